This design comes from an exercise in tuning for small area, a short achievable clock period and few clock cycles per item on the open sky130 flow, not from production work. RTL that was checked went through simulation tests only; none was proved equivalent to the original. The runs stand in the order in which they began. Some may have run side by side, so a run need not build on the results above it, and the first need not be the original design. Not every run is shown, and edits may drop behaviour that the tests do not exercise. Function not checked in run 2: the RTL went through the layout flow alone. No activity file was given, so power comes from the tool's default toggle rates.

$ cat flow/design.v
package pps_pkg;
  localparam int NumStagesDef  = 16;
  localparam int ValueWidthDef = 16;
  localparam int ValueBits     = 16;
  typedef struct packed {
    logic alive;
    logic done;
  } pps_tok_t;
endpackage
module pps_cell #(
  parameter int VALUE_WIDTH = 16,
  parameter int BIT_W       = 4
) (
  input  logic                   clk_i,
  input  logic                   rst_ni,
  input  logic                   step_i,
  input  logic                   first_i,
  input  logic                   last_i,
  input  logic [BIT_W-1:0]       bit_idx_i,
  input  pps_pkg::pps_tok_t      tok_i,
  input  logic [VALUE_WIDTH-1:0] value_i,
  output pps_pkg::pps_tok_t      tok_o,
  output logic [VALUE_WIDTH-1:0] value_o,
  output logic                   filled_o
);
  pps_pkg::pps_tok_t               tok_q;
  logic [VALUE_WIDTH-1:0] value_q;
  logic [VALUE_WIDTH-1:0] prime_q;
  logic                   filled_q;
  logic [VALUE_WIDTH-1:0] rem_q, rem_d;
  logic [VALUE_WIDTH-1:0] rem_in;
  logic [VALUE_WIDTH:0]   trial;
  logic [VALUE_WIDTH:0]   trial_sub;
  logic                   drop;
  logic                   capture;
  always_comb begin
    rem_in    = first_i ? '0 : rem_q;
    trial     = {rem_in, value_q[bit_idx_i]};
    trial_sub = trial - {1'b0, prime_q};
    if (trial >= {1'b0, prime_q}) begin
      rem_d = trial_sub[VALUE_WIDTH-1:0];
    end else begin
      rem_d = trial[VALUE_WIDTH-1:0];
    end
    drop        = tok_q.alive && !tok_q.done && filled_q && (rem_d == '0);
    tok_o.alive = tok_q.alive && !drop;
    tok_o.done  = tok_q.done;
    capture     = tok_i.alive && !tok_i.done && !filled_q;
  end
  assign value_o  = value_q;
  assign filled_o = filled_q;
  always_ff @(posedge clk_i or negedge rst_ni) begin
    if (!rst_ni) begin
      tok_q    <= '0;
      filled_q <= 1'b0;
      prime_q  <= '0;
    end else if (step_i && last_i) begin
      tok_q.alive <= tok_i.alive;
      tok_q.done  <= tok_i.done || capture;
      if (capture) begin
        filled_q <= 1'b1;
        prime_q  <= value_i;
      end
    end
  end
  always_ff @(posedge clk_i) begin
    if (step_i) begin
      rem_q <= rem_d;
      if (last_i) begin
        value_q <= value_i;
      end
    end
  end
endmodule
module pipelined_prime_sieve #(
  parameter int NUM_STAGES  = pps_pkg::NumStagesDef,
  parameter int VALUE_WIDTH = pps_pkg::ValueWidthDef
) (
  input  logic                          clk_i,
  input  logic                          rst_ni,
  input  logic                          in_valid_i,
  output logic                          in_stall_o,
  input  logic [pps_pkg::ValueBits-1:0] in_value_i,
  output logic                          out_valid_o,
  input  logic                          out_stall_i,
  output logic [pps_pkg::ValueBits-1:0] out_prime_value_o,
  output logic                          out_overflow_o
);
  localparam int BitW = $clog2(VALUE_WIDTH);
  logic [BitW-1:0]        bit_idx_q, bit_idx_d;
  logic                   first, last;
  logic                   adv;
  logic                   emit;
  logic                   out_load;
  logic [VALUE_WIDTH-1:0] vin;
  logic [NUM_STAGES:0]    alive_chain;
  logic [NUM_STAGES:0]    done_chain;
  logic [NUM_STAGES:0][VALUE_WIDTH-1:0] val_chain;
  logic [NUM_STAGES-1:0]  filled_vec;
  logic                   out_valid_q;
  logic [pps_pkg::ValueBits-1:0]   out_value_q;
  logic                   out_ovf_q;
  assign first = (bit_idx_q == BitW'(VALUE_WIDTH - 1));
  assign last  = (bit_idx_q == '0);
  assign emit  = last && alive_chain[NUM_STAGES];
  assign adv   = !(emit && out_valid_q && out_stall_i);
  assign out_load   = emit && adv;
  assign in_stall_o = !(adv && last);
  assign vin                = VALUE_WIDTH'(in_value_i);
  assign alive_chain[0] = in_valid_i && (vin > VALUE_WIDTH'(1));
  assign done_chain[0]  = 1'b0;
  assign val_chain[0]       = vin;
  always_comb begin
    bit_idx_d = bit_idx_q;
    if (adv) begin
      bit_idx_d = last ? BitW'(VALUE_WIDTH - 1) : bit_idx_q - BitW'(1);
    end
  end
  always_ff @(posedge clk_i or negedge rst_ni) begin
    if (!rst_ni) begin
      bit_idx_q <= BitW'(VALUE_WIDTH - 1);
    end else begin
      bit_idx_q <= bit_idx_d;
    end
  end
  for (genvar g = 0; g < NUM_STAGES; g++) begin : g_cell
    pps_cell #(
      .VALUE_WIDTH (VALUE_WIDTH),
      .BIT_W       (BitW)
    ) u_cell (
      .clk_i     (clk_i),
      .rst_ni    (rst_ni),
      .step_i    (adv),
      .first_i   (first),
      .last_i    (last),
      .bit_idx_i (bit_idx_q),
      .tok_i     ({alive_chain[g], done_chain[g]}),
      .value_i   (val_chain[g]),
      .tok_o     ({alive_chain[g+1], done_chain[g+1]}),
      .value_o   (val_chain[g+1]),
      .filled_o  (filled_vec[g])
    );
  end
  always_ff @(posedge clk_i or negedge rst_ni) begin
    if (!rst_ni) begin
      out_valid_q <= 1'b0;
    end else if (out_load) begin
      out_valid_q <= 1'b1;
    end else if (!out_stall_i) begin
      out_valid_q <= 1'b0;
    end
  end
  always_ff @(posedge clk_i) begin
    if (out_load) begin
      out_value_q <= pps_pkg::ValueBits'(val_chain[NUM_STAGES]);
      out_ovf_q   <= !done_chain[NUM_STAGES];
    end
  end
  assign out_valid_o       = out_valid_q;
  assign out_prime_value_o = out_value_q;
  assign out_overflow_o    = out_ovf_q;
endmodule
$ cat flow/run.sh
#!/bin/bash
# synth_recipe.tcl (not shown) runs the flow's synth.tcl, then flattens the netlist and writes it again
# the make line also repeats each setting of config.mk as NAME=value (left out here)
make -C /OpenROAD-flow-scripts/flow DESIGN_CONFIG=/design/flow/config.mk WORK_HOME=/design/flow/orfs CLKGATE_MAP_FILE= SYNTH_SCRIPT=/design/flow/synth_recipe.tcl finish
$ cat flow/config.mk
export PLATFORM = sky130hd
export DESIGN_NAME = pipelined_prime_sieve
export DESIGN_NICKNAME = pipelined_prime_sieve
export VERILOG_FILES = /design/flow/design.v
export SDC_FILE = /design/flow/constraint.sdc
export NUM_CORES = 4
export LEC_CHECK = 0
export CAP_MARGIN = 20
export CORE_MARGIN = 2
export CORE_UTILIZATION = 40
export SLEW_MARGIN = 20
$ cat flow/constraint.sdc
create_clock -name core_clock -period 7.0 [get_ports {clk_i}]
set_input_delay 1.4000 -clock core_clock [delete_from_list [all_inputs] [get_ports {clk_i}]]
set_output_delay 1.4000 -clock core_clock [all_outputs]
set_load 0.01 [all_outputs]
==> results of run 1 <==
## power by group through the flow
stage	registers [W]	clock network [W]	logic [W]
2_1_floorplan	0.00583	0	0.00385
3_3_place_gp	0.00588	0	0.00499
3_5_place_dp	0.00588	0	0.00503
4_1_cts	0.00579	0.00502	0.00505
5_1_grt	0.00581	0.00523	0.00566
6_report	0.00579	0.00491	0.00509
## cell usage after synthesis, drive strengths merged, types with 84 or more instances
library cell and count:
nand3 85, o21ai 262, nand2 365, a21oi 250, edfxtp 529, and2 230, nor2 209, mux2i 98
mux2 316, a21o 84, clkbuf 138, ha 259, inv 363, xnor2 101, dfrtp 305
## layout make-up
type | instances | area [µm²] | area share
Clock buffer | 142 | 2810 | 0.0501
Inverter | 363 | 1370 | 0.0245
Tap cell | 1650 | 2060 | 0.0368
Timing Repair Buffer | 109 | 1050 | 0.0188
Multi-Input combinational cell | 3286 | 24900 | 0.444
Sequential cell | 838 | 23600 | 0.421
Clock inverter | 34 | 260 | 0.00464
## path summary, 6_finish.rpt
check | slack, ns | start | endpoint | depth (start not counted)
setup reg to reg | 0.73 | bit_idx_q[0]$_DFFE_PN1N_ | g_cell[3].u_cell.prime_q[7]$_DFFE_PN0P_ | 16
hold reg to reg | 0.48 | g_cell[7].u_cell.value_q[12]$_DFFE_PP_ | g_cell[8].u_cell.value_q[12]$_DFFE_PP_ | 0
max in group asynchronous | 4.75 | rst_ni | g_cell[3].u_cell.prime_q[5]$_DFFE_PN0P_ | 2
min in group asynchronous | 0.71 | rst_ni | g_cell[13].u_cell.prime_q[6]$_DFFE_PN0P_ | 1
setup / recovery | 0.41 | bit_idx_q[0]$_DFFE_PN1N_ | in_stall_o | 15
hold / removal | 0.48 | g_cell[7].u_cell.value_q[12]$_DFFE_PP_ | g_cell[8].u_cell.value_q[12]$_DFFE_PP_ | 0
## cells by family (layout without fill, tap and decap cells)
group,after synthesis,count (layout),share of synthesized area
AND/OR/NAND/NOR,1329,1329,0.139
buffers and inverters,551,648,0.0443
adder cells (fa/ha/maj),275,275,0.0704
XOR/XNOR,181,181,0.0313
flip-flops,838,838,0.467
multiplexers,459,459,0.112
AO/OA/AOI/OAI,1042,1042,0.135
## cell usage in the layout, fill, tap and decap left out, drive strengths merged, types with 46 or more instances in the layout
cell type / Yosys / final
and2: 230 / 230
nor3: 60 / 60
nand3: 85 / 85
a31oi: 48 / 48
a21o: 84 / 84
buf: 50 / 72
nor4: 62 / 62
nor2: 209 / 209
mux2: 316 / 316
o21ai: 262 / 262
and3: 47 / 47
nand4: 51 / 51
mux2i: 98 / 98
ha: 259 / 259
inv: 363 / 371
clkbuf: 138 / 142
a21oi: 250 / 250
xor2: 80 / 80
nand2b: 46 / 46
nand2: 365 / 365
dfrtp: 305 / 305
edfxtp: 529 / 529
xnor2: 101 / 101
## worst register-to-register path: stages (launching register included)
cell and delay (ns):
dfstp_4 0.80, mux4_2 0.55, mux4_2 0.54, inv_1 0.09, ha_1 0.16, inv_1 0.06
fa_1 0.40, a211o_1 0.29, a221o_1 0.39, a31oi_1 0.31, mux2_2 0.38, a2111oi_0 0.61
a41oi_1 0.23, o41ai_1 0.61, or2_2 0.25, nor3_4 0.11, mux2_1 0.36
## stage by stage
stage          setup slack, ns  area [µm²]   util  hold slack (ns)  total power (W)
6_report                 0.405       56100  0.447            0.476           0.0158
5_1_grt                  0.133       56100  0.447            0.488           0.0167
3_3_place_gp             0.538       53000  0.422            0.468           0.0109
2_1_floorplan           -0.905       50900      -            0.421          0.00969
3_5_place_dp             0.558       53000  0.422            0.461           0.0109
4_1_cts                  0.197       56100  0.447            0.479           0.0159
## flip-flops by register name, indices dropped and copies added, names as in the netlist
name,flops
bit_idx_q,4
g_cell.u_cell.filled_q,16
g_cell.u_cell.prime_q,256
g_cell.u_cell.rem_q,256
g_cell.u_cell.tok_q,32
g_cell.u_cell.value_q,256
out_ovf_q,1
out_valid_q,1
out_value_q,16
## metal layers
| layer | GRT usage | share of wire | up-vias | routed length [µm] |
|---|---|---|---|---|
| met1 | 0.290 | 0.48 | 17612 | 62200 |
| li1 | - | - | 17352 | - |
| met2 | 0.307 | 0.45 | 809 | 58100 |
| met3 | 0.0212 | 0.044 | 169 | 5680 |
| met4 | 0.0491 | 0.023 | 0 | 2920 |
| met5 | 0 | 0 | - | 0 |
## repair_timing
item	CTS	global route
resized for setup	1	0
pin swaps	0	0
setup buffers	0	1
endpoints found under the setup margin	1	1
==> impl_metrics.toml, run 1 <==
[sta]
period_needed_ns = 6.59
slew_headroom = 0.327
finClkSkew_ns = 0.0217
drv_slew = 0
fin_tns_setup_ns = 0
worst_slew_pin_slew_ns = 1.00
min_period_over_period = 0.942
rsz0062_at_grt = "false"
fmax_mhz = 152
setup_viol = 0
hold_viol_final = 0

[pwr]
p_clk_frac = 0.311
pwr-share-seq = 0.367
p_leak_nw = 23.9
combPwrFrac = 0.323
p_sw_frac = 0.328
ir_drop_mv = 0.172
intPower_w = 0.0106
power_density_mw_per_mm2 = 281
power.switching_w = 0.00518

[setup_path]
crit_type = "reg2out"
crit_family = "compound AO/OA/AOI/OAI gates"
endpoint_kind = "output pin"
path_cells = "mux2i_1 -> a221oi_1 -> nor2_1 -> o21a_1 -> ha_1 -> fa_1 -> nand2b_4 -> a21oi_2 -> mux2i_1 -> a2111oi_4 -> o221ai_2 -> or4b_4 -> a21oi_2 -> nand2_4 -> dlygate4sd2_1"
cp_num_buf_inv = 1
arrival_ns = 5.19
cp_max_fo = 14
max_stage_delay_ns = 0.80
cp.required_ns = 5.60
critical-path-slowest-cell = "dfstp_4"
start_kind = "flip-flop"

[detailed_routing]
viasPerCell = 5.60
first_iter_violations = 3105
drc = 0
first_pass_iters = 7
vias = 35942
routedWlPerCell_um = 20.1
antenna_left = 0
wl_um = 129000

[logic_synthesis]
syn_inst = 4675
synth.largest_area_cell = "edfxtp_1"
synth_seq_cells = 838
ys_top_cells_by_area = "edfxtp_1 (31%), dfrtp_1 (15%), ha_1 (6.4%), mux2_2 (5.3%), and2_1 (2.8%)"
yosys_warnings = 2
synth-edff-count = 529
postSynth.asyncResetShare = 0.369
postSynthAreaPerCell_um2 = 10.8
synth_nets = 4970
seq_area_frac_synth = 0.467
synth_cell_types = 100
yosys_most_used_dff = "edfxtp_1"
syn_area_mm2 = 0.0506
synth_top_area_frac = 0.314

[placed_design]
io_buffers = 38
dp_hpwl_um = 94000
dp.cells = 6244
routabilityCongestion = 0.879

[floorplan]
dieHeight_um = 360
core_mm2 = 0.126
die_w_um = 360
rows = 130
die_area_mm2 = 0.129
top_level_ports = 39
start_util = 0.403

[clock_network]
cts.sinks = 838
cts-buffers-inserted = 94
tritoncts = "built"
cts_root_buf = "clkbuf_16"
path_clk_slew_ns = 0.06
clock_latency_ns = 0.67
htreeDepth = 3
max-clock-path-buffers = 3
ctsHoldBuffers = 0

[grt]
grt_pass1_vias = 35121
grt_usage = 0.196
grt_max_degree = 145
gr-total-overflow = 0
grt_pass1_wl_um = 204000
antenna_found_initial = 1

[cells_and_area]
fin_cells = 6422
diodes = 0
syn_to_final_growth_pct = 10.9
drive_above_1_share = 0.133
fin_nets = 4987
n_fill_cell = 11725

[run]
drv_cap = 0

[worst_hold_path]
hp-class = "reg2reg"

[run_status]
status = "finished clean"
Testbench counts, summed over its fixed seeds: cycles 51,328, items 3,080.
==> run 2, diff against run 1 <==
==> flow/design.v (replaced) <==
package pps_pkg;
  localparam int NumSlots  = 16;   
  localparam int ValueBits = 16;   
  localparam int NumTest   = 4;    
  localparam int InitSteps = 2;    
endpackage
module pps_cell (
  input  logic [15:0] v_i,
  input  logic [15:0] v3_i,     
  input  logic [15:1] inv_i,
  input  logic [14:0] lim_i,
  input  logic [3:0]  sh_i,
  output logic        div_o
);
  logic [7:0][15:0] pp;
  logic [15:0] x;
  logic [15:0] lim;
  logic [15:0] mask;
  assign x = {inv_i, 1'b1};
  always_comb begin
    for (int j = 0; j < 8; j++) begin
      unique case ({x[2*j+1], x[2*j]})
        2'd0: pp[j] = '0;
        2'd1: pp[j] = v_i << (2 * j);
        2'd2: pp[j] = v_i << (2 * j + 1);
        default: pp[j] = v3_i << (2 * j);
      endcase
    end
  end
  function automatic logic [31:0] csa(input logic [15:0] a, b, c);
    logic [15:0] s, cy;
    s  = a ^ b ^ c;
    cy = ((a & b) | (a & c) | (b & c)) << 1;
    csa = {s, cy};
  endfunction
  logic [15:0] s1, c1, s2, c2, s3, c3, s4, c4, s5, c5, s6, c6;
  assign {s1, c1} = csa(pp[0], pp[1], pp[2]);
  assign {s2, c2} = csa(pp[3], pp[4], pp[5]);
  assign {s3, c3} = csa(s1, c1, s2);
  assign {s4, c4} = csa(c2, pp[6], pp[7]);
  assign {s5, c5} = csa(s3, c3, s4);
  assign {s6, c6} = csa(s5, c5, c4);
  logic [16:0] xs;
  logic [17:0] ys;
  logic [15:0] ts, tc;
  logic [16:0] tcw;
  assign lim = {lim_i[14] & lim_i[13], lim_i};
  assign ts  = s6 ^ c6 ^ ~lim;
  assign tcw = {(s6 & c6) | (s6 & ~lim) | (c6 & ~lim), 1'b0};
  assign xs  = {1'b0, s6} + {1'b0, c6};
  assign ys  = {2'b0, ts} + {1'b0, tcw};
  assign mask  = ~(16'hffff << sh_i);
  assign div_o = (ys[17:16] <= {1'b0, xs[16]}) && ((v_i & mask) == 16'h0);
endmodule
module pipelined_prime_sieve (
  input  logic                          clk_i,
  input  logic                          rst_ni,
  input  logic                          in_valid_i,
  output logic                          in_stall_o,
  input  logic [pps_pkg::ValueBits-1:0] in_value_i,
  output logic                          out_valid_o,
  input  logic                          out_stall_i,
  output logic [pps_pkg::ValueBits-1:0] out_prime_value_o,
  output logic                          out_overflow_o
);
  localparam int NS = pps_pkg::NumSlots;
  localparam int T  = pps_pkg::NumTest;
  localparam int G  = NS / T;
  localparam int K  = pps_pkg::InitSteps;
  localparam int NC = (16 + K - 1) / K;    
  localparam int XW = NC * K;              
  localparam int CW = (NC > 1) ? $clog2(NC) : 1;
  logic [NS-1:0][15:1] inv_q;
  logic [NS-1:0][14:0] lim_q;
  logic [NS-1:0][3:0]  sh_q;
  logic [NS-1:0]       filled_q;    
  logic                pend_q;      
  logic [NS-1:0]       top_slot;    
  assign top_slot = filled_q & ~{1'b0, filled_q[NS-1:1]};
  logic        b_valid_q;
  logic [15:0] b_v_q;
  logic        acc, alive_in;
  assign in_stall_o = b_valid_q;
  assign acc        = in_valid_i && !b_valid_q;
  assign alive_in   = |in_value_i[15:1];
  logic         a_valid_q, a_old_q;
  logic [15:0]  a_v_q, a_v3_q;      
  logic [G-1:0] a_goh_q;            
  logic [T-1:0] div_t, wt_t;
  logic         last_grp;
  for (genvar t = 0; t < T; t++) begin : g_test
    logic [15:1] inv_s;
    logic [14:0] lim_s;
    logic [3:0]  sh_s;
    logic        fil_s, top_s, cdiv;
    always_comb begin
      inv_s = '0;
      lim_s = '0;
      sh_s  = '0;
      fil_s = 1'b0;
      top_s = 1'b0;
      for (int g = 0; g < G; g++) begin
        if (a_goh_q[g]) begin
          inv_s = inv_s | inv_q[g*T+t];
          lim_s = lim_s | lim_q[g*T+t];
          sh_s  = sh_s  | sh_q[g*T+t];
          fil_s = fil_s | filled_q[g*T+t];
          top_s = top_s | top_slot[g*T+t];
        end
      end
    end
    pps_cell u_cell (
      .v_i   (a_v_q),
      .v3_i  (a_v3_q),
      .inv_i (inv_s),
      .lim_i (lim_s),
      .sh_i  (sh_s),
      .div_o (cdiv)
    );
    assign wt_t[t]  = pend_q && top_s;
    assign div_t[t] = fil_s && !wt_t[t] && cdiv;
  end
  always_comb begin
    last_grp = 1'b1;
    for (int g = 0; g < G - 1; g++) begin
      if (a_goh_q[g]) last_grp = !filled_q[(g+1)*T];
    end
  end
  logic         d_valid_q, d_old_q, d_div_q, d_wt_q, d_last_q;
  logic [15:0]  d_v_q, d_v3_q;
  logic [G-1:0] d_goh_q;
  logic         st_q;               
  logic         pass, surv, drop, depart, keep, adv, store, out_ok;
  logic         n_valid, take;
  logic [15:0]  n_v;
  assign out_ok = !out_valid_q || !out_stall_i;
  assign pass   = d_valid_q && !d_div_q && !d_wt_q && !st_q;
  assign surv   = pass && d_last_q && d_old_q && out_ok;
  assign drop   = d_valid_q && d_div_q;
  assign depart = drop || surv;
  assign keep   = d_valid_q && !depart;
  assign adv    = pass && !d_last_q;
  assign store  = surv && !filled_q[NS-1];
  assign n_valid = b_valid_q || (acc && alive_in);
  assign n_v     = b_valid_q ? b_v_q : in_value_i;
  assign take    = !keep;           
  always_ff @(posedge clk_i or negedge rst_ni) begin
    if (!rst_ni) begin
      b_valid_q <= 1'b0;
      a_valid_q <= 1'b0;
      a_old_q   <= 1'b0;
      a_goh_q   <= G'(1);
      d_valid_q <= 1'b0;
      d_old_q   <= 1'b0;
      st_q      <= 1'b0;
    end else begin
      st_q      <= store;
      d_valid_q <= a_valid_q;
      d_old_q   <= a_old_q || (d_old_q && depart);
      d_goh_q   <= a_goh_q;
      if (keep) begin
        a_valid_q <= 1'b1;
        a_old_q   <= d_old_q;
        a_goh_q   <= adv ? {d_goh_q[G-2:0], 1'b0} : d_goh_q;
      end else begin
        a_valid_q <= n_valid;
        a_old_q   <= !a_valid_q;
        a_goh_q   <= G'(1);
      end
      if (take) b_valid_q <= 1'b0;
      else if (acc && alive_in) b_valid_q <= 1'b1;
    end
  end
  always_ff @(posedge clk_i) begin
    d_v_q    <= a_v_q;
    d_v3_q   <= a_v3_q;
    d_div_q  <= |div_t;
    d_wt_q   <= |wt_t;
    d_last_q <= last_grp;
    if (keep) begin
      a_v_q  <= d_v_q;
      a_v3_q <= d_v3_q;
    end else begin
      a_v_q  <= n_v;
      a_v3_q <= n_v + {n_v[14:0], 1'b0};
    end
    if (acc) b_v_q <= in_value_i;
  end
  logic        out_valid_q;
  logic [15:0] out_value_q;
  logic        out_ovf_q;
  always_ff @(posedge clk_i or negedge rst_ni) begin
    if (!rst_ni) begin
      out_valid_q <= 1'b0;
    end else if (surv) begin
      out_valid_q <= 1'b1;
    end else if (!out_stall_i) begin
      out_valid_q <= 1'b0;
    end
  end
  always_ff @(posedge clk_i) begin
    if (out_ok) begin
      out_value_q <= d_v_q;
      out_ovf_q   <= filled_q[NS-1];
    end
  end
  assign out_valid_o       = out_valid_q;
  assign out_prime_value_o = out_value_q;
  assign out_overflow_o    = out_ovf_q;
  logic          i_norm_q, i_calc_q, i_done_q, i_sync_q;
  logic          odep_q;     
  logic [15:0]   i_m_q;
  logic [3:0]    i_s_q;
  logic [15:0]   i_e_q;
  logic [15:0]   i_r_q;
  logic [XW-1:0] i_x_q, i_l_q;
  logic [CW-1:0] i_c_q;
  logic          o_valid, wr, ld_spec, ld_st, ld;
  logic [15:0]   o_v, ld_v;
  logic [15:0]   e_n, r_n;
  logic [K-1:0]  xb, lb;
  assign o_valid = (d_valid_q && d_old_q) || (a_valid_q && a_old_q);
  assign o_v     = (d_valid_q && d_old_q) ? d_v_q : a_v_q;
  assign ld_st   = st_q && !i_sync_q;
  assign wr      = pend_q && i_done_q && !ld_st;
  assign ld_spec = (!pend_q || wr) && o_valid && (odep_q || !i_sync_q);
  assign ld      = ld_spec || ld_st;
  assign ld_v    = ld_st ? out_value_q : o_v;
  always_comb begin
    logic [16:0] es;
    logic [16:0] r2;
    logic [17:0] df;
    e_n = i_e_q;
    r_n = i_r_q;
    for (int k = 0; k < K; k++) begin
      xb[k] = e_n[0];
      es    = {1'b0, e_n} + (e_n[0] ? {1'b0, i_m_q} : 17'h0);
      e_n   = es[16:1];
      r2    = {r_n, 1'b1};
      df    = {1'b0, r2} - {2'b0, i_m_q};
      lb[K-1-k] = !df[17];
      r_n   = df[17] ? r2[15:0] : df[15:0];
    end
  end
  always_ff @(posedge clk_i or negedge rst_ni) begin
    if (!rst_ni) begin
      i_norm_q <= 1'b0;
      i_calc_q <= 1'b0;
      i_done_q <= 1'b0;
      i_sync_q <= 1'b0;
      odep_q   <= 1'b0;
      pend_q   <= 1'b0;
      filled_q <= '0;
    end else begin
      odep_q <= depart && d_old_q;
      if (store) begin
        pend_q   <= 1'b1;
        filled_q <= {filled_q[NS-2:0], 1'b1};
      end else if (wr) begin
        pend_q   <= 1'b0;
      end
      if (ld) begin
        i_sync_q <= ld_spec;
        i_norm_q <= !ld_v[0];
        i_calc_q <= ld_v[0];
        i_done_q <= 1'b0;
      end else begin
        if (odep_q) i_sync_q <= 1'b0;
        if (i_norm_q && i_m_q[1]) begin
          i_norm_q <= 1'b0;
          i_calc_q <= 1'b1;
        end
        if (i_calc_q && i_c_q == CW'(NC - 1)) begin
          i_calc_q <= 1'b0;
          i_done_q <= 1'b1;
        end
      end
    end
  end
  always_ff @(posedge clk_i) begin
    if (ld) begin
      i_m_q <= ld_v;
      i_s_q <= '0;
      i_e_q <= {1'b0, ld_v[15:1]};
      i_r_q <= '0;
      i_c_q <= '0;
    end else if (i_norm_q) begin
      i_m_q <= {1'b0, i_m_q[15:1]};
      i_s_q <= i_s_q + 4'd1;
      i_e_q <= {2'b0, i_m_q[15:2]};
    end else if (i_calc_q) begin
      i_e_q <= e_n;
      i_r_q <= r_n;
      i_c_q <= i_c_q + CW'(1);
      i_x_q <= {xb, i_x_q[XW-1:K]};
      i_l_q <= {i_l_q[XW-K-1:0], lb};
    end
  end
  for (genvar k = 0; k < NS; k++) begin : g_slot
    always_ff @(posedge clk_i) begin
      if (wr && top_slot[k]) begin
        inv_q[k] <= i_x_q[14:0];
        lim_q[k] <= i_l_q[XW-2 -: 15];
        sh_q[k]  <= i_s_q;
      end
    end
  end
endmodule
==> run 2 against run 1 <==
Compared with the run above:
- the layout now fails its checks (setup timing)
- clock skew is 0.012 ns higher
- critical path depth is 20 higher
- global-route usage is 5.7 points higher
- die area is 9.7% lower
- critical path type is now reg2reg
==> impl_metrics.toml, run 2 <==
[logic_synthesis]
synthTopCellsByCount = "edfxtp_1 (643), a21oi_1 (303), nand2_1 (298)"
synth-edff-count = 643
ys_top_cells_by_area = "edfxtp_1 (42%), fa_1 (7.9%), ha_1 (7.8%), mux2i_1 (5.1%), dfxtp_1 (4.0%)"
syn_area_mm2 = 0.0456
syn_inst = 3918
synth_nets = 4404
synth_cell_types = 93
yosysMostFrequentCell = "edfxtp_1"
yosys_warnings = 2
postSynth.asyncResetShare = 0.0430
synth_top_area_frac = 0.423
yosys_most_used_dff = "edfxtp_1"
synth_seq_cells = 767
synth.largest_area_cell = "edfxtp_1"
seq_area_frac_synth = 0.481
postSynthAreaPerCell_um2 = 11.6

[sta]
slew_headroom = 0.287
period_needed_ns = 7.18
min_period_over_period = 1.03
worst_slew_pin_slew_ns = 1.07
hold_viol_final = 0
setup_slack_ns = -0.178
rsz0062_at_grt = "true"
finClkSkew_ns = 0.0337
fmax_mhz = 139
drv_slew = 0
setup_viol = 1

[cells_and_area]
syn_to_final_growth_pct = 18.4
layout_common_cells = "edfxtp_1 (643), buf_4 (413), a21oi_1 (297)"
fin_nets = 4749
drive_above_1_share = 0.191
fin_cells = 5824
layout_commonest_cell = "edfxtp_1"
top_regs = "inv_q: 240 flops, lim_q: 240 flops, sh_q: 64 flops"
seq_area_mm2 = 0.0220
multiInputGateArea_mm2 = 0.0222
n_fill_cell = 10077
postLayoutCellArea_mm2 = 0.0540

[worst_hold_path]
hp-class = "reg2reg"
hp-start = "d_v3_q[1]$_DFF_P_"

[run_status]
status = "complete, but fails checks"
so_faults = "setup timing"

[setup_path]
cp_common_cell = "xnor2_1"
cp_max_fo = 7
start_kind = "flip-flop"
r2r_start = "a_goh_q[1]$_DFF_PN0_"
crit_type = "reg2reg"
reg2reg_to = "d_div_q$_DFF_P_"
worstRegToRegCells = 35
critical-path-slowest-cell = "fa_1"
endpoint = "d_div_q$_DFF_P_"
max_stage_delay_ns = 0.54
rrSetupSlack_ns = -0.18
arrival_ns = 7.74
endpoint_kind = "flip-flop"
startpoint = "a_goh_q[1]$_DFF_PN0_"
cp.required_ns = 7.56

[placed_design]
dp.cells = 5623
routabilityCongestion = 0.968
dpl_cell_area_mm2 = 0.0503
dp_hpwl_um = 105000
io_buffers = 38

[floorplan]
core_mm2 = 0.113
die_w_um = 342
dieHeight_um = 342
top_level_ports = 39
start_util = 0.404
die_area_mm2 = 0.117
rows = 123

[clock_network]
clock_latency_ns = 0.70
cts.sinks = 767
path_clk_slew_ns = 0.06
tritoncts = "built"
max-clock-path-buffers = 3
htreeDepth = 3
cts_root_buf = "clkbuf_16"
cts-buffers-inserted = 82

[detailed_routing]
viasPerCell = 5.72
first_pass_iters = 6
routedWlPerCell_um = 25.6
drc = 0
vias = 33305
antenna_left = 0
wl_um = 149000
first_iter_violations = 2995

[grt]
grt_usage = 0.253
gr-total-overflow = 0
grt_pass1_wl_um = 218000
antenna_found_initial = 3
grt_max_degree = 53
grt_pass1_vias = 32844

[run]
drv_cap = 0
-- run 2: cell count changes after synthesis, moves of 110 or more --
cell and delta:
a22oi_1 +110, mux2_2 -166, fa_1 +165, dfrtp_1 -273, and2_1 -168, mux2i_1 +133
edfxtp_1 +114
-- run 2: critical path: cells and delay by family (launching register included) --
| family | cells | cell delay, ns |
|---|---|---|
| AOI/OAI and AO/OA | 7 | 1.00 |
| xor gates and xnor gates | 8 | 1.20 |
| adders and majority gates | 6 | 2.26 |
| buffers and inverters | 8 | 1.11 |
| DFF | 1 | 0.51 |
| muxes | 1 | 0.23 |
| and+or+nand+nor | 5 | 0.71 |
-- run 2: metal layers --
metal / vias up / wire length, µm / GRT usage
met2: 1430 / 67400 / 0.396
met5: - / 13 / 0
met3: 317 / 12600 / 0.0549
li1: 15057 / - / -
met4: 2 / 6610 / 0.103
met1: 16499 / 62300 / 0.341
-- run 2: worst min path at each step --
stage,to,cells after the start
CTS,i_x_q[13]$_DFFE_PP_,0
finish,a_v3_q[1]$_DFF_P_,2
global placement,a_v3_q[1]$_DFF_P_,2
detailed placement,i_x_q[13]$_DFFE_PP_,0
floorplan,d_v3_q[2]$_DFF_P_,0
global route,i_x_q[13]$_DFFE_PP_,0
-- run 2: cell type report --
class	count	share of cell area
multi-input cells	2662	0.411
flip-flops and latches	767	0.407
repair buffers	493	0.0794
clock buffers	106	0.0404
well taps	1500	0.0348
inverters	257	0.0179
clock inverters	38	0.00973
diodes	1	0.0000463
-- run 2: repair_timing --
action	CTS	global route
gates resized for setup	84	20
endpoints found under the setup margin	1	1
cloned	2	0
hold buffers	0	0
pin swaps	74	33
setup buffers	47	8
-- run 2: logic make-up (layout without fill, tap and decap cells) --
logic type / count (synthesis) / after routing / share of synthesized area
flops: 767 / 767 / 0.481
fa+ha+maj: 470 / 470 / 0.158
simple gates: 795 / 795 / 0.0784
buf+inv: 489 / 894 / 0.0437
other cells: 0 / 1 / 0
xor+xnor: 115 / 115 / 0.0222
mux: 307 / 307 / 0.0695
compound gates: 975 / 975 / 0.146
-- run 2: per-stage QoR --
step	worst slack [ns]	hold slack (ns)	TNS (ns)	util
3_3_place_gp	-0.480	0.406	-0.480	0.446
4_1_cts	-0.124	0.429	-0.124	0.477
3_5_place_dp	-0.508	0.411	-0.508	0.446
5_1_grt	-0.542	0.452	-0.542	0.479
2_1_floorplan	0.00890	0.329	0	-
6_report	-0.178	0.426	-0.178	0.479
Power of run 2 is not shown: default switching activity piles up to over one toggle a cycle in this logic, so the estimate is an artifact.
==> run 3, diff against run 2 <==
--- a/flow/design.v
+++ b/flow/design.v
@@ -85,28 +85,12 @@
   assign alive_in   = |in_value_i[15:1];
-  logic         a_valid_q, a_old_q;
+  logic         a_valid_q, a_old_q, a_last_q;
   logic [15:0]  a_v_q, a_v3_q;      
   logic [G-1:0] a_goh_q;            
-  logic [T-1:0] div_t, wt_t;
-  logic         last_grp;
+  logic [T-1:0][15:1] a_inv_q;
+  logic [T-1:0][14:0] a_lim_q;
+  logic [T-1:0][3:0]  a_sh_q;
+  logic [T-1:0]       a_fil_q, a_wt_q;
+  logic [T-1:0] div_t;
   for (genvar t = 0; t < T; t++) begin : g_test
-    logic [15:1] inv_s;
-    logic [14:0] lim_s;
-    logic [3:0]  sh_s;
-    logic        fil_s, top_s, cdiv;
-    always_comb begin
-      inv_s = '0;
-      lim_s = '0;
-      sh_s  = '0;
-      fil_s = 1'b0;
-      top_s = 1'b0;
-      for (int g = 0; g < G; g++) begin
-        if (a_goh_q[g]) begin
-          inv_s = inv_s | inv_q[g*T+t];
-          lim_s = lim_s | lim_q[g*T+t];
-          sh_s  = sh_s  | sh_q[g*T+t];
-          fil_s = fil_s | filled_q[g*T+t];
-          top_s = top_s | top_slot[g*T+t];
-        end
-      end
-    end
+    logic cdiv;
     pps_cell u_cell (
@@ -114,15 +98,8 @@
       .v3_i  (a_v3_q),
-      .inv_i (inv_s),
-      .lim_i (lim_s),
-      .sh_i  (sh_s),
+      .inv_i (a_inv_q[t]),
+      .lim_i (a_lim_q[t]),
+      .sh_i  (a_sh_q[t]),
       .div_o (cdiv)
     );
-    assign wt_t[t]  = pend_q && top_s;
-    assign div_t[t] = fil_s && !wt_t[t] && cdiv;
-  end
-  always_comb begin
-    last_grp = 1'b1;
-    for (int g = 0; g < G - 1; g++) begin
-      if (a_goh_q[g]) last_grp = !filled_q[(g+1)*T];
-    end
+    assign div_t[t] = a_fil_q[t] && !a_wt_q[t] && cdiv;
   end
@@ -132,2 +109,3 @@
   logic         st_q;               
+  logic         st2_q;              
   logic         pass, surv, drop, depart, keep, adv, store, out_ok;
@@ -136,3 +114,3 @@
   assign out_ok = !out_valid_q || !out_stall_i;
-  assign pass   = d_valid_q && !d_div_q && !d_wt_q && !st_q;
+  assign pass   = d_valid_q && !d_div_q && !d_wt_q && !st_q && !st2_q;
   assign surv   = pass && d_last_q && d_old_q && out_ok;
@@ -146,2 +124,31 @@
   assign take    = !keep;           
+  logic [G-1:0] n_goh;
+  logic         n_last;
+  logic [T-1:0][15:1] n_inv;
+  logic [T-1:0][14:0] n_lim;
+  logic [T-1:0][3:0]  n_sh;
+  logic [T-1:0]       n_fil, n_wt;
+  assign n_goh = !keep ? G'(1) : adv ? {d_goh_q[G-2:0], 1'b0} : d_goh_q;
+  always_comb begin
+    n_last = 1'b1;
+    for (int g = 0; g < G - 1; g++) begin
+      if (n_goh[g]) n_last = !filled_q[(g+1)*T];
+    end
+    for (int t = 0; t < T; t++) begin
+      n_inv[t] = '0;
+      n_lim[t] = '0;
+      n_sh[t]  = '0;
+      n_fil[t] = 1'b0;
+      n_wt[t]  = 1'b0;
+      for (int g = 0; g < G; g++) begin
+        if (n_goh[g]) begin
+          n_inv[t] = n_inv[t] | inv_q[g*T+t];
+          n_lim[t] = n_lim[t] | lim_q[g*T+t];
+          n_sh[t]  = n_sh[t]  | sh_q[g*T+t];
+          n_fil[t] = n_fil[t] | filled_q[g*T+t];
+          n_wt[t]  = n_wt[t]  | (pend_q && top_slot[g*T+t]);
+        end
+      end
+    end
+  end
   always_ff @(posedge clk_i or negedge rst_ni) begin
@@ -155,4 +162,6 @@
       st_q      <= 1'b0;
+      st2_q     <= 1'b0;
     end else begin
       st_q      <= store;
+      st2_q     <= st_q;
       d_valid_q <= a_valid_q;
@@ -160,2 +169,3 @@
       d_goh_q   <= a_goh_q;
+      a_goh_q   <= n_goh;
       if (keep) begin
@@ -163,3 +173,2 @@
         a_old_q   <= d_old_q;
-        a_goh_q   <= adv ? {d_goh_q[G-2:0], 1'b0} : d_goh_q;
       end else begin
@@ -167,3 +176,2 @@
         a_old_q   <= !a_valid_q;
-        a_goh_q   <= G'(1);
       end
@@ -177,4 +185,10 @@
     d_div_q  <= |div_t;
-    d_wt_q   <= |wt_t;
-    d_last_q <= last_grp;
+    d_wt_q   <= |(a_fil_q & a_wt_q);
+    d_last_q <= a_last_q;
+    a_last_q <= n_last;
+    a_inv_q  <= n_inv;
+    a_lim_q  <= n_lim;
+    a_sh_q   <= n_sh;
+    a_fil_q  <= n_fil;
+    a_wt_q   <= n_wt;
     if (keep) begin
==> run 3 against run 2 <==
Compared with the run above:
- now clean on timing, DRC and antenna
- largest cell class is now registers
- first-iteration DRC count is 2.3% lower
- critical path depth is 9 lower
- cell count is 0.31% lower
- highest routed layer is now met4
- sequential share of layout area is 4.7 points higher
- utilization is 2.7 points lower
==> impl_metrics.toml, run 3 <==
[clock_network]
cts-buffers-inserted = 94
ctsHoldBuffers = 0
max-clock-path-buffers = 3
path_clk_slew_ns = 0.07
cts_root_buf = "clkbuf_16"
clock_latency_ns = 0.71
htreeDepth = 3
tritoncts = "built"
cts.sinks = 913

[logic_synthesis]
synthXorXnorAreaFrac = 0.0205
synth_nets = 4547
synth_compound_area_frac = 0.137
synth-edff-count = 643
synth.largest_area_cell = "edfxtp_1"
yosys_most_used_dff = "edfxtp_1"
seq_area_frac_synth = 0.510
synthTopCellsByCount = "edfxtp_1 (643), a22oi_1 (366), inv_1 (357)"
postSynthAreaPerCell_um2 = 12.0
synth_seq_cells = 913
ys_top_cells_by_area = "edfxtp_1 (40%), dfxtp_1 (9.7%), fa_1 (7.4%), ha_1 (7.3%), mux2_2 (6.1%)"
yosys_warnings = 2
syn_area_mm2 = 0.0488
synthMuxAreaShare = 0.0720
syn_inst = 4061
synth_comb_area_leader = "adder cells"
yosysMostFrequentCell = "edfxtp_1"
synth-simple-area-share = 0.0633
postSynth.asyncResetShare = 0.0372
synth_cell_types = 73
synthAdderAreaFrac = 0.148
synth_top_area_frac = 0.396

[detailed_routing]
first_pass_iters = 5
vias = 32280
routedWlPerCell_um = 24.1
drc = 0
first_iter_violations = 2927
wl_um = 140000
viasPerCell = 5.56
antenna_left = 0

[cells_and_area]
fin_cells = 5806
drive_above_1_share = 0.148
layout_commonest_cell = "edfxtp_1"
top_regs = "inv_q: 240 flops, lim_q: 240 flops, sh_q: 64 flops"
syn_to_final_growth_pct = 12.3
fin_nets = 4582
layout_common_cells = "edfxtp_1 (643), a22oi_1 (366), inv_1 (356)"

[worst_hold_path]
hp-class = "reg2reg"

[placed_design]
routabilityCongestion = 0.940
dp_hpwl_um = 97400
io_buffers = 38
dp.cells = 5625

[grt]
grt_pass1_wl_um = 212000
antenna_found_initial = 2
grt_max_degree = 58
grt_usage = 0.223
grt_pass1_vias = 32048
gr-total-overflow = 0

[floorplan]
start_util = 0.402
die_area_mm2 = 0.125
core_mm2 = 0.121
dieHeight_um = 353
rows = 128
die_w_um = 353
top_level_ports = 39

[setup_path]
start_kind = "flip-flop"
arrival_ns = 7.37
crit_type = "reg2reg"
cp_max_fo = 9
cp.required_ns = 7.64
endpoint_kind = "flip-flop"

[sta]
fmax_mhz = 149
min_period_over_period = 0.962
hold_viol_final = 0
fin_tns_setup_ns = 0
period_needed_ns = 6.73
setup_viol = 0
drv_slew = 0
finClkSkew_ns = 0.0476
worst_slew_pin_slew_ns = 0.988
slew_headroom = 0.340
rsz0062_at_grt = "false"

[run]
drv_cap = 0

[run_status]
status = "finished clean"
run 3: cell count changes after synthesis, moves of 57 or more:
cell,delta
nor2_1,-93
a22oi_1,+244
inv_1,+102
a21oi_1,-150
mux2i_1,-177
clkbuf_1,+57
dfxtp_1,+145
mux2_2,+190
run 3: layout make-up:
class / count / area [µm²]
Fill cell: 11151 / 66600
Sequential cell: 913 / 24900
Multi-Input combinational cell: 2529 / 21600
Clock buffer: 139 / 2690
Tap cell: 1625 / 2030
Timing Repair Buffer: 196 / 1750
Inverter: 362 / 1370
Clock inverter: 38 / 394
Antenna cell: 4 / 10.0
run 3: cell families (layout without fill, tap and decap cells):
| family | Yosys count | in the layout |
|---|---|---|
| mux | 318 | 318 |
| fa+ha+maj | 469 | 469 |
| buf+inv | 619 | 735 |
| flops | 913 | 913 |
| xor+xnor | 114 | 114 |
| other cells | 0 | 4 |
| compound gates | 960 | 960 |
| simple gates | 668 | 668 |
run 3: through the flow:
| step | util | setup slack, ns | instance area (µm²) | hold WS (ns) |
|---|---|---|---|---|
| floorplan | - | 0.632 | 48800 | 0.310 |
| global placement | 0.426 | 0.431 | 51700 | 0.316 |
| global route | 0.451 | 0.00530 | 54800 | 0.352 |
| CTS | 0.451 | 0.238 | 54800 | 0.348 |
| detailed placement | 0.426 | 0.291 | 51700 | 0.335 |
| finish | 0.451 | 0.269 | 54800 | 0.340 |
run 3: worst paths after layout:
kind	startpoint	to	slack, ns	cells past startpoint
max	a_inv_q[16]$_DFF_P_	d_div_q$_DFF_P_	0.27	26
min	a_last_q$_DFF_P_	d_last_q$_DFF_P_	0.34	0
max reg2reg	a_inv_q[16]$_DFF_P_	d_div_q$_DFF_P_	0.27	26
min reg2reg	a_last_q$_DFF_P_	d_last_q$_DFF_P_	0.34	0
max in group asynchronous	rst_ni	a_goh_q[0]$_DFF_PN1_	5.82	2
min in group asynchronous	rst_ni	b_valid_q$_DFFE_PN0P_	0.77	2
run 3: per-layer routing:
| layer | up-vias | GRT usage | wire, µm |
|---|---|---|---|
| met5 | - | 0 | 0 |
| met4 | 0 | 0.0637 | 3500 |
| met3 | 189 | 0.0301 | 8530 |
| met2 | 1056 | 0.362 | 65800 |
| met1 | 16210 | 0.314 | 62400 |
| li1 | 14825 | - | - |
run 3: what timing repair did:
item | in CTS | in global routing
endpoints found under the setup margin | 0 | 1
setup buffers | 0 | 0
gates resized for setup | 0 | 12
run 3: worst max-delay path: stages (launching register included):
cell and delay, ns:
dfxtp_1 0.68, mux2_2 0.40, a22o_1 0.20, fa_1 0.52
inv_1 0.06, fa_1 0.38, fa_1 0.42, xor2_1 0.18
xnor2_1 0.14, xnor2_1 0.16, xnor2_1 0.27, xor2_1 0.26
inv_1 0.09, fa_1 0.52, inv_1 0.04, ha_1 0.29
a21oi_1 0.16, o21ai_0 0.11, a31oi_1 0.25, xnor2_1 0.11
ha_1 0.27, o21ai_0 0.09, nor4b_1 0.31, o2111ai_1 0.16
a211oi_1 0.31, o41ai_1 0.19, nand4_1 0.12
Testbench counts for the RTL of run 3, summed over its fixed seeds: cycles 5,221, items 3,080.
Power of run 3 is left out for the same reason.
==> run 4, diff against run 3 <==
--- a/flow/design.v
+++ b/flow/design.v
@@ -10,5 +10,5 @@
   input  logic [15:1] inv_i,
-  input  logic [14:0] lim_i,
   input  logic [3:0]  sh_i,
-  output logic        div_o
+  output logic [15:0] q_o,
+  output logic        mok_o
 );
@@ -16,3 +16,2 @@
   logic [15:0] x;
-  logic [15:0] lim;
   logic [15:0] mask;
@@ -31,4 +30,4 @@
     logic [15:0] s, cy;
-    s  = a ^ b ^ c;
-    cy = ((a & b) | (a & c) | (b & c)) << 1;
+    s   = a ^ b ^ c;
+    cy  = ((a & b) | (a & c) | (b & c)) << 1;
     csa = {s, cy};
@@ -42,13 +41,5 @@
   assign {s6, c6} = csa(s5, c5, c4);
-  logic [16:0] xs;
-  logic [17:0] ys;
-  logic [15:0] ts, tc;
-  logic [16:0] tcw;
-  assign lim = {lim_i[14] & lim_i[13], lim_i};
-  assign ts  = s6 ^ c6 ^ ~lim;
-  assign tcw = {(s6 & c6) | (s6 & ~lim) | (c6 & ~lim), 1'b0};
-  assign xs  = {1'b0, s6} + {1'b0, c6};
-  assign ys  = {2'b0, ts} + {1'b0, tcw};
+  assign q_o   = s6 + c6;
   assign mask  = ~(16'hffff << sh_i);
-  assign div_o = (ys[17:16] <= {1'b0, xs[16]}) && ((v_i & mask) == 16'h0);
+  assign mok_o = (v_i & mask) == 16'h0;
 endmodule
@@ -69,3 +60,3 @@
   localparam int K  = pps_pkg::InitSteps;
-  localparam int NC = (16 + K - 1) / K;    
+  localparam int NC = (15 + K - 1) / K;    
   localparam int XW = NC * K;              
@@ -92,5 +83,5 @@
   logic [T-1:0]       a_fil_q, a_wt_q;
-  logic [T-1:0] div_t;
+  logic [T-1:0][15:0] q_t;
+  logic [T-1:0]       mok_t;
   for (genvar t = 0; t < T; t++) begin : g_test
-    logic cdiv;
     pps_cell u_cell (
@@ -99,9 +90,17 @@
       .inv_i (a_inv_q[t]),
-      .lim_i (a_lim_q[t]),
       .sh_i  (a_sh_q[t]),
-      .div_o (cdiv)
+      .q_o   (q_t[t]),
+      .mok_o (mok_t[t])
     );
-    assign div_t[t] = a_fil_q[t] && !a_wt_q[t] && cdiv;
   end
-  logic         d_valid_q, d_old_q, d_div_q, d_wt_q, d_last_q;
+  logic         d_valid_q, d_old_q, d_div, d_wt_q, d_last_q;
+  logic [T-1:0][15:0] d_q_q;        
+  logic [T-1:0][14:0] d_lim_q;
+  logic [T-1:0]       d_ok_q;       
+  logic [T-1:0]       d_div_t;
+  for (genvar t = 0; t < T; t++) begin : g_cmp
+    assign d_div_t[t] = d_ok_q[t] &&
+        (d_q_q[t] <= {d_lim_q[t][14] & d_lim_q[t][13], d_lim_q[t]});
+  end
+  assign d_div = |d_div_t;
   logic [15:0]  d_v_q, d_v3_q;
@@ -114,5 +113,5 @@
   assign out_ok = !out_valid_q || !out_stall_i;
-  assign pass   = d_valid_q && !d_div_q && !d_wt_q && !st_q && !st2_q;
+  assign pass   = d_valid_q && !d_div && !d_wt_q && !st_q && !st2_q;
   assign surv   = pass && d_last_q && d_old_q && out_ok;
-  assign drop   = d_valid_q && d_div_q;
+  assign drop   = d_valid_q && d_div;
   assign depart = drop || surv;
@@ -184,3 +183,5 @@
     d_v3_q   <= a_v3_q;
-    d_div_q  <= |div_t;
+    d_q_q    <= q_t;
+    d_lim_q  <= a_lim_q;
+    d_ok_q   <= a_fil_q & ~a_wt_q & mok_t;
     d_wt_q   <= |(a_fil_q & a_wt_q);
@@ -224,3 +225,2 @@
   logic          i_norm_q, i_calc_q, i_done_q, i_sync_q;
-  logic          odep_q;     
   logic [15:0]   i_m_q;
@@ -228,20 +228,28 @@
   logic [15:0]   i_e_q;
-  logic [15:0]   i_r_q;
+  logic [17:0]   i_r_q;     
   logic [XW-1:0] i_x_q, i_l_q;
   logic [CW-1:0] i_c_q;
-  logic          o_valid, wr, ld_spec, ld_st, ld;
-  logic [15:0]   o_v, ld_v;
-  logic [15:0]   e_n, r_n;
+  logic          o_valid, odep, nold_valid, nold_ev, i_free, i_last;
+  logic          ld_spec, ld_st, ld, wr_fin;
+  logic [15:0]   o_v, nold_v, ld_v;
+  logic [15:0]   e_n;
+  logic [17:0]   r_n;
   logic [K-1:0]  xb, lb;
-  assign o_valid = (d_valid_q && d_old_q) || (a_valid_q && a_old_q);
-  assign o_v     = (d_valid_q && d_old_q) ? d_v_q : a_v_q;
-  assign ld_st   = st_q && !i_sync_q;
-  assign wr      = pend_q && i_done_q && !ld_st;
-  assign ld_spec = (!pend_q || wr) && o_valid && (odep_q || !i_sync_q);
+  logic [XW-1:0] x_fin, l_fin;
+  logic [14:0]   w_inv, w_lim;
+  assign o_valid    = (d_valid_q && d_old_q) || (a_valid_q && a_old_q);
+  assign o_v        = (d_valid_q && d_old_q) ? d_v_q : a_v_q;
+  assign odep       = depart && d_old_q;
+  assign nold_valid = a_valid_q || (take && n_valid);
+  assign nold_v     = a_valid_q ? a_v_q : n_v;
+  assign nold_ev    = (odep || !o_valid) && nold_valid;
+  assign i_last  = i_calc_q && (i_c_q == CW'(NC - 1));
+  assign wr_fin  = pend_q && (i_done_q || i_last);
+  assign i_free  = !pend_q || wr_fin;
+  assign ld_st   = store && !i_sync_q;
+  assign ld_spec = !store && i_free && (nold_ev || (!i_sync_q && o_valid && !odep));
   assign ld      = ld_spec || ld_st;
-  assign ld_v    = ld_st ? out_value_q : o_v;
+  assign ld_v    = ld_st ? d_v_q : nold_ev ? nold_v : o_v;
   always_comb begin
     logic [16:0] es;
-    logic [16:0] r2;
-    logic [17:0] df;
     e_n = i_e_q;
@@ -252,8 +260,11 @@
       e_n   = es[16:1];
-      r2    = {r_n, 1'b1};
-      df    = {1'b0, r2} - {2'b0, i_m_q};
-      lb[K-1-k] = !df[17];
-      r_n   = df[17] ? r2[15:0] : df[15:0];
+      if (!r_n[17]) r_n = {r_n[16:0], 1'b1} - {2'b0, i_m_q};
+      else          r_n = {r_n[16:0], 1'b1} + {2'b0, i_m_q};
+      lb[K-1-k] = !r_n[17];
     end
   end
+  assign x_fin = {xb, i_x_q[XW-1:K]};
+  assign l_fin = {i_l_q[XW-K-1:0], lb};
+  assign w_inv = i_last ? x_fin[14:0] : i_x_q[14:0];
+  assign w_lim = i_last ? l_fin[XW-1 -: 15] : i_l_q[XW-1 -: 15];
   always_ff @(posedge clk_i or negedge rst_ni) begin
@@ -264,3 +275,2 @@
       i_sync_q <= 1'b0;
-      odep_q   <= 1'b0;
       pend_q   <= 1'b0;
@@ -268,3 +278,2 @@
     end else begin
-      odep_q <= depart && d_old_q;
       if (store) begin
@@ -272,3 +281,3 @@
         filled_q <= {filled_q[NS-2:0], 1'b1};
-      end else if (wr) begin
+      end else if (wr_fin) begin
         pend_q   <= 1'b0;
@@ -281,3 +290,3 @@
       end else begin
-        if (odep_q) i_sync_q <= 1'b0;
+        if (store || odep) i_sync_q <= 1'b0;
         if (i_norm_q && i_m_q[1]) begin
@@ -286,3 +295,3 @@
         end
-        if (i_calc_q && i_c_q == CW'(NC - 1)) begin
+        if (i_last) begin
           i_calc_q <= 1'b0;
@@ -298,3 +307,3 @@
       i_e_q <= {1'b0, ld_v[15:1]};
-      i_r_q <= '0;
+      i_r_q <= 18'd1;
       i_c_q <= '0;
@@ -308,4 +317,4 @@
       i_c_q <= i_c_q + CW'(1);
-      i_x_q <= {xb, i_x_q[XW-1:K]};
-      i_l_q <= {i_l_q[XW-K-1:0], lb};
+      i_x_q <= x_fin;
+      i_l_q <= l_fin;
     end
@@ -314,5 +323,5 @@
     always_ff @(posedge clk_i) begin
-      if (wr && top_slot[k]) begin
-        inv_q[k] <= i_x_q[14:0];
-        lim_q[k] <= i_l_q[XW-2 -: 15];
+      if (wr_fin && top_slot[k]) begin
+        inv_q[k] <= w_inv;
+        lim_q[k] <= w_lim;
         sh_q[k]  <= i_s_q;
==> run 4 against run 3 <==
Compared with the run above:
- still clean
- synthesized area rose by 7.0%
- clock skew barely moved
- routed wire length rose by 3.3%
- sequential share of layout area rose by 1.9 points
- via count rose by 4.3%
- design area rose by 6.0%
- highest routed layer is now met5
==> impl_metrics.toml, run 4 <==
[clock_network]
postCtsSetupBuffers = 0
cts.sinks = 1042
cts_resized = 0
cts-buffers-inserted = 106
path_clk_slew_ns = 0.07
tritoncts = "built"
cts_root_buf = "clkbuf_16"
max-clock-path-buffers = 3
ctsHoldBuffers = 0
htreeDepth = 3
clock_latency_ns = 0.76

[logic_synthesis]
postSynthAreaPerCell_um2 = 12.5
synth-edff-count = 644
synth_nets = 4634
postSynth.asyncResetShare = 0.0317
synth.largest_area_cell = "edfxtp_1"
synth_top_area_frac = 0.371
syn_inst = 4172
yosys_warnings = 2
syn_area_mm2 = 0.0522
synthTopCellsByCount = "edfxtp_1 (644), dfxtp_1 (365), ha_1 (296)"
yosys_most_used_dff = "edfxtp_1"
synth_cell_types = 85
ys_top_cells_by_area = "edfxtp_1 (37%), dfxtp_1 (14%), ha_1 (7.1%), fa_1 (5.6%), mux2_2 (5.6%)"
synth_seq_cells = 1042
seq_area_frac_synth = 0.526
yosysMostFrequentCell = "edfxtp_1"

[setup_path]
start_kind = "flip-flop"
reg2reg_to = "d_q_q[46]$_DFF_P_"
cp_num_buf_inv = 1
worstRegToRegCells = 17
r2r_start = "a_inv_q[31]$_DFF_P_"
crit_type = "reg2reg"
crit_cells = 17
critical-path-slowest-cell = "nor2b_1"
cp.required_ns = 7.68
arrival_ns = 6.23
rrSetupSlack_ns = 1.45
path_cells = "nor2b_1 -> a22oi_1 -> fa_1 -> inv_1 -> fa_1 -> ha_1 -> ha_1 -> ha_1 -> fa_1 -> a21oi_1 -> nor2_1 -> nor2_1 -> o21bai_1 -> a21oi_1 -> o21bai_1 -> a21oi_1 -> xnor2_1"
startpoint = "a_inv_q[31]$_DFF_P_"
cp_max_fo = 16
endpoint = "d_q_q[46]$_DFF_P_"
crit_family = "adder cells"
max_stage_delay_ns = 0.91
endpoint_kind = "flip-flop"

[placed_design]
dp_hpwl_um = 93900
routabilityCongestion = 0.919
place_ws_ns = 1.43
io_buffers = 38

[sta]
setup_slack_ns = 1.45
min_period_over_period = 0.793
hold_viol_final = 0
drv_slew = 0
fmax_mhz = 180
fin_tns_setup_ns = 0
worst_slew_pin_slew_ns = 1.06
setup_viol = 0
period_needed_ns = 5.55
slew_headroom = 0.293
rsz0062_at_grt = "false"
finClkSkew_ns = 0.0477

[grt]
antenna_found_initial = 6
grt_max_degree = 122
grt_pass1_vias = 33125
grt_pass1_wl_um = 216000
grt_usage = 0.216
gr-total-overflow = 0

[floorplan]
top_level_ports = 39
core_mm2 = 0.129
start_util = 0.403
die_w_um = 365
die_area_mm2 = 0.133
dieHeight_um = 365
rows = 132

[cells_and_area]
top_regs = "inv_q: 240 flops, lim_q: 240 flops"
layout_commonest_cell = "edfxtp_1"
diodes = 0
drive_above_1_share = 0.135
layout_common_cells = "edfxtp_1 (644), dfxtp_1 (359), ha_1 (296)"
fin_nets = 4588
syn_to_final_growth_pct = 11.3

[detailed_routing]
first_iter_violations = 3136
first_pass_iters = 5
drc = 0
wl_um = 145000
vias = 33670
viasPerCell = 5.65
routedWlPerCell_um = 24.3
antenna_left = 0

[run]
drv_cap = 0

[worst_hold_path]
holdPathStages = 0
hp-class = "reg2reg"

[run_status]
status = "finished clean"
run 4: logic make-up after synthesis:
group / count (synthesis) / share of synthesized area
compound gates: 1042 / 0.149
buf+inv: 560 / 0.0442
xor+xnor: 155 / 0.0260
simple gates: 600 / 0.0571
fa+ha+maj: 444 / 0.127
mux: 329 / 0.0696
flops: 1042 / 0.526
run 4: worst min path at each step:
| stage | from | to |
|---|---|---|
| after CTS | a_lim_q[51]$_DFF_P_ | d_lim_q[51]$_DFF_P_ |
| after floorplan | a_last_q$_DFF_P_ | d_last_q$_DFF_P_ |
| after global routing | a_lim_q[51]$_DFF_P_ | d_lim_q[51]$_DFF_P_ |
| after detailed placement | a_lim_q[39]$_DFF_P_ | d_lim_q[39]$_DFF_P_ |
| after global placement | a_lim_q[52]$_DFF_P_ | d_lim_q[52]$_DFF_P_ |
| final | a_lim_q[51]$_DFF_P_ | d_lim_q[51]$_DFF_P_ |
run 4: per-stage QoR:
| step | hold slack, ns | util | cell area, µm² | std cells |
|---|---|---|---|---|
| 2_1_floorplan | 0.310 | - | 52200 | 4172 |
| 3_3_place_gp | 0.310 | 0.420 | 54400 | 5760 |
| 3_5_place_dp | 0.312 | 0.420 | 54400 | 5760 |
| 4_1_cts | 0.302 | 0.448 | 58100 | 5962 |
| 5_1_grt | 0.308 | 0.448 | 58100 | 5962 |
| 6_report | 0.303 | 0.448 | 58100 | 5962 |
run 4: cell type report:
cell class                      count  area (µm²)
Fill cell                       11787       71400
Sequential cell                  1042       27500
Tap cell                         1742        2180
Timing Repair Buffer              123        1090
Clock buffer                      146        3000
Inverter                          283        1060
Multi-Input combinational cell   2570       22600
Clock inverter                     56         673
run 4: metal layers:
metal,up-vias,track usage,part of all wire
met2,1091,0.339,0.45
met5,-,0,0.00018
met3,218,0.0312,0.064
li1,15379,-,-
met4,4,0.0670,0.025
met1,16978,0.309,0.46
run 4: worst reg2reg max path, stage by stage, from the launching register on:
cell and delay, ns:
dfxtp_1 0.83, nor2b_1 0.92, a22oi_1 0.25, fa_1 0.56, inv_1 0.05, fa_1 0.48, ha_1 0.31, ha_1 0.28
ha_1 0.23, fa_1 0.46, a21oi_1 0.15, nor2_1 0.05, nor2_1 0.16, o21bai_1 0.10, a21oi_1 0.24, o21bai_1 0.09
a21oi_1 0.17, xnor2_1 0.16
Testbench counts for the RTL of run 4, summed over its fixed seeds: cycles 5,085, items 3,080.
Power of run 4 is left out for the same reason.
==> run 5, diff against run 4 <==
--- a/flow/design.v
+++ b/flow/design.v
@@ -14,30 +14,166 @@
 );
-  logic [7:0][15:0] pp;
   logic [15:0] x;
+  logic [7:0]  d1, d2, d3;      
+  logic [15:0] ra, rb;
   logic [15:0] mask;
   assign x = {inv_i, 1'b1};
-  always_comb begin
-    for (int j = 0; j < 8; j++) begin
-      unique case ({x[2*j+1], x[2*j]})
-        2'd0: pp[j] = '0;
-        2'd1: pp[j] = v_i << (2 * j);
-        2'd2: pp[j] = v_i << (2 * j + 1);
-        default: pp[j] = v3_i << (2 * j);
-      endcase
-    end
+  for (genvar j = 0; j < 8; j++) begin : g_dig
+    assign d1[j] =  x[2*j] && !x[2*j+1];
+    assign d2[j] = !x[2*j] &&  x[2*j+1];
+    assign d3[j] =  x[2*j] &&  x[2*j+1];
   end
-  function automatic logic [31:0] csa(input logic [15:0] a, b, c);
-    logic [15:0] s, cy;
-    s   = a ^ b ^ c;
-    cy  = ((a & b) | (a & c) | (b & c)) << 1;
-    csa = {s, cy};
-  endfunction
-  logic [15:0] s1, c1, s2, c2, s3, c3, s4, c4, s5, c5, s6, c6;
-  assign {s1, c1} = csa(pp[0], pp[1], pp[2]);
-  assign {s2, c2} = csa(pp[3], pp[4], pp[5]);
-  assign {s3, c3} = csa(s1, c1, s2);
-  assign {s4, c4} = csa(c2, pp[6], pp[7]);
-  assign {s5, c5} = csa(s3, c3, s4);
-  assign {s6, c6} = csa(s5, c5, c4);
-  assign q_o   = s6 + c6;
+  logic p1, p2, p3, p4, p5, p6, p7, p8, p9, p10, p11, p12, p13, p14, p15, p16, p17, p18, p19, p20, p21, p22, p23, p24, p25, p26, p27, p28, p29, p30, p31, p32, p33, p34, p35, p36, p37, p38, p39, p40, p41, p42, p43, p44, p45, p46, p47, p48, p49, p50, p51, p52, p53, p54, p55, p56, p57, p58, p59, p60, p61, p62, p63, p64, p65, p66, p67, p68, p69, p70, p71, p72, s73, c74, s75, c76, s77, c78, s79, c80, s81, s82, s83, c84, s85, c86, s87, c88, s89, c90, s91, c92, s93, c94, s95, c96, s97, c98, s99, c100, s101, c102, s103, c104, s105, c106, s107, s108, s109, c110, s111, c112, s113, c114, s115, c116, s117, c118, s119, c120, s121, c122, s123, c124, s125, c126, s127, s128, c129, s130, c131, s132, c133, s134, c135, s136, c137, s138, c139, s140, c141, s142, c143, s144, c145, s146, c147, s148, c149, s150;
+  assign p1 = x[1] ? v3_i[0] : v_i[0];
+  assign p2 = x[1] ? v3_i[1] : v_i[1];
+  assign p3 = x[1] ? v3_i[2] : v_i[2];
+  assign p4 = x[1] ? v3_i[3] : v_i[3];
+  assign p5 = x[1] ? v3_i[4] : v_i[4];
+  assign p6 = x[1] ? v3_i[5] : v_i[5];
+  assign p7 = x[1] ? v3_i[6] : v_i[6];
+  assign p8 = x[1] ? v3_i[7] : v_i[7];
+  assign p9 = x[1] ? v3_i[8] : v_i[8];
+  assign p10 = x[1] ? v3_i[9] : v_i[9];
+  assign p11 = x[1] ? v3_i[10] : v_i[10];
+  assign p12 = x[1] ? v3_i[11] : v_i[11];
+  assign p13 = x[1] ? v3_i[12] : v_i[12];
+  assign p14 = x[1] ? v3_i[13] : v_i[13];
+  assign p15 = x[1] ? v3_i[14] : v_i[14];
+  assign p16 = x[1] ? v3_i[15] : v_i[15];
+  assign p17 = (d1[1] & v_i[0]) | (d3[1] & v3_i[0]);
+  assign p18 = (d1[1] & v_i[1]) | (d2[1] & v_i[0]) | (d3[1] & v3_i[1]);
+  assign p19 = (d1[1] & v_i[2]) | (d2[1] & v_i[1]) | (d3[1] & v3_i[2]);
+  assign p20 = (d1[1] & v_i[3]) | (d2[1] & v_i[2]) | (d3[1] & v3_i[3]);
+  assign p21 = (d1[1] & v_i[4]) | (d2[1] & v_i[3]) | (d3[1] & v3_i[4]);
+  assign p22 = (d1[1] & v_i[5]) | (d2[1] & v_i[4]) | (d3[1] & v3_i[5]);
+  assign p23 = (d1[1] & v_i[6]) | (d2[1] & v_i[5]) | (d3[1] & v3_i[6]);
+  assign p24 = (d1[1] & v_i[7]) | (d2[1] & v_i[6]) | (d3[1] & v3_i[7]);
+  assign p25 = (d1[1] & v_i[8]) | (d2[1] & v_i[7]) | (d3[1] & v3_i[8]);
+  assign p26 = (d1[1] & v_i[9]) | (d2[1] & v_i[8]) | (d3[1] & v3_i[9]);
+  assign p27 = (d1[1] & v_i[10]) | (d2[1] & v_i[9]) | (d3[1] & v3_i[10]);
+  assign p28 = (d1[1] & v_i[11]) | (d2[1] & v_i[10]) | (d3[1] & v3_i[11]);
+  assign p29 = (d1[1] & v_i[12]) | (d2[1] & v_i[11]) | (d3[1] & v3_i[12]);
+  assign p30 = (d1[1] & v_i[13]) | (d2[1] & v_i[12]) | (d3[1] & v3_i[13]);
+  assign p31 = (d1[2] & v_i[0]) | (d3[2] & v3_i[0]);
+  assign p32 = (d1[2] & v_i[1]) | (d2[2] & v_i[0]) | (d3[2] & v3_i[1]);
+  assign p33 = (d1[2] & v_i[2]) | (d2[2] & v_i[1]) | (d3[2] & v3_i[2]);
+  assign p34 = (d1[2] & v_i[3]) | (d2[2] & v_i[2]) | (d3[2] & v3_i[3]);
+  assign p35 = (d1[2] & v_i[4]) | (d2[2] & v_i[3]) | (d3[2] & v3_i[4]);
+  assign p36 = (d1[2] & v_i[5]) | (d2[2] & v_i[4]) | (d3[2] & v3_i[5]);
+  assign p37 = (d1[2] & v_i[6]) | (d2[2] & v_i[5]) | (d3[2] & v3_i[6]);
+  assign p38 = (d1[2] & v_i[7]) | (d2[2] & v_i[6]) | (d3[2] & v3_i[7]);
+  assign p39 = (d1[2] & v_i[8]) | (d2[2] & v_i[7]) | (d3[2] & v3_i[8]);
+  assign p40 = (d1[2] & v_i[9]) | (d2[2] & v_i[8]) | (d3[2] & v3_i[9]);
+  assign p41 = (d1[2] & v_i[10]) | (d2[2] & v_i[9]) | (d3[2] & v3_i[10]);
+  assign p42 = (d1[2] & v_i[11]) | (d2[2] & v_i[10]) | (d3[2] & v3_i[11]);
+  assign p43 = (d1[3] & v_i[0]) | (d3[3] & v3_i[0]);
+  assign p44 = (d1[3] & v_i[1]) | (d2[3] & v_i[0]) | (d3[3] & v3_i[1]);
+  assign p45 = (d1[3] & v_i[2]) | (d2[3] & v_i[1]) | (d3[3] & v3_i[2]);
+  assign p46 = (d1[3] & v_i[3]) | (d2[3] & v_i[2]) | (d3[3] & v3_i[3]);
+  assign p47 = (d1[3] & v_i[4]) | (d2[3] & v_i[3]) | (d3[3] & v3_i[4]);
+  assign p48 = (d1[3] & v_i[5]) | (d2[3] & v_i[4]) | (d3[3] & v3_i[5]);
+  assign p49 = (d1[3] & v_i[6]) | (d2[3] & v_i[5]) | (d3[3] & v3_i[6]);
+  assign p50 = (d1[3] & v_i[7]) | (d2[3] & v_i[6]) | (d3[3] & v3_i[7]);
+  assign p51 = (d1[3] & v_i[8]) | (d2[3] & v_i[7]) | (d3[3] & v3_i[8]);
+  assign p52 = (d1[3] & v_i[9]) | (d2[3] & v_i[8]) | (d3[3] & v3_i[9]);
+  assign p53 = (d1[4] & v_i[0]) | (d3[4] & v3_i[0]);
+  assign p54 = (d1[4] & v_i[1]) | (d2[4] & v_i[0]) | (d3[4] & v3_i[1]);
+  assign p55 = (d1[4] & v_i[2]) | (d2[4] & v_i[1]) | (d3[4] & v3_i[2]);
+  assign p56 = (d1[4] & v_i[3]) | (d2[4] & v_i[2]) | (d3[4] & v3_i[3]);
+  assign p57 = (d1[4] & v_i[4]) | (d2[4] & v_i[3]) | (d3[4] & v3_i[4]);
+  assign p58 = (d1[4] & v_i[5]) | (d2[4] & v_i[4]) | (d3[4] & v3_i[5]);
+  assign p59 = (d1[4] & v_i[6]) | (d2[4] & v_i[5]) | (d3[4] & v3_i[6]);
+  assign p60 = (d1[4] & v_i[7]) | (d2[4] & v_i[6]) | (d3[4] & v3_i[7]);
+  assign p61 = (d1[5] & v_i[0]) | (d3[5] & v3_i[0]);
+  assign p62 = (d1[5] & v_i[1]) | (d2[5] & v_i[0]) | (d3[5] & v3_i[1]);
+  assign p63 = (d1[5] & v_i[2]) | (d2[5] & v_i[1]) | (d3[5] & v3_i[2]);
+  assign p64 = (d1[5] & v_i[3]) | (d2[5] & v_i[2]) | (d3[5] & v3_i[3]);
+  assign p65 = (d1[5] & v_i[4]) | (d2[5] & v_i[3]) | (d3[5] & v3_i[4]);
+  assign p66 = (d1[5] & v_i[5]) | (d2[5] & v_i[4]) | (d3[5] & v3_i[5]);
+  assign p67 = (d1[6] & v_i[0]) | (d3[6] & v3_i[0]);
+  assign p68 = (d1[6] & v_i[1]) | (d2[6] & v_i[0]) | (d3[6] & v3_i[1]);
+  assign p69 = (d1[6] & v_i[2]) | (d2[6] & v_i[1]) | (d3[6] & v3_i[2]);
+  assign p70 = (d1[6] & v_i[3]) | (d2[6] & v_i[2]) | (d3[6] & v3_i[3]);
+  assign p71 = (d1[7] & v_i[0]) | (d3[7] & v3_i[0]);
+  assign p72 = (d1[7] & v_i[1]) | (d2[7] & v_i[0]) | (d3[7] & v3_i[1]);
+  assign s73 = p13 ^ p27;
+  assign c74 = p13 & p27;
+  assign s75 = p14 ^ p28 ^ p40;
+  assign c76 = (p14 & p28) | (p14 & p40) | (p28 & p40);
+  assign s77 = p15 ^ p29 ^ p41;
+  assign c78 = (p15 & p29) | (p15 & p41) | (p29 & p41);
+  assign s79 = p51 ^ p59;
+  assign c80 = p51 & p59;
+  assign s81 = p16 ^ p30 ^ p42;
+  assign s82 = p52 ^ p60 ^ p66;
+  assign s83 = p9 ^ p23;
+  assign c84 = p9 & p23;
+  assign s85 = p10 ^ p24 ^ p36;
+  assign c86 = (p10 & p24) | (p10 & p36) | (p24 & p36);
+  assign s87 = p11 ^ p25 ^ p37;
+  assign c88 = (p11 & p25) | (p11 & p37) | (p25 & p37);
+  assign s89 = p47 ^ p55;
+  assign c90 = p47 & p55;
+  assign s91 = p12 ^ p26 ^ p38;
+  assign c92 = (p12 & p26) | (p12 & p38) | (p26 & p38);
+  assign s93 = p48 ^ p56 ^ p62;
+  assign c94 = (p48 & p56) | (p48 & p62) | (p56 & p62);
+  assign s95 = s73 ^ p39 ^ p49;
+  assign c96 = (s73 & p39) | (s73 & p49) | (p39 & p49);
+  assign s97 = p57 ^ p63 ^ p67;
+  assign c98 = (p57 & p63) | (p57 & p67) | (p63 & p67);
+  assign s99 = s75 ^ p50 ^ p58;
+  assign c100 = (s75 & p50) | (s75 & p58) | (p50 & p58);
+  assign s101 = p64 ^ p68 ^ c74;
+  assign c102 = (p64 & p68) | (p64 & c74) | (p68 & c74);
+  assign s103 = s77 ^ s79 ^ p65;
+  assign c104 = (s77 & s79) | (s77 & p65) | (s79 & p65);
+  assign s105 = p69 ^ p71 ^ c76;
+  assign c106 = (p69 & p71) | (p69 & c76) | (p71 & c76);
+  assign s107 = s81 ^ s82 ^ p70;
+  assign s108 = p72 ^ c78 ^ c80;
+  assign s109 = p7 ^ p21;
+  assign c110 = p7 & p21;
+  assign s111 = p8 ^ p22 ^ p34;
+  assign c112 = (p8 & p22) | (p8 & p34) | (p22 & p34);
+  assign s113 = s83 ^ p35 ^ p45;
+  assign c114 = (s83 & p35) | (s83 & p45) | (p35 & p45);
+  assign s115 = s85 ^ p46 ^ p54;
+  assign c116 = (s85 & p46) | (s85 & p54) | (p46 & p54);
+  assign s117 = s87 ^ s89 ^ p61;
+  assign c118 = (s87 & s89) | (s87 & p61) | (s89 & p61);
+  assign s119 = s91 ^ s93 ^ c88;
+  assign c120 = (s91 & s93) | (s91 & c88) | (s93 & c88);
+  assign s121 = s95 ^ s97 ^ c92;
+  assign c122 = (s95 & s97) | (s95 & c92) | (s97 & c92);
+  assign s123 = s99 ^ s101 ^ c96;
+  assign c124 = (s99 & s101) | (s99 & c96) | (s101 & c96);
+  assign s125 = s103 ^ s105 ^ c100;
+  assign c126 = (s103 & s105) | (s103 & c100) | (s105 & c100);
+  assign s127 = s107 ^ s108 ^ c104;
+  assign s128 = p5 ^ p19;
+  assign c129 = p5 & p19;
+  assign s130 = p6 ^ p20 ^ p32;
+  assign c131 = (p6 & p20) | (p6 & p32) | (p20 & p32);
+  assign s132 = s109 ^ p33 ^ p43;
+  assign c133 = (s109 & p33) | (s109 & p43) | (p33 & p43);
+  assign s134 = s111 ^ p44 ^ c110;
+  assign c135 = (s111 & p44) | (s111 & c110) | (p44 & c110);
+  assign s136 = s113 ^ p53 ^ c112;
+  assign c137 = (s113 & p53) | (s113 & c112) | (p53 & c112);
+  assign s138 = s115 ^ c84 ^ c114;
+  assign c139 = (s115 & c84) | (s115 & c114) | (c84 & c114);
+  assign s140 = s117 ^ c86 ^ c116;
+  assign c141 = (s117 & c86) | (s117 & c116) | (c86 & c116);
+  assign s142 = s119 ^ c90 ^ c118;
+  assign c143 = (s119 & c90) | (s119 & c118) | (c90 & c118);
+  assign s144 = s121 ^ c94 ^ c120;
+  assign c145 = (s121 & c94) | (s121 & c120) | (c94 & c120);
+  assign s146 = s123 ^ c98 ^ c122;
+  assign c147 = (s123 & c98) | (s123 & c122) | (c98 & c122);
+  assign s148 = s125 ^ c102 ^ c124;
+  assign c149 = (s125 & c102) | (s125 & c124) | (c102 & c124);
+  assign s150 = s127 ^ c106 ^ c126;
+  assign ra = {s150, s148, s146, s144, s142, s140, s138, s136, s134, s132, s130, s128, p4, p3, p2, p1};
+  assign rb = {c149, c147, c145, c143, c141, c139, c137, c135, c133, c131, c129, p31, p18, p17, 1'b0, 1'b0};
+  assign q_o   = ra + rb;
   assign mask  = ~(16'hffff << sh_i);
==> run 5 against run 4 <==
Compared with the run above:
- sequential share of layout area is 0.76 points higher
- largest cell class unchanged
- critical path depth is 3 lower
- die area is 1.4% lower
- design area is 1.6% lower
- first-iteration DRC count is 13% higher
- worst setup slack better by 0.050 ns
- still clean on timing, DRC and antenna
- utilization hardly changed
- flip-flop and latch count stayed put
==> impl_metrics.toml, run 5 <==
[run_status]
status = "finished clean"

[clock_network]
path_clk_slew_ns = 0.06
clock_latency_ns = 0.71
htreeDepth = 3
tritoncts = "built"
ctsHoldBuffers = 0
cts_root_buf = "clkbuf_16"
cts_resized = 0
cts-buffers-inserted = 106
max-clock-path-buffers = 3
cts.sinks = 1042
postCtsSetupBuffers = 0

[worst_hold_path]
hp-class = "reg2reg"

[sta]
period_needed_ns = 5.50
finClkSkew_ns = 0.0576
slew_headroom = 0.234
hold_viol_final = 0
rsz0062_at_grt = "false"
fmax_mhz = 182
worst_slew_pin_slew_ns = 1.15
fin_tns_setup_ns = 0
setup_slack_ns = 1.50
min_period_over_period = 0.786
drv_slew = 0
setup_viol = 0

[detailed_routing]
wl_um = 146000
vias = 34006
viasPerCell = 5.64
first_pass_iters = 6
antenna_left = 0
first_iter_violations = 3533
drc = 0
routedWlPerCell_um = 24.2

[setup_path]
cp.required_ns = 7.54
arrival_ns = 6.04
endpoint_kind = "flip-flop"
start_kind = "flip-flop"
crit_type = "reg2reg"
cp_max_fo = 17

[run]
drv_cap = 0

[placed_design]
dp_hpwl_um = 95600
routabilityCongestion = 0.904
io_buffers = 38
place_ws_ns = 1.58
dp.cells = 5822

[floorplan]
die_area_mm2 = 0.131
start_util = 0.403
core_mm2 = 0.128
dieHeight_um = 363
rows = 131
top_level_ports = 39
die_w_um = 363

[logic_synthesis]
postSynth.asyncResetShare = 0.0317
syn_inst = 4325
yosysMostFrequentCell = "edfxtp_1"
yosys_most_used_dff = "edfxtp_1"
synthTopCellsByCount = "edfxtp_1 (644), dfxtp_1 (365), a22oi_1 (345)"
synth_seq_cells = 1042
synth.largest_area_cell = "edfxtp_1"
yosys_warnings = 1
ys_top_cells_by_area = "edfxtp_1 (38%), dfxtp_1 (14%), ha_1 (6.0%), mux2_2 (5.7%), fa_1 (5.1%)"
postSynthAreaPerCell_um2 = 11.9
synth-edff-count = 644
synth_nets = 4723
synth_top_area_frac = 0.376
synth_cell_types = 96
seq_area_frac_synth = 0.534
syn_area_mm2 = 0.0514

[cells_and_area]
n_fill_cell = 11519
drive_above_1_share = 0.128
layout_common_cells = "edfxtp_1 (644), dfxtp_1 (359), a22oi_1 (345)"
fin_cells = 6026
top_regs = "inv_q: 240 flops, lim_q: 240 flops"
layout_commonest_cell = "edfxtp_1"
syn_to_final_growth_pct = 11.1
fin_nets = 4666

[grt]
grt_pass1_vias = 33028
gr-total-overflow = 0
grt_pass1_wl_um = 218000
antenna_found_initial = 5
grt_usage = 0.219
grt_max_degree = 143
## run 5: cell types whose count changed after synthesis, sizes merged, moves of 37 or more
cell   before  now
inv       283  246
nand2     165  327
a22o      256  128
a22oi      79  345
o21ai     112  208
a221o     142    1
ha        296  248
## run 5: cells by family (layout without fill, tap and decap cells)
logic type / count (synthesis) / in the layout / share of synthesized area
AO/OA/AOI/OAI: 1084 / 1084 / 0.145
XOR/XNOR: 162 / 162 / 0.0276
adder cells (fa/ha/maj): 380 / 380 / 0.111
buffers and inverters: 523 / 560 / 0.0395
flip-flops: 1042 / 1042 / 0.534
multiplexers: 313 / 313 / 0.0672
other: 0 / 2 / 0
AND/OR/NAND/NOR: 821 / 821 / 0.0756
## run 5: cell type report
cell class,count,area (µm²),share of cell area
clock inverter,42,434,0.00760
tap,1662,2080,0.0364
multi-input combinational,2760,22100,0.386
sequential,1042,27500,0.481
timing repair buffer,111,986,0.0173
antenna,2,5.00,0.0000876
inverter,247,937,0.0164
clock buffer,160,3160,0.0553
## run 5: path summary, 6_finish.rpt
| kind | startpoint | end | slack (ns) | depth (start not counted) |
|---|---|---|---|---|
| min in group asynchronous | rst_ni | out_valid_q$_DFFE_PN0P_ | 0.85 | 1 |
| max in group asynchronous | rst_ni | b_valid_q$_DFFE_PN0P_ | 5.57 | 1 |
| worst max-delay path | a_inv_q[1]$_DFF_P_ | d_q_q[15]$_DFF_P_ | 1.50 | 14 |
| worst min register to register | a_lim_q[34]$_DFF_P_ | d_lim_q[34]$_DFF_P_ | 0.31 | 0 |
| worst min-delay path | a_lim_q[34]$_DFF_P_ | d_lim_q[34]$_DFF_P_ | 0.31 | 0 |
| worst max register to register | a_inv_q[1]$_DFF_P_ | d_q_q[15]$_DFF_P_ | 1.50 | 14 |
## run 5: per-stage QoR
| stage | area, µm² | hold WS, ns | util |
|---|---|---|---|
| floorplan | 51400 | 0.310 | - |
| global placement | 53500 | 0.311 | 0.420 |
| detailed placement | 53500 | 0.312 | 0.420 |
| CTS | 57100 | 0.299 | 0.448 |
| global route | 57100 | 0.303 | 0.448 |
| finish | 57100 | 0.307 | 0.448 |
## run 5: layer usage
layer | track usage | vias up | part of all wire
li1 | - | 15686 | -
met1 | 0.316 | 16973 | 0.45
met2 | 0.344 | 1171 | 0.46
met3 | 0.0312 | 174 | 0.067
met4 | 0.0625 | 2 | 0.026
met5 | 0 | - | 0.000089
## run 5: critical path, stage by stage (launching register included)
cell and delay [ns]:
dfxtp_1 0.94, nor2b_1 0.85, a22oi_1 0.26, fa_1 0.48, fa_1 0.55, inv_1 0.05, fa_1 0.49, inv_1 0.05
fa_1 0.37, xnor2_1 0.20, xnor2_1 0.16, xnor2_1 0.15, xnor2_1 0.16, xnor2_1 0.13, xnor2_1 0.49
Testbench counts for the RTL of run 5, summed over its fixed seeds: cycles 5,085, items 3,080.
Power of run 5 is left out for the same reason.
==> run 6, diff against run 5 <==
--- a/flow/config.mk
+++ b/flow/config.mk
@@ -10,2 +10,3 @@
 export CORE_UTILIZATION = 40
+export SETUP_SLACK_MARGIN = 2.5
 export SLEW_MARGIN = 20
==> run 6 against run 5 <==
Compared with the run above:
- still clean on timing, DRC and antenna
- worst hold slack got worse by 0.0023 ns
- synthesized cell count unchanged
- clock skew increased by 0.0014 ns
- routed wire length increased by 1.3%
- count of clock-buffer cells in the layout unchanged
- via count increased by 1.3%
- synthesized area unchanged
- flip-flop and latch count unchanged
- utilization increased by 0.90 points
==> impl_metrics.toml, run 6 <==
[run_status]
status = "finished clean"

[sta]
rsz0062_at_grt = "true"
setup_viol = 0
period_needed_ns = 4.42
slew_headroom = 0.304
finClkSkew_ns = 0.0590
min_period_over_period = 0.632
fin_tns_setup_ns = 0
drv_slew = 0
worst_slew_pin_slew_ns = 1.04
fmax_mhz = 226
hold_viol_final = 0

[detailed_routing]
drc = 0
first_pass_iters = 7
antenna_left = 0
viasPerCell = 5.66
vias = 34447
first_iter_violations = 3587
routedWlPerCell_um = 24.3
wl_um = 148000

[logic_synthesis]
syn_inst = 4325
synth.largest_area_cell = "edfxtp_1"
synth-edff-count = 644
postSynth.asyncResetShare = 0.0317
synth_cell_types = 96
synth_top_area_frac = 0.376
seq_area_frac_synth = 0.534
synth_nets = 4723
ys_top_cells_by_area = "edfxtp_1 (38%), dfxtp_1 (14%), ha_1 (6.0%), mux2_2 (5.7%), fa_1 (5.1%)"
synthTopCellsByCount = "edfxtp_1 (644), dfxtp_1 (365), a22oi_1 (345)"
yosysMostFrequentCell = "edfxtp_1"
postSynthAreaPerCell_um2 = 11.9
syn_area_mm2 = 0.0514
synth_seq_cells = 1042
yosys_warnings = 1
yosys_most_used_dff = "edfxtp_1"

[worst_hold_path]
hp-class = "reg2reg"
holdPathStages = 0

[setup_path]
cp.required_ns = 7.56
worstRegToRegCells = 17
crit_type = "reg2reg"
path_cells = "inv_1 -> ha_1 -> nor2b_2 -> o41ai_4 -> nor3_1 -> o21ai_0 -> o31ai_2 -> xnor2_2 -> ha_4 -> a21o_1 -> a21o_1 -> o21ai_1 -> o21ai_2 -> and3_4 -> o41ai_4 -> mux2i_1 -> o31ai_1"
cp_max_fo = 7
endpoint_kind = "flip-flop"
start_kind = "flip-flop"
arrival_ns = 4.98
critical-path-slowest-cell = "edfxtp_1"
max_stage_delay_ns = 0.50

[floorplan]
dieHeight_um = 363
start_util = 0.403
top_level_ports = 39
die_w_um = 363
core_mm2 = 0.128
rows = 131
die_area_mm2 = 0.131

[grt]
gr-total-overflow = 0
grt_usage = 0.220
grt_pass1_wl_um = 218000
grt_max_degree = 143
antenna_found_initial = 4
grt_pass1_vias = 33163

[clock_network]
max-clock-path-buffers = 3
clock_latency_ns = 0.71
cts-buffers-inserted = 106
cts.sinks = 1042
tritoncts = "built"
htreeDepth = 3
path_clk_slew_ns = 0.06
cts_root_buf = "clkbuf_16"

[cells_and_area]
n_fill_cell = 11450
layout_common_cells = "edfxtp_1 (644), a22oi_1 (343), nand2_1 (324)"
multiInputGateArea_mm2 = 0.0226
syn_to_final_growth_pct = 13.3
layout_commonest_cell = "edfxtp_1"
fin_nets = 4722
top_regs = "inv_q: 240 flops, lim_q: 240 flops"
drive_above_1_share = 0.167
seq_area_mm2 = 0.0275

[placed_design]
routabilityCongestion = 0.904
io_buffers = 38
dp_hpwl_um = 95600

[run]
drv_cap = 0
## run 6: cell counts after synthesis
Identical to the previous run, type by type.
## run 6: final timing paths
check	from	end	slack [ns]
hold reg to reg	a_lim_q[34]$_DFF_P_	d_lim_q[34]$_DFF_P_	0.30
min in group asynchronous	rst_ni	out_valid_q$_DFFE_PN0P_	0.84
setup / recovery	i_m_q[6]$_DFFE_PP_	i_r_q[17]$_SDFFE_PP0P_	2.58
hold / removal	a_lim_q[34]$_DFF_P_	d_lim_q[34]$_DFF_P_	0.30
max in group asynchronous	rst_ni	a_valid_q$_DFF_PN0_	5.58
setup reg to reg	i_m_q[6]$_DFFE_PP_	i_r_q[17]$_SDFFE_PP0P_	2.58
## run 6: area by class of cell
| cell class | instances | area share |
|---|---|---|
| clock buffer | 160 | 0.0543 |
| clock inverter | 42 | 0.00745 |
| multi-input combinational | 2760 | 0.388 |
| tap | 1662 | 0.0357 |
| antenna | 1 | 0.0000429 |
| inverter | 247 | 0.0163 |
| sequential | 1042 | 0.473 |
| timing repair buffer | 167 | 0.0259 |
## run 6: cells by family after synthesis
| kind of cell | Yosys count | share of synthesized area |
|---|---|---|
| buf+inv | 523 | 0.0395 |
| mux | 313 | 0.0672 |
| simple gates | 821 | 0.0756 |
| compound gates | 1084 | 0.145 |
| xor+xnor | 162 | 0.0276 |
| flops | 1042 | 0.534 |
| fa+ha+maj | 380 | 0.111 |
## run 6: metal layers
layer  share of wire  up-vias  GRT usage
met1            0.45    17184      0.319
met5               0        -          0
met2            0.45     1273      0.345
met3           0.070      190     0.0299
li1                -    15800          -
met4           0.028        0     0.0619
## run 6: what timing repair did
| item | 4_1_cts | 5_1_grt |
|---|---|---|
| setup buffers | 16 | 39 |
| setup endpoints to repair | 283 | 213 |
| pin swaps | 2 | 29 |
| hold buffers | 0 | 0 |
| gates resized for setup | 69 | 109 |
| cloned | 0 | 1 |
## run 6: worst max-delay path: cells and delay by family (launching register included)
family / cells / cell delay, ns
simple gates: 3 / 0.41
xor+xnor: 1 / 0.25
flops: 1 / 0.50
mux: 1 / 0.26
fa+ha+maj: 2 / 0.69
buf+inv: 1 / 0.12
compound gates: 9 / 2.09
## run 6: per-stage QoR
stage | util | worst slack (ns) | instances | hold WS [ns] | instance area [µm²]
3_3_place_gp | 0.420 | 1.58 | 5822 | 0.311 | 53500
2_1_floorplan | - | 2.65 | 4325 | 0.310 | 51400
6_report | 0.457 | 2.58 | 6081 | 0.305 | 58300
3_5_place_dp | 0.420 | 1.58 | 5822 | 0.312 | 53500
4_1_cts | 0.451 | 2.31 | 6040 | 0.299 | 57500
5_1_grt | 0.457 | 2.37 | 6080 | 0.303 | 58300
Power of run 6 is left out for the same reason.
==> run 7, diff against run 6 <==
--- a/flow/config.mk
+++ b/flow/config.mk
@@ -11,2 +11,2 @@
 export SETUP_SLACK_MARGIN = 2.5
-export SLEW_MARGIN = 20
+export SLEW_MARGIN = 60
==> run 7 against run 6 <==
Compared with the run above:
- still clean on timing, DRC and antenna
- non-clock buffer count rose by 39
- design area is 0.91% higher
- flip-flop and latch count stayed put
- highest routed layer is now met5
==> impl_metrics.toml, run 7 <==
[run_status]
status = "finished clean"

[logic_synthesis]
yosys_warnings = 1
postSynth.asyncResetShare = 0.0317
synth-simple-area-share = 0.0756
ys_top_cells_by_area = "edfxtp_1 (38%), dfxtp_1 (14%), ha_1 (6.0%), mux2_2 (5.7%), fa_1 (5.1%)"
synth_seq_cells = 1042
synth.largest_area_cell = "edfxtp_1"
synthAdderAreaFrac = 0.111
postSynthAreaPerCell_um2 = 11.9
synth_nets = 4723
yosys_most_used_dff = "edfxtp_1"
synth_compound_area_frac = 0.145
yosysMostFrequentCell = "edfxtp_1"
synth_comb_area_leader = "compound AO/OA/AOI/OAI gates"
synthTopCellsByCount = "edfxtp_1 (644), dfxtp_1 (365), a22oi_1 (345)"
synthXorXnorAreaFrac = 0.0276
syn_inst = 4325
synth_top_area_frac = 0.376
seq_area_frac_synth = 0.534
syn_area_mm2 = 0.0514
synthMuxAreaShare = 0.0672
synth-edff-count = 644
synth_cell_types = 96

[setup_path]
path_cells = "clkinvlp_4 -> fa_2 -> a21o_1 -> nand4_1 -> nand2_2 -> a21oi_2 -> nor2b_1 -> o31ai_2 -> xnor2_2 -> ha_4 -> or3_4 -> a211oi_4 -> nor2_2 -> a211oi_2 -> a211o_1 -> o211ai_1 -> o41ai_4 -> buf_4 -> xnor2_2"
cp_max_fo = 6
start_kind = "flip-flop"
critical-path-slowest-cell = "fa_2"
arrival_ns = 4.82
max_stage_delay_ns = 0.44
endpoint_kind = "flip-flop"
cp_common_cell = "xnor2_2"
crit_type = "reg2reg"
cp.required_ns = 7.42

[detailed_routing]
first_iter_violations = 3386
wl_um = 148000
first_pass_iters = 6
vias = 34668
antenna_left = 0
routedWlPerCell_um = 24.2
viasPerCell = 5.67
drc = 0

[sta]
rsz0062_at_grt = "true"
period_needed_ns = 4.40
worst_slew_pin_slew_ns = 0.639
slew_headroom = 0.569
hold_viol_final = 0
fmax_mhz = 227
finClkSkew_ns = 0.0574
min_period_over_period = 0.629
worst_hold_slack_ns = 0.307
setup_viol = 0
fin_tns_setup_ns = 0
drv_slew = 0

[worst_hold_path]
hp-class = "reg2reg"

[grt]
antenna_found_initial = 6
grt_max_degree = 69
grt_pass1_vias = 33511
grt_pass1_wl_um = 219000
grt_usage = 0.222
gr-total-overflow = 0

[floorplan]
core_mm2 = 0.128
die_w_um = 363
rows = 131
top_level_ports = 39
start_util = 0.403
die_area_mm2 = 0.131
dieHeight_um = 363

[cells_and_area]
top_regs = "inv_q: 240 flops, lim_q: 240 flops"
syn_to_final_growth_pct = 14.4
drive_above_1_share = 0.179
n_fill_cell = 11346
layout_common_cells = "edfxtp_1 (644), a22oi_1 (345), nand2_1 (324)"
fin_nets = 4759
multiInputGateArea_mm2 = 0.0227
seq_area_mm2 = 0.0276
fin_cells = 6119
layout_commonest_cell = "edfxtp_1"
fin_util = 0.461

[placed_design]
dp_hpwl_um = 96900
io_buffers = 38
dp.cells = 5832
routabilityCongestion = 0.904

[clock_network]
tritoncts = "built"
cts_root_buf = "clkbuf_16"
cts.sinks = 1042
htreeDepth = 3
max-clock-path-buffers = 3
cts-buffers-inserted = 104
clock_latency_ns = 0.73
path_clk_slew_ns = 0.06

[run]
drv_cap = 0
[run 7: cell types whose count changed in the layout (fill, tap and decap cells not counted), sizes merged]
cell	before	now
diode	1	4
clkbuf	162	149
clkinv	22	35
bufinv	6	8
buf	128	166
clkinvlp	8	7
inv	253	249
[run 7: stage by stage]
step	instance area, µm²	setup WS, ns
floorplan	51400	2.65
global placement	53500	1.58
detailed placement	54000	1.80
CTS	57800	2.46
global route	58800	2.40
finish	58800	2.60
[run 7: layer usage]
metal	share of wire	global-route usage
met3	0.071	0.0335
met5	0.000088	0
met4	0.028	0.0675
met1	0.45	0.315
met2	0.45	0.348
[run 7: cells by family (layout without fill, tap and decap cells)]
logic type                 after synthesis  after routing
DFF                                   1042           1042
xor gates and xnor gates               162            162
AOI/OAI and AO/OA                     1084           1084
adders and majority gates              380            380
buffers and inverters                  523            651
muxes                                  313            313
and+or+nand+nor                        821            821
other                                    0              4
[run 7: timing repair]
action / 4_1_cts / 5_1_grt
hold buffers: 0 / 0
gates resized for setup: 40 / 86
setup endpoints to repair: 21 / 55
pin swaps: 1 / 31
gates cloned: 0 / 1
setup buffers: 16 / 65
[run 7: worst max-delay path: cells and delay by family, from the launching register on]
kind / cells / cell delay [ns]
compound gates: 8 / 1.56
xor+xnor: 2 / 0.29
fa+ha+maj: 2 / 0.70
buf+inv: 2 / 0.43
flops: 1 / 0.42
simple gates: 5 / 0.70
[run 7: path summary, 6_finish.rpt]
| kind | from | end | slack (ns) | cells after the start |
|---|---|---|---|---|
| setup / recovery | i_m_q[2]$_DFFE_PP_ | i_l_q[0]$_DFFE_PP_ | 2.60 | 19 |
| hold reg to reg | a_lim_q[34]$_DFF_P_ | d_lim_q[34]$_DFF_P_ | 0.31 | 0 |
| setup reg to reg | i_m_q[2]$_DFFE_PP_ | i_l_q[0]$_DFFE_PP_ | 2.60 | 19 |
| min in group asynchronous | rst_ni | out_valid_q$_DFFE_PN0P_ | 0.59 | 1 |
| max in group asynchronous | rst_ni | a_goh_q[0]$_DFF_PN1_ | 6.05 | 1 |
| hold / removal | a_lim_q[34]$_DFF_P_ | d_lim_q[34]$_DFF_P_ | 0.31 | 0 |
[run 7: cell type report]
cell class	count	share of cell area
Antenna cell	4	0.000170
Clock buffer	146	0.0496
Clock inverter	52	0.0106
Inverter	247	0.0163
Multi-Input combinational cell	2760	0.385
Sequential cell	1042	0.469
Tap cell	1662	0.0353
Timing Repair Buffer	206	0.0339
Power of run 7 is left out for the same reason.
==> run 8, diff against run 7 <==
--- a/flow/config.mk
+++ b/flow/config.mk
@@ -10,3 +10,3 @@
 export CORE_UTILIZATION = 40
-export SETUP_SLACK_MARGIN = 2.5
-export SLEW_MARGIN = 60
+export SETUP_SLACK_MARGIN = 3.2
+export SLEW_MARGIN = 20
==> run 8 against run 7 <==
Compared with the run above:
- synthesized area did not move
- critical path type unchanged
- largest cell class unchanged
- utilization grew 2.2 points
- worst setup slack gained 0.088 ns
- routed wire length grew 8.7%
- cell count increased by 2.3%
- die area stayed put
- register-to-register slack gained 0.09 ns
- flip-flop and latch count unchanged
- fmax increased by 2.0%
- first-iteration DRC count grew 22%
==> impl_metrics.toml, run 8 <==
[grt]
grt_pass1_wl_um = 234000
grt_pass1_vias = 34883
antenna_found_initial = 10
gr-total-overflow = 0
grt_max_degree = 55
grt_usage = 0.240

[cells_and_area]
seq_area_mm2 = 0.0276
fin_nets = 4905
n_fill_cell = 11149
fin_util = 0.483
layout_commonest_cell = "edfxtp_1"
top_regs = "inv_q: 240 flops, lim_q: 240 flops"
syn_to_final_growth_pct = 19.7
layout_common_cells = "edfxtp_1 (644), a22oi_1 (331), nand2_1 (317)"
drive_above_1_share = 0.244
multiInputGateArea_mm2 = 0.0238

[floorplan]
start_util = 0.403
core_mm2 = 0.128
rows = 131
dieHeight_um = 363
die_area_mm2 = 0.131
die_w_um = 363
top_level_ports = 39

[setup_path]
cp.required_ns = 7.57
worstRegToRegCells = 24
start_kind = "flip-flop"
endpoint_kind = "flip-flop"
arrival_ns = 4.88
cp_max_fo = 8
crit_type = "reg2reg"

[sta]
fmax_mhz = 232
hold_viol_final = 0
setup_viol = 0
finClkSkew_ns = 0.0373
fin_tns_setup_ns = 0
worst_slew_pin_slew_ns = 0.979
slew_headroom = 0.343
period_needed_ns = 4.32
rsz0062_at_grt = "true"
drv_slew = 0
min_period_over_period = 0.616

[detailed_routing]
antenna_left = 0
vias = 36283
wl_um = 161000
routedWlPerCell_um = 25.7
viasPerCell = 5.79
first_iter_violations = 4132
drc = 0
first_pass_iters = 7

[clock_network]
htreeDepth = 3
cts_root_buf = "clkbuf_16"
tritoncts = "built"
path_clk_slew_ns = 0.06
max-clock-path-buffers = 3
cts-buffers-inserted = 104
cts.sinks = 1042
clock_latency_ns = 0.73

[logic_synthesis]
syn_inst = 4325
yosysMostFrequentCell = "edfxtp_1"
ys_top_cells_by_area = "edfxtp_1 (38%), dfxtp_1 (14%), ha_1 (6.0%), mux2_2 (5.7%), fa_1 (5.1%)"
synth_seq_cells = 1042
syn_area_mm2 = 0.0514
yosys_most_used_dff = "edfxtp_1"
synth_cell_types = 96
synth_nets = 4723
synth_top_area_frac = 0.376
postSynthAreaPerCell_um2 = 11.9
postSynth.asyncResetShare = 0.0317
synth-edff-count = 644
seq_area_frac_synth = 0.534
synth.largest_area_cell = "edfxtp_1"
synthTopCellsByCount = "edfxtp_1 (644), dfxtp_1 (365), a22oi_1 (345)"
yosys_warnings = 1

[run_status]
status = "finished clean"

[worst_hold_path]
hp-class = "reg2reg"
holdPathStages = 0

[placed_design]
routabilityCongestion = 0.910
io_buffers = 38
dp_hpwl_um = 96100

[run]
drv_cap = 0
run 8: layer usage:
metal,vias up,track usage,share of wire
met2,1712,0.365,0.44
li1,16176,-,-
met1,18073,0.340,0.43
met3,320,0.0395,0.084
met5,-,0,0.000081
met4,2,0.0980,0.041
run 8: logic make-up after synthesis:
group | count (synthesis) | synth area share
compound gates | 1084 | 0.145
simple gates | 821 | 0.0756
fa+ha+maj | 380 | 0.111
xor+xnor | 162 | 0.0276
flops | 1042 | 0.534
buf+inv | 523 | 0.0395
mux | 313 | 0.0672
run 8: final timing paths:
check                               startpoint  slack (ns)                       to
max                         i_m_q[1]$_DFFE_PP_        2.68   i_r_q[17]$_SDFFE_PP0P_
min                        a_lim_q[41]$_DFF_P_        0.33      d_lim_q[41]$_DFF_P_
max reg2reg                 i_m_q[1]$_DFFE_PP_        2.68   i_r_q[17]$_SDFFE_PP0P_
min reg2reg                a_lim_q[41]$_DFF_P_        0.33      d_lim_q[41]$_DFF_P_
max in group asynchronous               rst_ni        5.85    b_valid_q$_DFFE_PN0P_
min in group asynchronous               rst_ni        0.73  out_valid_q$_DFFE_PN0P_
run 8: area by class of cell:
type                    count  share of cell area
inverters                 247              0.0170
repair buffers            344              0.0552
multi-input cells        2762               0.387
flip-flops and latches   1042               0.449
clock buffers             151              0.0503
clock inverters            46             0.00766
diodes                      2           0.0000813
repair inverters            6            0.000772
well taps                1662              0.0338
run 8: timing repair:
action / CTS / global route
gates resized for setup: 368 / 173
hold buffers: 0 / 0
endpoints found under the setup margin: 324 / 283
hold endpoints to repair: 0 / 0
gates cloned: 14 / 2
setup buffers: 183 / 41
pin swaps: 149 / 105
run 8: stage by stage:
stage                     instance area (µm²)  hold slack [ns]  cells  setup WS, ns
after CTS                               60500            0.326   6217          2.69
after global routing                    61600            0.328   6260          2.47
after global placement                  53800            0.311   5823          1.88
after detailed placement                53800            0.312   5823          1.81
final                                   61600            0.326   6262          2.68
after floorplan                         52000            0.310   4325          3.02
run 8: critical path, stage by stage, from the launching register on:
cell and delay [ns]:
edfxtp_1 0.38, buf_6 0.12, buf_8 0.12, ha_4 0.13
inv_2 0.04, fa_2 0.34, a21o_1 0.19, nand4_1 0.08
nand2_2 0.10, buf_4 0.17, nor2_1 0.08, a21oi_1 0.06
xor2_1 0.15, buf_4 0.15, ha_4 0.27, or3_4 0.40
a211oi_4 0.20, nor2_2 0.09, a211oi_2 0.25, a211o_1 0.16
o211ai_1 0.13, o41ai_4 0.09, buf_4 0.19, mux2i_1 0.19
o31ai_1 0.08
Power of run 8 is left out for the same reason.
==> run 9, diff against run 8 <==
--- a/flow/design.v
+++ b/flow/design.v
@@ -216,5 +216,17 @@
   logic [T-1:0][15:1] a_inv_q;
-  logic [T-1:0][14:0] a_lim_q;
-  logic [T-1:0][3:0]  a_sh_q;
+  logic [T-1:0][14:0] s_lim;         
+  logic [T-1:0][3:0]  s_sh;
   logic [T-1:0]       a_fil_q, a_wt_q;
+  always_comb begin
+    for (int t = 0; t < T; t++) begin
+      s_lim[t] = '0;
+      s_sh[t]  = '0;
+      for (int g = 0; g < G; g++) begin
+        if (a_goh_q[g]) begin
+          s_lim[t] = s_lim[t] | lim_q[g*T+t];
+          s_sh[t]  = s_sh[t]  | sh_q[g*T+t];
+        end
+      end
+    end
+  end
   logic [T-1:0][15:0] q_t;
@@ -226,3 +238,3 @@
       .inv_i (a_inv_q[t]),
-      .sh_i  (a_sh_q[t]),
+      .sh_i  (s_sh[t]),
       .q_o   (q_t[t]),
@@ -262,4 +274,2 @@
   logic [T-1:0][15:1] n_inv;
-  logic [T-1:0][14:0] n_lim;
-  logic [T-1:0][3:0]  n_sh;
   logic [T-1:0]       n_fil, n_wt;
@@ -273,4 +283,2 @@
       n_inv[t] = '0;
-      n_lim[t] = '0;
-      n_sh[t]  = '0;
       n_fil[t] = 1'b0;
@@ -280,4 +288,2 @@
           n_inv[t] = n_inv[t] | inv_q[g*T+t];
-          n_lim[t] = n_lim[t] | lim_q[g*T+t];
-          n_sh[t]  = n_sh[t]  | sh_q[g*T+t];
           n_fil[t] = n_fil[t] | filled_q[g*T+t];
@@ -320,3 +326,3 @@
     d_q_q    <= q_t;
-    d_lim_q  <= a_lim_q;
+    d_lim_q  <= s_lim;
     d_ok_q   <= a_fil_q & ~a_wt_q & mok_t;
@@ -326,4 +332,2 @@
     a_inv_q  <= n_inv;
-    a_lim_q  <= n_lim;
-    a_sh_q   <= n_sh;
     a_fil_q  <= n_fil;
@@ -367,5 +371,6 @@
   logic [CW-1:0] i_c_q;
-  logic          o_valid, odep, nold_valid, nold_ev, i_free, i_last;
+  logic          odep_q;     
+  logic          o_valid, i_free, i_last;
   logic          ld_spec, ld_st, ld, wr_fin;
-  logic [15:0]   o_v, nold_v, ld_v;
+  logic [15:0]   o_v, ld_v;
   logic [15:0]   e_n;
@@ -375,8 +380,4 @@
   logic [14:0]   w_inv, w_lim;
-  assign o_valid    = (d_valid_q && d_old_q) || (a_valid_q && a_old_q);
-  assign o_v        = (d_valid_q && d_old_q) ? d_v_q : a_v_q;
-  assign odep       = depart && d_old_q;
-  assign nold_valid = a_valid_q || (take && n_valid);
-  assign nold_v     = a_valid_q ? a_v_q : n_v;
-  assign nold_ev    = (odep || !o_valid) && nold_valid;
+  assign o_valid = (d_valid_q && d_old_q) || (a_valid_q && a_old_q);
+  assign o_v     = (d_valid_q && d_old_q) ? d_v_q : a_v_q;
   assign i_last  = i_calc_q && (i_c_q == CW'(NC - 1));
@@ -384,6 +385,6 @@
   assign i_free  = !pend_q || wr_fin;
-  assign ld_st   = store && !i_sync_q;
-  assign ld_spec = !store && i_free && (nold_ev || (!i_sync_q && o_valid && !odep));
+  assign ld_st   = st_q && !i_sync_q;
+  assign ld_spec = !ld_st && i_free && o_valid && (odep_q || !i_sync_q);
   assign ld      = ld_spec || ld_st;
-  assign ld_v    = ld_st ? d_v_q : nold_ev ? nold_v : o_v;
+  assign ld_v    = ld_st ? out_value_q : o_v;
   always_comb begin
@@ -411,2 +412,3 @@
       i_sync_q <= 1'b0;
+      odep_q   <= 1'b0;
       pend_q   <= 1'b0;
@@ -414,2 +416,3 @@
     end else begin
+      odep_q <= depart && d_old_q;
       if (store) begin
@@ -426,3 +429,3 @@
       end else begin
-        if (store || odep) i_sync_q <= 1'b0;
+        if (odep_q) i_sync_q <= 1'b0;
         if (i_norm_q && i_m_q[1]) begin
--- a/flow/config.mk
+++ b/flow/config.mk
@@ -10,3 +10,3 @@
 export CORE_UTILIZATION = 40
-export SETUP_SLACK_MARGIN = 3.2
+export SETUP_SLACK_MARGIN = 2.5
 export SLEW_MARGIN = 20
==> run 9 against run 8 <==
Compared with the run above:
- global-route usage fell by 1.4 points
- fmax down 1.4%
- routed wire length fell by 8.8%
- critical path type unchanged
- sequential share of layout area up 0.94 points
- flip-flop and latch count decreased by 75
- design area shrank 7.7%
- die area fell by 2.2%
- synthesized cell count fell by 2.9%
- still clean
==> impl_metrics.toml, run 9 <==
[run_status]
status = "finished clean"

[sta]
worst_hold_slack_ns = 0.326
period_needed_ns = 4.38
fmax_mhz = 229
slew_headroom = 0.328
setup_slack_ns = 2.62
drv_slew = 0
min_period_over_period = 0.625
setup_viol = 0
fin_tns_setup_ns = 0
worst_slew_pin_slew_ns = 0.998
finClkSkew_ns = 0.0606
rsz0062_at_grt = "true"
hold_viol_final = 0

[detailed_routing]
first_iter_violations = 3426
viasPerCell = 5.75
antenna_left = 0
first_pass_iters = 6
drc = 0
routedWlPerCell_um = 24.8
wl_um = 147000
vias = 34034

[grt]
met2_usage = 0.345
grt_use_met3 = 0.0348
grt_usage = 0.226
antenna_found_initial = 7
met1_usage = 0.331
busiest_layer = "met2"
grt_max_degree = 72
gr-total-overflow = 0
grt_pass1_wl_um = 218000
grt_pass1_vias = 33455

[setup_path]
arrival_ns = 4.81
cp.required_ns = 7.43
start_kind = "flip-flop"
endpoint_kind = "flip-flop"
rrSetupSlack_ns = 2.62
r2r_start = "i_m_q[1]$_DFFE_PP_"
startpoint = "i_m_q[1]$_DFFE_PP_"
max_stage_delay_ns = 0.47
reg2reg_to = "i_e_q[14]$_DFFE_PP_"
crit_type = "reg2reg"
critical-path-slowest-cell = "edfxtp_1"
worstRegToRegCells = 18
cp_max_fo = 4
path_cells = "and2_4 -> fa_2 -> a21o_1 -> a21oi_4 -> o21bai_1 -> a21oi_2 -> o21bai_1 -> a41o_1 -> o41ai_4 -> xnor2_1 -> ha_1 -> and3_1 -> a21oi_1 -> o21ai_1 -> or4_1 -> a31oi_2 -> xnor2_1 -> a21o_1"

[clock_network]
cts_root_buf = "clkbuf_16"
max-clock-path-buffers = 3
cts-buffers-inserted = 101
clock_latency_ns = 0.72
path_clk_slew_ns = 0.06
tritoncts = "built"
htreeDepth = 3
cts.sinks = 967

[logic_synthesis]
synth-simple-area-share = 0.0776
synth_nets = 4596
synth.largest_area_cell = "edfxtp_1"
yosys_warnings = 1
synth_cell_types = 95
synth_compound_area_frac = 0.139
syn_area_mm2 = 0.0503
ys_top_cells_by_area = "edfxtp_1 (38%), dfxtp_1 (12%), mux2_2 (7.1%), ha_1 (6.2%), fa_1 (5.2%)"
postSynth.asyncResetShare = 0.0352
synth-edff-count = 644
synthTopCellsByCount = "edfxtp_1 (644), a22oi_1 (331), mux2_2 (315)"
synthAdderAreaFrac = 0.113
yosysMostFrequentCell = "edfxtp_1"
synthMuxAreaShare = 0.0861
seq_area_frac_synth = 0.517
synth_seq_cells = 967
synth_top_area_frac = 0.385
syn_inst = 4198
postSynthAreaPerCell_um2 = 12.0
synth_comb_area_leader = "compound AO/OA/AOI/OAI gates"
synthXorXnorAreaFrac = 0.0277
yosys_most_used_dff = "edfxtp_1"

[pwr]
power_density_mw_per_mm2 = 336
p_leak_nw = 21.7
p_total_w = 0.0191
ir_drop_mv = 0.218

[worst_hold_path]
hp-class = "reg2reg"
hp-start = "a_last_q$_DFF_P_"
holdPathStages = 0
whs_endpoint = "d_last_q$_DFF_P_"

[cells_and_area]
syn_to_final_growth_pct = 13.0
top_regs = "inv_q: 240 flops, lim_q: 240 flops"
diodes = 0
drive_above_1_share = 0.179
layout_common_cells = "edfxtp_1 (644), a22oi_1 (331), mux2_2 (315)"
fin_nets = 4581
n_fill_cell = 11324
fin_cells = 5922
layout_commonest_cell = "edfxtp_1"

[floorplan]
die_w_um = 359
core_mm2 = 0.125
rows = 130
start_util = 0.402
top_level_ports = 39
die_area_mm2 = 0.129
dieHeight_um = 359

[placed_design]
io_buffers = 38
routabilityCongestion = 0.919
dp_hpwl_um = 97700
dp.cells = 5700
place_ws_ns = 1.97

[run]
drv_cap = 0
[run 9: stage by stage]
stage          instance area [µm²]   util
4_1_cts                      56400  0.450
3_5_place_dp                 52500  0.419
2_1_floorplan                50300      -
5_1_grt                      56800  0.454
6_report                     56800  0.454
3_3_place_gp                 52500  0.419
[run 9: timing repair]
item,CTS,global route
pin swaps,1,25
setup endpoints to repair,28,29
hold buffers,0,0
endpoints found under the hold margin,0,0
gates resized for setup,41,81
setup buffers,14,16
[run 9: logic make-up (layout without fill, tap and decap cells)]
family                   after synthesis  count (layout)
flip-flops                           967             967
adder cells (fa/ha/maj)              378             378
AO/OA/AOI/OAI                        985             985
XOR/XNOR                             159             159
buffers and inverters                515             589
AND/OR/NAND/NOR                      802             802
multiplexers                         392             392
[run 9: worst max-delay path by stage]
| stage | cells past startpoint | to |
|---|---|---|
| 5_1_grt | 20 | i_r_q[17]$_SDFFE_PN0P_ |
| 4_1_cts | 18 | i_e_q[14]$_DFFE_PP_ |
| 6_report | 18 | i_e_q[14]$_DFFE_PP_ |
| 2_1_floorplan | 19 | i_e_q[14]$_DFFE_PP_ |
| 3_3_place_gp | 14 | d_q_q[63]$_DFF_P_ |
| 3_5_place_dp | 18 | i_e_q[14]$_DFFE_PP_ |
[run 9: layout make-up]
cell class	instances	area (µm²)	area share
Inverter	248	933	0.0164
Multi-Input combinational cell	2716	22900	0.403
Clock buffer	138	2950	0.0520
Clock inverter	54	646	0.0114
Tap cell	1650	2060	0.0363
Timing Repair Buffer	149	1280	0.0225
Sequential cell	967	26000	0.458
[run 9: critical path, delay by kind of cell, from the launching register on]
kind	cells	cell delay, ns
fa+ha+maj	2	0.70
flops	1	0.47
xor+xnor	2	0.22
simple gates	3	0.79
compound gates	11	1.94
[run 9: where the power goes]
part	total [W]	switching, W	internal, W	leakage, nW
clock	0.00567	0.00236	0.00332	1.76
sequential	0.00771	0.000988	0.00672	8.48
combinational	0.00569	0.00337	0.00232	11.4
total	0.0191	0.00671	0.0124	21.7
[run 9: metal layers]
layer  wire length, µm  vias up
li1                  -    15372
met1             67400    17181
met2             64800     1255
met3             10200      224
met4              4600        2
met5                13        -
Testbench counts for the RTL of run 9, summed over its fixed seeds: cycles 5,093, items 3,080.
==> run 10, diff against run 9 <==
--- a/flow/design.v
+++ b/flow/design.v
@@ -199,2 +199,3 @@
   localparam int CW = (NC > 1) ? $clog2(NC) : 1;
+  localparam bit PreBypass = 1'b1;
   logic [NS-1:0][15:1] inv_q;
@@ -206,5 +207,8 @@
   assign top_slot = filled_q & ~{1'b0, filled_q[NS-1:1]};
-  logic        b_valid_q;
-  logic [15:0] b_v_q;
-  logic        acc, alive_in;
+  logic        b_valid_q, p_valid_q, q_valid_q, r_valid_q;
+  logic [15:0] b_v_q, p_v_q, p_v3_q, q_v_q, q_v3_q, q_q0_q, r_v_q, r_v3_q, p_nv;
+  logic        q_ok0_q;           
+  logic        acc, alive_in, q_drop, p_go;
+  logic [15:0] p_q0;
+  logic        p_mok0;
   assign in_stall_o = b_valid_q;
@@ -212,2 +216,12 @@
   assign alive_in   = |in_value_i[15:1];
+  pps_cell u_pre (
+    .v_i   (p_v_q),
+    .v3_i  (p_v3_q),
+    .inv_i (inv_q[0]),
+    .sh_i  (sh_q[0]),
+    .q_o   (p_q0),
+    .mok_o (p_mok0)
+  );
+  assign q_drop = q_ok0_q &&
+      (q_q0_q <= {lim_q[0][14] & lim_q[0][13], lim_q[0]});
   logic         a_valid_q, a_old_q, a_last_q;
@@ -268,5 +282,18 @@
   assign store  = surv && !filled_q[NS-1];
-  assign n_valid = b_valid_q || (acc && alive_in);
-  assign n_v     = b_valid_q ? b_v_q : in_value_i;
-  assign take    = !keep;           
+  logic q_fwd, e_from_r, e_from_q, e_from_p, r_free, q_free, q_to_r, p_to_q;
+  logic [15:0] n_v3;
+  assign take     = !keep;           
+  assign q_fwd    = q_valid_q && !q_drop;
+  assign e_from_r = take && r_valid_q;
+  assign e_from_q = take && !r_valid_q && q_fwd;
+  assign e_from_p = PreBypass && take && !r_valid_q && !q_fwd && p_valid_q;
+  assign r_free   = !r_valid_q || e_from_r;
+  assign q_to_r   = q_fwd && !e_from_q && r_free;
+  assign q_free   = !q_valid_q || q_drop || e_from_q || q_to_r;
+  assign p_to_q   = p_valid_q && !e_from_p && q_free;
+  assign p_go     = !p_valid_q || e_from_p || p_to_q;    
+  assign n_valid  = r_valid_q || q_fwd || (PreBypass && p_valid_q);
+  assign n_v      = r_valid_q ? r_v_q : q_fwd ? q_v_q : p_v_q;
+  assign n_v3     = r_valid_q ? r_v3_q : q_fwd ? q_v3_q : p_v3_q;
+  assign p_nv     = b_valid_q ? b_v_q : in_value_i;
   logic [G-1:0] n_goh;
@@ -297,2 +324,5 @@
       b_valid_q <= 1'b0;
+      p_valid_q <= 1'b0;
+      q_valid_q <= 1'b0;
+      r_valid_q <= 1'b0;
       a_valid_q <= 1'b0;
@@ -318,4 +348,10 @@
       end
-      if (take) b_valid_q <= 1'b0;
-      else if (acc && alive_in) b_valid_q <= 1'b1;
+      if (r_free) r_valid_q <= q_to_r;
+      if (q_free) q_valid_q <= p_to_q;
+      if (p_go) begin
+        p_valid_q <= b_valid_q || (acc && alive_in);
+        b_valid_q <= 1'b0;
+      end else if (acc && alive_in) begin
+        b_valid_q <= 1'b1;
+      end
     end
@@ -339,3 +375,17 @@
       a_v_q  <= n_v;
-      a_v3_q <= n_v + {n_v[14:0], 1'b0};
+      a_v3_q <= n_v3;
+    end
+    if (r_free) begin
+      r_v_q  <= q_v_q;
+      r_v3_q <= q_v3_q;
+    end
+    if (q_free) begin
+      q_v_q   <= p_v_q;
+      q_v3_q  <= p_v3_q;
+      q_q0_q  <= p_q0;
+      q_ok0_q <= filled_q[0] && !(pend_q && top_slot[0]) && p_mok0;
+    end
+    if (p_go) begin
+      p_v_q  <= p_nv;
+      p_v3_q <= p_nv + {p_nv[14:0], 1'b0};
     end
==> run 10 against run 9 <==
Compared with the run above:
- still clean on timing, DRC and antenna
- clock skew fell by 0.010 ns
- critical path depth fell by 5
- fmax fell by 0.74%
- global-route usage fell by 0.33 points
- worst setup slack got worse by 0.032 ns
- cell count rose by 13%
- worst hold slack improved by 0.0080 ns
- non-clock buffer count rose by 37
- via count rose by 12%
- count of clock-buffer cells in the layout rose by 16
- flip-flop and latch count rose by 113
- routed wire length rose by 13%
==> impl_metrics.toml, run 10 <==
[sta]
drv_slew = 0
finClkSkew_ns = 0.0504
rsz0062_at_grt = "true"
min_period_over_period = 0.630
period_needed_ns = 4.41
slew_headroom = 0.293
worst_hold_slack_ns = 0.334
fin_tns_setup_ns = 0
fmax_mhz = 227
worst_slew_pin_slew_ns = 1.06
hold_viol_final = 0
setup_viol = 0

[cells_and_area]
drive_above_1_share = 0.185
fin_util = 0.453
top_regs = "inv_q: 240 flops, lim_q: 240 flops"
layout_commonest_cell = "edfxtp_1"
n_fill_cell = 12757
fin_nets = 5157
syn_to_final_growth_pct = 12.4
layout_common_cells = "edfxtp_1 (754), mux2_2 (397), a22oi_1 (350)"
fin_cells = 6679

[worst_hold_path]
whs_endpoint = "d_last_q$_DFF_P_"
holdPathStages = 0
hp-start = "a_last_q$_DFF_P_"
hp-class = "reg2reg"

[detailed_routing]
drc = 0
first_iter_violations = 3459
first_pass_iters = 5
vias = 37982
wl_um = 165000
antenna_left = 0
viasPerCell = 5.69
routedWlPerCell_um = 24.8

[logic_synthesis]
synth-edff-count = 754
syn_area_mm2 = 0.0572
yosys_warnings = 1
synthTopCellsByCount = "edfxtp_1 (754), mux2_2 (397), a22oi_1 (350)"
synthXorXnorAreaFrac = 0.0275
synth.largest_area_cell = "edfxtp_1"
postSynthAreaPerCell_um2 = 12.2
yosys_most_used_dff = "edfxtp_1"
synth_nets = 5161
synth_cell_types = 86
synth_seq_cells = 1080
synthMuxAreaShare = 0.0984
syn_inst = 4697
synth_top_area_frac = 0.396
synth_comb_area_leader = "compound AO/OA/AOI/OAI gates"
seq_area_frac_synth = 0.513
yosysMostFrequentCell = "edfxtp_1"
synth_compound_area_frac = 0.134
synth-simple-area-share = 0.0668
synthAdderAreaFrac = 0.119
postSynth.asyncResetShare = 0.0343
ys_top_cells_by_area = "edfxtp_1 (40%), dfxtp_1 (10%), mux2_2 (7.8%), ha_1 (6.2%), fa_1 (5.6%)"

[grt]
antenna_found_initial = 3
grt_usage = 0.223
grt_max_degree = 71
grt_pass1_wl_um = 247000
gr-total-overflow = 0
grt_pass1_vias = 37698

[floorplan]
die_area_mm2 = 0.146
core_mm2 = 0.142
start_util = 0.403
die_w_um = 382
rows = 138
top_level_ports = 39
dieHeight_um = 382

[clock_network]
clock_latency_ns = 0.74
path_clk_slew_ns = 0.06
cts.sinks = 1080
htreeDepth = 3
tritoncts = "built"
max-clock-path-buffers = 3
cts_root_buf = "clkbuf_16"
cts-buffers-inserted = 109

[setup_path]
cp_max_fo = 24
cp.required_ns = 7.62
r2r_start = "d_lim_q[13]$_DFF_P_"
endpoint_kind = "flip-flop"
worstRegToRegCells = 13
crit_type = "reg2reg"
arrival_ns = 5.03
start_kind = "flip-flop"
reg2reg_to = "a_inv_q[49]$_DFF_P_"
rrSetupSlack_ns = 2.59

[run_status]
status = "finished clean"

[placed_design]
dp.cells = 6401
io_buffers = 38
dp_hpwl_um = 108000
routabilityCongestion = 0.854

[run]
drv_cap = 0
-- run 10: cell types whose count changed in the layout (fill, tap and decap cells not counted), moves of 33 or more --
cell,delta
mux2i_1,+37
ha_1,+37
inv_1,+49
buf_4,+33
mux2_2,+82
edfxtp_1,+110
-- run 10: critical path: stages, from the launching register on --
cell	delay (ns)
dfxtp_1	0.51
nand2_1	0.12
ha_1	0.31
nand4_1	0.10
or2_1	0.26
a21oi_1	0.45
o22ai_1	0.24
a2111oi_2	0.37
buf_4	0.28
and3_4	0.45
nor2b_4	0.49
buf_4	0.40
a22oi_1	0.13
nand2_1	0.16
-- run 10: through the flow --
stage | instance area [µm²] | worst slack, ns
after floorplan | 57200 | 2.54
final | 64300 | 2.59
after detailed placement | 59500 | 2.00
after CTS | 63500 | 2.44
after global placement | 59500 | 2.07
after global routing | 64300 | 2.36
-- run 10: cell type report --
type / instances / area (µm²) / share of cell area
inverter: 298 / 1120 / 0.0175
multi-input combinational: 3018 / 26200 / 0.407
clock buffer: 154 / 3190 / 0.0497
timing repair buffer: 186 / 1580 / 0.0245
tap: 1890 / 2360 / 0.0368
antenna: 1 / 2.50 / 0.0000389
clock inverter: 52 / 439 / 0.00683
sequential: 1080 / 29400 / 0.457
-- run 10: per-layer routing --
| metal | wire [µm] | global-route usage | vias up |
|---|---|---|---|
| li1 | - | - | 17269 |
| met1 | 73800 | 0.314 | 19072 |
| met2 | 75300 | 0.354 | 1378 |
| met3 | 11200 | 0.0328 | 261 |
| met4 | 5070 | 0.0728 | 2 |
| met5 | 15 | 0 | - |
-- run 10: repair_timing --
item,CTS,global route
gates resized for setup,35,99
hold buffers,0,0
pin swaps,11,42
cloned,2,1
setup endpoints to repair,99,54
setup buffers,29,38
-- run 10: worst max path at each step --
stage,slack (ns),cells past startpoint,from,end
6_report,2.59,13,d_lim_q[13]$_DFF_P_,a_inv_q[49]$_DFF_P_
5_1_grt,2.36,22,i_m_q[1]$_DFFE_PP_,i_r_q[17]$_SDFFE_PN0P_
3_5_place_dp,2.00,14,a_inv_q[31]$_DFF_P_,d_q_q[47]$_DFF_P_
2_1_floorplan,2.54,16,inv_q[1]$_DFFE_PP_,q_q0_q[15]$_DFFE_PP_
3_3_place_gp,2.07,13,inv_q[1]$_DFFE_PP_,q_q0_q[14]$_DFFE_PP_
4_1_cts,2.44,13,a_inv_q[35]$_DFF_P_,d_q_q[47]$_DFF_P_
-- run 10: logic make-up (layout without fill, tap and decap cells) --
family          Yosys count  in the layout
mux                     511            511
xor+xnor                178            178
simple gates            786            788
buf+inv                 601            690
other cells               0              1
flops                  1080           1080
fa+ha+maj               450            450
compound gates         1091           1091
Testbench counts for the RTL of run 10, summed over its fixed seeds: cycles 4,157, items 3,080.
Power of run 10 is not shown: the default activity estimate is doubtful for this run.
==> run 11, diff against run 10 <==
--- a/flow/config.mk
+++ b/flow/config.mk
@@ -7,2 +7,3 @@
 export LEC_CHECK = 0
+export ABC_AREA = 1
 export CAP_MARGIN = 20
==> run 11 against run 10 <==
Compared with the run above:
- register-to-register slack got worse by 0.07 ns
- largest cell class unchanged
- die area decreased by 1.3%
- first-iteration DRC count increased by 53%
- synthesized cell count increased by 23%
- highest routed layer unchanged
- critical path depth increased by 2
- sequential share of layout area increased by 0.13 points
- non-clock buffer count increased by 37
- still clean on timing, DRC and antenna
- cell count increased by 17%
==> impl_metrics.toml, run 11 <==
[grt]
grt_max_degree = 63
grt_use_met3 = 0.0522
busiest_layer = "met2"
gr-total-overflow = 0
met2_usage = 0.376
grt_usage = 0.245
met1_usage = 0.337
grt_pass1_wl_um = 266000
antenna_found_initial = 6
grt_pass1_vias = 41059

[detailed_routing]
routedWlPerCell_um = 23.1
first_pass_iters = 8
first_iter_violations = 5307
viasPerCell = 5.53
wl_um = 182000
drc = 0
antenna_left = 0
vias = 43411

[floorplan]
rows = 137
start_util = 0.404
dieHeight_um = 380
die_area_mm2 = 0.144
core_mm2 = 0.140
die_w_um = 380
top_level_ports = 39

[logic_synthesis]
ys_top_cells_by_area = "edfxtp_1 (40%), dfxtp_1 (10%), nand2_1 (9.9%), ha_1 (6.3%), fa_1 (5.7%)"
syn_area_mm2 = 0.0564
synth.largest_area_cell = "edfxtp_1"
seq_area_frac_synth = 0.520
yosys_most_used_dff = "edfxtp_1"
synthTopCellsByCount = "nand2_1 (1485), edfxtp_1 (754), inv_1 (643)"
synth-edff-count = 754
synth_top_area_frac = 0.401
syn_inst = 5773
postSynth.asyncResetShare = 0.0343
yosysMostFrequentCell = "nand2_1"
synth_cell_types = 52
synth_nets = 6237
synth_seq_cells = 1080
postSynthAreaPerCell_um2 = 9.78
yosys_warnings = 1

[cells_and_area]
layout_commonest_cell = "nand2_1"
fin_cells = 7845
multiInputGateArea_mm2 = 0.0241
fin_nets = 6333
syn_to_final_growth_pct = 13.5
layout_common_cells = "nand2_1 (1470), edfxtp_1 (754), inv_1 (621)"
seq_area_mm2 = 0.0294
top_regs = "inv_q: 240 flops, lim_q: 240 flops"
drive_above_1_share = 0.0848
diodes = 0
n_fill_cell = 13101

[clock_network]
cts-buffers-inserted = 112
path_clk_slew_ns = 0.06
ctsHoldBuffers = 0
max-clock-path-buffers = 3
tritoncts = "built"
clock_latency_ns = 0.79
htreeDepth = 3
cts_root_buf = "clkbuf_16"
cts.sinks = 1080

[setup_path]
endpoint_kind = "flip-flop"
cp_max_fo = 8
cp.required_ns = 7.62
r2r_start = "a_v3_q[13]$_DFF_P_"
arrival_ns = 5.10
start_kind = "flip-flop"
crit_type = "reg2reg"
rrSetupSlack_ns = 2.52
worstRegToRegCells = 15
reg2reg_to = "d_q_q[15]$_DFF_P_"

[worst_hold_path]
hp-class = "reg2reg"
hp-start = "a_last_q$_DFF_P_"
holdPathStages = 0
whs_endpoint = "d_last_q$_DFF_P_"

[sta]
fmax_mhz = 223
worst_slew_pin_slew_ns = 1.06
min_period_over_period = 0.639
finClkSkew_ns = 0.0965
setup_viol = 0
slew_headroom = 0.293
rsz0062_at_grt = "true"
fin_tns_setup_ns = 0
period_needed_ns = 4.48
drv_slew = 0
hold_viol_final = 0

[run_status]
status = "finished clean"

[placed_design]
io_buffers = 38
dp_hpwl_um = 125000
dp.cells = 7548
routabilityCongestion = 0.983

[run]
drv_cap = 0
==> run 11: cell types whose count changed after synthesis, sizes merged, moves of 174 or more <==
cell,previous run,this run
mux2,405,0
inv,297,647
nand2,283,1485
a22oi,350,2
o221ai,4,178
==> run 11: timing repair <==
action / CTS / global route
pin swaps: 1 / 13
endpoints found under the setup margin: 14 / 40
gates resized for setup: 51 / 107
setup buffers: 18 / 60
cloned: 0 / 4
endpoints found under the hold margin: 0 / 0
==> run 11: worst max-delay path by stage <==
stage | start | endpoint | slack, ns | cells after the start
2_1_floorplan | inv_q[3]$_DFFE_PP_ | q_q0_q[15]$_DFFE_PP_ | 2.69 | 19
3_3_place_gp | a_inv_q[1]$_DFF_P_ | d_q_q[15]$_DFF_P_ | 1.98 | 19
3_5_place_dp | in_value_i[1] | p_v3_q[15]$_DFFE_PN_ | 2.00 | 15
4_1_cts | a_v_q[8]$_DFF_P_ | d_q_q[15]$_DFF_P_ | 2.38 | 19
5_1_grt | i_m_q[3]$_DFFE_PP_ | i_r_q[12]$_SDFFE_PN0P_ | 2.33 | 21
6_report | a_v3_q[13]$_DFF_P_ | d_q_q[15]$_DFF_P_ | 2.52 | 15
==> run 11: routing by layer <==
| layer | part of all wire | wire, µm |
|---|---|---|
| met5 | 0.000077 | 14 |
| met4 | 0.045 | 8190 |
| met3 | 0.096 | 17400 |
| met2 | 0.44 | 79800 |
| met1 | 0.42 | 76200 |
==> run 11: critical path, stage by stage (launching register included) <==
cell and delay (ns):
dfxtp_1 0.31, inv_1 0.47, nand2_1 0.10, o21ai_0 0.15, fa_2 0.52, fa_1 0.49
inv_1 0.05, fa_1 0.49, fa_1 0.43, ha_1 0.35, nand2_1 0.10, nor2_1 0.04
inv_1 0.08, o221ai_1 0.12, a21oi_1 0.16, xor3_1 0.43
==> run 11: stage by stage <==
step,area (µm²),hold WS (ns),util,worst slack (ns)
floorplan,56400,0.310,-,2.69
global placement,59200,0.317,0.423,1.98
detailed placement,59200,0.326,0.423,2.00
CTS,63200,0.342,0.453,2.38
global route,64000,0.355,0.458,2.33
finish,64000,0.344,0.458,2.52
==> run 11: logic make-up after synthesis <==
logic type / Yosys count / synth area share
flip-flops: 1080 / 0.520
XOR/XNOR: 203 / 0.0318
AND/OR/NAND/NOR: 2077 / 0.152
AO/OA/AOI/OAI: 1064 / 0.116
buffers and inverters: 905 / 0.0608
adder cells (fa/ha/maj): 444 / 0.120
==> run 11: layout make-up <==
type | instances | area share
Sequential cell | 1080 | 0.459
Timing Repair inverter | 2 | 0.000156
Clock inverter | 59 | 0.0109
Clock buffer | 155 | 0.0485
Timing Repair Buffer | 223 | 0.0293
Tap cell | 1876 | 0.0366
Inverter | 660 | 0.0397
Multi-Input combinational cell | 3790 | 0.376
Power of run 11 is not shown: the default activity estimate is doubtful for this run.
==> run 12, diff against run 11 <==
--- a/flow/config.mk
+++ b/flow/config.mk
@@ -10,3 +10,4 @@
 export CORE_MARGIN = 2
-export CORE_UTILIZATION = 40
+export CORE_UTILIZATION = 60
+export PLACE_DENSITY = 0.72
 export SETUP_SLACK_MARGIN = 2.5
==> run 12 against run 11 <==
Compared with the run above:
- critical path depth grew 3
- routed wire length decreased by 3.4%
- register-to-register slack got worse by 0.07 ns
- synthesized area unchanged
- critical path type unchanged
- highest routed layer unchanged
==> impl_metrics.toml, run 12 <==
[logic_synthesis]
synth.largest_area_cell = "edfxtp_1"
yosys_most_used_dff = "edfxtp_1"
yosysMostFrequentCell = "nand2_1"
syn_inst = 5773
syn_area_mm2 = 0.0564
ys_top_cells_by_area = "edfxtp_1 (40%), dfxtp_1 (10%), nand2_1 (9.9%), ha_1 (6.3%), fa_1 (5.7%)"
synth_top_area_frac = 0.401
postSynth.asyncResetShare = 0.0343
synth_cell_types = 52
synth-edff-count = 754
synth_nets = 6237
yosys_warnings = 1
synthTopCellsByCount = "nand2_1 (1485), edfxtp_1 (754), inv_1 (643)"
postSynthAreaPerCell_um2 = 9.78
seq_area_frac_synth = 0.520
synth_seq_cells = 1080

[detailed_routing]
wl_um = 175000
viasPerCell = 6.17
drc = 0
first_iter_violations = 6180
first_pass_iters = 7
routedWlPerCell_um = 24.3
vias = 44451
antenna_left = 0

[grt]
grt_usage = 0.356
gr-total-overflow = 0
grt_pass1_vias = 41664
grt_max_degree = 66
antenna_found_initial = 4
grt_pass1_wl_um = 259000

[setup_path]
start_kind = "flip-flop"
endpoint_kind = "flip-flop"
arrival_ns = 5.01
cp.required_ns = 7.46
worstRegToRegCells = 18
crit_type = "reg2reg"
cp_max_fo = 4

[floorplan]
dieHeight_um = 311
start_util = 0.605
rows = 112
top_level_ports = 39
die_w_um = 311
die_area_mm2 = 0.0965
core_mm2 = 0.0933

[clock_network]
path_clk_slew_ns = 0.06
tritoncts = "built"
clock_latency_ns = 0.75
htreeDepth = 3
cts.sinks = 1080
ctsHoldBuffers = 0
max-clock-path-buffers = 3
cts-buffers-inserted = 108
cts_root_buf = "clkbuf_16"

[placed_design]
dp_hpwl_um = 119000
io_buffers = 38
routabilityCongestion = 1.03

[sta]
fmax_mhz = 220
slew_headroom = 0.262
drv_slew = 0
min_period_over_period = 0.650
worst_slew_pin_slew_ns = 1.09
fin_tns_setup_ns = 0
period_needed_ns = 4.55
hold_viol_final = 0
rsz0062_at_grt = "true"
setup_viol = 0
finClkSkew_ns = 0.0635

[cells_and_area]
fin_nets = 6317
layout_common_cells = "nand2_1 (1472), edfxtp_1 (754), inv_1 (621)"
top_regs = "inv_q: 240 flops, lim_q: 240 flops"
drive_above_1_share = 0.0827
layout_commonest_cell = "nand2_1"
syn_to_final_growth_pct = 11.9

[worst_hold_path]
holdPathStages = 0
hp-class = "reg2reg"

[run]
drv_cap = 0

[run_status]
status = "finished clean"
-- run 12: cell counts after synthesis --
Identical to the previous run, type by type.
-- run 12: worst paths after layout --
kind / start / endpoint / slack [ns]
min in group asynchronous: rst_ni / q_valid_q$_DFFE_PN0P_ / 0.80
setup reg to reg: inv_q[3]$_DFFE_PP_ / q_q0_q[15]$_DFFE_PP_ / 2.45
setup / recovery: inv_q[3]$_DFFE_PP_ / q_q0_q[15]$_DFFE_PP_ / 2.45
hold / removal: a_last_q$_DFF_P_ / d_last_q$_DFF_P_ / 0.34
max in group asynchronous: rst_ni / a_goh_q[3]$_DFF_PN0_ / 5.64
hold reg to reg: a_last_q$_DFF_P_ / d_last_q$_DFF_P_ / 0.34
-- run 12: layout make-up --
type                    instances  area (µm²)
fillers                      7249       30200
flip-flops and latches       1080       29400
multi-input cells            3789       24100
clock buffers                 143        3020
inverters                     660        2540
repair buffers                213        1810
well taps                    1254        1570
clock inverters                63         751
repair inverters                1        5.00
diodes                          2        5.00
-- run 12: cells by family (layout without fill, tap and decap cells) --
family,Yosys count,count (layout),synth area share
DFF,1080,1080,0.520
adders and majority gates,444,444,0.120
AOI/OAI and AO/OA,1064,1064,0.116
buffers and inverters,905,1080,0.0608
and+or+nand+nor,2077,2078,0.152
xor gates and xnor gates,203,203,0.0318
other,0,2,0
-- run 12: timing repair --
action | 4_1_cts | 5_1_grt
gates cloned | 0 | 2
setup buffers | 31 | 36
setup endpoints to repair | 15 | 35
pin swaps | 12 | 14
gates resized for setup | 68 | 90
-- run 12: worst max-delay path, cell delays in order (launching register included) --
cell and delay [ns]:
edfxtp_1 0.53, inv_1 0.12, nor2_2 0.04, inv_2 0.09
buf_4 0.15, o221ai_4 0.10, fa_2 0.59, inv_1 0.06
fa_1 0.49, inv_1 0.05, fa_1 0.52, fa_1 0.43
ha_1 0.36, nand2_1 0.09, nor2_1 0.09, inv_1 0.08
o221ai_1 0.21, a21oi_1 0.09, xor2_1 0.20
-- run 12: through the flow --
step           utilization  instance area (µm²)  hold WS [ns]  instances  setup slack (ns)
4_1_cts              0.671                62600         0.342       7165              2.34
5_1_grt              0.677                63100         0.349       7203              2.35
6_report             0.677                63100         0.345       7205              2.45
3_5_place_dp         0.626                58400         0.327       6928              1.96
2_1_floorplan            -                56400         0.310       5773              2.69
3_3_place_gp         0.625                58400         0.327       6928              1.99
-- run 12: routing by layer --
metal / up-vias / part of all wire / GRT usage
met5: - / 0.000063 / 0
met4: 2 / 0.046 / 0.149
met3: 518 / 0.13 / 0.0896
met2: 2763 / 0.43 / 0.531
met1: 21193 / 0.39 / 0.499
li1: 19975 / - / -
Power of run 12 is not shown: the default activity estimate is doubtful for this run.
==> run 13, diff against run 12 <==
--- a/flow/design.v
+++ b/flow/design.v
@@ -208,3 +208,5 @@
   logic        b_valid_q, p_valid_q, q_valid_q, r_valid_q;
-  logic [15:0] b_v_q, p_v_q, p_v3_q, q_v_q, q_v3_q, q_q0_q, r_v_q, r_v3_q, p_nv;
+  logic [15:0] b_v_q, p_v_q, p_v3_q, q_v_q, q_v3_q, r_v_q, r_v3_q, p_nv;
+  logic [7:0]  q_q0h_q;           
+  logic        q_lel0_q;          
   logic        q_ok0_q;           
@@ -224,4 +226,6 @@
   );
+  logic [7:0] lim0h;
+  assign lim0h  = {lim_q[0][14] & lim_q[0][13], lim_q[0][14:8]};
   assign q_drop = q_ok0_q &&
-      (q_q0_q <= {lim_q[0][14] & lim_q[0][13], lim_q[0]});
+      ((q_q0h_q < lim0h) || ((q_q0h_q == lim0h) && q_lel0_q));
   logic         a_valid_q, a_old_q, a_last_q;
@@ -258,4 +262,5 @@
   logic         d_valid_q, d_old_q, d_div, d_wt_q, d_last_q;
-  logic [T-1:0][15:0] d_q_q;        
-  logic [T-1:0][14:0] d_lim_q;
+  logic [T-1:0][7:0]  d_qh_q;       
+  logic [T-1:0][7:0]  d_lh_q;       
+  logic [T-1:0]       d_lel_q;      
   logic [T-1:0]       d_ok_q;       
@@ -264,3 +269,3 @@
     assign d_div_t[t] = d_ok_q[t] &&
-        (d_q_q[t] <= {d_lim_q[t][14] & d_lim_q[t][13], d_lim_q[t]});
+        ((d_qh_q[t] < d_lh_q[t]) || ((d_qh_q[t] == d_lh_q[t]) && d_lel_q[t]));
   end
@@ -361,4 +366,7 @@
     d_v3_q   <= a_v3_q;
-    d_q_q    <= q_t;
-    d_lim_q  <= s_lim;
+    for (int t = 0; t < T; t++) begin
+      d_qh_q[t]  <= q_t[t][15:8];
+      d_lh_q[t]  <= {s_lim[t][14] & s_lim[t][13], s_lim[t][14:8]};
+      d_lel_q[t] <= q_t[t][7:0] <= s_lim[t][7:0];
+    end
     d_ok_q   <= a_fil_q & ~a_wt_q & mok_t;
@@ -384,3 +392,4 @@
       q_v3_q  <= p_v3_q;
-      q_q0_q  <= p_q0;
+      q_q0h_q  <= p_q0[15:8];
+      q_lel0_q <= p_q0[7:0] <= lim_q[0][7:0];
       q_ok0_q <= filled_q[0] && !(pend_q && top_slot[0]) && p_mok0;
--- a/flow/config.mk
+++ b/flow/config.mk
@@ -7,7 +7,5 @@
 export LEC_CHECK = 0
-export ABC_AREA = 1
 export CAP_MARGIN = 20
 export CORE_MARGIN = 2
-export CORE_UTILIZATION = 60
-export PLACE_DENSITY = 0.72
+export CORE_UTILIZATION = 40
 export SETUP_SLACK_MARGIN = 2.5
==> run 13 against run 12 <==
Compared with the run above:
- die area is 48% higher
- design area is 0.68% lower
- first-iteration DRC count is 42% lower
- non-clock buffer count is 32 lower
- fmax is 2.4% higher
- utilization is 23 points lower
- via count is 15% lower
- critical endpoint is now q_q0h_q[7]$_DFFE_PP_
- highest routed layer is now met4
==> impl_metrics.toml, run 13 <==
[grt]
grt_pass1_wl_um = 242000
gr-total-overflow = 0
grt_usage = 0.226
grt_pass1_vias = 36901
grt_max_degree = 69
antenna_found_initial = 5

[logic_synthesis]
syn_area_mm2 = 0.0559
yosysMostFrequentCell = "edfxtp_1"
ys_top_cells_by_area = "edfxtp_1 (40%), dfxtp_1 (8.4%), mux2_2 (8.1%), ha_1 (6.3%), fa_1 (5.8%)"
synth_cell_types = 84
synth_seq_cells = 1017
yosys_warnings = 1
postSynthAreaPerCell_um2 = 12.1
synth_top_area_frac = 0.402
syn_inst = 4604
synth.largest_area_cell = "edfxtp_1"
seq_area_frac_synth = 0.502
yosys_most_used_dff = "edfxtp_1"
postSynth.asyncResetShare = 0.0364
synth-edff-count = 747
synth_nets = 5068
synthTopCellsByCount = "edfxtp_1 (747), mux2_2 (401), ha_1 (283)"

[sta]
finClkSkew_ns = 0.112
rsz0062_at_grt = "true"
min_period_over_period = 0.634
slew_headroom = 0.241
fin_tns_setup_ns = 0
period_needed_ns = 4.44
hold_viol_final = 0
drv_slew = 0
setup_viol = 0
fmax_mhz = 225
worst_slew_pin_slew_ns = 1.14

[detailed_routing]
antenna_left = 0
first_iter_violations = 3577
vias = 37624
viasPerCell = 5.74
wl_um = 164000
routedWlPerCell_um = 25.0
first_pass_iters = 6
drc = 0

[clock_network]
cts-buffers-inserted = 102
tritoncts = "built"
htreeDepth = 3
cts.sinks = 1017
clock_latency_ns = 0.78
max-clock-path-buffers = 3
ctsHoldBuffers = 0
path_clk_slew_ns = 0.07
cts_root_buf = "clkbuf_16"

[floorplan]
start_util = 0.402
die_area_mm2 = 0.143
core_mm2 = 0.139
rows = 137
top_level_ports = 39
die_w_um = 378
dieHeight_um = 378

[setup_path]
r2r_start = "inv_q[4]$_DFFE_PP_"
arrival_ns = 4.88
path_cells = "mux2_4 -> a22o_1 -> fa_1 -> inv_1 -> fa_1 -> inv_1 -> fa_1 -> inv_1 -> fa_2 -> xor2_2 -> xnor2_1 -> xnor2_1 -> xnor2_2 -> xnor2_2 -> xnor2_1"
worstRegToRegCells = 15
cp_max_fo = 5
cp_num_buf_inv = 3
start_kind = "flip-flop"
max_stage_delay_ns = 0.54
rrSetupSlack_ns = 2.56
critical-path-slowest-cell = "edfxtp_1"
crit_type = "reg2reg"
reg2reg_to = "q_q0h_q[7]$_DFFE_PP_"
endpoint_kind = "flip-flop"
crit_family = "adder cells"
cp.required_ns = 7.44

[cells_and_area]
fin_nets = 5052
layout_commonest_cell = "edfxtp_1"
top_regs = "inv_q: 240 flops, lim_q: 240 flops, sh_q: 64 flops"
layout_common_cells = "edfxtp_1 (747), mux2_2 (399), a22oi_1 (282)"
n_fill_cell = 12494
syn_to_final_growth_pct = 12.3
drive_above_1_share = 0.186
postLayoutCellArea_mm2 = 0.0627

[run_status]
status = "finished clean"

[worst_hold_path]
whs_endpoint = "d_last_q$_DFF_P_"
hp-start = "a_last_q$_DFF_P_"
holdPathStages = 0
hp-class = "reg2reg"

[placed_design]
dp_hpwl_um = 109000
io_buffers = 38
dpl_cell_area_mm2 = 0.0581
routabilityCongestion = 0.910

[run]
drv_cap = 0
==> run 13: changes by cell type after synthesis, moves of 80 or more <==
cell | before | now
inv_1 | 643 | 258
a22o_1 | 8 | 203
nor2b_1 | 0 | 80
mux2_2 | 0 | 401
xor2_1 | 136 | 30
mux2i_1 | 0 | 90
a21oi_1 | 313 | 165
xnor2_1 | 66 | 166
nand2_1 | 1485 | 271
nand4_1 | 134 | 12
a22oi_1 | 2 | 282
o221ai_1 | 178 | 0
o21ai_0 | 324 | 149
==> run 13: area by class of cell <==
class	count	area, µm²	area share
repair buffers	181	1530	0.0243
clock inverters	55	606	0.00966
well taps	1876	2350	0.0374
inverters	258	968	0.0154
flip-flops and latches	1017	28100	0.448
multi-input cells	3028	26300	0.420
diodes	1	2.50	0.0000399
clock buffers	139	2830	0.0452
==> run 13: timing repair <==
item | CTS | global route
pin swaps | 5 | 28
cloned | 0 | 3
setup buffers | 29 | 37
setup endpoints to repair | 33 | 77
gates resized for setup | 52 | 102
==> run 13: cells by family (layout without fill, tap and decap cells) <==
family                     Yosys count  after routing  share of synthesized area
AOI/OAI and AO/OA                 1111           1111                      0.143
xor gates and xnor gates           196            196                     0.0307
adders and majority gates          447            447                      0.122
buffers and inverters              562            633                     0.0394
DFF                               1017           1017                      0.502
muxes                              492            492                     0.0972
other                                0              1                          0
and+or+nand+nor                    779            782                     0.0666
==> run 13: worst max path at each step <==
stage	to	from	cells past startpoint	slack (ns)
2_1_floorplan	q_q0h_q[6]$_DFFE_PP_	inv_q[2]$_DFFE_PP_	14	2.57
3_3_place_gp	d_qh_q[31]$_DFF_P_	a_inv_q[46]$_DFF_P_	14	1.65
3_5_place_dp	d_qh_q[31]$_DFF_P_	a_inv_q[46]$_DFF_P_	14	1.64
4_1_cts	d_qh_q[31]$_DFF_P_	a_inv_q[46]$_DFF_P_	14	2.41
5_1_grt	i_r_q[17]$_SDFFE_PN0P_	i_m_q[1]$_DFFE_PP_	19	2.38
6_report	q_q0h_q[7]$_DFFE_PP_	inv_q[4]$_DFFE_PP_	15	2.56
==> run 13: through the flow <==
stage	hold WS, ns	util	setup slack (ns)	instances
final	0.328	0.451	2.56	6555
after global placement	0.317	0.418	1.65	6291
after floorplan	0.310	-	2.57	4604
after detailed placement	0.315	0.418	1.64	6291
after CTS	0.330	0.446	2.41	6514
after global routing	0.334	0.451	2.38	6554
==> run 13: per-layer routing <==
metal	track usage	routed length, µm	vias up
li1	-	-	17022
met1	0.317	72400	18942
met2	0.354	73700	1402
met3	0.0414	12600	258
met4	0.0694	4850	0
met5	0	0	-
Testbench counts for the RTL of run 13, summed over its fixed seeds: cycles 4,157, items 3,080.
Power of run 13 is not shown: default switching activity piles up to over one toggle a cycle in this logic, so the estimate is an artifact.
==> run 14, diff against run 13 <==
--- a/flow/config.mk
+++ b/flow/config.mk
@@ -10,3 +10,3 @@
 export CORE_UTILIZATION = 40
-export SETUP_SLACK_MARGIN = 2.5
+export SETUP_SLACK_MARGIN = 2.8
 export SLEW_MARGIN = 20
==> run 14 against run 13 <==
Compared with the run above:
- sequential share of layout area decreased by 1.0 points
- global-route usage increased by 0.087 points
- highest routed layer is now met5
- count of clock-buffer cells in the layout decreased by 5
- fmax increased by 2.4%
- largest cell class unchanged
- synthesized area unchanged
==> impl_metrics.toml, run 14 <==
[logic_synthesis]
syn_inst = 4604
yosys_warnings = 1
ys_top_cells_by_area = "edfxtp_1 (40%), dfxtp_1 (8.4%), mux2_2 (8.1%), ha_1 (6.3%), fa_1 (5.8%)"
seq_area_frac_synth = 0.502
yosys_most_used_dff = "edfxtp_1"
synth-edff-count = 747
yosysMostFrequentCell = "edfxtp_1"
synth_cell_types = 84
synth_top_area_frac = 0.402
postSynthAreaPerCell_um2 = 12.1
syn_area_mm2 = 0.0559
synthTopCellsByCount = "edfxtp_1 (747), mux2_2 (401), ha_1 (283)"
synth_nets = 5068
synth.largest_area_cell = "edfxtp_1"
synth_seq_cells = 1017
postSynth.asyncResetShare = 0.0364

[clock_network]
htreeDepth = 3
cts.sinks = 1017
path_clk_slew_ns = 0.07
tritoncts = "built"
cts-buffers-inserted = 100
max-clock-path-buffers = 3
cts_root_buf = "clkbuf_16"
ctsHoldBuffers = 0
clock_latency_ns = 0.75

[sta]
finClkSkew_ns = 0.0755
worst_slew_pin_slew_ns = 1.12
fmax_mhz = 231
period_needed_ns = 4.33
slew_headroom = 0.251
hold_viol_final = 0
setup_viol = 0
fin_tns_setup_ns = 0
drv_slew = 0
min_period_over_period = 0.619
rsz0062_at_grt = "true"

[floorplan]
rows = 137
die_area_mm2 = 0.143
die_w_um = 378
top_level_ports = 39
start_util = 0.402
dieHeight_um = 378
core_mm2 = 0.139

[grt]
gr-total-overflow = 0
grt_pass1_vias = 36998
antenna_found_initial = 5
grt_max_degree = 68
grt_usage = 0.227
grt_pass1_wl_um = 243000

[placed_design]
dp_hpwl_um = 109000
routabilityCongestion = 0.881
io_buffers = 38

[cells_and_area]
syn_to_final_growth_pct = 15.2
layout_common_cells = "edfxtp_1 (747), mux2_2 (400), a22oi_1 (275)"
n_fill_cell = 12322
drive_above_1_share = 0.231
layout_commonest_cell = "edfxtp_1"
fin_nets = 5142
top_regs = "inv_q: 240 flops, lim_q: 240 flops, sh_q: 64 flops"

[detailed_routing]
antenna_left = 0
drc = 0
route.met2.wl_um = 75300
vias = 38032
first_iter_violations = 3502
routedWlPerCell_um = 24.9
wl_met1_um = 72500
first_pass_iters = 6
dr_wl_met3_um = 12800
top_layer = "met5"
viasPerCell = 5.72
wl_um = 166000

[run]
drv_cap = 0

[setup_path]
crit_type = "reg2reg"
endpoint_kind = "flip-flop"
cp.required_ns = 7.64
arrival_ns = 4.98
cp_max_fo = 13
start_kind = "flip-flop"

[worst_hold_path]
hp-class = "reg2reg"

[run_status]
status = "finished clean"
-- run 14: cell counts after synthesis --
Identical to the previous run, type by type.
-- run 14: area by class of cell --
cell class | count | area [µm²] | share of cell area
Sequential cell | 1017 | 28200 | 0.438
Multi-Input combinational cell | 3027 | 26900 | 0.419
Clock buffer | 134 | 2860 | 0.0444
Timing Repair Buffer | 274 | 2350 | 0.0365
Tap cell | 1876 | 2350 | 0.0365
Inverter | 258 | 968 | 0.0151
Clock inverter | 56 | 696 | 0.0108
Antenna cell | 4 | 10.0 | 0.000156
-- run 14: kinds of logic (layout without fill, tap and decap cells) --
| group | after synthesis | in the layout | synth area share |
|---|---|---|---|
| adders and majority gates | 447 | 447 | 0.122 |
| other | 0 | 4 | 0 |
| AOI/OAI and AO/OA | 1111 | 1111 | 0.143 |
| xor gates and xnor gates | 196 | 196 | 0.0307 |
| DFF | 1017 | 1017 | 0.502 |
| and+or+nand+nor | 779 | 781 | 0.0666 |
| buffers and inverters | 562 | 722 | 0.0394 |
| muxes | 492 | 492 | 0.0972 |
-- run 14: layer usage --
| layer | vias up | global-route usage |
|---|---|---|
| li1 | 17221 | - |
| met1 | 19105 | 0.318 |
| met5 | - | 0 |
| met2 | 1430 | 0.357 |
| met4 | 2 | 0.0662 |
| met3 | 274 | 0.0407 |
-- run 14: worst max-delay path: stages (launching register included) --
cell     delay, ns
dfxtp_4       0.50
nor2b_4       0.40
a22oi_2       0.15
fa_1          0.47
fa_1          0.56
inv_1         0.06
fa_1          0.49
inv_1         0.05
fa_1          0.40
xor2_1        0.19
xnor2_1       0.14
xnor2_1       0.22
xnor2_1       0.12
xnor2_1       0.35
xnor2_1       0.16
-- run 14: per-stage QoR --
stage          setup WS (ns)  cell area [µm²]  hold WS [ns]   util  cells
3_3_place_gp            1.62            58200         0.313  0.418   6289
4_1_cts                 2.54            63000         0.338  0.453   6571
6_report                2.67            64300         0.338  0.463   6646
2_1_floorplan           2.81            55900         0.310      -   4604
5_1_grt                 2.49            64300         0.357  0.463   6642
3_5_place_dp            1.60            58200         0.324  0.418   6289
-- run 14: timing repair --
item / 4_1_cts / 5_1_grt
setup buffers: 91 / 70
pin swaps: 61 / 87
endpoints found under the setup margin: 192 / 159
gates cloned: 1 / 1
resized for setup: 173 / 173
-- run 14: path summary, 6_finish.rpt --
kind | start | to | slack [ns] | cells past startpoint
setup / recovery | a_inv_q[48]$_DFF_P_ | d_qh_q[31]$_DFF_P_ | 2.67 | 14
hold / removal | a_last_q$_DFF_P_ | d_last_q$_DFF_P_ | 0.34 | 0
setup reg to reg | a_inv_q[48]$_DFF_P_ | d_qh_q[31]$_DFF_P_ | 2.67 | 14
hold reg to reg | a_last_q$_DFF_P_ | d_last_q$_DFF_P_ | 0.34 | 0
max in group asynchronous | rst_ni | a_goh_q[2]$_DFF_PN0_ | 5.71 | 2
min in group asynchronous | rst_ni | b_valid_q$_DFFE_PN0P_ | 0.74 | 2
Power of run 14 is left out for the same reason.
==> run 15, diff against run 14 <==
--- a/flow/design.v
+++ b/flow/design.v
@@ -208,3 +208,3 @@
   logic        b_valid_q, p_valid_q, q_valid_q, r_valid_q;
-  logic [15:0] b_v_q, p_v_q, p_v3_q, q_v_q, q_v3_q, r_v_q, r_v3_q, p_nv;
+  logic [15:0] b_v_q, p_v_q, p_v3_q, q_v_q, r_v_q, p_nv;
   logic [7:0]  q_q0h_q;           
@@ -272,3 +272,3 @@
   assign d_div = |d_div_t;
-  logic [15:0]  d_v_q, d_v3_q;
+  logic [15:0]  d_v_q;
   logic [G-1:0] d_goh_q;
@@ -301,3 +301,3 @@
   assign n_v      = r_valid_q ? r_v_q : q_fwd ? q_v_q : p_v_q;
-  assign n_v3     = r_valid_q ? r_v3_q : q_fwd ? q_v3_q : p_v3_q;
+  assign n_v3     = n_v + {n_v[14:0], 1'b0};
   assign p_nv     = b_valid_q ? b_v_q : in_value_i;
@@ -365,3 +365,2 @@
     d_v_q    <= a_v_q;
-    d_v3_q   <= a_v3_q;
     for (int t = 0; t < T; t++) begin
@@ -380,3 +379,3 @@
       a_v_q  <= d_v_q;
-      a_v3_q <= d_v3_q;
+      a_v3_q <= d_v_q + {d_v_q[14:0], 1'b0};
     end else begin
@@ -387,3 +386,2 @@
       r_v_q  <= q_v_q;
-      r_v3_q <= q_v3_q;
     end
@@ -391,3 +389,2 @@
       q_v_q   <= p_v_q;
-      q_v3_q  <= p_v3_q;
       q_q0h_q  <= p_q0[15:8];
--- a/flow/config.mk
+++ b/flow/config.mk
@@ -10,3 +10,3 @@
 export CORE_UTILIZATION = 40
-export SETUP_SLACK_MARGIN = 2.8
+export SETUP_SLACK_MARGIN = 2.5
 export SLEW_MARGIN = 20
==> run 15 against run 14 <==
Compared with the run above:
- synthesized area shrank 1.5%
- global-route usage is 0.41 points lower
- still clean
- count of clock-buffer cells in the layout unchanged
- critical path type unchanged
==> impl_metrics.toml, run 15 <==
[run_status]
status = "finished clean"

[cells_and_area]
top_regs = "inv_q: 240 flops, lim_q: 240 flops, sh_q: 64 flops"
fin_cells = 6570
fin_util = 0.452
layout_commonest_cell = "edfxtp_1"
fin_nets = 5182
syn_to_final_growth_pct = 12.5
layout_common_cells = "edfxtp_1 (717), mux2_2 (351), nand2_1 (344)"
drive_above_1_share = 0.178
diodes = 0
n_fill_cell = 12408

[floorplan]
core_mm2 = 0.137
rows = 136
top_level_ports = 39
die_area_mm2 = 0.141
start_util = 0.402
dieHeight_um = 375
die_w_um = 375

[logic_synthesis]
synth_comb_area_leader = "compound AO/OA/AOI/OAI gates"
postSynthAreaPerCell_um2 = 11.7
postSynth.asyncResetShare = 0.0381
synth.largest_area_cell = "edfxtp_1"
synth-simple-area-share = 0.0814
synth-edff-count = 717
synth_top_area_frac = 0.391
syn_inst = 4699
ys_top_cells_by_area = "edfxtp_1 (39%), dfxtp_1 (7.9%), mux2_2 (7.2%), ha_1 (7.1%), fa_1 (5.9%)"
synthAdderAreaFrac = 0.131
synthTopCellsByCount = "edfxtp_1 (717), mux2_2 (351), nand2_1 (346)"
syn_area_mm2 = 0.0550
seq_area_frac_synth = 0.487
synthXorXnorAreaFrac = 0.0339
synthMuxAreaShare = 0.0810
yosysMostFrequentCell = "edfxtp_1"
synth_seq_cells = 970
yosys_warnings = 1
synth_compound_area_frac = 0.146
synth_nets = 5193
synth_cell_types = 93
yosys_most_used_dff = "edfxtp_1"

[clock_network]
cts.sinks = 970
clock_latency_ns = 0.77
htreeDepth = 3
path_clk_slew_ns = 0.06
cts-buffers-inserted = 101
ctsHoldBuffers = 0
tritoncts = "built"
cts_root_buf = "clkbuf_16"
max-clock-path-buffers = 3

[setup_path]
rrSetupSlack_ns = 2.62
r2r_start = "p_v_q[7]$_DFFE_PN_"
cp.required_ns = 7.45
cp_max_fo = 11
crit_type = "reg2reg"
reg2reg_to = "q_q0h_q[7]$_DFFE_PP_"
start_kind = "flip-flop"
worstRegToRegCells = 14
arrival_ns = 4.83
endpoint_kind = "flip-flop"

[placed_design]
io_buffers = 38
dp_hpwl_um = 105000
place_ws_ns = 1.97
routabilityCongestion = 0.896
dp.cells = 6309

[sta]
fin_tns_setup_ns = 0
fmax_mhz = 228
min_period_over_period = 0.626
drv_slew = 0
rsz0062_at_grt = "true"
slew_headroom = 0.286
setup_slack_ns = 2.62
finClkSkew_ns = 0.0885
period_needed_ns = 4.38
setup_viol = 0
worst_slew_pin_slew_ns = 1.07
hold_viol_final = 0

[detailed_routing]
first_iter_violations = 3733
viasPerCell = 5.77
antenna_left = 0
routedWlPerCell_um = 24.2
first_pass_iters = 8
drc = 0
wl_um = 159000
vias = 37924

[worst_hold_path]
whs_endpoint = "d_last_q$_DFF_P_"
hp-class = "reg2reg"
holdPathStages = 0
hp-start = "a_last_q$_DFF_P_"

[run]
drv_cap = 0

[grt]
grt_pass1_wl_um = 238000
antenna_found_initial = 2
grt_max_degree = 63
grt_usage = 0.223
grt_pass1_vias = 37267
gr-total-overflow = 0
-- run 15: layout make-up --
class | instances | area (µm²) | share of cell area
repair buffers | 190 | 1640 | 0.0265
clock buffers | 134 | 2770 | 0.0448
multi-input cells | 3156 | 26800 | 0.432
well taps | 1794 | 2240 | 0.0363
inverters | 269 | 1010 | 0.0163
flip-flops and latches | 970 | 26900 | 0.434
clock inverters | 57 | 636 | 0.0103
-- run 15: kinds of logic after synthesis --
group,after synthesis
AOI/OAI and AO/OA,1132
xor gates and xnor gates,213
adders and majority gates,478
buffers and inverters,573
DFF,970
muxes,401
and+or+nand+nor,932
-- run 15: worst max-delay path: stages, from the launching register on --
cell      delay (ns)
edfxtp_1        0.62
mux2_2          0.37
a22o_1          0.20
fa_1            0.50
inv_1           0.06
fa_1            0.48
inv_1           0.05
fa_1            0.44
ha_1            0.36
and3_1          0.18
a21oi_1         0.11
o21ai_1         0.11
o41ai_2         0.36
o21ai_1         0.14
xnor2_1         0.13
-- run 15: timing repair --
item	CTS	global route
pin swaps	7	53
cloned	0	1
setup endpoints to repair	61	38
setup buffers	23	45
gates resized for setup	67	128
-- run 15: worst max-delay path by stage --
stage	startpoint	endpoint	slack [ns]
6_report	p_v_q[7]$_DFFE_PN_	q_q0h_q[7]$_DFFE_PP_	2.62
5_1_grt	i_m_q[1]$_DFFE_PP_	i_e_q[14]$_DFFE_PP_	2.42
4_1_cts	a_inv_q[49]$_DFF_P_	d_qh_q[31]$_DFF_P_	2.41
3_5_place_dp	a_inv_q[46]$_DFF_P_	d_qh_q[31]$_DFF_P_	1.97
2_1_floorplan	q_q0h_q[1]$_DFFE_PP_	a_v3_q[15]$_DFF_P_	2.57
3_3_place_gp	a_inv_q[46]$_DFF_P_	d_qh_q[31]$_DFF_P_	2.01
-- run 15: per-stage QoR --
step                hold WS (ns)  area, µm²
detailed placement         0.317      57300
global placement           0.313      57300
finish                     0.329      61900
CTS                        0.331      61000
global route               0.341      61900
floorplan                  0.310      55000
-- run 15: per-layer routing --
| metal | track usage | vias to the layer above | wire length [µm] |
|---|---|---|---|
| met5 | 0 | - | 0 |
| met2 | 0.359 | 1289 | 73400 |
| met3 | 0.0293 | 250 | 9420 |
| met4 | 0.0792 | 0 | 5310 |
| met1 | 0.307 | 19003 | 70900 |
| li1 | - | 17382 | - |
Testbench counts for the RTL of run 15, summed over its fixed seeds: cycles 4,157, items 3,080.
Power of run 15 is left out for the same reason.
==> run 16, diff against run 15 <==
--- a/flow/config.mk
+++ b/flow/config.mk
@@ -12 +12,2 @@
 export SLEW_MARGIN = 20
+export TNS_END_PERCENT = 5
==> run 16 against run 15 <==
Compared with the run above:
- cell count is 0.43% lower
- critical endpoint is now d_qh_q[15]$_DFF_P_
- die area stayed put
- utilization is 0.38 points lower
- routed wire length is 0.37% lower
- via count is 0.31% lower
- non-clock buffer count is 28 lower
- flip-flop and latch count stayed put
- register-to-register slack worse by 0.09 ns
- clock skew is 0.0037 ns higher
- count of clock-buffer cells in the layout stayed put
==> impl_metrics.toml, run 16 <==
[logic_synthesis]
postSynthAreaPerCell_um2 = 11.7
syn_inst = 4699
yosys_most_used_dff = "edfxtp_1"
syn_area_mm2 = 0.0550
yosys_warnings = 1
seq_area_frac_synth = 0.487
synth-edff-count = 717
synthTopCellsByCount = "edfxtp_1 (717), mux2_2 (351), nand2_1 (346)"
synth_nets = 5193
ys_top_cells_by_area = "edfxtp_1 (39%), dfxtp_1 (7.9%), mux2_2 (7.2%), ha_1 (7.1%), fa_1 (5.9%)"
synth_cell_types = 93
synth_seq_cells = 970
synth.largest_area_cell = "edfxtp_1"
synth_top_area_frac = 0.391
yosysMostFrequentCell = "edfxtp_1"
postSynth.asyncResetShare = 0.0381

[placed_design]
dp.cells = 6309
dp_hpwl_um = 105000
io_buffers = 38
routabilityCongestion = 0.896

[setup_path]
r2r_start = "a_v3_q[7]$_DFF_P_"
endpoint_kind = "flip-flop"
cp.required_ns = 7.61
arrival_ns = 5.08
startpoint = "a_v3_q[7]$_DFF_P_"
crit_type = "reg2reg"
start_kind = "flip-flop"
cp_max_fo = 12

[sta]
period_needed_ns = 4.47
setup_viol = 0
hold_viol_final = 0
fin_tns_setup_ns = 0
worst_slew_pin_slew_ns = 1.03
min_period_over_period = 0.639
fmax_mhz = 224
slew_headroom = 0.311
drv_slew = 0
finClkSkew_ns = 0.0921
rsz0062_at_grt = "true"

[cells_and_area]
layout_commonest_cell = "edfxtp_1"
layout_common_cells = "edfxtp_1 (717), mux2_2 (351), nand2_1 (345)"
fin_nets = 5154
drive_above_1_share = 0.165
diodes = 0
syn_to_final_growth_pct = 11.6
fin_cells = 6542
top_regs = "inv_q: 240 flops, lim_q: 240 flops, sh_q: 64 flops"

[detailed_routing]
first_iter_violations = 3731
first_pass_iters = 9
vias = 37808
antenna_left = 0
viasPerCell = 5.78
routedWlPerCell_um = 24.2
drc = 0
wl_um = 158000

[grt]
grt_max_degree = 63
antenna_found_initial = 2
grt_pass1_wl_um = 238000
grt_pass1_vias = 37208
gr-total-overflow = 0
grt_usage = 0.222

[worst_hold_path]
hp-class = "reg2reg"
hp-start = "a_last_q$_DFF_P_"

[floorplan]
top_level_ports = 39
rows = 136
dieHeight_um = 375
start_util = 0.402
core_mm2 = 0.137
die_w_um = 375
die_area_mm2 = 0.141

[clock_network]
tritoncts = "built"
cts.sinks = 970
cts_root_buf = "clkbuf_16"
htreeDepth = 3
max-clock-path-buffers = 3
cts-buffers-inserted = 101
path_clk_slew_ns = 0.06
clock_latency_ns = 0.77
ctsHoldBuffers = 0

[run]
drv_cap = 0

[run_status]
status = "finished clean"
==> run 16: cell count changes in the layout (fill, tap and decap cells not counted), sizes merged <==
cell	change
buf	-27
clkbuf	-1
==> run 16: area by class of cell <==
cell class | instances | area [µm²]
fillers | 12443 | 75600
flip-flops and latches | 970 | 26800
multi-input cells | 3156 | 26500
clock buffers | 134 | 2770
well taps | 1794 | 2240
repair buffers | 162 | 1360
inverters | 269 | 1010
clock inverters | 57 | 636
==> run 16: cells by family after synthesis <==
| logic type | Yosys count | synth area share |
|---|---|---|
| AO/OA/AOI/OAI | 1132 | 0.146 |
| flip-flops | 970 | 0.487 |
| AND/OR/NAND/NOR | 932 | 0.0814 |
| buffers and inverters | 573 | 0.0398 |
| adder cells (fa/ha/maj) | 478 | 0.131 |
| multiplexers | 401 | 0.0810 |
| XOR/XNOR | 213 | 0.0339 |
==> run 16: routing by layer <==
metal | global-route usage | vias up | routed length, µm
met4 | 0.0795 | 0 | 5460
met5 | 0 | - | 0
met2 | 0.359 | 1335 | 72800
met3 | 0.0291 | 260 | 10000
li1 | - | 17328 | -
met1 | 0.307 | 18885 | 70200
==> run 16: through the flow <==
step	cell area, µm²	hold slack, ns	util	setup slack, ns
3_3_place_gp	57300	0.313	0.418	2.01
2_1_floorplan	55000	0.310	-	2.57
3_5_place_dp	57300	0.317	0.418	1.97
5_1_grt	61400	0.341	0.448	2.31
4_1_cts	61000	0.331	0.445	2.41
6_report	61400	0.330	0.448	2.53
==> run 16: what timing repair did <==
item / CTS / global route
pin swaps: 2 / 32
gates resized for setup: 49 / 69
endpoints found under the setup margin: 61 / 81
setup buffers: 20 / 21
==> run 16: worst max-delay path, cell delays in order, from the launching register on <==
cell and delay [ns]:
dfxtp_1 0.74, buf_4 0.37, mux2_2 0.20, a22o_1 0.14, fa_1 0.42, inv_1 0.08
fa_1 0.40, inv_1 0.08, fa_1 0.42, ha_1 0.36, and3_1 0.18, a21oi_1 0.10
o21ai_0 0.14, o41ai_2 0.35, o21ai_0 0.18, xnor2_1 0.15
==> run 16: worst paths after layout <==
| kind | endpoint | slack [ns] | depth (start not counted) |
|---|---|---|---|
| min | d_last_q$_DFF_P_ | 0.33 | 0 |
| max reg2reg | d_qh_q[15]$_DFF_P_ | 2.53 | 15 |
| min reg2reg | d_last_q$_DFF_P_ | 0.33 | 0 |
| min in group asynchronous | out_valid_q$_DFFE_PN0P_ | 0.75 | 2 |
| max | d_qh_q[15]$_DFF_P_ | 2.53 | 15 |
| max in group asynchronous | a_goh_q[3]$_DFF_PN0_ | 5.72 | 2 |
Power of run 16 is left out for the same reason.
==> run 17, diff against run 16 <==
--- a/flow/config.mk
+++ b/flow/config.mk
@@ -10,4 +10,4 @@
 export CORE_UTILIZATION = 40
+export CTS_BUF_LIST = sky130_fd_sc_hd__clkbuf_4
 export SETUP_SLACK_MARGIN = 2.5
 export SLEW_MARGIN = 20
-export TNS_END_PERCENT = 5
==> run 17 against run 16 <==
Compared with the run above:
- still clean
- via count up 3.2%
- non-clock buffer count up 31
- die area unchanged
- sequential share of layout area down 0.23 points
- synthesized cell count unchanged
- critical path depth down 1
- utilization up 0.29 points
- worst setup slack better by 0.098 ns
- cell count up 4.6%
- synthesized area unchanged
- design area up 0.64%
- routed wire length up 0.99%
==> impl_metrics.toml, run 17 <==
[run_status]
status = "finished clean"

[clock_network]
clock_latency_ns = 1.25
htreeDepth = 4
cts.sinks = 970
cts-buffers-inserted = 239
cts_root_buf = "clkbuf_4"
max-clock-path-buffers = 3
ctsHoldBuffers = 0
tritoncts = "built"
path_clk_slew_ns = 0.08

[sta]
slew_headroom = 0.302
setup_slack_ns = 2.62
period_needed_ns = 4.38
rsz0062_at_grt = "true"
worst_slew_pin_slew_ns = 1.05
finClkSkew_ns = 0.100
fmax_mhz = 228
hold_viol_final = 0
min_period_over_period = 0.625
setup_viol = 0
fin_tns_setup_ns = 0
drv_slew = 0

[logic_synthesis]
ys_top_cells_by_area = "edfxtp_1 (39%), dfxtp_1 (7.9%), mux2_2 (7.2%), ha_1 (7.1%), fa_1 (5.9%)"
seq_area_frac_synth = 0.487
synth_seq_cells = 970
synth_top_area_frac = 0.391
synth-edff-count = 717
yosys_warnings = 1
syn_area_mm2 = 0.0550
syn_inst = 4699
yosysMostFrequentCell = "edfxtp_1"
yosys_most_used_dff = "edfxtp_1"
postSynth.asyncResetShare = 0.0381
synth_cell_types = 93
synth_nets = 5193
postSynthAreaPerCell_um2 = 11.7
synth.largest_area_cell = "edfxtp_1"
synthTopCellsByCount = "edfxtp_1 (717), mux2_2 (351), nand2_1 (346)"

[cells_and_area]
fin_cells = 6842
layout_common_cells = "edfxtp_1 (717), clkbuf_4 (352), mux2_2 (351)"
drive_above_1_share = 0.214
n_fill_cell = 12567
layout_commonest_cell = "edfxtp_1"
fin_nets = 5323
fin_util = 0.451
syn_to_final_growth_pct = 12.3
top_regs = "inv_q: 240 flops, lim_q: 240 flops, sh_q: 64 flops"

[setup_path]
rrSetupSlack_ns = 2.62
cp.required_ns = 7.95
r2r_start = "inv_q[4]$_DFFE_PP_"
endpoint_kind = "flip-flop"
endpoint = "q_q0h_q[6]$_DFFE_PP_"
worstRegToRegCells = 14
crit_type = "reg2reg"
arrival_ns = 5.33
reg2reg_to = "q_q0h_q[6]$_DFFE_PP_"
startpoint = "inv_q[4]$_DFFE_PP_"
start_kind = "flip-flop"
cp_max_fo = 6

[detailed_routing]
vias = 39009
first_pass_iters = 9
antenna_left = 0
first_iter_violations = 3648
viasPerCell = 5.70
wl_um = 160000
drc = 0
routedWlPerCell_um = 23.4

[floorplan]
die_w_um = 375
start_util = 0.402
top_level_ports = 39
core_mm2 = 0.137
dieHeight_um = 375
die_area_mm2 = 0.141
rows = 136

[placed_design]
dp_hpwl_um = 105000
io_buffers = 38
place_ws_ns = 1.97
dp.cells = 6309
routabilityCongestion = 0.896

[worst_hold_path]
hp-class = "in2async"

[grt]
grt_pass1_vias = 38705
gr-total-overflow = 0
grt_usage = 0.225
antenna_found_initial = 6
grt_max_degree = 63
grt_pass1_wl_um = 241000

[run]
drv_cap = 0
-- run 17: cell counts after synthesis --
No cell type changed its count.
-- run 17: how the worst min path moves through the flow --
stage	from	to	cells past startpoint
after detailed placement	a_last_q$_DFF_P_	d_last_q$_DFF_P_	0
after floorplan	a_last_q$_DFF_P_	d_last_q$_DFF_P_	0
after CTS	rst_ni	i_calc_q$_DFFE_PN0P_	2
final	rst_ni	out_valid_q$_DFFE_PN0P_	2
after global routing	rst_ni	i_sync_q$_DFFE_PN0P_	2
after global placement	a_last_q$_DFF_P_	d_last_q$_DFF_P_	0
-- run 17: metal layers --
layer  global-route usage  wire (µm)  vias up
met5                    0         13        -
met4               0.0904       5600        2
met3               0.0340      10400      295
met2                0.364      74400     1428
met1                0.303      69700    19380
li1                     -          -    17904
-- run 17: cell type report --
type	count	area, µm²	share of cell area
timing repair buffer	193	1640	0.0265
antenna	3	7.51	0.000122
multi-input combinational	3156	26700	0.432
tap	1794	2240	0.0363
sequential	970	26900	0.435
inverter	269	1010	0.0164
clock buffer	352	2640	0.0428
clock inverter	105	676	0.0109
-- run 17: repair_timing --
item | in CTS | in global routing
endpoints found under the hold margin | 0 | 0
resized for setup | 62 | 120
setup buffers | 27 | 44
pin swaps | 6 | 50
gates cloned | 0 | 1
setup endpoints to repair | 61 | 34
-- run 17: logic make-up after synthesis --
| logic type | share of synthesized area |
|---|---|
| fa+ha+maj | 0.131 |
| simple gates | 0.0814 |
| compound gates | 0.146 |
| flops | 0.487 |
| buf+inv | 0.0398 |
| mux | 0.0810 |
| xor+xnor | 0.0339 |
-- run 17: critical path: stages, from the launching register on --
cell      delay, ns
edfxtp_1       0.48
buf_6          0.16
mux2_2         0.33
a22o_1         0.20
fa_1           0.54
inv_1          0.05
fa_1           0.48
inv_1          0.05
fa_1           0.49
fa_1           0.42
ha_1           0.25
or3_1          0.37
o21ai_0        0.10
a21oi_1        0.09
xor2_1         0.16
-- run 17: metrics by stage --
step / instance area (µm²) / hold slack, ns
after floorplan: 55000 / 0.310
after global placement: 57300 / 0.313
after global routing: 61800 / 0.233
after detailed placement: 57300 / 0.317
after CTS: 61000 / 0.186
final: 61800 / 0.270
Power of run 17 is left out for the same reason.
==> run 18, diff against run 17 <==
--- a/flow/config.mk
+++ b/flow/config.mk
@@ -10,3 +10,3 @@
 export CORE_UTILIZATION = 40
-export CTS_BUF_LIST = sky130_fd_sc_hd__clkbuf_4
+export CTS_BUF_LIST = sky130_fd_sc_hd__clkbuf_8
 export SETUP_SLACK_MARGIN = 2.5
==> run 18 against run 17 <==
Compared with the run above:
- sequential share of layout area about the same
- fmax decreased by 0.66%
- routed wire length about the same
- critical endpoint is now a_inv_q[48]$_DFF_P_
==> impl_metrics.toml, run 18 <==
[floorplan]
dieHeight_um = 375
die_w_um = 375
core_mm2 = 0.137
start_util = 0.402
die_area_mm2 = 0.141
top_level_ports = 39
rows = 136

[detailed_routing]
wl_um = 160000
antenna_left = 0
drc = 0
viasPerCell = 5.73
first_iter_violations = 4108
first_pass_iters = 9
routedWlPerCell_um = 23.9
vias = 38329

[cells_and_area]
seq_area_mm2 = 0.0269
multiInputGateArea_mm2 = 0.0267
fin_nets = 5246
top_regs = "inv_q: 240 flops, lim_q: 240 flops, sh_q: 64 flops"
n_fill_cell = 12445
drive_above_1_share = 0.186
layout_commonest_cell = "edfxtp_1"
syn_to_final_growth_pct = 12.3
layout_common_cells = "edfxtp_1 (717), mux2_2 (351), nand2_1 (345)"
fin_cells = 6686

[setup_path]
start_kind = "flip-flop"
crit_type = "reg2reg"
critical-path-slowest-cell = "inv_2"
max_stage_delay_ns = 0.51
cp.required_ns = 7.79
cp_max_fo = 31
endpoint_kind = "flip-flop"
path_cells = "inv_1 -> ha_1 -> nor2b_1 -> o21a_1 -> o21a_1 -> o21ai_1 -> a31oi_2 -> o22ai_1 -> nor3_2 -> buf_4 -> nand2b_1 -> inv_2 -> buf_4 -> a222oi_1 -> nand2_1"
arrival_ns = 5.19

[logic_synthesis]
postSynth.asyncResetShare = 0.0381
synth_seq_cells = 970
syn_inst = 4699
yosys_warnings = 1
postSynthAreaPerCell_um2 = 11.7
synth_top_area_frac = 0.391
yosys_most_used_dff = "edfxtp_1"
synth.largest_area_cell = "edfxtp_1"
synthTopCellsByCount = "edfxtp_1 (717), mux2_2 (351), nand2_1 (346)"
synth_nets = 5193
syn_area_mm2 = 0.0550
synth-edff-count = 717
yosysMostFrequentCell = "edfxtp_1"
seq_area_frac_synth = 0.487
synth_cell_types = 93
ys_top_cells_by_area = "edfxtp_1 (39%), dfxtp_1 (7.9%), mux2_2 (7.2%), ha_1 (7.1%), fa_1 (5.9%)"

[sta]
period_needed_ns = 4.41
finClkSkew_ns = 0.0528
worst_slew_pin_slew_ns = 1.04
fmax_mhz = 227
hold_viol_final = 0
min_period_over_period = 0.629
setup_viol = 0
drv_slew = 0
slew_headroom = 0.306
fin_tns_setup_ns = 0
rsz0062_at_grt = "true"

[clock_network]
clock_latency_ns = 0.91
htreeDepth = 4
path_clk_slew_ns = 0.06
max-clock-path-buffers = 3
cts_root_buf = "clkbuf_8"
cts.sinks = 970
cts-buffers-inserted = 161
tritoncts = "built"
ctsHoldBuffers = 0

[grt]
grt_max_degree = 63
gr-total-overflow = 0
grt_usage = 0.225
antenna_found_initial = 6
grt_pass1_wl_um = 240000
grt_pass1_vias = 37886

[placed_design]
dp_hpwl_um = 105000
io_buffers = 38
dp.cells = 6309
routabilityCongestion = 0.896

[run]
drv_cap = 0

[run_status]
status = "finished clean"

[worst_hold_path]
hp-class = "reg2reg"
==> run 18: cell counts after synthesis <==
No cell type changed its count.
==> run 18: metal layers <==
layer  track usage  vias up  share of wire
met3        0.0293      275          0.060
met5             0        -              0
li1              -    17547              -
met4        0.0875        0          0.035
met1         0.307    19184           0.44
met2         0.363     1323           0.46
==> run 18: area by class of cell <==
class | count | area share
Antenna cell | 1 | 0.0000405
Clock buffer | 178 | 0.0396
Clock inverter | 124 | 0.0145
Inverter | 269 | 0.0163
Multi-Input combinational cell | 3156 | 0.432
Sequential cell | 970 | 0.435
Tap cell | 1794 | 0.0363
Timing Repair Buffer | 194 | 0.0270
==> run 18: what timing repair did <==
action,in CTS,in global routing
cloned,0,1
endpoints found under the hold margin,0,0
endpoints found under the setup margin,60,35
setup buffers,25,46
pin swaps,6,49
gates resized for setup,66,112
==> run 18: cells by family after synthesis <==
family                   after synthesis  synth area share
XOR/XNOR                             213            0.0339
buffers and inverters                573            0.0398
AO/OA/AOI/OAI                       1132             0.146
flip-flops                           970             0.487
AND/OR/NAND/NOR                      932            0.0814
multiplexers                         401            0.0810
adder cells (fa/ha/maj)              478             0.131
==> run 18: worst max-delay path: cells and delay by family, from the launching register on <==
family | cells | cell delay [ns]
adders and majority gates | 1 | 0.29
buffers and inverters | 4 | 1.42
DFF | 1 | 0.32
AOI/OAI and AO/OA | 6 | 1.35
and+or+nand+nor | 4 | 0.90
==> run 18: final timing paths <==
| check | start | end | slack [ns] | depth (start not counted) |
|---|---|---|---|---|
| max | d_lh_q[17]$_DFF_P_ | a_inv_q[48]$_DFF_P_ | 2.59 | 15 |
| min | a_last_q$_DFF_P_ | d_last_q$_DFF_P_ | 0.33 | 0 |
| max reg2reg | d_lh_q[17]$_DFF_P_ | a_inv_q[48]$_DFF_P_ | 2.59 | 15 |
| min reg2reg | a_last_q$_DFF_P_ | d_last_q$_DFF_P_ | 0.33 | 0 |
| max in group asynchronous | rst_ni | a_goh_q[2]$_DFF_PN0_ | 5.90 | 2 |
| min in group asynchronous | rst_ni | out_valid_q$_DFFE_PN0P_ | 0.61 | 2 |
==> run 18: through the flow <==
step,setup slack (ns),utilization,instance area [µm²],hold WS [ns]
final,2.59,0.451,61800,0.330
after global routing,2.42,0.451,61800,0.341
after CTS,2.41,0.445,61000,0.331
after detailed placement,1.97,0.418,57300,0.317
after global placement,2.01,0.418,57300,0.313
after floorplan,2.57,-,55000,0.310
Power of run 18 is left out for the same reason.
==> run 19, diff against run 18 <==
--- a/flow/design.v
+++ b/flow/design.v
@@ -211,2 +211,6 @@
   logic        q_lel0_q;          
+  logic [7:0]  q_q1h_q;           
+  logic        q_lel1_q, q_ok1_q;
+  logic [15:0] p_q1;
+  logic        p_mok1;
   logic        q_ok0_q;           
@@ -226,6 +230,16 @@
   );
-  logic [7:0] lim0h;
+  pps_cell u_pre1 (
+    .v_i   (p_v_q),
+    .v3_i  (p_v3_q),
+    .inv_i (inv_q[1]),
+    .sh_i  (sh_q[1]),
+    .q_o   (p_q1),
+    .mok_o (p_mok1)
+  );
+  logic [7:0] lim0h, lim1h;
   assign lim0h  = {lim_q[0][14] & lim_q[0][13], lim_q[0][14:8]};
-  assign q_drop = q_ok0_q &&
-      ((q_q0h_q < lim0h) || ((q_q0h_q == lim0h) && q_lel0_q));
+  assign lim1h  = {lim_q[1][14] & lim_q[1][13], lim_q[1][14:8]};
+  assign q_drop = (q_ok0_q &&
+      ((q_q0h_q < lim0h) || ((q_q0h_q == lim0h) && q_lel0_q))) ||
+      (q_ok1_q && ((q_q1h_q < lim1h) || ((q_q1h_q == lim1h) && q_lel1_q)));
   logic         a_valid_q, a_old_q, a_last_q;
@@ -391,2 +405,5 @@
       q_lel0_q <= p_q0[7:0] <= lim_q[0][7:0];
+      q_q1h_q  <= p_q1[15:8];
+      q_lel1_q <= p_q1[7:0] <= lim_q[1][7:0];
+      q_ok1_q  <= filled_q[1] && !(pend_q && top_slot[1]) && p_mok1;
       q_ok0_q <= filled_q[0] && !(pend_q && top_slot[0]) && p_mok0;
--- a/flow/config.mk
+++ b/flow/config.mk
@@ -10,3 +10,2 @@
 export CORE_UTILIZATION = 40
-export CTS_BUF_LIST = sky130_fd_sc_hd__clkbuf_8
 export SETUP_SLACK_MARGIN = 2.5
==> run 19 against run 18 <==
Compared with the run above:
- count of clock-buffer cells in the layout fell by 28
- via count rose by 9.8%
- clock skew down 0.0074 ns
- cell count increased by 7.1%
- sequential share of layout area decreased by 2.2 points
- worst setup slack got worse by 0.0072 ns
- register-to-register slack about the same
- non-clock buffer count is 7 higher
- worst hold slack worse by 0.0095 ns
- design area is 6.6% higher
- highest routed layer is now met5
==> impl_metrics.toml, run 19 <==
[floorplan]
core_mm2 = 0.146
rows = 140
dieHeight_um = 387
top_level_ports = 39
start_util = 0.403
die_area_mm2 = 0.150
die_w_um = 387

[detailed_routing]
wl_um = 181000
antenna_left = 0
routedWlPerCell_um = 25.2
drc = 0
first_iter_violations = 4621
first_pass_iters = 9
vias = 42090
viasPerCell = 5.88

[run_status]
status = "finished clean"

[setup_path]
crit_family = "compound AO/OA/AOI/OAI gates"
endpoint_kind = "flip-flop"
cp_num_buf_inv = 2
cp_max_fo = 7
arrival_ns = 5.09
critical-path-slowest-cell = "edfxtp_1"
crit_cells = 19
path_cells = "buf_4 -> buf_4 -> fa_1 -> nand2b_1 -> a221oi_2 -> nor2_1 -> nand2_1 -> a21oi_1 -> o21bai_1 -> a22oi_1 -> xor2_2 -> ha_2 -> and2_1 -> a22o_1 -> a311oi_2 -> nor2_1 -> mux2_2 -> or3_1 -> nand3_1"
start_kind = "flip-flop"
cp.required_ns = 7.68
max_stage_delay_ns = 0.47
worstRegToRegCells = 19
crit_type = "reg2reg"

[logic_synthesis]
postSynthAreaPerCell_um2 = 11.4
synth_seq_cells = 980
synth_nets = 5737
synth_cell_types = 91
synth_top_area_frac = 0.371
ys_top_cells_by_area = "edfxtp_1 (37%), ha_1 (7.4%), dfxtp_1 (7.4%), fa_1 (6.6%), mux2_2 (6.0%)"
synthTopCellsByCount = "edfxtp_1 (727), inv_1 (358), ha_1 (346)"
yosys_warnings = 1
synth.largest_area_cell = "edfxtp_1"
syn_inst = 5177
postSynth.asyncResetShare = 0.0378
seq_area_frac_synth = 0.461
yosysMostFrequentCell = "edfxtp_1"
synth-edff-count = 727
yosys_most_used_dff = "edfxtp_1"
syn_area_mm2 = 0.0588

[clock_network]
path_clk_slew_ns = 0.07
tritoncts = "built"
ctsHoldBuffers = 0
clock_latency_ns = 0.74
cts.sinks = 980
htreeDepth = 3
max-clock-path-buffers = 3
cts-buffers-inserted = 105
cts_root_buf = "clkbuf_16"

[grt]
grt_pass1_vias = 41556
antenna_found_initial = 4
gr-total-overflow = 0
grt_max_degree = 72
grt_usage = 0.235
grt_pass1_wl_um = 268000

[cells_and_area]
fin_util = 0.452
top_regs = "inv_q: 240 flops, lim_q: 240 flops, sh_q: 64 flops"
fin_nets = 5714
layout_commonest_cell = "edfxtp_1"
syn_to_final_growth_pct = 12.0
layout_common_cells = "edfxtp_1 (727), inv_1 (352), ha_1 (335)"
drive_above_1_share = 0.155

[placed_design]
dp_hpwl_um = 122000
io_buffers = 38
routabilityCongestion = 0.887

[sta]
fin_tns_setup_ns = 0
period_needed_ns = 4.41
fmax_mhz = 227
finClkSkew_ns = 0.0454
worst_slew_pin_slew_ns = 1.11
slew_headroom = 0.260
hold_viol_final = 0
drv_slew = 0
setup_viol = 0
min_period_over_period = 0.630
rsz0062_at_grt = "true"

[worst_hold_path]
holdPathStages = 0
hp-class = "reg2reg"

[pwr]
power_density_mw_per_mm2 = 327
p_total_w = 0.0215
ir_drop_mv = 0.265
p_leak_nw = 25.1

[run]
drv_cap = 0
==> run 19: final cells by class <==
class,instances,area [µm²]
Antenna cell,1,2.50
Clock buffer,150,3040
Clock inverter,49,494
Fill cell,13351,79900
Inverter,361,1370
Multi-Input combinational cell,3505,29700
Sequential cell,980,27100
Tap cell,1917,2400
Timing Repair Buffer,201,1730
==> run 19: final timing paths <==
kind / startpoint / endpoint / slack [ns]
worst max-delay path: i_m_q[1]$_DFFE_PP_ / i_r_q[14]$_SDFFE_PN0P_ / 2.59
worst min-delay path: a_last_q$_DFF_P_ / d_last_q$_DFF_P_ / 0.32
worst max register to register: i_m_q[1]$_DFFE_PP_ / i_r_q[14]$_SDFFE_PN0P_ / 2.59
worst min register to register: a_last_q$_DFF_P_ / d_last_q$_DFF_P_ / 0.32
max in group asynchronous: rst_ni / a_goh_q[3]$_DFF_PN0_ / 5.83
min in group asynchronous: rst_ni / b_valid_q$_DFFE_PN0P_ / 0.74
==> run 19: per-layer routing <==
layer | share of wire | up-vias | track usage
met5 | 0.00011 | - | 0
li1 | - | 19031 | -
met3 | 0.076 | 338 | 0.0328
met2 | 0.46 | 1751 | 0.381
met4 | 0.036 | 4 | 0.0834
met1 | 0.43 | 20966 | 0.322
==> run 19: where the power goes <==
group / switching, W / leakage, nW / total (W) / internal, W
Clock: 0.00243 / 1.71 / 0.00566 / 0.00323
Sequential: 0.00115 / 8.73 / 0.00814 / 0.00699
Combinational: 0.00469 / 14.7 / 0.00773 / 0.00304
Total: 0.00826 / 25.1 / 0.0215 / 0.0133
==> run 19: timing repair <==
| item | 4_1_cts | 5_1_grt |
|---|---|---|
| pin swaps | 3 | 38 |
| setup endpoints to repair | 78 | 52 |
| setup buffers | 21 | 46 |
| resized for setup | 57 | 118 |
| gates cloned | 0 | 1 |
==> run 19: kinds of logic (layout without fill, tap and decap cells) <==
family,count (synthesis),after routing,synth area share
AO/OA/AOI/OAI,1273,1273,0.150
flip-flops,980,980,0.461
AND/OR/NAND/NOR,968,968,0.0799
buffers and inverters,692,761,0.0450
adder cells (fa/ha/maj),547,547,0.141
multiplexers,474,474,0.0873
XOR/XNOR,243,243,0.0362
other,0,1,0
==> run 19: stage by stage <==
step | setup slack, ns | area [µm²] | cells | hold WS, ns
after floorplan | 2.60 | 58800 | 5177 | 0.310
after global placement | 1.92 | 61200 | 6896 | 0.313
after detailed placement | 1.86 | 61200 | 6896 | 0.314
after CTS | 2.43 | 65000 | 7116 | 0.316
after global routing | 2.40 | 65800 | 7163 | 0.347
final | 2.59 | 65900 | 7164 | 0.321
Testbench counts for the RTL of run 19, summed over its fixed seeds: cycles 3,880, items 3,080.
==> run 20, diff against run 19 <==
--- a/flow/design.v
+++ b/flow/design.v
@@ -211,6 +211,2 @@
   logic        q_lel0_q;          
-  logic [7:0]  q_q1h_q;           
-  logic        q_lel1_q, q_ok1_q;
-  logic [15:0] p_q1;
-  logic        p_mok1;
   logic        q_ok0_q;           
@@ -230,16 +226,6 @@
   );
-  pps_cell u_pre1 (
-    .v_i   (p_v_q),
-    .v3_i  (p_v3_q),
-    .inv_i (inv_q[1]),
-    .sh_i  (sh_q[1]),
-    .q_o   (p_q1),
-    .mok_o (p_mok1)
-  );
-  logic [7:0] lim0h, lim1h;
+  logic [7:0] lim0h;
   assign lim0h  = {lim_q[0][14] & lim_q[0][13], lim_q[0][14:8]};
-  assign lim1h  = {lim_q[1][14] & lim_q[1][13], lim_q[1][14:8]};
-  assign q_drop = (q_ok0_q &&
-      ((q_q0h_q < lim0h) || ((q_q0h_q == lim0h) && q_lel0_q))) ||
-      (q_ok1_q && ((q_q1h_q < lim1h) || ((q_q1h_q == lim1h) && q_lel1_q)));
+  assign q_drop = q_ok0_q &&
+      ((q_q0h_q < lim0h) || ((q_q0h_q == lim0h) && q_lel0_q));
   logic         a_valid_q, a_old_q, a_last_q;
@@ -281,3 +267,8 @@
   logic [T-1:0]       d_div_t;
+  logic [T-1:0][7:0]  n_qh, n_lh;
+  logic [T-1:0]       n_lel;
   for (genvar t = 0; t < T; t++) begin : g_cmp
+    assign n_qh[t]  = q_t[t][15:8];
+    assign n_lh[t]  = {s_lim[t][14] & s_lim[t][13], s_lim[t][14:8]};
+    assign n_lel[t] = q_t[t][7:0] <= s_lim[t][7:0];
     assign d_div_t[t] = d_ok_q[t] &&
@@ -379,7 +370,5 @@
     d_v_q    <= a_v_q;
-    for (int t = 0; t < T; t++) begin
-      d_qh_q[t]  <= q_t[t][15:8];
-      d_lh_q[t]  <= {s_lim[t][14] & s_lim[t][13], s_lim[t][14:8]};
-      d_lel_q[t] <= q_t[t][7:0] <= s_lim[t][7:0];
-    end
+    d_qh_q   <= n_qh;
+    d_lh_q   <= n_lh;
+    d_lel_q  <= n_lel;
     d_ok_q   <= a_fil_q & ~a_wt_q & mok_t;
@@ -405,5 +394,2 @@
       q_lel0_q <= p_q0[7:0] <= lim_q[0][7:0];
-      q_q1h_q  <= p_q1[15:8];
-      q_lel1_q <= p_q1[7:0] <= lim_q[1][7:0];
-      q_ok1_q  <= filled_q[1] && !(pend_q && top_slot[1]) && p_mok1;
       q_ok0_q <= filled_q[0] && !(pend_q && top_slot[0]) && p_mok0;
--- a/flow/config.mk
+++ b/flow/config.mk
@@ -10,2 +10,3 @@
 export CORE_UTILIZATION = 40
+export CTS_BUF_LIST = sky130_fd_sc_hd__clkbuf_8
 export SETUP_SLACK_MARGIN = 2.5
==> run 20 against run 19 <==
Compared with the run above:
- still clean
- fmax is 0.93% lower
- worst hold slack better by 0.014 ns
- die area is 6.5% lower
- synthesized area is 6.6% lower
- count of clock-buffer cells in the layout is 33 higher
- utilization is 0.21 points higher
- global-route usage is 0.68 points lower
- routed wire length is 9.6% lower
- first-iteration DRC count is 18% lower
- register-to-register slack worse by 0.04 ns
- critical endpoint is now q_q0h_q[6]$_DFFE_PP_
- largest cell class is now registers
==> impl_metrics.toml, run 20 <==
[clock_network]
path_clk_slew_ns = 0.06
cts_root_buf = "clkbuf_8"
max-clock-path-buffers = 3
clock_latency_ns = 0.88
cts.sinks = 970
tritoncts = "built"
htreeDepth = 4
cts-buffers-inserted = 159

[grt]
grt_pass1_vias = 37663
grt_pass1_wl_um = 243000
grt_max_degree = 51
grt_usage = 0.229
antenna_found_initial = 3
gr-total-overflow = 0

[setup_path]
path_cells = "buf_6 -> mux2_2 -> a22o_1 -> fa_1 -> inv_1 -> fa_1 -> inv_1 -> fa_1 -> fa_1 -> ha_1 -> o41ai_2 -> xnor2_1"
crit_type = "reg2reg"
cp.required_ns = 7.57
critical-path-slowest-cell = "edfxtp_1"
crit_family = "adder cells"
endpoint_kind = "flip-flop"
max_stage_delay_ns = 0.60
cp_num_buf_inv = 3
arrival_ns = 5.03
cp_common_cell = "fa_1"
cp_max_fo = 7
start_kind = "flip-flop"

[sta]
setup_viol = 0
rsz0062_at_grt = "true"
slew_headroom = 0.292
hold_viol_final = 0
min_period_over_period = 0.636
worst_slew_pin_slew_ns = 1.06
period_needed_ns = 4.45
finClkSkew_ns = 0.0580
drv_slew = 0
fmax_mhz = 224
fin_tns_setup_ns = 0

[logic_synthesis]
syn_area_mm2 = 0.0549
synth_seq_cells = 970
postSynth.asyncResetShare = 0.0381
synth_top_area_frac = 0.392
ys_top_cells_by_area = "edfxtp_1 (39%), dfxtp_1 (7.9%), ha_1 (7.1%), mux2_2 (6.5%), fa_1 (5.9%)"
synth_nets = 5178
seq_area_frac_synth = 0.488
syn_inst = 4684
synth-edff-count = 717
postSynthAreaPerCell_um2 = 11.7
yosysMostFrequentCell = "edfxtp_1"
yosys_most_used_dff = "edfxtp_1"
synthTopCellsByCount = "edfxtp_1 (717), mux2_2 (319), nand2_1 (313)"
synth_cell_types = 88
yosys_warnings = 1
synth.largest_area_cell = "edfxtp_1"

[cells_and_area]
seq_area_mm2 = 0.0268
top_regs = "inv_q: 240 flops, lim_q: 240 flops, sh_q: 64 flops"
fin_nets = 5227
fin_cells = 6650
layout_commonest_cell = "edfxtp_1"
multiInputGateArea_mm2 = 0.0266
layout_common_cells = "edfxtp_1 (717), mux2_2 (317), nand2_1 (312)"
syn_to_final_growth_pct = 12.3
n_fill_cell = 12443
drive_above_1_share = 0.177

[floorplan]
die_w_um = 374
rows = 135
die_area_mm2 = 0.140
top_level_ports = 39
start_util = 0.404
dieHeight_um = 374
core_mm2 = 0.136

[detailed_routing]
viasPerCell = 5.80
antenna_left = 0
routedWlPerCell_um = 24.6
first_pass_iters = 6
wl_um = 163000
vias = 38557
first_iter_violations = 3807
drc = 0

[placed_design]
dp.cells = 6289
dp_hpwl_um = 109000
routabilityCongestion = 0.871
io_buffers = 38

[worst_hold_path]
hp-class = "reg2reg"

[run_status]
status = "finished clean"

[run]
drv_cap = 0
## run 20: cell count changes after synthesis, moves of 48 or more
| cell | change |
|---|---|
| nor2_1 | -48 |
| o21ai_0 | -98 |
| a222oi_1 | -64 |
| a22oi_1 | +133 |
| inv_1 | -112 |
| mux2i_1 | -110 |
## run 20: per-stage QoR
step	setup slack, ns	utilization	hold WS [ns]	cell area [µm²]
6_report	2.55	0.454	0.335	61600
5_1_grt	2.39	0.454	0.341	61600
4_1_cts	2.41	0.449	0.337	61000
3_5_place_dp	1.40	0.421	0.323	57200
3_3_place_gp	1.53	0.421	0.315	57200
2_1_floorplan	2.53	-	0.310	54900
## run 20: what timing repair did
action                                  in CTS  in global routing
resized for setup                           50                 93
cloned                                       2                  0
endpoints found under the setup margin      94                 26
hold buffers                                 0                  0
hold endpoints to repair                     0                  0
setup buffers                               35                 27
pin swaps                                    4                 21
## run 20: per-layer routing
layer	vias up	routed length, µm	part of all wire	track usage
li1	17491	-	-	-
met1	19301	71000	0.43	0.312
met2	1464	75900	0.46	0.369
met3	301	11500	0.070	0.0404
met4	0	5120	0.031	0.0753
met5	-	0	0	0
## run 20: path summary, 6_finish.rpt
check                      cells after the start          startpoint                    to  slack [ns]
hold reg to reg                                0    a_last_q$_DFF_P_      d_last_q$_DFF_P_        0.34
setup / recovery                              12  inv_q[4]$_DFFE_PP_  q_q0h_q[6]$_DFFE_PP_        2.55
setup reg to reg                              12  inv_q[4]$_DFFE_PP_  q_q0h_q[6]$_DFFE_PP_        2.55
hold / removal                                 0    a_last_q$_DFF_P_      d_last_q$_DFF_P_        0.34
max in group asynchronous                      2              rst_ni  a_goh_q[3]$_DFF_PN0_        5.86
min in group asynchronous                      2              rst_ni  i_done_q$_DFFE_PN0P_        0.65
## run 20: kinds of logic after synthesis
logic type / synth area share
AO/OA/AOI/OAI: 0.152
flip-flops: 0.488
AND/OR/NAND/NOR: 0.0790
buffers and inverters: 0.0388
adder cells (fa/ha/maj): 0.131
multiplexers: 0.0749
XOR/XNOR: 0.0363
## run 20: worst reg2reg max path, stage by stage, from the launching register on
cell	delay [ns]
edfxtp_1	0.60
buf_6	0.18
mux2_2	0.33
a22o_1	0.21
fa_1	0.53
inv_1	0.05
fa_1	0.47
inv_1	0.05
fa_1	0.52
fa_1	0.43
ha_1	0.28
o41ai_2	0.43
xnor2_1	0.12
## run 20: layout make-up
class                      count  area share
multi-input combinational   3166       0.432
tap                         1781      0.0361
timing repair buffer         188      0.0271
inverter                     248      0.0152
antenna                        2   0.0000812
clock buffer                 183      0.0409
clock inverter               112      0.0135
sequential                   970       0.435
Testbench counts for the RTL of run 20, summed over its fixed seeds: cycles 4,157, items 3,080.
Power of run 20 is left out: the tool's default activity adds up to more than one toggle a clock period on the data nets, which glitch-free logic cannot reach.

separate check: timing with driven ports:
How much do the figures lean on ideal ports? The routed layouts below were timed once more, with nothing changed but the port constraints.
Step 1 sets driving cells, clkbuf_16 on the clock port and buf_2 on the other inputs (assumed; they add their load-dependent delay and slew).
Step 2 times the ports against the registers' clock, not the clock port: input delays grow and output delays shrink by t, the midpoint of the rising clock arrivals with the driver on.
Slacks: no drivers / after step 1 / after step 2; pairs: no drivers / after step 1.
| run | shift t [ns] | setup slack, ns | worst setup path at the end | latest minus earliest clock arrival (ns) | pins driven straight from the clock port |
|---|---|---|---|---|---|
| run 1 | 0.725 | 0.405 / 0.338 / 0.734 | register to register | 0.022 / 0.022 | 1 |
| run 2 | 0.754 | -0.178 / -0.178 / -0.178 | register to register | 0.039 / 0.039 | 1 |
| run 3 | 0.756 | 0.269 / 0.269 / 0.269 | register to register | 0.055 / 0.055 | 1 |
| run 4 | 0.808 | 1.449 / 1.449 / 1.402 | input to register | 0.049 / 0.049 | 1 |
| run 5 | 0.754 | 1.499 / 1.499 / 1.499 | register to register | 0.059 / 0.059 | 1 |
| run 6 | 0.751 | 2.575 / 2.575 / 2.082 | input to register | 0.060 / 0.060 | 1 |
| run 7 | 0.772 | 2.597 / 2.597 / 2.095 | input to register | 0.059 / 0.059 | 1 |
| run 8 | 0.782 | 2.685 / 2.685 / 2.625 | input to register | 0.038 / 0.037 | 1 |
| run 9 | 0.770 | 2.624 / 2.624 / 2.098 | input to register | 0.062 / 0.061 | 1 |
| run 10 | 0.791 | 2.591 / 2.591 / 2.110 | input to register | 0.051 / 0.050 | 1 |
| run 11 | 0.818 | 2.524 / 2.524 / 2.066 | input to register | 0.099 / 0.098 | 1 |
| run 12 | 0.789 | 2.452 / 2.452 / 1.987 | input to register | 0.064 / 0.063 | 1 |
| run 13 | 0.797 | 2.560 / 2.560 / 2.143 | input to register | 0.113 / 0.113 | 1 |
| run 14 | 0.797 | 2.666 / 2.666 / 2.294 | input to register | 0.076 / 0.075 | 1 |
| run 15 | 0.799 | 2.620 / 2.620 / 2.094 | input to register | 0.089 / 0.089 | 1 |
| run 16 | 0.798 | 2.526 / 2.526 / 2.029 | input to register | 0.092 / 0.092 | 1 |
| run 17 | 1.267 | 2.623 / 2.623 / 2.033 | input to register | 0.107 / 0.106 | 1 |
| run 18 | 0.961 | 2.594 / 2.594 / 2.013 | input to register | 0.053 / 0.053 | 1 |
| run 19 | 0.795 | 2.587 / 2.587 / 2.053 | input to register | 0.050 / 0.051 | 1 |
| run 20 | 0.920 | 2.546 / 2.546 / 2.143 | input to register | 0.058 / 0.058 | 1 |
For run 17, which loses most, drivers alone change the setup slack by 0.000 ns; drivers and shift together by -0.590 ns.
